This is an optimization exercise on Yosys and OpenROAD, whose aim is a short achievable clock period, not a production implementation. RTL that was checked went through simulation tests only; none was proved equivalent to the original. The runs stand in the order in which they began. Some may have run side by side, so a run need not build on the results above it, and the first need not be the original design. The series may have gaps, and a smaller design here may also do less where the tests do not look. Only the layout flow was run in runs 1 to 6 and 8; the RTL was not checked for function there. No activity file was given, so power comes from the tool's default toggle rates.

### design/flow/config.mk
export PLATFORM = sky130hd
export DESIGN_NAME = video_box_overlay
export DESIGN_NICKNAME = video_box_overlay
export VERILOG_FILES = /design/flow/design.v
export SDC_FILE = /design/flow/constraint.sdc
export NUM_CORES = 4
export LEC_CHECK = 0
export CAP_MARGIN = 20
export CORE_MARGIN = 2
export CORE_UTILIZATION = 40
export SLEW_MARGIN = 20
export SYNTH_HIERARCHICAL = 0
### design/flow/constraint.sdc
create_clock -name core_clock -period 5.3 [get_ports {clk}]
set_input_delay 1.0600 -clock core_clock [delete_from_list [all_inputs] [get_ports {clk}]]
set_output_delay 1.0600 -clock core_clock [all_outputs]
set_load 0.01 [all_outputs]
### design/flow/design.v
module video_box_overlay #(
  parameter int N_BOX   = 8,
  parameter int W_PIX   = 24,
  parameter int W_COORD = 12,
  parameter int W_THK   = 4,
  localparam int W_IDX  = (N_BOX > 1) ? $clog2(N_BOX) : 1
) (
  input  logic               clk,
  input  logic               rstn,
  input  logic               vsync,
  input  logic               hsync,
  input  logic               de,
  input  logic [W_PIX-1:0]   data,
  input  logic               cfg_we,
  input  logic [W_IDX-1:0]   cfg_idx,
  input  logic               cfg_en,
  input  logic               cfg_blend,
  input  logic [W_COORD-1:0] cfg_x,
  input  logic [W_COORD-1:0] cfg_y,
  input  logic [W_COORD-1:0] cfg_w,
  input  logic [W_COORD-1:0] cfg_h,
  input  logic [W_THK-1:0]   cfg_thick,
  input  logic [W_PIX-1:0]   cfg_color,
  output logic               vsync_o,
  output logic               hsync_o,
  output logic               de_o,
  output logic [W_PIX-1:0]   data_o,
  output logic               cfg_commit
);
  localparam int CW     = W_COORD + 1;
  localparam int N_LANE = W_PIX / 8;
  localparam logic [W_COORD-1:0] COORD_MAX = {W_COORD{1'b1}};
  function automatic logic box_hit(
    input logic [W_COORD-1:0] px, input logic [W_COORD-1:0] py,
    input logic [W_COORD-1:0] bx, input logic [W_COORD-1:0] by,
    input logic [W_COORD-1:0] bw, input logic [W_COORD-1:0] bh,
    input logic [W_THK-1:0]   t
  );
    logic [CW-1:0] xe, ye, x0, y0, x1, y1, te, t2;
    logic          outer, inner_ok, inner;
    xe       = {1'b0, px};
    ye       = {1'b0, py};
    x0       = {1'b0, bx};
    y0       = {1'b0, by};
    x1       = x0 + {1'b0, bw};
    y1       = y0 + {1'b0, bh};
    te       = {{(CW-W_THK){1'b0}}, t};
    t2       = {te[CW-2:0], 1'b0};
    outer    = (xe >= x0) && (xe < x1) && (ye >= y0) && (ye < y1);
    inner_ok = (t != {W_THK{1'b0}}) && (t2 < {1'b0, bw}) && (t2 < {1'b0, bh});
    inner    = (xe >= x0 + te) && (xe < x1 - te) && (ye >= y0 + te) && (ye < y1 - te);
    box_hit = outer && !(inner_ok && inner);
  endfunction
  function automatic logic [7:0] lane_avg(input logic [7:0] a, input logic [7:0] b);
    logic [8:0] sum;
    sum = {1'b0, a} + {1'b0, b};
    lane_avg = sum[8:1];
  endfunction
  logic               vsync_prev_r, de_prev_r;
  logic [W_COORD-1:0] x_cnt_r, y_cnt_r;
  logic               vsync_rise_s, de_fall_s;
  logic               pend_en_r    [N_BOX];
  logic               pend_blend_r [N_BOX];
  logic [W_COORD-1:0] pend_x_r     [N_BOX];
  logic [W_COORD-1:0] pend_y_r     [N_BOX];
  logic [W_COORD-1:0] pend_w_r     [N_BOX];
  logic [W_COORD-1:0] pend_h_r     [N_BOX];
  logic [W_THK-1:0]   pend_thick_r [N_BOX];
  logic [W_PIX-1:0]   pend_color_r [N_BOX];
  logic               act_en_r     [N_BOX];
  logic               act_blend_r  [N_BOX];
  logic [W_COORD-1:0] act_x_r      [N_BOX];
  logic [W_COORD-1:0] act_y_r      [N_BOX];
  logic [W_COORD-1:0] act_w_r      [N_BOX];
  logic [W_COORD-1:0] act_h_r      [N_BOX];
  logic [W_THK-1:0]   act_thick_r  [N_BOX];
  logic [W_PIX-1:0]   act_color_r  [N_BOX];
  logic               s1_vs_r, s1_hs_r, s1_de_r;
  logic [W_PIX-1:0]   s1_data_r;
  logic [W_COORD-1:0] s1_x_r, s1_y_r;
  logic               s2_vs_r, s2_hs_r, s2_de_r;
  logic [W_PIX-1:0]   s2_data_r;
  logic [N_BOX-1:0]   s2_hit_r;
  logic               s3_vs_r, s3_hs_r, s3_de_r, s3_hit_r, s3_blend_r;
  logic [W_PIX-1:0]   s3_data_r, s3_color_r;
  logic [N_BOX-1:0]   hit_s;
  logic               sel_hit_s, sel_blend_s;
  logic [W_PIX-1:0]   sel_color_s, blend_s, mix_s;
  assign vsync_rise_s = vsync & ~vsync_prev_r;
  assign de_fall_s    = ~de & de_prev_r;
  always_ff @(posedge clk or negedge rstn) begin
    if (!rstn) begin
      vsync_prev_r <= 1'b0;
      de_prev_r    <= 1'b0;
      x_cnt_r      <= {W_COORD{1'b0}};
      y_cnt_r      <= {W_COORD{1'b0}};
    end else begin
      vsync_prev_r <= vsync;
      de_prev_r    <= de;
      if (de_fall_s)
        x_cnt_r <= {W_COORD{1'b0}};
      else if (de && (x_cnt_r != COORD_MAX))
        x_cnt_r <= x_cnt_r + {{(W_COORD-1){1'b0}}, 1'b1};
      if (vsync_rise_s)
        y_cnt_r <= {W_COORD{1'b0}};
      else if (de_fall_s && (y_cnt_r != COORD_MAX))
        y_cnt_r <= y_cnt_r + {{(W_COORD-1){1'b0}}, 1'b1};
    end
  end
  always_ff @(posedge clk or negedge rstn) begin
    if (!rstn) begin
      for (int i = 0; i < N_BOX; i++) begin
        pend_en_r[i]    <= 1'b0;
        pend_blend_r[i] <= 1'b0;
        pend_x_r[i]     <= {W_COORD{1'b0}};
        pend_y_r[i]     <= {W_COORD{1'b0}};
        pend_w_r[i]     <= {W_COORD{1'b0}};
        pend_h_r[i]     <= {W_COORD{1'b0}};
        pend_thick_r[i] <= {W_THK{1'b0}};
        pend_color_r[i] <= {W_PIX{1'b0}};
        act_en_r[i]     <= 1'b0;
        act_blend_r[i]  <= 1'b0;
        act_x_r[i]      <= {W_COORD{1'b0}};
        act_y_r[i]      <= {W_COORD{1'b0}};
        act_w_r[i]      <= {W_COORD{1'b0}};
        act_h_r[i]      <= {W_COORD{1'b0}};
        act_thick_r[i]  <= {W_THK{1'b0}};
        act_color_r[i]  <= {W_PIX{1'b0}};
      end
      cfg_commit <= 1'b0;
    end else begin
      for (int i = 0; i < N_BOX; i++) begin
        if (cfg_we && (32'(cfg_idx) == i)) begin
          pend_en_r[i]    <= cfg_en;
          pend_blend_r[i] <= cfg_blend;
          pend_x_r[i]     <= cfg_x;
          pend_y_r[i]     <= cfg_y;
          pend_w_r[i]     <= cfg_w;
          pend_h_r[i]     <= cfg_h;
          pend_thick_r[i] <= cfg_thick;
          pend_color_r[i] <= cfg_color;
        end
        if (vsync_rise_s) begin
          act_en_r[i]    <= pend_en_r[i];
          act_blend_r[i] <= pend_blend_r[i];
          act_x_r[i]     <= pend_x_r[i];
          act_y_r[i]     <= pend_y_r[i];
          act_w_r[i]     <= pend_w_r[i];
          act_h_r[i]     <= pend_h_r[i];
          act_thick_r[i] <= pend_thick_r[i];
          act_color_r[i] <= pend_color_r[i];
        end
      end
      cfg_commit <= vsync_rise_s;
    end
  end
  always_comb begin
    hit_s = {N_BOX{1'b0}};
    for (int i = 0; i < N_BOX; i++)
      hit_s[i] = act_en_r[i] & s1_de_r &
                 box_hit(s1_x_r, s1_y_r, act_x_r[i], act_y_r[i],
                         act_w_r[i], act_h_r[i], act_thick_r[i]);
  end
  always_comb begin
    sel_hit_s   = 1'b0;
    sel_blend_s = 1'b0;
    sel_color_s = {W_PIX{1'b0}};
    for (int i = N_BOX - 1; i >= 0; i--) begin
      sel_color_s = s2_hit_r[i] ? act_color_r[i] : sel_color_s;
      sel_blend_s = s2_hit_r[i] ? act_blend_r[i] : sel_blend_s;
      sel_hit_s   = s2_hit_r[i] | sel_hit_s;
    end
  end
  always_comb begin
    blend_s = {W_PIX{1'b0}};
    mix_s   = s3_data_r;
    for (int l = 0; l < N_LANE; l++)
      blend_s[l*8 +: 8] = lane_avg(s3_data_r[l*8 +: 8], s3_color_r[l*8 +: 8]);
    if (!s3_hit_r)
      mix_s = s3_data_r;
    else if (s3_blend_r)
      mix_s = blend_s;
    else
      mix_s = s3_color_r;
  end
  always_ff @(posedge clk or negedge rstn) begin
    if (!rstn) begin
      s1_vs_r    <= 1'b0;
      s1_hs_r    <= 1'b0;
      s1_de_r    <= 1'b0;
      s1_data_r  <= {W_PIX{1'b0}};
      s1_x_r     <= {W_COORD{1'b0}};
      s1_y_r     <= {W_COORD{1'b0}};
      s2_vs_r    <= 1'b0;
      s2_hs_r    <= 1'b0;
      s2_de_r    <= 1'b0;
      s2_data_r  <= {W_PIX{1'b0}};
      s2_hit_r   <= {N_BOX{1'b0}};
      s3_vs_r    <= 1'b0;
      s3_hs_r    <= 1'b0;
      s3_de_r    <= 1'b0;
      s3_data_r  <= {W_PIX{1'b0}};
      s3_hit_r   <= 1'b0;
      s3_blend_r <= 1'b0;
      s3_color_r <= {W_PIX{1'b0}};
      vsync_o    <= 1'b0;
      hsync_o    <= 1'b0;
      de_o       <= 1'b0;
      data_o     <= {W_PIX{1'b0}};
    end else begin
      s1_vs_r    <= vsync;
      s1_hs_r    <= hsync;
      s1_de_r    <= de;
      s1_data_r  <= data;
      s1_x_r     <= x_cnt_r;
      s1_y_r     <= y_cnt_r;
      s2_vs_r    <= s1_vs_r;
      s2_hs_r    <= s1_hs_r;
      s2_de_r    <= s1_de_r;
      s2_data_r  <= s1_data_r;
      s2_hit_r   <= hit_s;
      s3_vs_r    <= s2_vs_r;
      s3_hs_r    <= s2_hs_r;
      s3_de_r    <= s2_de_r;
      s3_data_r  <= s2_data_r;
      s3_hit_r   <= sel_hit_s;
      s3_blend_r <= sel_blend_s;
      s3_color_r <= sel_color_s;
      vsync_o    <= s3_vs_r;
      hsync_o    <= s3_hs_r;
      de_o       <= s3_de_r;
      data_o     <= mix_s;
    end
  end
endmodule
### design/flow/run.sh
#!/bin/bash
# synth_recipe.tcl (not shown) runs the flow's synth.tcl, then flattens the netlist and writes it again
# the make line also repeats each setting of config.mk as NAME=value (left out here)
make -C /OpenROAD-flow-scripts/flow DESIGN_CONFIG=/design/flow/config.mk WORK_HOME=/design/flow/orfs CLKGATE_MAP_FILE= SYNTH_SCRIPT=/design/flow/synth_recipe.tcl finish
==> results.toml, run 1 <==
[routing]
first_pass_iters = 6
route.detailed.drc = 0
wl_um = 255000
ant_nets = 0
num_vias = 62800
vias_per_cell = 5.54
wl_per_cell_um = 22.5
first_iter_violations = 4121

[cts]
clkSinkCount = 1439
hold_buffers = 0
cts-root-buf = "clkbuf_16"
htree_num_levels = 4
cts-resized-gates = 0
clockBufferDepth = 3
clkLatencyLatePin_ps = 840
cts_tree = "done"
clkTransAtPathRegs_ps = 60
cts_buffers = 165
post_cts.repair.setup_buffers = 0

[placed_design]
gp_congestion = 0.916
dp_hpwl_um = 182000
portBuffers = 138
pre_cts_slack_ps = 521

[timing]
fmax_mhz = 210
worst-slew-pin-transition_ps = 1270
rsz0062_at_grt = "no"
slew_headroom = 0.151
setup_viol = 0
drv_slew = 0
setup_tns_ps = 0
finalHoldWorstSlack_ps = 196
post-route-period-util = 0.897
skew_ps = 68.0
fin_crit_ps = 4750
setup_ws_ps = 546
hold_viol = 0

[cells_and_area]
syn_to_final_growth_pct = 13.4
drive_gt1_frac = 0.176
nets = 9623

[synth]
avgSynthCellArea_sq_um = 10.8
synth_common_cells = "dfrtp_1, ha_1, mux2_2"
synth_warnings = 17
synth_top_cell_by_area = "dfrtp_1"
synth-main-ff-cell = "dfrtp_1"
synth_area_leaders = "dfrtp_1, ha_1, mux2_2"
synth.net_count = 9381
synth_edf_count = 0
synth_top_area_share = 0.411
yosysMostFrequentCell = "dfrtp_1"
synth_area_sq_um = 87600
async_flop_share = 1.00
synth.distinct_cells = 79
syn_inst = 8092
ys_seq_area_frac = 0.411
ys_seq_elements = 1439

[critical_path]
critPathMaxFanout = 10
crit_path_end_kind = "flip-flop"
critPathKind = "reg -> reg"
start_kind = "flip-flop"
r2r-end = "s2_hit_r[2]"
rr_worst_depth = 17
required_ps = 5960
worst_ep_arrival_time_ps = 5420
rr_startpoint = "act_thick_r[2][1]"
rrSetupSlack_ps = 550

[flow_run]
drv_cap = 0

[grt]
grt_pass1_wl_um = 392000
antenna_found_initial = 46
grt_pass1_vias = 64700
groute.usage.overall = 0.228
grt-ovfl-total = 0
grt_max_degree = 174

[floorplanning]
fp.dieH_um = 472
ioPinCount = 139
rows = 171
dieArea_sq_um = 223000
core_area_sq_um = 217000
fp.dieW_um = 472
start_util = 0.403

[power]
seqPwrFrac = 0.327
internal_power_mw = 29.6
power_leakage_nw = 45.5
pwr-share-comb = 0.409
p_sw_frac = 0.367
power_density_nw_per_um2 = 471
power_switching_mw = 17.2
clkPwrFrac = 0.264
vdd_drop_max_mv = 0.282

[min_path]
hold_class = "in -> async"

[status]
status = "complete, no violations"
cell type report:
type | instances | area, sq um
diodes | 8 | 20.0
clock buffers | 237 | 4780
clock inverters | 68 | 1170
fillers | 20100 | 118000
inverters | 498 | 1870
multi-input cells | 5936 | 49000
flip-flops and latches | 1439 | 36000
well taps | 2854 | 3570
repair buffers | 294 | 2920
flip-flops by register name, indices dropped and copies added (netlist names), 32 cells and up:
register / cells
pend_thick_r: 32
pend_h_r: 96
act_thick_r: 32
pend_w_r: 96
act_x_r: 96
pend_y_r: 96
act_h_r: 96
act_color_r: 192
pend_color_r: 192
act_y_r: 96
act_w_r: 96
pend_x_r: 96
worst max path at each step:
stage | start | endpoint | slack (ps) | depth (start not counted)
6_report | act_thick_r[2][1] | s2_hit_r[2] | 550 | 17
5_1_grt | act_thick_r[2][1] | s2_hit_r[2] | 20 | 17
4_1_cts | act_thick_r[2][1] | s2_hit_r[2] | 500 | 19
3_5_place_dp | act_thick_r[2][1] | s2_hit_r[2] | 520 | 19
3_3_place_gp | act_x_r[7][0] | s2_hit_r[7] | 620 | 20
2_1_floorplan | act_x_r[7][0] | s2_hit_r[7] | 1060 | 20
kinds of logic after synthesis:
logic type	after synthesis	synth area share
xor+xnor	502	0.0504
compound gates	1719	0.120
simple gates	1494	0.0826
flops	1439	0.411
fa+ha+maj	1187	0.174
mux	1034	0.132
buf+inv	717	0.0307
through the flow:
step,std cells,power (mW),utilization,instance area (sq um)
global route,11300,50.5,0.457,99300
floorplan,8092,29.3,-,87600
global placement,11000,33.8,0.429,93300
detailed placement,11000,34.5,0.430,93400
CTS,11300,47.1,0.457,99300
finish,11300,46.8,0.457,99300
worst max-delay path: stages (launching register included):
cell and delay, ps:
dfrtp_1 750, ha_1 350, a21o_1 150, a21oi_1 240, nor2b_1 80, o21ai_0 450, nor2_1 160, nand4_1 140
xnor2_1 80, ha_1 280, o21ai_0 70, a2111oi_0 490, o41ai_1 260, a31oi_1 250, o21ai_0 130, a2111oi_1 430
buf_4 210, a211oi_1 70
power groups by stage:
stage	Clock [mW]	Sequential (mW)	Combinational (mW)
after floorplan	0	14.8	14.5
final	12.3	15.3	19.1
after global routing	13.1	15.6	21.8
after global placement	0	15.4	18.5
after CTS	12.6	15.3	19.2
after detailed placement	0	15.5	19.0
cells in the final DEF, fill, tap and decap left out, drive strengths merged, types with 47 or more instances in the layout:
cell	Yosys	routed
nand2	515	515
a21oi	429	429
xor2	134	134
o21a	100	100
mux2	987	987
a211oi	68	68
nand3	93	93
mux2i	47	47
clkbuf	190	237
dfrtp	1439	1439
nor2	268	268
inv	498	506
clkdlybuf4s50	0	132
nor4	54	54
ha	1127	1127
a21o	176	176
xnor2	368	368
buf	29	162
nand2b	121	121
fa	51	51
o21ai	632	632
nor2b	145	145
nor3	133	133
routing by layer:
| metal | routed length (um) | global-route usage | part of all wire |
|---|---|---|---|
| met1 | 113000 | 0.303 | 0.44 |
| met2 | 120000 | 0.381 | 0.47 |
| met3 | 12100 | 0.0295 | 0.047 |
| met4 | 10100 | 0.0856 | 0.040 |
| met5 | 12 | 0 | 0.000047 |
==> run 2, diff against run 1 <==
==> design/flow/design.v (replaced) <==
module video_box_overlay #(
  parameter int N_BOX   = 8,
  parameter int W_PIX   = 24,
  parameter int W_COORD = 12,
  parameter int W_THK   = 4,
  localparam int W_IDX  = (N_BOX > 1) ? $clog2(N_BOX) : 1
) (
  input  logic               clk,
  input  logic               rstn,
  input  logic               vsync,
  input  logic               hsync,
  input  logic               de,
  input  logic [W_PIX-1:0]   data,
  input  logic               cfg_we,
  input  logic [W_IDX-1:0]   cfg_idx,
  input  logic               cfg_en,
  input  logic               cfg_blend,
  input  logic [W_COORD-1:0] cfg_x,
  input  logic [W_COORD-1:0] cfg_y,
  input  logic [W_COORD-1:0] cfg_w,
  input  logic [W_COORD-1:0] cfg_h,
  input  logic [W_THK-1:0]   cfg_thick,
  input  logic [W_PIX-1:0]   cfg_color,
  output logic               vsync_o,
  output logic               hsync_o,
  output logic               de_o,
  output logic [W_PIX-1:0]   data_o,
  output logic               cfg_commit
);
  localparam int CW     = W_COORD + 1;
  localparam int N_LANE = W_PIX / 8;
  localparam logic [W_COORD-1:0] COORD_MAX = {W_COORD{1'b1}};
  localparam logic [CW-1:0]      NEVER     = {CW{1'b1}};
  function automatic logic [7:0] lane_avg(input logic [7:0] a, input logic [7:0] b);
    logic [8:0] sum;
    sum = {1'b0, a} + {1'b0, b};
    lane_avg = sum[8:1];
  endfunction
  logic               s1_vs_r, s1_hs_r, s1_de_r;
  logic [W_PIX-1:0]   s1_data_r;
  logic               c1_we_r, c1_en_r, c1_blend_r;
  logic [W_IDX-1:0]   c1_idx_r;
  logic [W_COORD-1:0] c1_x_r, c1_y_r, c1_w_r, c1_h_r;
  logic [W_THK-1:0]   c1_thick_r;
  logic [W_PIX-1:0]   c1_color_r;
  logic [W_COORD-1:0] x1_r, y1_r;      
  logic               s2_vs_r, s2_hs_r, s2_de_r;
  logic [W_PIX-1:0]   s2_data_r;
  logic [N_BOX-1:0]   s2_ox_r, s2_ix_r, s2_oy_r, s2_iy_r;
  logic               s3_vs_r, s3_hs_r, s3_de_r, s3_hit_r, s3_blend_r;
  logic [W_PIX-1:0]   s3_data_r, s3_color_r;
  logic               rise1_s, fall1_s;
  assign rise1_s = s1_vs_r & ~s2_vs_r;
  assign fall1_s = ~s1_de_r & s2_de_r;
  always_ff @(posedge clk or negedge rstn) begin
    if (!rstn) begin
      s1_vs_r    <= 1'b0;
      s1_hs_r    <= 1'b0;
      s1_de_r    <= 1'b0;
      s1_data_r  <= {W_PIX{1'b0}};
      c1_we_r    <= 1'b0;
      c1_idx_r   <= {W_IDX{1'b0}};
      c1_en_r    <= 1'b0;
      c1_blend_r <= 1'b0;
      c1_x_r     <= {W_COORD{1'b0}};
      c1_y_r     <= {W_COORD{1'b0}};
      c1_w_r     <= {W_COORD{1'b0}};
      c1_h_r     <= {W_COORD{1'b0}};
      c1_thick_r <= {W_THK{1'b0}};
      c1_color_r <= {W_PIX{1'b0}};
      cfg_commit <= 1'b0;
      x1_r       <= {W_COORD{1'b0}};
      y1_r       <= {W_COORD{1'b0}};
    end else begin
      s1_vs_r    <= vsync;
      s1_hs_r    <= hsync;
      s1_de_r    <= de;
      s1_data_r  <= data;
      c1_we_r    <= cfg_we;
      c1_idx_r   <= cfg_idx;
      c1_en_r    <= cfg_en;
      c1_blend_r <= cfg_blend;
      c1_x_r     <= cfg_x;
      c1_y_r     <= cfg_y;
      c1_w_r     <= cfg_w;
      c1_h_r     <= cfg_h;
      c1_thick_r <= cfg_thick;
      c1_color_r <= cfg_color;
      cfg_commit <= vsync & ~s1_vs_r;
      if (fall1_s)
        x1_r <= {W_COORD{1'b0}};
      else if (s1_de_r && (x1_r != COORD_MAX))
        x1_r <= x1_r + {{(W_COORD-1){1'b0}}, 1'b1};
      if (rise1_s)
        y1_r <= {W_COORD{1'b0}};
      else if (fall1_s && (y1_r != COORD_MAX))
        y1_r <= y1_r + {{(W_COORD-1){1'b0}}, 1'b1};
    end
  end
  logic [CW-1:0]      c1_x1_s, c1_y1_s, c1_xi0_s, c1_yi0_s;
  logic               c1_iok_s;
  logic [CW-1:0]      c1_te_s, c1_t2_s;
  assign c1_te_s  = {{(CW-W_THK){1'b0}}, c1_thick_r};
  assign c1_t2_s  = {c1_te_s[CW-2:0], 1'b0};
  assign c1_iok_s = (c1_thick_r != {W_THK{1'b0}}) && (c1_t2_s < {1'b0, c1_w_r}) &&
                    (c1_t2_s < {1'b0, c1_h_r});
  assign c1_x1_s  = c1_en_r ? ({1'b0, c1_x_r} + {1'b0, c1_w_r}) : {CW{1'b0}};
  assign c1_y1_s  = {1'b0, c1_y_r} + {1'b0, c1_h_r};
  assign c1_xi0_s = c1_iok_s ? ({1'b0, c1_x_r} + c1_te_s) : NEVER;
  assign c1_yi0_s = c1_iok_s ? ({1'b0, c1_y_r} + c1_te_s) : NEVER;
  logic               pend_blend_r [N_BOX];
  logic [W_COORD-1:0] pend_x0_r    [N_BOX];
  logic [W_COORD-1:0] pend_y0_r    [N_BOX];
  logic [CW-1:0]      pend_x1_r    [N_BOX];
  logic [CW-1:0]      pend_y1_r    [N_BOX];
  logic [CW-1:0]      pend_xi0_r   [N_BOX];
  logic [CW-1:0]      pend_yi0_r   [N_BOX];
  logic [W_THK-1:0]   pend_t_r     [N_BOX];
  logic [W_PIX-1:0]   pend_color_r [N_BOX];
  logic               act_blend_r  [N_BOX];
  logic [W_COORD-1:0] act_x0_r     [N_BOX];
  logic [W_COORD-1:0] act_y0_r     [N_BOX];
  logic [CW-1:0]      act_x1_r     [N_BOX];
  logic [CW-1:0]      act_y1_r     [N_BOX];
  logic [CW-1:0]      act_xi0_r    [N_BOX];
  logic [CW-1:0]      act_yi0_r    [N_BOX];
  logic [CW-1:0]      act_xi1_r    [N_BOX];
  logic [CW-1:0]      act_yi1_r    [N_BOX];
  logic [W_PIX-1:0]   act_color_r  [N_BOX];
  always_ff @(posedge clk or negedge rstn) begin
    if (!rstn) begin
      for (int i = 0; i < N_BOX; i++) begin
        pend_blend_r[i] <= 1'b0;
        pend_x0_r[i]    <= {W_COORD{1'b0}};
        pend_y0_r[i]    <= {W_COORD{1'b0}};
        pend_x1_r[i]    <= {CW{1'b0}};
        pend_y1_r[i]    <= {CW{1'b0}};
        pend_xi0_r[i]   <= NEVER;
        pend_yi0_r[i]   <= NEVER;
        pend_t_r[i]     <= {W_THK{1'b0}};
        pend_color_r[i] <= {W_PIX{1'b0}};
        act_blend_r[i]  <= 1'b0;
        act_x0_r[i]     <= {W_COORD{1'b0}};
        act_y0_r[i]     <= {W_COORD{1'b0}};
        act_x1_r[i]     <= {CW{1'b0}};
        act_y1_r[i]     <= {CW{1'b0}};
        act_xi0_r[i]    <= NEVER;
        act_yi0_r[i]    <= NEVER;
        act_xi1_r[i]    <= {CW{1'b0}};
        act_yi1_r[i]    <= {CW{1'b0}};
        act_color_r[i]  <= {W_PIX{1'b0}};
      end
    end else begin
      for (int i = 0; i < N_BOX; i++) begin
        if (c1_we_r && (32'(c1_idx_r) == i)) begin
          pend_blend_r[i] <= c1_blend_r;
          pend_x0_r[i]    <= c1_x_r;
          pend_y0_r[i]    <= c1_y_r;
          pend_x1_r[i]    <= c1_x1_s;
          pend_y1_r[i]    <= c1_y1_s;
          pend_xi0_r[i]   <= c1_xi0_s;
          pend_yi0_r[i]   <= c1_yi0_s;
          pend_t_r[i]     <= c1_thick_r;
          pend_color_r[i] <= c1_color_r;
        end
        if (rise1_s) begin
          act_blend_r[i]  <= pend_blend_r[i];
          act_x0_r[i]     <= pend_x0_r[i];
          act_y0_r[i]     <= pend_y0_r[i];
          act_x1_r[i]     <= pend_x1_r[i];
          act_y1_r[i]     <= pend_y1_r[i];
          act_xi0_r[i]    <= pend_xi0_r[i];
          act_yi0_r[i]    <= pend_yi0_r[i];
          act_xi1_r[i]    <= pend_x1_r[i] - {{(CW-W_THK){1'b0}}, pend_t_r[i]};
          act_yi1_r[i]    <= pend_y1_r[i] - {{(CW-W_THK){1'b0}}, pend_t_r[i]};
          act_color_r[i]  <= pend_color_r[i];
        end
      end
    end
  end
  logic [CW-1:0]    xe_s, ye_s;
  logic [N_BOX-1:0] ox_s, ix_s, oy_s, iy_s;
  assign xe_s = {1'b0, x1_r};
  assign ye_s = {1'b0, y1_r};
  always_comb begin
    for (int i = 0; i < N_BOX; i++) begin
      ox_s[i] = (x1_r >= act_x0_r[i]) && (xe_s < act_x1_r[i]);
      ix_s[i] = (xe_s >= act_xi0_r[i]) && (xe_s < act_xi1_r[i]);
      oy_s[i] = (y1_r >= act_y0_r[i]) && (ye_s < act_y1_r[i]);
      iy_s[i] = (ye_s >= act_yi0_r[i]) && (ye_s < act_yi1_r[i]);
    end
  end
  logic [N_BOX-1:0] hit_s;
  logic             sel_hit_s, sel_blend_s;
  logic [W_PIX-1:0] sel_color_s;
  assign hit_s = {N_BOX{s2_de_r}} & s2_ox_r & s2_oy_r & ~(s2_ix_r & s2_iy_r);
  always_comb begin
    sel_hit_s   = 1'b0;
    sel_blend_s = 1'b0;
    sel_color_s = {W_PIX{1'b0}};
    for (int i = N_BOX - 1; i >= 0; i--) begin
      sel_color_s = hit_s[i] ? act_color_r[i] : sel_color_s;
      sel_blend_s = hit_s[i] ? act_blend_r[i] : sel_blend_s;
      sel_hit_s   = hit_s[i] | sel_hit_s;
    end
  end
  logic [W_PIX-1:0] blend_s, mix_s;
  always_comb begin
    blend_s = {W_PIX{1'b0}};
    for (int l = 0; l < N_LANE; l++)
      blend_s[l*8 +: 8] = lane_avg(s3_data_r[l*8 +: 8], s3_color_r[l*8 +: 8]);
    if (!s3_hit_r)
      mix_s = s3_data_r;
    else if (s3_blend_r)
      mix_s = blend_s;
    else
      mix_s = s3_color_r;
  end
  always_ff @(posedge clk or negedge rstn) begin
    if (!rstn) begin
      s2_vs_r    <= 1'b0;
      s2_hs_r    <= 1'b0;
      s2_de_r    <= 1'b0;
      s2_data_r  <= {W_PIX{1'b0}};
      s2_ox_r    <= {N_BOX{1'b0}};
      s2_ix_r    <= {N_BOX{1'b0}};
      s2_oy_r    <= {N_BOX{1'b0}};
      s2_iy_r    <= {N_BOX{1'b0}};
      s3_vs_r    <= 1'b0;
      s3_hs_r    <= 1'b0;
      s3_de_r    <= 1'b0;
      s3_data_r  <= {W_PIX{1'b0}};
      s3_hit_r   <= 1'b0;
      s3_blend_r <= 1'b0;
      s3_color_r <= {W_PIX{1'b0}};
      vsync_o    <= 1'b0;
      hsync_o    <= 1'b0;
      de_o       <= 1'b0;
      data_o     <= {W_PIX{1'b0}};
    end else begin
      s2_vs_r    <= s1_vs_r;
      s2_hs_r    <= s1_hs_r;
      s2_de_r    <= s1_de_r;
      s2_data_r  <= s1_data_r;
      s2_ox_r    <= ox_s;
      s2_ix_r    <= ix_s;
      s2_oy_r    <= oy_s;
      s2_iy_r    <= iy_s;
      s3_vs_r    <= s2_vs_r;
      s3_hs_r    <= s2_hs_r;
      s3_de_r    <= s2_de_r;
      s3_data_r  <= s2_data_r;
      s3_hit_r   <= sel_hit_s;
      s3_blend_r <= sel_blend_s;
      s3_color_r <= sel_color_s;
      vsync_o    <= s3_vs_r;
      hsync_o    <= s3_hs_r;
      de_o       <= s3_de_r;
      data_o     <= mix_s;
    end
  end
endmodule
==> run 2 against run 1 <==
Setup slack better by 1100 ps; global-route usage up 1.4 points; sequential share of layout area up 10 points; final cell count up 27%; critical path type unchanged; critical endpoint is now pend_xi0_r[7][8]; largest power group is now registers; highest routed layer unchanged.
==> results.toml, run 2 <==
[cells_and_area]
layout_commonest_cell = "nand2_1"
seq_area_sq_um = 53800
multi_input_area_sq_um = 43300
drive_gt1_frac = 0.0990
instances_no_fill = 14400
nets = 11800
n_fill_cell = 23600
reg_top3 = "act_color_r x192, pend_color_r x192"
utilization = 0.456
fin_area_sq_um = 116000
syn_to_final_growth_pct = 13.4
layout_common_cells = "nand2_1, dfrtp_1, o21ai_0"

[timing]
hold_viol = 0
fmax_mhz = 274
finalHoldWorstSlack_ps = 208
slew_headroom = 0.176
setup_tns_ps = 0
setup_ws_ps = 1660
drv_slew = 0
worst-slew-pin-transition_ps = 1240
setup_viol = 0
post-route-period-util = 0.688
rsz0062_at_grt = "no"
fin_crit_ps = 3640
skew_ps = 113

[critical_path]
critPathMaxFanout = 14
critPathKind = "reg -> reg"
rrSetupSlack_ps = 1660
crit_path_end_kind = "flip-flop"
required_ps = 6100
worst_ep_arrival_time_ps = 4440
start_kind = "flip-flop"

[synth]
synth_top_cell_by_area = "dfrtp_1"
async_flop_share = 1.00
syn_inst = 10800
synth_area_sq_um = 102000
avgSynthCellArea_sq_um = 9.48
synth_common_cells = "nand2_1, dfrtp_1, o21ai_0"
ys_seq_elements = 2129
synth_edf_count = 0
yosysMostFrequentCell = "nand2_1"
ys_seq_area_frac = 0.527
synth.distinct_cells = 80
synth_area_leaders = "dfrtp_1, nand2_1, dfstp_2"
synth_warnings = 20
synth.net_count = 11800
synth-main-ff-cell = "dfrtp_1"
synth_top_area_share = 0.420

[floorplanning]
start_util = 0.402
core_area_sq_um = 254000
fp.dieW_um = 509
fp.dieH_um = 509
ioPinCount = 139
rows = 185
dieArea_sq_um = 259000

[placed_design]
dpl-instance-area_sq_um = 108000
pre_cts_slack_ps = 1760
portBuffers = 138
placed_cells = 14000
gp_congestion = 0.911
dp_hpwl_um = 206000

[routing]
route.detailed.drc = 0
wl_um = 314000
ant_nets = 0
wl_per_cell_um = 21.8
first_pass_iters = 6
num_vias = 77200
vias_per_cell = 5.36
first_iter_violations = 7130

[power]
vdd_drop_max_mv = 0.402
power_leakage_nw = 56.0
p_total_mw = 50.8
power_density_nw_per_um2 = 439

[grt]
grt_pass1_wl_um = 480000
antenna_found_initial = 14
grt_pass1_vias = 77000
grt_max_degree = 193
grt-ovfl-total = 0
groute.usage.overall = 0.242

[cts]
cts_tree = "done"
cts_buffers = 228
cts-resized-gates = 0
clkTransAtPathRegs_ps = 60
clockBufferDepth = 3
cts-root-buf = "clkbuf_16"
clkLatencyLatePin_ps = 930
clkSinkCount = 2129
htree_num_levels = 4
post_cts.repair.setup_buffers = 0
hold_buffers = 0

[min_path]
hold_class = "in -> async"

[status]
status = "complete, no violations"

[flow_run]
drv_cap = 0
## run 2: critical path: stages, from the launching register on
cell and delay [ps]:
dfrtp_1 720, ha_1 410, fa_1 420, a21o_1 210, a21oi_1 390, nor2_1 130, and3_1 210, xnor2_1 880
a21oi_1 170
## run 2: cell type report
| class | count | area share |
|---|---|---|
| Multi-Input combinational cell | 7310 | 0.374 |
| Timing Repair Buffer | 323 | 0.0279 |
| Clock buffer | 343 | 0.0587 |
| Antenna cell | 2 | 0.0000432 |
| Inverter | 830 | 0.0269 |
| Clock inverter | 83 | 0.0110 |
| Sequential cell | 2129 | 0.465 |
| Tap cell | 3366 | 0.0364 |
## run 2: final timing paths
path	endpoint	from	depth (start not counted)
worst max-delay path	pend_xi0_r[7][8]	c1_thick_r[0]	8
worst min register to register	s2_data_r[10]	s1_data_r[10]	0
worst max register to register	pend_xi0_r[7][8]	c1_thick_r[0]	8
worst min-delay path	act_y1_r[5][12]	rstn	1
min in group core_clock	s2_data_r[10]	s1_data_r[10]	0
max in group asynchronous	pend_x1_r[4][9]	rstn	2
## run 2: report_power, final
part	total, mW	leakage (nW)	internal, mW	switching [mW]
Combinational	11.5	26.0	4.43	7.03
Sequential	22.4	26.1	20.1	2.25
Clock	16.9	3.96	9.90	7.03
Total	50.8	56.0	34.5	16.3
## run 2: cells by family (layout without fill, tap and decap cells)
kind of cell	Yosys count	in the layout	share of synthesized area
muxes	21	21	0.00206
and+or+nand+nor	4000	4000	0.163
xor gates and xnor gates	201	201	0.0172
other	0	2	0
AOI/OAI and AO/OA	2202	2202	0.129
DFF	2129	2129	0.527
buffers and inverters	1331	1579	0.0517
adders and majority gates	886	886	0.110
## run 2: metal layers
layer	wire (um)	GRT usage
met4	11900	0.0868
met3	21900	0.0467
met2	138000	0.370
met5	27	0
met1	142000	0.342
==> run 3, diff against run 2 <==
--- a/design/flow/design.v
+++ b/design/flow/design.v
@@ -59,15 +59,6 @@
       s1_de_r    <= 1'b0;
       s1_data_r  <= {W_PIX{1'b0}};
       c1_we_r    <= 1'b0;
-      c1_idx_r   <= {W_IDX{1'b0}};
-      c1_en_r    <= 1'b0;
-      c1_blend_r <= 1'b0;
-      c1_x_r     <= {W_COORD{1'b0}};
-      c1_y_r     <= {W_COORD{1'b0}};
-      c1_w_r     <= {W_COORD{1'b0}};
-      c1_h_r     <= {W_COORD{1'b0}};
-      c1_thick_r <= {W_THK{1'b0}};
-      c1_color_r <= {W_PIX{1'b0}};
       cfg_commit <= 1'b0;
       x1_r       <= {W_COORD{1'b0}};
       y1_r       <= {W_COORD{1'b0}};
@@ -77,15 +68,6 @@
       s1_de_r    <= de;
       s1_data_r  <= data;
       c1_we_r    <= cfg_we;
-      c1_idx_r   <= cfg_idx;
-      c1_en_r    <= cfg_en;
-      c1_blend_r <= cfg_blend;
-      c1_x_r     <= cfg_x;
-      c1_y_r     <= cfg_y;
-      c1_w_r     <= cfg_w;
-      c1_h_r     <= cfg_h;
-      c1_thick_r <= cfg_thick;
-      c1_color_r <= cfg_color;
       cfg_commit <= vsync & ~s1_vs_r;
       if (fall1_s)
         x1_r <= {W_COORD{1'b0}};
@@ -96,6 +78,17 @@
       else if (fall1_s && (y1_r != COORD_MAX))
         y1_r <= y1_r + {{(W_COORD-1){1'b0}}, 1'b1};
     end
+  end
+  always_ff @(posedge clk) begin
+    c1_idx_r   <= cfg_idx;
+    c1_en_r    <= cfg_en;
+    c1_blend_r <= cfg_blend;
+    c1_x_r     <= cfg_x;
+    c1_y_r     <= cfg_y;
+    c1_w_r     <= cfg_w;
+    c1_h_r     <= cfg_h;
+    c1_thick_r <= cfg_thick;
+    c1_color_r <= cfg_color;
   end
   logic [CW-1:0]      c1_x1_s, c1_y1_s, c1_xi0_s, c1_yi0_s;
   logic               c1_iok_s;
@@ -130,51 +123,40 @@
   always_ff @(posedge clk or negedge rstn) begin
     if (!rstn) begin
       for (int i = 0; i < N_BOX; i++) begin
-        pend_blend_r[i] <= 1'b0;
-        pend_x0_r[i]    <= {W_COORD{1'b0}};
-        pend_y0_r[i]    <= {W_COORD{1'b0}};
-        pend_x1_r[i]    <= {CW{1'b0}};
-        pend_y1_r[i]    <= {CW{1'b0}};
-        pend_xi0_r[i]   <= NEVER;
-        pend_yi0_r[i]   <= NEVER;
-        pend_t_r[i]     <= {W_THK{1'b0}};
-        pend_color_r[i] <= {W_PIX{1'b0}};
-        act_blend_r[i]  <= 1'b0;
-        act_x0_r[i]     <= {W_COORD{1'b0}};
-        act_y0_r[i]     <= {W_COORD{1'b0}};
-        act_x1_r[i]     <= {CW{1'b0}};
-        act_y1_r[i]     <= {CW{1'b0}};
-        act_xi0_r[i]    <= NEVER;
-        act_yi0_r[i]    <= NEVER;
-        act_xi1_r[i]    <= {CW{1'b0}};
-        act_yi1_r[i]    <= {CW{1'b0}};
-        act_color_r[i]  <= {W_PIX{1'b0}};
+        pend_x1_r[i] <= {CW{1'b0}};
+        act_x1_r[i]  <= {CW{1'b0}};
       end
     end else begin
       for (int i = 0; i < N_BOX; i++) begin
-        if (c1_we_r && (32'(c1_idx_r) == i)) begin
-          pend_blend_r[i] <= c1_blend_r;
-          pend_x0_r[i]    <= c1_x_r;
-          pend_y0_r[i]    <= c1_y_r;
-          pend_x1_r[i]    <= c1_x1_s;
-          pend_y1_r[i]    <= c1_y1_s;
-          pend_xi0_r[i]   <= c1_xi0_s;
-          pend_yi0_r[i]   <= c1_yi0_s;
-          pend_t_r[i]     <= c1_thick_r;
-          pend_color_r[i] <= c1_color_r;
-        end
-        if (rise1_s) begin
-          act_blend_r[i]  <= pend_blend_r[i];
-          act_x0_r[i]     <= pend_x0_r[i];
-          act_y0_r[i]     <= pend_y0_r[i];
-          act_x1_r[i]     <= pend_x1_r[i];
-          act_y1_r[i]     <= pend_y1_r[i];
-          act_xi0_r[i]    <= pend_xi0_r[i];
-          act_yi0_r[i]    <= pend_yi0_r[i];
-          act_xi1_r[i]    <= pend_x1_r[i] - {{(CW-W_THK){1'b0}}, pend_t_r[i]};
-          act_yi1_r[i]    <= pend_y1_r[i] - {{(CW-W_THK){1'b0}}, pend_t_r[i]};
-          act_color_r[i]  <= pend_color_r[i];
-        end
+        if (c1_we_r && (32'(c1_idx_r) == i))
+          pend_x1_r[i] <= c1_x1_s;
+        if (rise1_s)
+          act_x1_r[i]  <= pend_x1_r[i];
+      end
+    end
+  end
+  always_ff @(posedge clk) begin
+    for (int i = 0; i < N_BOX; i++) begin
+      if (c1_we_r && (32'(c1_idx_r) == i)) begin
+        pend_blend_r[i] <= c1_blend_r;
+        pend_x0_r[i]    <= c1_x_r;
+        pend_y0_r[i]    <= c1_y_r;
+        pend_y1_r[i]    <= c1_y1_s;
+        pend_xi0_r[i]   <= c1_xi0_s;
+        pend_yi0_r[i]   <= c1_yi0_s;
+        pend_t_r[i]     <= c1_thick_r;
+        pend_color_r[i] <= c1_color_r;
+      end
+      if (rise1_s) begin
+        act_blend_r[i]  <= pend_blend_r[i];
+        act_x0_r[i]     <= pend_x0_r[i];
+        act_y0_r[i]     <= pend_y0_r[i];
+        act_y1_r[i]     <= pend_y1_r[i];
+        act_xi0_r[i]    <= pend_xi0_r[i];
+        act_yi0_r[i]    <= pend_yi0_r[i];
+        act_xi1_r[i]    <= pend_x1_r[i] - {{(CW-W_THK){1'b0}}, pend_t_r[i]};
+        act_yi1_r[i]    <= pend_y1_r[i] - {{(CW-W_THK){1'b0}}, pend_t_r[i]};
+        act_color_r[i]  <= pend_color_r[i];
       end
     end
   end
@@ -216,23 +198,25 @@
     else
       mix_s = s3_color_r;
   end
+  always_ff @(posedge clk) begin
+    s2_ox_r    <= ox_s;
+    s2_ix_r    <= ix_s;
+    s2_oy_r    <= oy_s;
+    s2_iy_r    <= iy_s;
+    s3_blend_r <= sel_blend_s;
+    s3_color_r <= sel_color_s;
+  end
   always_ff @(posedge clk or negedge rstn) begin
     if (!rstn) begin
       s2_vs_r    <= 1'b0;
       s2_hs_r    <= 1'b0;
       s2_de_r    <= 1'b0;
       s2_data_r  <= {W_PIX{1'b0}};
-      s2_ox_r    <= {N_BOX{1'b0}};
-      s2_ix_r    <= {N_BOX{1'b0}};
-      s2_oy_r    <= {N_BOX{1'b0}};
-      s2_iy_r    <= {N_BOX{1'b0}};
       s3_vs_r    <= 1'b0;
       s3_hs_r    <= 1'b0;
       s3_de_r    <= 1'b0;
       s3_data_r  <= {W_PIX{1'b0}};
       s3_hit_r   <= 1'b0;
-      s3_blend_r <= 1'b0;
-      s3_color_r <= {W_PIX{1'b0}};
       vsync_o    <= 1'b0;
       hsync_o    <= 1'b0;
       de_o       <= 1'b0;
@@ -242,17 +226,11 @@
       s2_hs_r    <= s1_hs_r;
       s2_de_r    <= s1_de_r;
       s2_data_r  <= s1_data_r;
-      s2_ox_r    <= ox_s;
-      s2_ix_r    <= ix_s;
-      s2_oy_r    <= oy_s;
-      s2_iy_r    <= iy_s;
       s3_vs_r    <= s2_vs_r;
       s3_hs_r    <= s2_hs_r;
       s3_de_r    <= s2_de_r;
       s3_data_r  <= s2_data_r;
       s3_hit_r   <= sel_hit_s;
-      s3_blend_r <= sel_blend_s;
-      s3_color_r <= sel_color_s;
       vsync_o    <= s3_vs_r;
       hsync_o    <= s3_hs_r;
       de_o       <= s3_de_r;
--- a/design/flow/config.mk
+++ b/design/flow/config.mk
@@ -5,8 +5,10 @@
 export SDC_FILE = /design/flow/constraint.sdc
 export NUM_CORES = 4
 export LEC_CHECK = 0
+export ABC_CLOCK_PERIOD_IN_PS = 1500
 export CAP_MARGIN = 20
 export CORE_MARGIN = 2
-export CORE_UTILIZATION = 40
+export CORE_UTILIZATION = 65
+export SETUP_SLACK_MARGIN = 3.3
 export SLEW_MARGIN = 20
 export SYNTH_HIERARCHICAL = 0
==> run 3 against run 2 <==
Still clean on timing, DRC and antenna; final area is 1.8% lower; register-to-register slack better by 1000 ps; global-route usage is 10 points higher; core utilization is 36 points higher; final cell count is 35% lower; first-iteration DRC count is 24% lower; area after synthesis is 11% lower; sequential share of layout area is 7.2 points higher; synthesized cell count is 39% lower; clock skew is 64 ps lower; fmax is 39% higher.
==> results.toml, run 3 <==
[status]
status = "complete, no violations"

[critical_path]
critPathMaxFanout = 8
worst_ep_arrival_time_ps = 3190
start_kind = "flip-flop"
critPathKind = "reg -> reg"
startpoint = "c1_h_r[1]"
crit_path_end_kind = "flip-flop"
r2r-end = "pend_xi0_r[7][0]"
required_ps = 5870
rr_startpoint = "c1_h_r[1]"
rr_worst_depth = 11
rrSetupSlack_ps = 2690

[cts]
cts_tree = "done"
clkSinkCount = 2129
cts-root-buf = "clkbuf_16"
clkTransAtPathRegs_ps = 70
cts_buffers = 208
clockBufferDepth = 3
clkLatencyLatePin_ps = 860
htree_num_levels = 4

[synth]
async_flop_share = 0.161
synth.net_count = 7513
synth-main-ff-cell = "edfxtp_1"
ys_seq_area_frac = 0.669
synth_warnings = 20
syn_inst = 6516
avgSynthCellArea_sq_um = 14.0
synth.distinct_cells = 85
synth_top_cell_by_area = "edfxtp_1"
synth_area_leaders = "edfxtp_1, ha_1, dfrtp_1"
synth_top_area_share = 0.544
synth_common_cells = "edfxtp_1, ha_1, inv_1"
yosysMostFrequentCell = "edfxtp_1"
synth_edf_count = 1648
synth_area_sq_um = 91000
ys_seq_elements = 2129

[cells_and_area]
syn_to_final_growth_pct = 24.9
fin_area_sq_um = 114000
multi_input_area_sq_um = 32100
n_fill_cell = 7393
layout_common_cells = "edfxtp_1, inv_1, ha_1"
utilization = 0.817
nets = 8310
seq_area_sq_um = 61000
reg_top3 = "act_color_r x192, pend_color_r x192"
drive_gt1_frac = 0.230
layout_commonest_cell = "edfxtp_1"

[placed_design]
dp_hpwl_um = 140000
portBuffers = 138
pre_cts_slack_ps = 1660
dpl-instance-area_sq_um = 95500
gp_congestion = 0.863

[routing]
num_vias = 56800
first_pass_iters = 6
route.detailed.drc = 0
wl_um = 253000
wl_per_cell_um = 27.0
vias_per_cell = 6.06
first_iter_violations = 5414
ant_nets = 0

[floorplanning]
dieArea_sq_um = 143000
start_util = 0.654
core_area_sq_um = 139000
fp.dieW_um = 378
fp.dieH_um = 378
rows = 137
ioPinCount = 139

[timing]
post-route-period-util = 0.493
finalHoldWorstSlack_ps = 262
setup_tns_ps = 0
fmax_mhz = 383
setup_viol = 0
skew_ps = 48.3
setup_ws_ps = 2690
slew_headroom = 0.338
rsz0062_at_grt = "yes"
fin_crit_ps = 2610
worst-slew-pin-transition_ps = 983
hold_viol = 0
drv_slew = 0

[grt]
antenna_found_initial = 8
grt_pass1_vias = 55700
grt-ovfl-total = 0
groute.usage.overall = 0.344
grt_pass1_wl_um = 356000
grt_max_degree = 146

[min_path]
hold_class = "in -> async"

[power]
power_leakage_nw = 46.6
vdd_drop_max_mv = 0.388
power_density_nw_per_um2 = 355

[flow_run]
drv_cap = 0
[run 3: routing by layer]
metal  up-vias  share of wire  track usage
met2      2438           0.48        0.559
met5         -       0.000087            0
met3       652          0.080       0.0604
met4         4          0.059        0.170
li1      25300              -            -
met1     28400           0.38        0.452
[run 3: worst max path at each step]
| stage | to | slack (ps) | cells past startpoint |
|---|---|---|---|
| 2_1_floorplan | act_blend_r[0] | 1810 | 5 |
| 3_3_place_gp | pend_yi0_r[4][12] | 1690 | 8 |
| 3_5_place_dp | pend_yi0_r[4][12] | 1660 | 8 |
| 4_1_cts | de_o | 2720 | 1 |
| 5_1_grt | pend_xi0_r[7][0] | 2630 | 11 |
| 6_report | pend_xi0_r[7][0] | 2690 | 11 |
[run 3: cells by family (layout without fill, tap and decap cells)]
family	after synthesis	in the layout	share of synthesized area
other	0	3	0
multiplexers	13	13	0.00150
XOR/XNOR	239	239	0.0230
AO/OA/AOI/OAI	1163	1163	0.0806
AND/OR/NAND/NOR	1146	1156	0.0627
buffers and inverters	940	1910	0.0397
flip-flops	2129	2129	0.669
adder cells (fa/ha/maj)	886	886	0.124
[run 3: stage by stage]
stage	cells	power (mW)
after global placement	8555	23.6
after detailed placement	8555	23.8
after floorplan	6516	22.3
final	9375	40.4
after CTS	9250	39.6
after global routing	9373	41.7
[run 3: where the power goes]
| group | leakage, nW | switching [mW] | total, mW | internal, mW |
|---|---|---|---|---|
| logic | 22.5 | 3.15 | 5.51 | 2.37 |
| clock network | 3.42 | 6.54 | 15.1 | 8.55 |
| registers | 20.7 | 0.597 | 19.8 | 19.2 |
| total | 46.6 | 10.3 | 40.4 | 30.1 |
[run 3: area by class of cell]
type / instances / area share
Clock inverter: 108 / 0.0118
Antenna cell: 3 / 0.0000661
Timing Repair inverter: 8 / 0.000771
Multi-Input combinational cell: 3457 / 0.282
Sequential cell: 2129 / 0.536
Inverter: 850 / 0.0292
Tap cell: 1876 / 0.0207
Timing Repair Buffer: 659 / 0.0687
Clock buffer: 285 / 0.0502
[run 3: critical path: stages, from the launching register on]
cell and delay (ps):
dfxtp_2 350, inv_1 70, ha_4 230, nor2b_1 130, o21a_1 200, o211ai_1 240, a21oi_2 180, a2111oi_4 280
buf_6 240, buf_6 130, buf_12 180, nand2b_4 100
[run 3: repair_timing]
action	in CTS	in global routing
setup buffers	261	110
cloned	41	12
pin swaps	240	337
hold buffers	0	0
setup endpoints to repair	2118	1316
resized for setup	1072	562
==> run 4, diff against run 3 <==
--- a/design/flow/config.mk
+++ b/design/flow/config.mk
@@ -9,6 +9,8 @@
 export CAP_MARGIN = 20
 export CORE_MARGIN = 2
 export CORE_UTILIZATION = 65
+export CTS_CLUSTER_DIAMETER = 100
+export CTS_CLUSTER_SIZE = 30
 export SETUP_SLACK_MARGIN = 3.3
 export SLEW_MARGIN = 20
 export SYNTH_HIERARCHICAL = 0
==> run 4 against run 3 <==
Highest routed layer unchanged; setup slack better by 64 ps; final cell count fell by 2.9%; final area shrank 4.4%; critical path depth did not move; clock power fell by 47%; combinational power decreased by 3%; flip-flop and latch count stayed put; count of clock-buffer cells in the layout fell by 148; largest power group unchanged; still clean on timing, DRC and antenna.
==> results.toml, run 4 <==
[timing]
post-route-period-util = 0.481
hold_viol = 0
fin_crit_ps = 2550
fmax_mhz = 392
drv_slew = 0
finalHoldWorstSlack_ps = 352
worst-slew-pin-transition_ps = 961
setup_tns_ps = 0
skew_ps = 30.4
slew_headroom = 0.359
setup_ws_ps = 2750
setup_viol = 0
rsz0062_at_grt = "yes"

[synth]
syn_inst = 6516
synth_common_cells = "edfxtp_1, ha_1, inv_1"
synth_top_area_share = 0.544
synth_area_sq_um = 91000
yosysMostFrequentCell = "edfxtp_1"
synth_top_cell_by_area = "edfxtp_1"
synth_edf_count = 1648
synth_warnings = 20
synth.distinct_cells = 85
ys_seq_area_frac = 0.669
ys_seq_elements = 2129
async_flop_share = 0.161
synth_area_leaders = "edfxtp_1, ha_1, dfrtp_1"
synth-main-ff-cell = "edfxtp_1"
avgSynthCellArea_sq_um = 14.0
synth.net_count = 7513

[cells_and_area]
fin_area_sq_um = 109000
syn_to_final_growth_pct = 19.4
layout_commonest_cell = "edfxtp_1"
layout_common_cells = "edfxtp_1, inv_1, ha_1"
nets = 8158
drive_gt1_frac = 0.208
reg_top3 = "act_color_r x192, pend_color_r x192"

[grt]
grt-ovfl-total = 0
antenna_found_initial = 9
grt_max_degree = 135
grt_pass1_vias = 53800
grt_pass1_wl_um = 345000
groute.usage.overall = 0.332

[critical_path]
worst_ep_arrival_time_ps = 3020
critPathMaxFanout = 8
crit_path_end_kind = "flip-flop"
critPathBufInv = 4
crit_chain = "inv_2 -> ha_4 -> nor2b_4 -> o21a_1 -> o21ai_2 -> a21oi_2 -> a2111oi_4 -> buf_6 -> buf_12 -> buf_16 -> nand2_4"
slowest_delay_ps = 370
critPathSlowestCell = "a2111oi_4"
required_ps = 5770
critPathKind = "reg -> reg"
start_kind = "flip-flop"
cpLargestDelayFamily = "compound AO/OA/AOI/OAI gates"

[placed_design]
pre_cts_slack_ps = 1660
dp_hpwl_um = 140000
portBuffers = 138
gp_congestion = 0.863
dpl-instance-area_sq_um = 95500

[power]
p_total_mw = 33.1
power_leakage_nw = 44.3
vdd_drop_max_mv = 0.382
power_density_nw_per_um2 = 305

[min_path]
hold_class = "in -> async"

[routing]
wl_met3_um = 18900
first_pass_iters = 6
ant_nets = 0
wl_met2_um = 117000
top_layer = "met5"
first_iter_violations = 5650
vias_per_cell = 6.03
wl_per_cell_um = 26.7
wl_met1_um = 94600
num_vias = 54900
wl_um = 243000
route.detailed.drc = 0

[floorplanning]
core_area_sq_um = 139000
fp.dieH_um = 378
ioPinCount = 139
dieArea_sq_um = 143000
rows = 137
start_util = 0.654
fp.dieW_um = 378

[cts]
htree_num_levels = 3
cts_tree = "done"
clockBufferDepth = 3
clkLatencyLatePin_ps = 740
cts-root-buf = "clkbuf_16"
hold_buffers = 0
clkSinkCount = 2129
clkTransAtPathRegs_ps = 120
cts_buffers = 81

[status]
status = "complete, no violations"

[flow_run]
drv_cap = 0
[run 4: cell counts after synthesis]
Identical to the previous run, type by type.
[run 4: path summary, 6_finish.rpt]
| kind | start | end | slack, ps | cells after the start |
|---|---|---|---|---|
| min in group core_clock | s1_data_r[21] | s2_data_r[21] | 360 | 0 |
| max in group asynchronous | rstn | data_o[9] | 3710 | 2 |
| hold reg to reg | s1_data_r[21] | s2_data_r[21] | 360 | 0 |
| setup / recovery | c1_w_r[1] | pend_yi0_r[7][10] | 2750 | 11 |
| hold / removal | rstn | act_x1_r[6][10] | 350 | 1 |
| setup reg to reg | c1_w_r[1] | pend_yi0_r[7][10] | 2750 | 11 |
[run 4: layer usage]
layer	up-vias	GRT usage
met2	2092	0.547
met5	-	0
li1	24800	-
met4	6	0.142
met3	481	0.0468
met1	27500	0.446
[run 4: repair_timing]
item	in CTS	in global routing
gates cloned	43	10
resized for setup	1148	514
pin swaps	270	302
setup buffers	249	97
endpoints found under the setup margin	2122	1231
[run 4: power breakdown]
part / internal (mW) / switching (mW) / total (mW)
sequential: 19.2 / 0.583 / 19.7
combinational: 2.28 / 3.07 / 5.35
clock: 3.08 / 4.97 / 8.05
total: 24.5 / 8.62 / 33.1
[run 4: cells by family (layout without fill, tap and decap cells)]
logic type,Yosys count,in the layout,synth area share
DFF,2129,2129,0.669
muxes,13,13,0.00150
AOI/OAI and AO/OA,1163,1163,0.0806
buffers and inverters,940,1640,0.0397
other,0,2,0
and+or+nand+nor,1146,1156,0.0627
xor gates and xnor gates,239,239,0.0230
adders and majority gates,886,886,0.124
[run 4: layout make-up]
type                       instances  area, sq um
sequential                      2129        61000
multi-input combinational       3457        32000
fill                            8214        30500
timing repair buffer             634         7520
inverter                         850         3310
tap                             1876         2350
clock buffer                     137         2260
clock inverter                    11          161
timing repair inverter             8         92.6
antenna                            2         5.00
[run 4: per-stage QoR]
step,utilization,std cells
global route,0.781,9103
detailed placement,0.686,8555
global placement,0.686,8555
floorplan,-,6516
CTS,0.756,8995
finish,0.781,9104
==> run 5, diff against run 4 <==
==> design/flow/design.v (replaced) <==
module video_box_overlay #(
  parameter int N_BOX   = 8,
  parameter int W_PIX   = 24,
  parameter int W_COORD = 12,
  parameter int W_THK   = 4,
  localparam int W_IDX  = (N_BOX > 1) ? $clog2(N_BOX) : 1
) (
  input  logic               clk,
  input  logic               rstn,
  input  logic               vsync,
  input  logic               hsync,
  input  logic               de,
  input  logic [W_PIX-1:0]   data,
  input  logic               cfg_we,
  input  logic [W_IDX-1:0]   cfg_idx,
  input  logic               cfg_en,
  input  logic               cfg_blend,
  input  logic [W_COORD-1:0] cfg_x,
  input  logic [W_COORD-1:0] cfg_y,
  input  logic [W_COORD-1:0] cfg_w,
  input  logic [W_COORD-1:0] cfg_h,
  input  logic [W_THK-1:0]   cfg_thick,
  input  logic [W_PIX-1:0]   cfg_color,
  output logic               vsync_o,
  output logic               hsync_o,
  output logic               de_o,
  output logic [W_PIX-1:0]   data_o,
  output logic               cfg_commit
);
  localparam int CW     = W_COORD + 1;
  localparam int N_LANE = W_PIX / 8;
  localparam logic [W_COORD-1:0] COORD_MAX = {W_COORD{1'b1}};
  localparam logic [CW-1:0]      NEVER     = {CW{1'b1}};
  logic               vsync_prev_r, de_prev_r;
  logic [W_COORD-1:0] x_cnt_r, y_cnt_r;
  logic               vsync_rise_s, de_fall_s;
  assign vsync_rise_s = vsync & ~vsync_prev_r;
  assign de_fall_s    = ~de & de_prev_r;
  always_ff @(posedge clk or negedge rstn) begin
    if (!rstn) begin
      vsync_prev_r <= 1'b0;
      de_prev_r    <= 1'b0;
      x_cnt_r      <= {W_COORD{1'b0}};
      y_cnt_r      <= {W_COORD{1'b0}};
      cfg_commit   <= 1'b0;
    end else begin
      vsync_prev_r <= vsync;
      de_prev_r    <= de;
      cfg_commit   <= vsync_rise_s;
      if (de_fall_s)
        x_cnt_r <= {W_COORD{1'b0}};
      else if (de && (x_cnt_r != COORD_MAX))
        x_cnt_r <= x_cnt_r + {{(W_COORD-1){1'b0}}, 1'b1};
      if (vsync_rise_s)
        y_cnt_r <= {W_COORD{1'b0}};
      else if (de_fall_s && (y_cnt_r != COORD_MAX))
        y_cnt_r <= y_cnt_r + {{(W_COORD-1){1'b0}}, 1'b1};
    end
  end
  logic [CW-1:0] cfg_x1_s, cfg_y1_s, cfg_te_s, cfg_t2_s;
  logic          cfg_iok_s;
  assign cfg_te_s  = {{(CW-W_THK){1'b0}}, cfg_thick};
  assign cfg_t2_s  = {cfg_te_s[CW-2:0], 1'b0};
  assign cfg_iok_s = (cfg_thick != {W_THK{1'b0}}) && (cfg_t2_s < {1'b0, cfg_w}) &&
                     (cfg_t2_s < {1'b0, cfg_h});
  assign cfg_x1_s  = {1'b0, cfg_x} + {1'b0, cfg_w};
  assign cfg_y1_s  = {1'b0, cfg_y} + {1'b0, cfg_h};
  logic               pend_en_r    [N_BOX];
  logic               pend_blend_r [N_BOX];
  logic               pend_iok_r   [N_BOX];
  logic [W_COORD-1:0] pend_x0_r    [N_BOX];
  logic [W_COORD-1:0] pend_y0_r    [N_BOX];
  logic [CW-1:0]      pend_x1_r    [N_BOX];
  logic [CW-1:0]      pend_y1_r    [N_BOX];
  logic [W_THK-1:0]   pend_t_r     [N_BOX];
  logic [W_PIX-1:0]   pend_color_r [N_BOX];
  logic               act_blend_r  [N_BOX];
  logic [W_COORD-1:0] act_x0_r     [N_BOX];
  logic [W_COORD-1:0] act_y0_r     [N_BOX];
  logic [CW-1:0]      act_x1_r     [N_BOX];
  logic [CW-1:0]      act_y1_r     [N_BOX];
  logic [CW-1:0]      act_xi0_r    [N_BOX];
  logic [CW-1:0]      act_yi0_r    [N_BOX];
  logic [CW-1:0]      act_xi1_r    [N_BOX];
  logic [CW-1:0]      act_yi1_r    [N_BOX];
  logic [W_PIX-1:0]   act_color_r  [N_BOX];
  always_ff @(posedge clk or negedge rstn) begin
    if (!rstn) begin
      for (int i = 0; i < N_BOX; i++) begin
        pend_en_r[i] <= 1'b0;
        act_x1_r[i]  <= {CW{1'b0}};
      end
    end else begin
      for (int i = 0; i < N_BOX; i++) begin
        if (cfg_we && (32'(cfg_idx) == i))
          pend_en_r[i] <= cfg_en;
        if (vsync_rise_s)
          act_x1_r[i]  <= pend_en_r[i] ? pend_x1_r[i] : {CW{1'b0}};
      end
    end
  end
  always_ff @(posedge clk) begin
    for (int i = 0; i < N_BOX; i++) begin
      if (cfg_we && (32'(cfg_idx) == i)) begin
        pend_blend_r[i] <= cfg_blend;
        pend_iok_r[i]   <= cfg_iok_s;
        pend_x0_r[i]    <= cfg_x;
        pend_y0_r[i]    <= cfg_y;
        pend_x1_r[i]    <= cfg_x1_s;
        pend_y1_r[i]    <= cfg_y1_s;
        pend_t_r[i]     <= cfg_thick;
        pend_color_r[i] <= cfg_color;
      end
      if (vsync_rise_s) begin
        act_blend_r[i] <= pend_blend_r[i];
        act_x0_r[i]    <= pend_x0_r[i];
        act_y0_r[i]    <= pend_y0_r[i];
        act_y1_r[i]    <= pend_y1_r[i];
        act_xi0_r[i]   <= pend_iok_r[i] ? ({1'b0, pend_x0_r[i]} + {{(CW-W_THK){1'b0}}, pend_t_r[i]})
                                        : NEVER;
        act_yi0_r[i]   <= pend_iok_r[i] ? ({1'b0, pend_y0_r[i]} + {{(CW-W_THK){1'b0}}, pend_t_r[i]})
                                        : NEVER;
        act_xi1_r[i]   <= pend_x1_r[i] - {{(CW-W_THK){1'b0}}, pend_t_r[i]};
        act_yi1_r[i]   <= pend_y1_r[i] - {{(CW-W_THK){1'b0}}, pend_t_r[i]};
        act_color_r[i] <= pend_color_r[i];
      end
    end
  end
  logic [CW-1:0]    xe_s, ye_s;
  logic [N_BOX-1:0] ox_s, ix_s, oy_s, iy_s;
  assign xe_s = {1'b0, x_cnt_r};
  assign ye_s = {1'b0, y_cnt_r};
  always_comb begin
    for (int i = 0; i < N_BOX; i++) begin
      ox_s[i] = (x_cnt_r >= act_x0_r[i]) && (xe_s < act_x1_r[i]);
      ix_s[i] = (xe_s >= act_xi0_r[i]) && (xe_s < act_xi1_r[i]);
      oy_s[i] = (y_cnt_r >= act_y0_r[i]) && (ye_s < act_y1_r[i]);
      iy_s[i] = (ye_s >= act_yi0_r[i]) && (ye_s < act_yi1_r[i]);
    end
  end
  logic               s1_vs_r, s1_hs_r, s1_de_r;
  logic [W_PIX-1:0]   s1_data_r;
  logic [N_BOX-1:0]   s1_ox_r, s1_ix_r, s1_oy_r, s1_iy_r;
  logic               s2_vs_r, s2_hs_r, s2_de_r;
  logic [W_PIX-1:0]   s2_data_r;
  logic [N_BOX-1:0]   s2_sel_r;
  logic               s3_vs_r, s3_hs_r, s3_de_r, s3_hit_r, s3_blend_r;
  logic [W_PIX-1:0]   s3_data_r, s3_color_r, s3_avg_r;
  logic [N_BOX-1:0] hit_s, sel_s;
  assign hit_s = {N_BOX{s1_de_r}} & s1_ox_r & s1_oy_r & ~(s1_ix_r & s1_iy_r);
  always_comb begin
    logic blocked;
    blocked = 1'b0;
    for (int i = 0; i < N_BOX; i++) begin
      sel_s[i] = hit_s[i] & ~blocked;
      blocked  = blocked | hit_s[i];
    end
  end
  logic             sel_hit_s, sel_blend_s;
  logic [W_PIX-1:0] sel_color_s, avg_s;
  always_comb begin
    sel_hit_s   = |s2_sel_r;
    sel_blend_s = 1'b0;
    sel_color_s = {W_PIX{1'b0}};
    for (int i = 0; i < N_BOX; i++) begin
      sel_blend_s = sel_blend_s | (s2_sel_r[i] & act_blend_r[i]);
      sel_color_s = sel_color_s | ({W_PIX{s2_sel_r[i]}} & act_color_r[i]);
    end
  end
  always_comb begin
    for (int l = 0; l < N_LANE; l++)
      avg_s[l*8 +: 8] = 8'(({1'b0, s2_data_r[l*8 +: 8]} + {1'b0, sel_color_s[l*8 +: 8]}) >> 1);
  end
  logic [W_PIX-1:0] mix_s;
  assign mix_s = !s3_hit_r ? s3_data_r : s3_blend_r ? s3_avg_r : s3_color_r;
  always_ff @(posedge clk) begin
    s1_ox_r    <= ox_s;
    s1_ix_r    <= ix_s;
    s1_oy_r    <= oy_s;
    s1_iy_r    <= iy_s;
    s2_sel_r   <= sel_s;
    s3_blend_r <= sel_blend_s;
    s3_color_r <= sel_color_s;
    s3_avg_r   <= avg_s;
  end
  always_ff @(posedge clk or negedge rstn) begin
    if (!rstn) begin
      s1_vs_r    <= 1'b0;
      s1_hs_r    <= 1'b0;
      s1_de_r    <= 1'b0;
      s1_data_r  <= {W_PIX{1'b0}};
      s2_vs_r    <= 1'b0;
      s2_hs_r    <= 1'b0;
      s2_de_r    <= 1'b0;
      s2_data_r  <= {W_PIX{1'b0}};
      s3_vs_r    <= 1'b0;
      s3_hs_r    <= 1'b0;
      s3_de_r    <= 1'b0;
      s3_data_r  <= {W_PIX{1'b0}};
      s3_hit_r   <= 1'b0;
      vsync_o    <= 1'b0;
      hsync_o    <= 1'b0;
      de_o       <= 1'b0;
      data_o     <= {W_PIX{1'b0}};
    end else begin
      s1_vs_r    <= vsync;
      s1_hs_r    <= hsync;
      s1_de_r    <= de;
      s1_data_r  <= data;
      s2_vs_r    <= s1_vs_r;
      s2_hs_r    <= s1_hs_r;
      s2_de_r    <= s1_de_r;
      s2_data_r  <= s1_data_r;
      s3_vs_r    <= s2_vs_r;
      s3_hs_r    <= s2_hs_r;
      s3_de_r    <= s2_de_r;
      s3_data_r  <= s2_data_r;
      s3_hit_r   <= sel_hit_s;
      vsync_o    <= s3_vs_r;
      hsync_o    <= s3_hs_r;
      de_o       <= s3_de_r;
      data_o     <= mix_s;
    end
  end
endmodule
--- a/design/flow/config.mk
+++ b/design/flow/config.mk
@@ -9,8 +9,6 @@
 export CAP_MARGIN = 20
 export CORE_MARGIN = 2
 export CORE_UTILIZATION = 65
-export CTS_CLUSTER_DIAMETER = 100
-export CTS_CLUSTER_SIZE = 30
 export SETUP_SLACK_MARGIN = 3.3
 export SLEW_MARGIN = 20
 export SYNTH_HIERARCHICAL = 0
==> run 5 against run 4 <==
Final area is 3.9% higher; global-route usage increased by 4.6 points; register-to-register slack worse by 70 ps; highest routed layer unchanged; fmax shrank 2.8%; count of clock-buffer cells in the layout grew 103; synthesized cell count is 2.0% higher.
==> results.toml, run 5 <==
[cells_and_area]
reg_top3 = "act_color_r x192, pend_color_r x192"
seq_area_sq_um = 54600
multi_input_area_sq_um = 36100
nets = 8705
syn_to_final_growth_pct = 28.0
n_fill_cell = 6730
layout_common_cells = "edfxtp_1, inv_1, ha_1"
drive_gt1_frac = 0.260
layout_commonest_cell = "edfxtp_1"

[grt]
antenna_found_initial = 10
grt_max_degree = 97
groute.usage.overall = 0.378
grt_pass1_wl_um = 378000
grt_pass1_vias = 58700
grt-ovfl-total = 0

[routing]
vias_per_cell = 6.29
route.detailed.drc = 0
wl_um = 272000
first_pass_iters = 5
wl_per_cell_um = 28.4
first_iter_violations = 6524
ant_nets = 0
num_vias = 60300

[floorplanning]
dieArea_sq_um = 139000
fp.dieH_um = 372
fp.dieW_um = 372
rows = 135
start_util = 0.652
ioPinCount = 139
core_area_sq_um = 135000

[power]
power_switching_mw = 8.99
p_sw_frac = 0.251
pwr-share-comb = 0.121
internal_power_mw = 26.9
seqPwrFrac = 0.482
vdd_drop_max_mv = 0.402
clkPwrFrac = 0.396
power_leakage_nw = 47.3
power_density_nw_per_um2 = 318

[status]
status = "complete, no violations"

[timing]
slew_headroom = 0.239
setup_viol = 0
fmax_mhz = 381
fin_crit_ps = 2620
setup_ws_ps = 2680
drv_slew = 0
rsz0062_at_grt = "yes"
hold_viol = 0
setup_tns_ps = 0
worst-slew-pin-transition_ps = 1140
skew_ps = 40.0
post-route-period-util = 0.495

[min_path]
hold_class = "in -> async"

[critical_path]
critPathKind = "reg -> reg"
cpLargestDelayFamily = "compound AO/OA/AOI/OAI gates"
crit_path_end_kind = "flip-flop"
slowest_delay_ps = 420
start_kind = "flip-flop"
critPathMaxFanout = 5
rr_startpoint = "x_cnt_r[0]"
rr_worst_depth = 10
required_ps = 6030
critPathSlowestCell = "dfrtp_1"
worst_ep_arrival_time_ps = 3350
critPathBufInv = 3
crit_chain = "clkinvlp_4 -> buf_6 -> buf_8 -> ha_1 -> nand2b_1 -> a211oi_1 -> o21bai_2 -> a21oi_1 -> or3_1 -> a211oi_2"
rrSetupSlack_ps = 2680
r2r-end = "s1_ix_r[1]"

[synth]
synth.net_count = 7711
synth.distinct_cells = 66
async_flop_share = 0.130
synth-main-ff-cell = "edfxtp_1"
synth_edf_count = 1552
avgSynthCellArea_sq_um = 13.3
syn_inst = 6644
synth_common_cells = "edfxtp_1, ha_1, inv_1"
synth_top_area_share = 0.529
yosysMostFrequentCell = "edfxtp_1"
synth_area_leaders = "edfxtp_1, ha_1, dfrtp_1"
synth_warnings = 20
synth_top_cell_by_area = "edfxtp_1"
synth_area_sq_um = 88200
ys_seq_elements = 1887
ys_seq_area_frac = 0.619

[cts]
clkTransAtPathRegs_ps = 60
cts-root-buf = "clkbuf_16"
cts_buffers = 189
htree_num_levels = 4
clockBufferDepth = 3
clkSinkCount = 1887
clkLatencyLatePin_ps = 850
cts_tree = "done"

[flow_run]
drv_cap = 0

[placed_design]
portBuffers = 138
gp_congestion = 0.917
dp_hpwl_um = 160000
pre_cts_slack_ps = 970
-- run 5: through the flow --
stage               hold slack, ps  power (mW)  cell area [sq um]  cells   util
floorplan                      331        19.2              88300   6644      -
global placement               331        20.3              92900   8610  0.687
detailed placement             335        20.5              92900   8610  0.687
CTS                            245        35.2             109000   9424  0.807
global route                   264        36.8             113000   9584  0.835
finish                         206        35.9             113000   9586  0.835
-- run 5: how the worst max path moves through the flow --
stage	start	end	slack (ps)	depth (start not counted)
after global routing	x_cnt_r[0]	s1_ix_r[1]	2640	10
after global placement	cfg_x[0]	pend_x1_r[5][12]	1040	10
after CTS	x_cnt_r[0]	s1_ix_r[1]	2730	10
final	x_cnt_r[0]	s1_ix_r[1]	2680	10
after detailed placement	cfg_x[0]	pend_x1_r[5][12]	970	10
after floorplan	vsync	act_blend_r[0]	1200	5
-- run 5: final cells by class --
cell class | instances | area share
clock buffer | 240 | 0.0451
sequential | 1887 | 0.484
multi-input combinational | 3799 | 0.320
clock inverter | 115 | 0.0136
timing repair buffer | 882 | 0.0871
timing repair inverter | 4 | 0.000610
antenna | 3 | 0.0000665
inverter | 875 | 0.0300
tap | 1781 | 0.0197
-- run 5: timing repair --
action | CTS | global route
endpoints found under the setup margin | 2250 | 785
pin swaps | 404 | 369
endpoints found under the hold margin | 0 | 0
cloned | 22 | 5
hold buffers | 0 | 0
resized for setup | 1449 | 506
setup buffers | 437 | 153
-- run 5: per-layer routing --
| metal | global-route usage | share of wire | wire (um) | up-vias |
|---|---|---|---|---|
| li1 | - | - | - | 26200 |
| met4 | 0.181 | 0.065 | 17700 | 4 |
| met3 | 0.0698 | 0.10 | 27800 | 840 |
| met1 | 0.508 | 0.37 | 101000 | 29900 |
| met5 | 0 | 0.00012 | 33 | - |
| met2 | 0.599 | 0.46 | 125000 | 3333 |
-- run 5: logic make-up after synthesis --
group | after synthesis | synth area share
xor gates and xnor gates | 343 | 0.0341
AOI/OAI and AO/OA | 1138 | 0.0839
and+or+nand+nor | 1327 | 0.0794
buffers and inverters | 959 | 0.0412
DFF | 1887 | 0.619
adders and majority gates | 956 | 0.139
muxes | 34 | 0.00397
-- run 5: power by group through the flow --
stage	logic [mW]	clock network (mW)	registers, mW
2_1_floorplan	1.72	0	17.4
3_3_place_gp	2.75	0	17.6
3_5_place_dp	2.86	0	17.6
4_1_cts	3.77	14.2	17.3
5_1_grt	4.63	14.8	17.3
6_report	4.36	14.2	17.3
==> run 6, diff against run 5 <==
--- a/design/flow/design.v
+++ b/design/flow/design.v
@@ -30,9 +30,7 @@
   localparam int CW     = W_COORD + 1;
   localparam int N_LANE = W_PIX / 8;
   localparam logic [W_COORD-1:0] COORD_MAX = {W_COORD{1'b1}};
-  localparam logic [CW-1:0]      NEVER     = {CW{1'b1}};
   logic               vsync_prev_r, de_prev_r;
-  logic [W_COORD-1:0] x_cnt_r, y_cnt_r;
   logic               vsync_rise_s, de_fall_s;
   assign vsync_rise_s = vsync & ~vsync_prev_r;
   assign de_fall_s    = ~de & de_prev_r;
@@ -40,21 +38,32 @@
     if (!rstn) begin
       vsync_prev_r <= 1'b0;
       de_prev_r    <= 1'b0;
-      x_cnt_r      <= {W_COORD{1'b0}};
-      y_cnt_r      <= {W_COORD{1'b0}};
       cfg_commit   <= 1'b0;
     end else begin
       vsync_prev_r <= vsync;
       de_prev_r    <= de;
       cfg_commit   <= vsync_rise_s;
-      if (de_fall_s)
-        x_cnt_r <= {W_COORD{1'b0}};
-      else if (de && (x_cnt_r != COORD_MAX))
-        x_cnt_r <= x_cnt_r + {{(W_COORD-1){1'b0}}, 1'b1};
-      if (vsync_rise_s)
-        y_cnt_r <= {W_COORD{1'b0}};
-      else if (de_fall_s && (y_cnt_r != COORD_MAX))
-        y_cnt_r <= y_cnt_r + {{(W_COORD-1){1'b0}}, 1'b1};
+    end
+  end
+  logic [W_COORD-1:0] x_cnt_r [N_BOX];
+  logic [W_COORD-1:0] y_cnt_r [N_BOX];
+  always_ff @(posedge clk or negedge rstn) begin
+    if (!rstn) begin
+      for (int i = 0; i < N_BOX; i++) begin
+        x_cnt_r[i] <= {W_COORD{1'b0}};
+        y_cnt_r[i] <= {W_COORD{1'b0}};
+      end
+    end else begin
+      for (int i = 0; i < N_BOX; i++) begin
+        if (de_fall_s)
+          x_cnt_r[i] <= {W_COORD{1'b0}};
+        else if (de && (x_cnt_r[i] != COORD_MAX))
+          x_cnt_r[i] <= x_cnt_r[i] + {{(W_COORD-1){1'b0}}, 1'b1};
+        if (vsync_rise_s)
+          y_cnt_r[i] <= {W_COORD{1'b0}};
+        else if (de_fall_s && (y_cnt_r[i] != COORD_MAX))
+          y_cnt_r[i] <= y_cnt_r[i] + {{(W_COORD-1){1'b0}}, 1'b1};
+      end
     end
   end
   logic [CW-1:0] cfg_x1_s, cfg_y1_s, cfg_te_s, cfg_t2_s;
@@ -74,6 +83,8 @@
   logic [CW-1:0]      pend_y1_r    [N_BOX];
   logic [W_THK-1:0]   pend_t_r     [N_BOX];
   logic [W_PIX-1:0]   pend_color_r [N_BOX];
+  logic               act_en_r     [N_BOX];
+  logic               act_iok_r    [N_BOX];
   logic               act_blend_r  [N_BOX];
   logic [W_COORD-1:0] act_x0_r     [N_BOX];
   logic [W_COORD-1:0] act_y0_r     [N_BOX];
@@ -88,14 +99,14 @@
     if (!rstn) begin
       for (int i = 0; i < N_BOX; i++) begin
         pend_en_r[i] <= 1'b0;
-        act_x1_r[i]  <= {CW{1'b0}};
+        act_en_r[i]  <= 1'b0;
       end
     end else begin
       for (int i = 0; i < N_BOX; i++) begin
         if (cfg_we && (32'(cfg_idx) == i))
           pend_en_r[i] <= cfg_en;
         if (vsync_rise_s)
-          act_x1_r[i]  <= pend_en_r[i] ? pend_x1_r[i] : {CW{1'b0}};
+          act_en_r[i]  <= pend_en_r[i];
       end
     end
   end
@@ -112,41 +123,40 @@
         pend_color_r[i] <= cfg_color;
       end
       if (vsync_rise_s) begin
+        act_iok_r[i]   <= pend_iok_r[i];
         act_blend_r[i] <= pend_blend_r[i];
         act_x0_r[i]    <= pend_x0_r[i];
         act_y0_r[i]    <= pend_y0_r[i];
+        act_x1_r[i]    <= pend_x1_r[i];
         act_y1_r[i]    <= pend_y1_r[i];
-        act_xi0_r[i]   <= pend_iok_r[i] ? ({1'b0, pend_x0_r[i]} + {{(CW-W_THK){1'b0}}, pend_t_r[i]})
-                                        : NEVER;
-        act_yi0_r[i]   <= pend_iok_r[i] ? ({1'b0, pend_y0_r[i]} + {{(CW-W_THK){1'b0}}, pend_t_r[i]})
-                                        : NEVER;
+        act_xi0_r[i]   <= {1'b0, pend_x0_r[i]} + {{(CW-W_THK){1'b0}}, pend_t_r[i]};
+        act_yi0_r[i]   <= {1'b0, pend_y0_r[i]} + {{(CW-W_THK){1'b0}}, pend_t_r[i]};
         act_xi1_r[i]   <= pend_x1_r[i] - {{(CW-W_THK){1'b0}}, pend_t_r[i]};
         act_yi1_r[i]   <= pend_y1_r[i] - {{(CW-W_THK){1'b0}}, pend_t_r[i]};
         act_color_r[i] <= pend_color_r[i];
       end
     end
   end
-  logic [CW-1:0]    xe_s, ye_s;
   logic [N_BOX-1:0] ox_s, ix_s, oy_s, iy_s;
-  assign xe_s = {1'b0, x_cnt_r};
-  assign ye_s = {1'b0, y_cnt_r};
   always_comb begin
     for (int i = 0; i < N_BOX; i++) begin
-      ox_s[i] = (x_cnt_r >= act_x0_r[i]) && (xe_s < act_x1_r[i]);
-      ix_s[i] = (xe_s >= act_xi0_r[i]) && (xe_s < act_xi1_r[i]);
-      oy_s[i] = (y_cnt_r >= act_y0_r[i]) && (ye_s < act_y1_r[i]);
-      iy_s[i] = (ye_s >= act_yi0_r[i]) && (ye_s < act_yi1_r[i]);
+      ox_s[i] = act_en_r[i] && (x_cnt_r[i] >= act_x0_r[i]) && ({1'b0, x_cnt_r[i]} < act_x1_r[i]);
+      ix_s[i] = act_iok_r[i] && ({1'b0, x_cnt_r[i]} >= act_xi0_r[i]) &&
+                ({1'b0, x_cnt_r[i]} < act_xi1_r[i]);
+      oy_s[i] = (y_cnt_r[i] >= act_y0_r[i]) && ({1'b0, y_cnt_r[i]} < act_y1_r[i]);
+      iy_s[i] = ({1'b0, y_cnt_r[i]} >= act_yi0_r[i]) && ({1'b0, y_cnt_r[i]} < act_yi1_r[i]);
     end
   end
   logic               s1_vs_r, s1_hs_r, s1_de_r;
   logic [W_PIX-1:0]   s1_data_r;
   logic [N_BOX-1:0]   s1_ox_r, s1_ix_r, s1_oy_r, s1_iy_r;
-  logic               s2_vs_r, s2_hs_r, s2_de_r;
+  logic               s2_vs_r, s2_hs_r, s2_de_r, s2_hit_r, s2_rep_r;
   logic [W_PIX-1:0]   s2_data_r;
   logic [N_BOX-1:0]   s2_sel_r;
-  logic               s3_vs_r, s3_hs_r, s3_de_r, s3_hit_r, s3_blend_r;
-  logic [W_PIX-1:0]   s3_data_r, s3_color_r, s3_avg_r;
+  logic               s3_vs_r, s3_hs_r, s3_de_r;
+  logic [W_PIX-1:0]   s3_a_r, s3_b_r;
   logic [N_BOX-1:0] hit_s, sel_s;
+  logic             hit_any_s, rep_s;
   assign hit_s = {N_BOX{s1_de_r}} & s1_ox_r & s1_oy_r & ~(s1_ix_r & s1_iy_r);
   always_comb begin
     logic blocked;
@@ -155,33 +165,30 @@
       sel_s[i] = hit_s[i] & ~blocked;
       blocked  = blocked | hit_s[i];
     end
-  end
-  logic             sel_hit_s, sel_blend_s;
-  logic [W_PIX-1:0] sel_color_s, avg_s;
-  always_comb begin
-    sel_hit_s   = |s2_sel_r;
-    sel_blend_s = 1'b0;
+    hit_any_s = blocked;
+    rep_s     = 1'b0;
+    for (int i = 0; i < N_BOX; i++)
+      rep_s = rep_s | (sel_s[i] & ~act_blend_r[i]);
+  end
+  logic [W_PIX-1:0] sel_color_s, a_s, b_s;
+  always_comb begin
     sel_color_s = {W_PIX{1'b0}};
-    for (int i = 0; i < N_BOX; i++) begin
-      sel_blend_s = sel_blend_s | (s2_sel_r[i] & act_blend_r[i]);
+    for (int i = 0; i < N_BOX; i++)
       sel_color_s = sel_color_s | ({W_PIX{s2_sel_r[i]}} & act_color_r[i]);
-    end
-  end
+    a_s = s2_rep_r ? sel_color_s : s2_data_r;
+    b_s = s2_hit_r ? sel_color_s : s2_data_r;
+  end
+  logic [W_PIX-1:0] mix_s;
   always_comb begin
     for (int l = 0; l < N_LANE; l++)
-      avg_s[l*8 +: 8] = 8'(({1'b0, s2_data_r[l*8 +: 8]} + {1'b0, sel_color_s[l*8 +: 8]}) >> 1);
-  end
-  logic [W_PIX-1:0] mix_s;
-  assign mix_s = !s3_hit_r ? s3_data_r : s3_blend_r ? s3_avg_r : s3_color_r;
+      mix_s[l*8 +: 8] = 8'(({1'b0, s3_a_r[l*8 +: 8]} + {1'b0, s3_b_r[l*8 +: 8]}) >> 1);
+  end
   always_ff @(posedge clk) begin
-    s1_ox_r    <= ox_s;
-    s1_ix_r    <= ix_s;
-    s1_oy_r    <= oy_s;
-    s1_iy_r    <= iy_s;
-    s2_sel_r   <= sel_s;
-    s3_blend_r <= sel_blend_s;
-    s3_color_r <= sel_color_s;
-    s3_avg_r   <= avg_s;
+    s1_ox_r  <= ox_s;
+    s1_ix_r  <= ix_s;
+    s1_oy_r  <= oy_s;
+    s1_iy_r  <= iy_s;
+    s2_sel_r <= sel_s;
   end
   always_ff @(posedge clk or negedge rstn) begin
     if (!rstn) begin
@@ -192,12 +199,14 @@
       s2_vs_r    <= 1'b0;
       s2_hs_r    <= 1'b0;
       s2_de_r    <= 1'b0;
+      s2_hit_r   <= 1'b0;
+      s2_rep_r   <= 1'b0;
       s2_data_r  <= {W_PIX{1'b0}};
       s3_vs_r    <= 1'b0;
       s3_hs_r    <= 1'b0;
       s3_de_r    <= 1'b0;
-      s3_data_r  <= {W_PIX{1'b0}};
-      s3_hit_r   <= 1'b0;
+      s3_a_r     <= {W_PIX{1'b0}};
+      s3_b_r     <= {W_PIX{1'b0}};
       vsync_o    <= 1'b0;
       hsync_o    <= 1'b0;
       de_o       <= 1'b0;
@@ -210,12 +219,14 @@
       s2_vs_r    <= s1_vs_r;
       s2_hs_r    <= s1_hs_r;
       s2_de_r    <= s1_de_r;
+      s2_hit_r   <= hit_any_s;
+      s2_rep_r   <= rep_s;
       s2_data_r  <= s1_data_r;
       s3_vs_r    <= s2_vs_r;
       s3_hs_r    <= s2_hs_r;
       s3_de_r    <= s2_de_r;
-      s3_data_r  <= s2_data_r;
-      s3_hit_r   <= sel_hit_s;
+      s3_a_r     <= a_s;
+      s3_b_r     <= b_s;
       vsync_o    <= s3_vs_r;
       hsync_o    <= s3_hs_r;
       de_o       <= s3_de_r;
--- a/design/flow/config.mk
+++ b/design/flow/config.mk
@@ -9,6 +9,8 @@
 export CAP_MARGIN = 20
 export CORE_MARGIN = 2
 export CORE_UTILIZATION = 65
+export CTS_CLUSTER_DIAMETER = 80
+export CTS_CLUSTER_SIZE = 25
 export SETUP_SLACK_MARGIN = 3.3
 export SLEW_MARGIN = 20
 export SYNTH_HIERARCHICAL = 0
==> run 6 against run 5 <==
Die area up 8.9%; fmax up 3.9%; count of clock-buffer cells in the layout down 88; non-clock buffer count down 158; sequential power up 8%; synthesized cell count up 11%; clock skew down 4.4 ps; global-route usage down 4.4 points; flip-flop and latch count up 160; combinational power down 8.7%; total power down 9.0%; critical path type is now in -> reg; critical endpoint is now pend_x1_r[7][12]; largest power group unchanged; highest routed layer unchanged.
==> results.toml, run 6 <==
[timing]
fin_crit_ps = 2520
slew_headroom = 0.325
drv_slew = 0
setup_viol = 0
rsz0062_at_grt = "yes"
worst-slew-pin-transition_ps = 1010
setup_tns_ps = 0
hold_viol = 0
post-route-period-util = 0.476
fmax_mhz = 396
finalHoldWorstSlack_ps = 319
skew_ps = 35.5

[flow_run]
drv_cap = 0

[routing]
wl_um = 259000
ant_nets = 0
num_vias = 62600
wl_per_cell_um = 25.5
vias_per_cell = 6.15
route.detailed.drc = 0
first_pass_iters = 8
first_iter_violations = 5790

[grt]
grt-ovfl-total = 0
grt_pass1_vias = 60500
grt_pass1_wl_um = 374000
groute.usage.overall = 0.334
grt_max_degree = 121
antenna_found_initial = 16

[cells_and_area]
layout_common_cells = "edfxtp_1, inv_1, ha_1"
syn_to_final_growth_pct = 20.2
layout_commonest_cell = "edfxtp_1"
drive_gt1_frac = 0.216
fin_area_sq_um = 116000
nets = 9220
reg_top3 = "act_color_r x192, pend_color_r x192"
n_fill_cell = 8732

[power]
clkPwrFrac = 0.304
p_sw_frac = 0.254
power_density_nw_per_um2 = 283
vdd_drop_max_mv = 0.346
power_leakage_nw = 47.3
seqPwrFrac = 0.574
power_switching_mw = 8.30
internal_power_mw = 24.4
pwr-share-comb = 0.122
p_total_mw = 32.7

[cts]
clkTransAtPathRegs_ps = 90
cts_buffers = 108
clkLatencyLatePin_ps = 780
cts-root-buf = "clkbuf_16"
htree_num_levels = 3
clkSinkCount = 2047
cts_tree = "done"
hold_buffers = 0
clockBufferDepth = 3

[synth]
synth_top_cell_by_area = "edfxtp_1"
synth.net_count = 8446
async_flop_share = 0.168
ys_seq_area_frac = 0.617
synth.distinct_cells = 88
synth_top_area_share = 0.520
syn_inst = 7365
avgSynthCellArea_sq_um = 13.1
synth_edf_count = 1664
synth_warnings = 24
synth-main-ff-cell = "edfxtp_1"
synth_area_leaders = "edfxtp_1, ha_1, dfrtp_1"
synth_common_cells = "edfxtp_1, inv_1, ha_1"
yosysMostFrequentCell = "edfxtp_1"
ys_seq_elements = 2047
synth_area_sq_um = 96100

[floorplanning]
core_area_sq_um = 147000
start_util = 0.653
fp.dieW_um = 389
dieArea_sq_um = 151000
ioPinCount = 139
rows = 141
fp.dieH_um = 389

[critical_path]
slowest_delay_ps = 380
critPathMaxFanout = 8
cpLargestDelayFamily = "compound AO/OA/AOI/OAI gates"
start_kind = "input pin"
critPathKind = "in -> reg"
crit_chain = "buf_6 -> buf_12 -> ha_4 -> fa_2 -> a21oi_4 -> o22ai_2 -> o31a_1 -> a221oi_4 -> o21bai_4"
required_ps = 5790
worst_ep_arrival_time_ps = 3010
critPathBufInv = 2
crit_path_end_kind = "flip-flop"
critPathSlowestCell = "fa_2"

[placed_design]
gp_congestion = 0.908
dp_hpwl_um = 166000
portBuffers = 138
dpl-instance-area_sq_um = 101000

[status]
status = "complete, no violations"

[min_path]
hold_class = "in -> async"
==> run 6: cell types whose count changed in the layout (fill, tap and decap cells not counted), sizes merged, moves of 65 or more <==
cell / change
dfrtp: +97
xor2: -68
buf: -151
edfxtp: +112
nor2: +263
xnor2: +161
clkbuf: -93
o21ai: -65
inv: +99
a21o: -87
==> run 6: cell type report <==
| class | instances | area (sq um) | share of cell area |
|---|---|---|---|
| Antenna cell | 6 | 15.0 | 0.000130 |
| Clock buffer | 152 | 2980 | 0.0258 |
| Clock inverter | 52 | 741 | 0.00641 |
| Inverter | 956 | 3710 | 0.0321 |
| Multi-Input combinational cell | 4300 | 38900 | 0.336 |
| Sequential cell | 2047 | 59500 | 0.515 |
| Tap cell | 1930 | 2410 | 0.0209 |
| Timing Repair Buffer | 724 | 7250 | 0.0627 |
| Timing Repair inverter | 2 | 31.3 | 0.000271 |
==> run 6: kinds of logic after synthesis <==
kind of cell,after synthesis,synth area share
simple gates,1665,0.0886
compound gates,1199,0.0824
xor+xnor,436,0.0397
fa+ha+maj,970,0.129
mux,23,0.00251
flops,2047,0.617
buf+inv,1025,0.0403
==> run 6: timing repair <==
item,4_1_cts,5_1_grt
pin swaps,307,418
setup endpoints to repair,2420,942
setup buffers,277,197
gates cloned,13,8
resized for setup,1122,623
==> run 6: path summary, 6_finish.rpt <==
| check | from | to | slack, ps | depth (start not counted) |
|---|---|---|---|---|
| min reg2reg | s1_data_r[19] | s2_data_r[19] | 350 | 0 |
| max reg2reg | pend_t_r[0][1] | act_xi1_r[0][9] | 2900 | 9 |
| max in group asynchronous | rstn | y_cnt_r[3][11] | 3800 | 2 |
| max | cfg_x[0] | pend_x1_r[7][12] | 2780 | 9 |
| min | rstn | x_cnt_r[1][6] | 320 | 1 |
| min in group core_clock | s1_data_r[19] | s2_data_r[19] | 350 | 0 |
==> run 6: stage by stage <==
step                instances  worst slack (ps)  utilization
floorplan                7365              1040            -
global placement         9464               813        0.684
detailed placement       9464               903        0.685
CTS                      9958              2840        0.753
global route            10200              2760        0.784
finish                  10200              2780        0.784
==> run 6: routing by layer <==
| metal | GRT usage | routed length (um) | part of all wire | up-vias |
|---|---|---|---|---|
| li1 | - | - | - | 28400 |
| met1 | 0.466 | 104000 | 0.40 | 31300 |
| met2 | 0.534 | 123000 | 0.47 | 2412 |
| met3 | 0.0468 | 20300 | 0.078 | 503 |
| met4 | 0.132 | 12100 | 0.047 | 2 |
| met5 | 0 | 13 | 0.000050 | - |
==> run 6: power groups by stage <==
| stage | combinational, mW | clock [mW] | sequential [mW] |
|---|---|---|---|
| 2_1_floorplan | 1.71 | 0 | 18.9 |
| 3_3_place_gp | 2.71 | 0 | 19.1 |
| 3_5_place_dp | 2.82 | 0 | 19.1 |
| 4_1_cts | 3.50 | 10.0 | 18.7 |
| 5_1_grt | 4.33 | 10.6 | 18.8 |
| 6_report | 3.98 | 9.93 | 18.7 |
==> run 7, diff against run 6 <==
--- a/design/flow/design.v
+++ b/design/flow/design.v
@@ -30,6 +30,7 @@
   localparam int CW     = W_COORD + 1;
   localparam int N_LANE = W_PIX / 8;
   localparam logic [W_COORD-1:0] COORD_MAX = {W_COORD{1'b1}};
+  localparam logic [CW-1:0]      NEVER     = {CW{1'b1}};
   logic               vsync_prev_r, de_prev_r;
   logic               vsync_rise_s, de_fall_s;
   assign vsync_rise_s = vsync & ~vsync_prev_r;
@@ -83,8 +84,6 @@
   logic [CW-1:0]      pend_y1_r    [N_BOX];
   logic [W_THK-1:0]   pend_t_r     [N_BOX];
   logic [W_PIX-1:0]   pend_color_r [N_BOX];
-  logic               act_en_r     [N_BOX];
-  logic               act_iok_r    [N_BOX];
   logic               act_blend_r  [N_BOX];
   logic [W_COORD-1:0] act_x0_r     [N_BOX];
   logic [W_COORD-1:0] act_y0_r     [N_BOX];
@@ -99,14 +98,14 @@
     if (!rstn) begin
       for (int i = 0; i < N_BOX; i++) begin
         pend_en_r[i] <= 1'b0;
-        act_en_r[i]  <= 1'b0;
+        act_x1_r[i]  <= {CW{1'b0}};
       end
     end else begin
       for (int i = 0; i < N_BOX; i++) begin
         if (cfg_we && (32'(cfg_idx) == i))
           pend_en_r[i] <= cfg_en;
         if (vsync_rise_s)
-          act_en_r[i]  <= pend_en_r[i];
+          act_x1_r[i]  <= pend_en_r[i] ? pend_x1_r[i] : {CW{1'b0}};
       end
     end
   end
@@ -123,14 +122,14 @@
         pend_color_r[i] <= cfg_color;
       end
       if (vsync_rise_s) begin
-        act_iok_r[i]   <= pend_iok_r[i];
         act_blend_r[i] <= pend_blend_r[i];
         act_x0_r[i]    <= pend_x0_r[i];
         act_y0_r[i]    <= pend_y0_r[i];
-        act_x1_r[i]    <= pend_x1_r[i];
         act_y1_r[i]    <= pend_y1_r[i];
-        act_xi0_r[i]   <= {1'b0, pend_x0_r[i]} + {{(CW-W_THK){1'b0}}, pend_t_r[i]};
-        act_yi0_r[i]   <= {1'b0, pend_y0_r[i]} + {{(CW-W_THK){1'b0}}, pend_t_r[i]};
+        act_xi0_r[i]   <= pend_iok_r[i] ? ({1'b0, pend_x0_r[i]} + {{(CW-W_THK){1'b0}}, pend_t_r[i]})
+                                        : NEVER;
+        act_yi0_r[i]   <= pend_iok_r[i] ? ({1'b0, pend_y0_r[i]} + {{(CW-W_THK){1'b0}}, pend_t_r[i]})
+                                        : NEVER;
         act_xi1_r[i]   <= pend_x1_r[i] - {{(CW-W_THK){1'b0}}, pend_t_r[i]};
         act_yi1_r[i]   <= pend_y1_r[i] - {{(CW-W_THK){1'b0}}, pend_t_r[i]};
         act_color_r[i] <= pend_color_r[i];
@@ -140,9 +139,8 @@
   logic [N_BOX-1:0] ox_s, ix_s, oy_s, iy_s;
   always_comb begin
     for (int i = 0; i < N_BOX; i++) begin
-      ox_s[i] = act_en_r[i] && (x_cnt_r[i] >= act_x0_r[i]) && ({1'b0, x_cnt_r[i]} < act_x1_r[i]);
-      ix_s[i] = act_iok_r[i] && ({1'b0, x_cnt_r[i]} >= act_xi0_r[i]) &&
-                ({1'b0, x_cnt_r[i]} < act_xi1_r[i]);
+      ox_s[i] = (x_cnt_r[i] >= act_x0_r[i]) && ({1'b0, x_cnt_r[i]} < act_x1_r[i]);
+      ix_s[i] = ({1'b0, x_cnt_r[i]} >= act_xi0_r[i]) && ({1'b0, x_cnt_r[i]} < act_xi1_r[i]);
       oy_s[i] = (y_cnt_r[i] >= act_y0_r[i]) && ({1'b0, y_cnt_r[i]} < act_y1_r[i]);
       iy_s[i] = ({1'b0, y_cnt_r[i]} >= act_yi0_r[i]) && ({1'b0, y_cnt_r[i]} < act_yi1_r[i]);
     end
@@ -150,13 +148,12 @@
   logic               s1_vs_r, s1_hs_r, s1_de_r;
   logic [W_PIX-1:0]   s1_data_r;
   logic [N_BOX-1:0]   s1_ox_r, s1_ix_r, s1_oy_r, s1_iy_r;
-  logic               s2_vs_r, s2_hs_r, s2_de_r, s2_hit_r, s2_rep_r;
+  logic               s2_vs_r, s2_hs_r, s2_de_r;
   logic [W_PIX-1:0]   s2_data_r;
   logic [N_BOX-1:0]   s2_sel_r;
-  logic               s3_vs_r, s3_hs_r, s3_de_r;
-  logic [W_PIX-1:0]   s3_a_r, s3_b_r;
+  logic               s3_vs_r, s3_hs_r, s3_de_r, s3_hit_r, s3_blend_r;
+  logic [W_PIX-1:0]   s3_data_r, s3_color_r, s3_avg_r;
   logic [N_BOX-1:0] hit_s, sel_s;
-  logic             hit_any_s, rep_s;
   assign hit_s = {N_BOX{s1_de_r}} & s1_ox_r & s1_oy_r & ~(s1_ix_r & s1_iy_r);
   always_comb begin
     logic blocked;
@@ -165,30 +162,33 @@
       sel_s[i] = hit_s[i] & ~blocked;
       blocked  = blocked | hit_s[i];
     end
-    hit_any_s = blocked;
-    rep_s     = 1'b0;
-    for (int i = 0; i < N_BOX; i++)
-      rep_s = rep_s | (sel_s[i] & ~act_blend_r[i]);
-  end
-  logic [W_PIX-1:0] sel_color_s, a_s, b_s;
-  always_comb begin
+  end
+  logic             sel_hit_s, sel_blend_s;
+  logic [W_PIX-1:0] sel_color_s, avg_s;
+  always_comb begin
+    sel_hit_s   = |s2_sel_r;
+    sel_blend_s = 1'b0;
     sel_color_s = {W_PIX{1'b0}};
-    for (int i = 0; i < N_BOX; i++)
+    for (int i = 0; i < N_BOX; i++) begin
+      sel_blend_s = sel_blend_s | (s2_sel_r[i] & act_blend_r[i]);
       sel_color_s = sel_color_s | ({W_PIX{s2_sel_r[i]}} & act_color_r[i]);
-    a_s = s2_rep_r ? sel_color_s : s2_data_r;
-    b_s = s2_hit_r ? sel_color_s : s2_data_r;
+    end
+  end
+  always_comb begin
+    for (int l = 0; l < N_LANE; l++)
+      avg_s[l*8 +: 8] = 8'(({1'b0, s2_data_r[l*8 +: 8]} + {1'b0, sel_color_s[l*8 +: 8]}) >> 1);
   end
   logic [W_PIX-1:0] mix_s;
-  always_comb begin
-    for (int l = 0; l < N_LANE; l++)
-      mix_s[l*8 +: 8] = 8'(({1'b0, s3_a_r[l*8 +: 8]} + {1'b0, s3_b_r[l*8 +: 8]}) >> 1);
-  end
+  assign mix_s = !s3_hit_r ? s3_data_r : s3_blend_r ? s3_avg_r : s3_color_r;
   always_ff @(posedge clk) begin
-    s1_ox_r  <= ox_s;
-    s1_ix_r  <= ix_s;
-    s1_oy_r  <= oy_s;
-    s1_iy_r  <= iy_s;
-    s2_sel_r <= sel_s;
+    s1_ox_r    <= ox_s;
+    s1_ix_r    <= ix_s;
+    s1_oy_r    <= oy_s;
+    s1_iy_r    <= iy_s;
+    s2_sel_r   <= sel_s;
+    s3_blend_r <= sel_blend_s;
+    s3_color_r <= sel_color_s;
+    s3_avg_r   <= avg_s;
   end
   always_ff @(posedge clk or negedge rstn) begin
     if (!rstn) begin
@@ -199,14 +199,12 @@
       s2_vs_r    <= 1'b0;
       s2_hs_r    <= 1'b0;
       s2_de_r    <= 1'b0;
-      s2_hit_r   <= 1'b0;
-      s2_rep_r   <= 1'b0;
       s2_data_r  <= {W_PIX{1'b0}};
       s3_vs_r    <= 1'b0;
       s3_hs_r    <= 1'b0;
       s3_de_r    <= 1'b0;
-      s3_a_r     <= {W_PIX{1'b0}};
-      s3_b_r     <= {W_PIX{1'b0}};
+      s3_data_r  <= {W_PIX{1'b0}};
+      s3_hit_r   <= 1'b0;
       vsync_o    <= 1'b0;
       hsync_o    <= 1'b0;
       de_o       <= 1'b0;
@@ -219,14 +217,12 @@
       s2_vs_r    <= s1_vs_r;
       s2_hs_r    <= s1_hs_r;
       s2_de_r    <= s1_de_r;
-      s2_hit_r   <= hit_any_s;
-      s2_rep_r   <= rep_s;
       s2_data_r  <= s1_data_r;
       s3_vs_r    <= s2_vs_r;
       s3_hs_r    <= s2_hs_r;
       s3_de_r    <= s2_de_r;
-      s3_a_r     <= a_s;
-      s3_b_r     <= b_s;
+      s3_data_r  <= s2_data_r;
+      s3_hit_r   <= sel_hit_s;
       vsync_o    <= s3_vs_r;
       hsync_o    <= s3_hs_r;
       de_o       <= s3_de_r;
==> run 7 against run 6 <==
Still clean; core utilization shrank 0.14 points; flip-flop and latch count up 8; register-to-register slack worse by 90 ps; setup slack better by 33 ps; global-route usage up 0.62 points; fmax up 1.3%; non-clock buffer count increased by 68; via count rose by 2.7%; final cell count grew 2.3%; final area hardly changed; wire length rose by 1.7%; largest cell class unchanged; largest power group unchanged.
==> results.toml, run 7 <==
[status]
status = "complete, no violations"

[cts]
clockBufferDepth = 3
clkLatencyLatePin_ps = 810
clkSinkCount = 2055
hold_buffers = 0
cts_buffers = 104
htree_num_levels = 3
clkTransAtPathRegs_ps = 100
cts_tree = "done"
cts-root-buf = "clkbuf_16"

[synth]
synth_warnings = 22
synth_common_cells = "edfxtp_1, ha_1, inv_1"
synth.distinct_cells = 85
syn_inst = 7586
yosysMostFrequentCell = "edfxtp_1"
ys_seq_elements = 2055
synth_area_sq_um = 96700
avgSynthCellArea_sq_um = 12.7
synth.net_count = 8667
ys_seq_area_frac = 0.608
async_flop_share = 0.201
synth_top_cell_by_area = "edfxtp_1"
synth_edf_count = 1552
synth_area_leaders = "edfxtp_1, ha_1, dfrtp_1"
synth_top_area_share = 0.482
synth-main-ff-cell = "edfxtp_1"

[timing]
worst-slew-pin-transition_ps = 1250
post-route-period-util = 0.470
fin_crit_ps = 2490
setup_viol = 0
fmax_mhz = 401
setup_tns_ps = 0
drv_slew = 0
slew_headroom = 0.169
rsz0062_at_grt = "yes"
skew_ps = 47.7
hold_viol = 0

[floorplanning]
start_util = 0.655
fp.dieH_um = 390
fp.dieW_um = 390
rows = 141
core_area_sq_um = 148000
dieArea_sq_um = 152000
ioPinCount = 139

[critical_path]
worst_ep_arrival_time_ps = 3020
critPathMaxFanout = 4
critPathKind = "reg -> reg"
required_ps = 5830
slowest_delay_ps = 540
crit_cells = 10
startpoint = "pend_t_r[5][1]"
rrSetupSlack_ps = 2810
critPathBufInv = 3
cpLargestDelayFamily = "simple AND/OR/NAND/NOR gates"
rr_worst_depth = 10
critPathCapture = "act_yi0_r[5][10]"
cpMostUsedCell = "buf_6"
r2r-end = "act_yi0_r[5][10]"
crit_chain = "clkinvlp_4 -> buf_6 -> buf_6 -> fa_2 -> nor2b_2 -> o21ai_1 -> nand2b_1 -> nand4_1 -> xor2_1 -> nand2_1"
rr_startpoint = "pend_t_r[5][1]"
critPathSlowestCell = "edfxtp_1"
start_kind = "flip-flop"
crit_path_end_kind = "flip-flop"

[placed_design]
dp_hpwl_um = 165000
portBuffers = 138
gp_congestion = 0.890

[routing]
wl_per_cell_um = 25.4
wl_met3_um = 23900
top_layer = "met5"
first_pass_iters = 6
route.detailed.drc = 0
wl_met1_um = 106000
ant_nets = 0
num_vias = 64200
wl_um = 264000
wl_met2_um = 123000
first_iter_violations = 6077
vias_per_cell = 6.17

[grt]
grt_max_degree = 118
grt-ovfl-total = 0
grt_pass1_wl_um = 383000
antenna_found_initial = 25
grt_pass1_vias = 62400
groute.usage.overall = 0.340

[power]
power_leakage_nw = 48.3
power_density_nw_per_um2 = 280
vdd_drop_max_mv = 0.380
p_total_mw = 32.4

[cells_and_area]
seq_area_sq_um = 58900
syn_to_final_growth_pct = 19.5
layout_commonest_cell = "edfxtp_1"
reg_top3 = "act_color_r x192, pend_color_r x192"
utilization = 0.783
nets = 9457
layout_common_cells = "edfxtp_1, inv_1, ha_1"
multi_input_area_sq_um = 38900
n_fill_cell = 8649
drive_gt1_frac = 0.202

[flow_run]
drv_cap = 0

[min_path]
hold_class = "in -> async"
-- run 7: cell count changes in the layout (fill, tap and decap cells not counted), moves of 63 or more --
cell and change:
a21o_1 +84, inv_1 -63, xor2_1 +120, xnor2_1 -138, nand3_1 +92, nand2_1 +93, dfrtp_1 +119, o21ai_0 +98
edfxtp_1 -112, nor2_1 -134
-- run 7: worst min-delay path by stage --
stage                        from            end  slack (ps)
floorplan                 s3_de_r           de_o         330
global placement    s1_data_r[14]  s2_data_r[14]         330
detailed placement   s1_data_r[0]   s2_data_r[0]         330
CTS                          rstn  x_cnt_r[4][0]         340
global route                 rstn  x_cnt_r[4][0]         370
finish                       rstn  x_cnt_r[4][0]         310
-- run 7: per-layer routing --
metal  vias to the layer above  GRT usage
met1                     32000      0.481
met4                         6      0.124
met3                       516     0.0568
li1                      29000          -
met2                      2714      0.535
met5                         -          0
-- run 7: cells by family after synthesis --
logic type	Yosys count	share of synthesized area
AO/OA/AOI/OAI	1303	0.0861
adder cells (fa/ha/maj)	970	0.128
flip-flops	2055	0.608
buffers and inverters	1008	0.0395
XOR/XNOR	422	0.0382
AND/OR/NAND/NOR	1782	0.0954
multiplexers	46	0.00489
-- run 7: worst register-to-register path: stages, from the launching register on --
cell and delay (ps):
edfxtp_1 540, clkinvlp_4 240, buf_6 170, buf_6 110, fa_2 340, nor2b_2 150
o21ai_1 80, nand2b_1 210, nand4_1 150, xor2_1 190, nand2_1 80
-- run 7: report_power, final --
| part | leakage (nW) | total, mW | switching (mW) | internal [mW] |
|---|---|---|---|---|
| logic | 26.4 | 3.94 | 2.25 | 1.69 |
| clock network | 1.69 | 9.63 | 5.44 | 4.18 |
| registers | 20.2 | 18.8 | 0.656 | 18.2 |
-- run 7: what timing repair did --
item	CTS	global route
gates cloned	26	2
pin swaps	304	308
gates resized for setup	1165	534
setup endpoints to repair	2376	783
setup buffers	332	174
-- run 7: through the flow --
| step | area, sq um | hold slack (ps) | std cells | setup WS [ps] |
|---|---|---|---|---|
| 4_1_cts | 112000 | 340 | 10200 | 2880 |
| 3_3_place_gp | 101000 | 332 | 9665 | 1040 |
| 2_1_floorplan | 96900 | 331 | 7586 | 1160 |
| 5_1_grt | 116000 | 366 | 10400 | 2720 |
| 3_5_place_dp | 101000 | 335 | 9666 | 1020 |
| 6_report | 116000 | 306 | 10400 | 2810 |
-- run 7: cell type report --
| cell class | instances | share of cell area |
|---|---|---|
| clock buffers | 148 | 0.0245 |
| multi-input cells | 4527 | 0.336 |
| repair buffers | 792 | 0.0725 |
| diodes | 10 | 0.000217 |
| inverters | 893 | 0.0298 |
| flip-flops and latches | 2055 | 0.509 |
| clock inverters | 48 | 0.00590 |
| well taps | 1930 | 0.0209 |
| repair inverters | 3 | 0.000422 |
==> run 8, diff against run 7 <==
--- a/design/flow/design.v
+++ b/design/flow/design.v
@@ -30,7 +30,6 @@
   localparam int CW     = W_COORD + 1;
   localparam int N_LANE = W_PIX / 8;
   localparam logic [W_COORD-1:0] COORD_MAX = {W_COORD{1'b1}};
-  localparam logic [CW-1:0]      NEVER     = {CW{1'b1}};
   logic               vsync_prev_r, de_prev_r;
   logic               vsync_rise_s, de_fall_s;
   assign vsync_rise_s = vsync & ~vsync_prev_r;
@@ -67,23 +66,27 @@
       end
     end
   end
-  logic [CW-1:0] cfg_x1_s, cfg_y1_s, cfg_te_s, cfg_t2_s;
-  logic          cfg_iok_s;
-  assign cfg_te_s  = {{(CW-W_THK){1'b0}}, cfg_thick};
-  assign cfg_t2_s  = {cfg_te_s[CW-2:0], 1'b0};
+  logic [CW-1:0]      cfg_t2_s;
+  logic               cfg_iok_s;
+  logic [W_COORD-1:0] cfg_wt_s, cfg_ht_s;
+  assign cfg_t2_s  = {{(CW-W_THK-1){1'b0}}, cfg_thick, 1'b0};
   assign cfg_iok_s = (cfg_thick != {W_THK{1'b0}}) && (cfg_t2_s < {1'b0, cfg_w}) &&
                      (cfg_t2_s < {1'b0, cfg_h});
-  assign cfg_x1_s  = {1'b0, cfg_x} + {1'b0, cfg_w};
-  assign cfg_y1_s  = {1'b0, cfg_y} + {1'b0, cfg_h};
+  assign cfg_wt_s  = cfg_w - {{(W_COORD-W_THK){1'b0}}, cfg_thick};
+  assign cfg_ht_s  = cfg_h - {{(W_COORD-W_THK){1'b0}}, cfg_thick};
   logic               pend_en_r    [N_BOX];
   logic               pend_blend_r [N_BOX];
   logic               pend_iok_r   [N_BOX];
   logic [W_COORD-1:0] pend_x0_r    [N_BOX];
   logic [W_COORD-1:0] pend_y0_r    [N_BOX];
-  logic [CW-1:0]      pend_x1_r    [N_BOX];
-  logic [CW-1:0]      pend_y1_r    [N_BOX];
+  logic [W_COORD-1:0] pend_w_r     [N_BOX];
+  logic [W_COORD-1:0] pend_h_r     [N_BOX];
+  logic [W_COORD-1:0] pend_wt_r    [N_BOX];
+  logic [W_COORD-1:0] pend_ht_r    [N_BOX];
   logic [W_THK-1:0]   pend_t_r     [N_BOX];
   logic [W_PIX-1:0]   pend_color_r [N_BOX];
+  logic               act_en_r     [N_BOX];
+  logic               act_iok_r    [N_BOX];
   logic               act_blend_r  [N_BOX];
   logic [W_COORD-1:0] act_x0_r     [N_BOX];
   logic [W_COORD-1:0] act_y0_r     [N_BOX];
@@ -98,14 +101,14 @@
     if (!rstn) begin
       for (int i = 0; i < N_BOX; i++) begin
         pend_en_r[i] <= 1'b0;
-        act_x1_r[i]  <= {CW{1'b0}};
+        act_en_r[i]  <= 1'b0;
       end
     end else begin
       for (int i = 0; i < N_BOX; i++) begin
         if (cfg_we && (32'(cfg_idx) == i))
           pend_en_r[i] <= cfg_en;
         if (vsync_rise_s)
-          act_x1_r[i]  <= pend_en_r[i] ? pend_x1_r[i] : {CW{1'b0}};
+          act_en_r[i]  <= pend_en_r[i];
       end
     end
   end
@@ -116,22 +119,24 @@
         pend_iok_r[i]   <= cfg_iok_s;
         pend_x0_r[i]    <= cfg_x;
         pend_y0_r[i]    <= cfg_y;
-        pend_x1_r[i]    <= cfg_x1_s;
-        pend_y1_r[i]    <= cfg_y1_s;
+        pend_w_r[i]     <= cfg_w;
+        pend_h_r[i]     <= cfg_h;
+        pend_wt_r[i]    <= cfg_wt_s;
+        pend_ht_r[i]    <= cfg_ht_s;
         pend_t_r[i]     <= cfg_thick;
         pend_color_r[i] <= cfg_color;
       end
       if (vsync_rise_s) begin
+        act_iok_r[i]   <= pend_iok_r[i];
         act_blend_r[i] <= pend_blend_r[i];
         act_x0_r[i]    <= pend_x0_r[i];
         act_y0_r[i]    <= pend_y0_r[i];
-        act_y1_r[i]    <= pend_y1_r[i];
-        act_xi0_r[i]   <= pend_iok_r[i] ? ({1'b0, pend_x0_r[i]} + {{(CW-W_THK){1'b0}}, pend_t_r[i]})
-                                        : NEVER;
-        act_yi0_r[i]   <= pend_iok_r[i] ? ({1'b0, pend_y0_r[i]} + {{(CW-W_THK){1'b0}}, pend_t_r[i]})
-                                        : NEVER;
-        act_xi1_r[i]   <= pend_x1_r[i] - {{(CW-W_THK){1'b0}}, pend_t_r[i]};
-        act_yi1_r[i]   <= pend_y1_r[i] - {{(CW-W_THK){1'b0}}, pend_t_r[i]};
+        act_x1_r[i]    <= {1'b0, pend_x0_r[i]} + {1'b0, pend_w_r[i]};
+        act_y1_r[i]    <= {1'b0, pend_y0_r[i]} + {1'b0, pend_h_r[i]};
+        act_xi0_r[i]   <= {1'b0, pend_x0_r[i]} + {{(CW-W_THK){1'b0}}, pend_t_r[i]};
+        act_yi0_r[i]   <= {1'b0, pend_y0_r[i]} + {{(CW-W_THK){1'b0}}, pend_t_r[i]};
+        act_xi1_r[i]   <= {1'b0, pend_x0_r[i]} + {1'b0, pend_wt_r[i]};
+        act_yi1_r[i]   <= {1'b0, pend_y0_r[i]} + {1'b0, pend_ht_r[i]};
         act_color_r[i] <= pend_color_r[i];
       end
     end
@@ -139,8 +144,9 @@
   logic [N_BOX-1:0] ox_s, ix_s, oy_s, iy_s;
   always_comb begin
     for (int i = 0; i < N_BOX; i++) begin
-      ox_s[i] = (x_cnt_r[i] >= act_x0_r[i]) && ({1'b0, x_cnt_r[i]} < act_x1_r[i]);
-      ix_s[i] = ({1'b0, x_cnt_r[i]} >= act_xi0_r[i]) && ({1'b0, x_cnt_r[i]} < act_xi1_r[i]);
+      ox_s[i] = act_en_r[i] && (x_cnt_r[i] >= act_x0_r[i]) && ({1'b0, x_cnt_r[i]} < act_x1_r[i]);
+      ix_s[i] = act_iok_r[i] && ({1'b0, x_cnt_r[i]} >= act_xi0_r[i]) &&
+                ({1'b0, x_cnt_r[i]} < act_xi1_r[i]);
       oy_s[i] = (y_cnt_r[i] >= act_y0_r[i]) && ({1'b0, y_cnt_r[i]} < act_y1_r[i]);
       iy_s[i] = ({1'b0, y_cnt_r[i]} >= act_yi0_r[i]) && ({1'b0, y_cnt_r[i]} < act_yi1_r[i]);
     end
@@ -148,12 +154,13 @@
   logic               s1_vs_r, s1_hs_r, s1_de_r;
   logic [W_PIX-1:0]   s1_data_r;
   logic [N_BOX-1:0]   s1_ox_r, s1_ix_r, s1_oy_r, s1_iy_r;
-  logic               s2_vs_r, s2_hs_r, s2_de_r;
+  logic               s2_vs_r, s2_hs_r, s2_de_r, s2_hit_r, s2_rep_r;
   logic [W_PIX-1:0]   s2_data_r;
   logic [N_BOX-1:0]   s2_sel_r;
-  logic               s3_vs_r, s3_hs_r, s3_de_r, s3_hit_r, s3_blend_r;
-  logic [W_PIX-1:0]   s3_data_r, s3_color_r, s3_avg_r;
+  logic               s3_vs_r, s3_hs_r, s3_de_r;
+  logic [W_PIX-1:0]   s3_a_r, s3_b_r;
   logic [N_BOX-1:0] hit_s, sel_s;
+  logic             hit_any_s, rep_s;
   assign hit_s = {N_BOX{s1_de_r}} & s1_ox_r & s1_oy_r & ~(s1_ix_r & s1_iy_r);
   always_comb begin
     logic blocked;
@@ -162,33 +169,30 @@
       sel_s[i] = hit_s[i] & ~blocked;
       blocked  = blocked | hit_s[i];
     end
-  end
-  logic             sel_hit_s, sel_blend_s;
-  logic [W_PIX-1:0] sel_color_s, avg_s;
-  always_comb begin
-    sel_hit_s   = |s2_sel_r;
-    sel_blend_s = 1'b0;
+    hit_any_s = blocked;
+    rep_s     = 1'b0;
+    for (int i = 0; i < N_BOX; i++)
+      rep_s = rep_s | (sel_s[i] & ~act_blend_r[i]);
+  end
+  logic [W_PIX-1:0] sel_color_s, a_s, b_s;
+  always_comb begin
     sel_color_s = {W_PIX{1'b0}};
-    for (int i = 0; i < N_BOX; i++) begin
-      sel_blend_s = sel_blend_s | (s2_sel_r[i] & act_blend_r[i]);
+    for (int i = 0; i < N_BOX; i++)
       sel_color_s = sel_color_s | ({W_PIX{s2_sel_r[i]}} & act_color_r[i]);
-    end
-  end
+    a_s = s2_rep_r ? sel_color_s : s2_data_r;
+    b_s = s2_hit_r ? sel_color_s : s2_data_r;
+  end
+  logic [W_PIX-1:0] mix_s;
   always_comb begin
     for (int l = 0; l < N_LANE; l++)
-      avg_s[l*8 +: 8] = 8'(({1'b0, s2_data_r[l*8 +: 8]} + {1'b0, sel_color_s[l*8 +: 8]}) >> 1);
-  end
-  logic [W_PIX-1:0] mix_s;
-  assign mix_s = !s3_hit_r ? s3_data_r : s3_blend_r ? s3_avg_r : s3_color_r;
+      mix_s[l*8 +: 8] = 8'(({1'b0, s3_a_r[l*8 +: 8]} + {1'b0, s3_b_r[l*8 +: 8]}) >> 1);
+  end
   always_ff @(posedge clk) begin
-    s1_ox_r    <= ox_s;
-    s1_ix_r    <= ix_s;
-    s1_oy_r    <= oy_s;
-    s1_iy_r    <= iy_s;
-    s2_sel_r   <= sel_s;
-    s3_blend_r <= sel_blend_s;
-    s3_color_r <= sel_color_s;
-    s3_avg_r   <= avg_s;
+    s1_ox_r  <= ox_s;
+    s1_ix_r  <= ix_s;
+    s1_oy_r  <= oy_s;
+    s1_iy_r  <= iy_s;
+    s2_sel_r <= sel_s;
   end
   always_ff @(posedge clk or negedge rstn) begin
     if (!rstn) begin
@@ -199,12 +203,14 @@
       s2_vs_r    <= 1'b0;
       s2_hs_r    <= 1'b0;
       s2_de_r    <= 1'b0;
+      s2_hit_r   <= 1'b0;
+      s2_rep_r   <= 1'b0;
       s2_data_r  <= {W_PIX{1'b0}};
       s3_vs_r    <= 1'b0;
       s3_hs_r    <= 1'b0;
       s3_de_r    <= 1'b0;
-      s3_data_r  <= {W_PIX{1'b0}};
-      s3_hit_r   <= 1'b0;
+      s3_a_r     <= {W_PIX{1'b0}};
+      s3_b_r     <= {W_PIX{1'b0}};
       vsync_o    <= 1'b0;
       hsync_o    <= 1'b0;
       de_o       <= 1'b0;
@@ -217,12 +223,14 @@
       s2_vs_r    <= s1_vs_r;
       s2_hs_r    <= s1_hs_r;
       s2_de_r    <= s1_de_r;
+      s2_hit_r   <= hit_any_s;
+      s2_rep_r   <= rep_s;
       s2_data_r  <= s1_data_r;
       s3_vs_r    <= s2_vs_r;
       s3_hs_r    <= s2_hs_r;
       s3_de_r    <= s2_de_r;
-      s3_data_r  <= s2_data_r;
-      s3_hit_r   <= sel_hit_s;
+      s3_a_r     <= a_s;
+      s3_b_r     <= b_s;
       vsync_o    <= s3_vs_r;
       hsync_o    <= s3_hs_r;
       de_o       <= s3_de_r;
==> run 8 against run 7 <==
Die area is 16% higher; via count grew 22%; core utilization up 0.96 points; sequential power rose by 9%; final area up 18%; non-clock buffer count is 231 higher; synthesized cell count up 17%; clock skew rose by 6.5 ps; flip-flop and latch count increased by 168; critical path type unchanged; critical endpoint is now act_y1_r[1][12]; largest cell class unchanged; highest routed layer unchanged.
==> results.toml, run 8 <==
[floorplanning]
dieArea_sq_um = 176000
fp.dieH_um = 420
start_util = 0.654
core_area_sq_um = 172000
ioPinCount = 139
rows = 152
fp.dieW_um = 420

[cells_and_area]
fin_area_sq_um = 136000
nets = 11300
multi_input_area_sq_um = 50800
reg_top3 = "act_color_r x192, pend_color_r x192"
utilization = 0.792
layout_common_cells = "edfxtp_1, ha_1, inv_1"
instances_no_fill = 12400
syn_to_final_growth_pct = 21.1
seq_area_sq_um = 64800
layout_commonest_cell = "edfxtp_1"
n_fill_cell = 10000
drive_gt1_frac = 0.224

[power]
p_total_mw = 36.2
power_leakage_nw = 55.4
power_density_nw_per_um2 = 266
vdd_drop_max_mv = 0.343

[routing]
first_iter_violations = 8299
ant_nets = 0
vias_per_cell = 6.33
num_vias = 78200
wl_per_cell_um = 26.1
route.detailed.drc = 0
first_pass_iters = 6
wl_um = 322000

[cts]
clockBufferDepth = 3
clkTransAtPathRegs_ps = 100
clkLatencyLatePin_ps = 850
htree_num_levels = 3
cts-root-buf = "clkbuf_16"
hold_buffers = 0
cts_tree = "done"
clkSinkCount = 2223
cts_buffers = 120

[timing]
drv_slew = 0
setup_tns_ps = 0
post-route-period-util = 0.463
finalHoldWorstSlack_ps = 129
hold_viol = 0
setup_viol = 0
rsz0062_at_grt = "yes"
skew_ps = 54.3
fmax_mhz = 407
worst-slew-pin-transition_ps = 1190
setup_ws_ps = 2850
fin_crit_ps = 2450
slew_headroom = 0.206

[critical_path]
critPathKind = "reg -> reg"
crit_chain = "buf_6 -> ha_4 -> fa_2 -> a21o_1 -> a21bo_2 -> a31o_4 -> o31ai_4 -> o21ai_1"
rr_worst_depth = 8
rr_startpoint = "pend_y0_r[1][0]"
startpoint = "pend_y0_r[1][0]"
required_ps = 5880
slowest_delay_ps = 440
critPathSlowestCell = "edfxtp_1"
critPathMaxFanout = 2
start_kind = "flip-flop"
r2r-end = "act_y1_r[1][12]"
worst_ep_arrival_time_ps = 3040
crit_path_end_kind = "flip-flop"
critPathCapture = "act_y1_r[1][12]"
rrSetupSlack_ps = 2850

[synth]
synth.distinct_cells = 85
async_flop_share = 0.154
synth_top_area_share = 0.492
avgSynthCellArea_sq_um = 12.7
synth_top_cell_by_area = "edfxtp_1"
synth-main-ff-cell = "edfxtp_1"
yosysMostFrequentCell = "edfxtp_1"
synth_edf_count = 1840
synth_warnings = 26
ys_seq_area_frac = 0.576
synth.net_count = 10300
synth_common_cells = "edfxtp_1, ha_1, inv_1"
synth_area_leaders = "edfxtp_1, ha_1, dfrtp_1"
ys_seq_elements = 2223
syn_inst = 8868
synth_area_sq_um = 112000

[placed_design]
dpl-instance-area_sq_um = 117000
portBuffers = 138
pre_cts_slack_ps = 900
placed_cells = 11300
dp_hpwl_um = 204000
gp_congestion = 0.913

[flow_run]
drv_cap = 0

[grt]
grt_pass1_wl_um = 456000
grt-ovfl-total = 0
groute.usage.overall = 0.351
grt_pass1_vias = 73900
grt_max_degree = 96
antenna_found_initial = 26

[min_path]
hold_class = "in -> async"

[status]
status = "complete, no violations"
-- run 8: cell types whose count changed after synthesis, sizes merged, moves of 55 or more --
cell	change
a21oi	+159
xnor2	+229
nor2	+192
o21ai	-88
a211oi	+103
edfxtp	+288
xor2	-107
dfrtp	-71
ha	+304
inv	+55
-- run 8: repair_timing --
item | in CTS | in global routing
pin swaps | 409 | 496
cloned | 17 | 8
gates resized for setup | 1196 | 687
endpoints found under the setup margin | 2594 | 1202
setup buffers | 479 | 289
-- run 8: critical path: cells and delay by family, from the launching register on --
kind                       cells  cell delay, ps
AOI/OAI and AO/OA              5            1060
buffers and inverters          1             150
adders and majority gates      2             570
DFF                            1             440
-- run 8: layout make-up --
class | count | share of cell area
multi-input combinational | 5599 | 0.373
clock inverter | 69 | 0.00611
antenna | 24 | 0.000442
timing repair buffer | 1023 | 0.0717
clock buffer | 156 | 0.0234
tap | 2310 | 0.0213
sequential | 2223 | 0.477
timing repair inverter | 4 | 0.000295
inverter | 947 | 0.0266
-- run 8: logic make-up after synthesis --
| family | count (synthesis) | share of synthesized area |
|---|---|---|
| fa+ha+maj | 1290 | 0.147 |
| simple gates | 1943 | 0.0893 |
| compound gates | 1767 | 0.105 |
| xor+xnor | 544 | 0.0424 |
| mux | 51 | 0.00468 |
| flops | 2223 | 0.576 |
| buf+inv | 1050 | 0.0353 |
-- run 8: worst min-delay path by stage --
stage / from / end / slack (ps) / cells past startpoint
2_1_floorplan: s3_de_r / de_o / 330 / 0
3_3_place_gp: s2_vs_r / s3_vs_r / 330 / 0
3_5_place_dp: s1_data_r[11] / s2_data_r[11] / 330 / 0
4_1_cts: rstn / x_cnt_r[7][9] / 190 / 1
5_1_grt: rstn / x_cnt_r[7][8] / 200 / 1
6_report: rstn / x_cnt_r[7][9] / 130 / 1
-- run 8: power breakdown --
group          leakage, nW  internal (mW)  switching [mW]  total (mW)
Sequential            21.6           19.9           0.563        20.4
Combinational         31.9           2.22            2.83        5.05
Clock                 1.93           4.59            6.15        10.7
-- run 8: routing by layer --
layer	routed length (um)	track usage	vias up
met5	47	0	-
met4	21600	0.192	6
met3	27100	0.0550	904
met2	151000	0.561	3461
met1	123000	0.463	38800
li1	-	-	35100
==> run 9, diff against run 8 <==
--- a/design/flow/design.v
+++ b/design/flow/design.v
@@ -100,44 +100,59 @@
   always_ff @(posedge clk or negedge rstn) begin
     if (!rstn) begin
       for (int i = 0; i < N_BOX; i++) begin
-        pend_en_r[i] <= 1'b0;
-        act_en_r[i]  <= 1'b0;
-      end
-    end else begin
-      for (int i = 0; i < N_BOX; i++) begin
-        if (cfg_we && (32'(cfg_idx) == i))
-          pend_en_r[i] <= cfg_en;
-        if (vsync_rise_s)
-          act_en_r[i]  <= pend_en_r[i];
-      end
-    end
-  end
-  always_ff @(posedge clk) begin
-    for (int i = 0; i < N_BOX; i++) begin
-      if (cfg_we && (32'(cfg_idx) == i)) begin
-        pend_blend_r[i] <= cfg_blend;
-        pend_iok_r[i]   <= cfg_iok_s;
-        pend_x0_r[i]    <= cfg_x;
-        pend_y0_r[i]    <= cfg_y;
-        pend_w_r[i]     <= cfg_w;
-        pend_h_r[i]     <= cfg_h;
-        pend_wt_r[i]    <= cfg_wt_s;
-        pend_ht_r[i]    <= cfg_ht_s;
-        pend_t_r[i]     <= cfg_thick;
-        pend_color_r[i] <= cfg_color;
-      end
-      if (vsync_rise_s) begin
-        act_iok_r[i]   <= pend_iok_r[i];
-        act_blend_r[i] <= pend_blend_r[i];
-        act_x0_r[i]    <= pend_x0_r[i];
-        act_y0_r[i]    <= pend_y0_r[i];
-        act_x1_r[i]    <= {1'b0, pend_x0_r[i]} + {1'b0, pend_w_r[i]};
-        act_y1_r[i]    <= {1'b0, pend_y0_r[i]} + {1'b0, pend_h_r[i]};
-        act_xi0_r[i]   <= {1'b0, pend_x0_r[i]} + {{(CW-W_THK){1'b0}}, pend_t_r[i]};
-        act_yi0_r[i]   <= {1'b0, pend_y0_r[i]} + {{(CW-W_THK){1'b0}}, pend_t_r[i]};
-        act_xi1_r[i]   <= {1'b0, pend_x0_r[i]} + {1'b0, pend_wt_r[i]};
-        act_yi1_r[i]   <= {1'b0, pend_y0_r[i]} + {1'b0, pend_ht_r[i]};
-        act_color_r[i] <= pend_color_r[i];
+        pend_en_r[i]    <= 1'b0;
+        pend_blend_r[i] <= 1'b0;
+        pend_iok_r[i]   <= 1'b0;
+        pend_x0_r[i]    <= {W_COORD{1'b0}};
+        pend_y0_r[i]    <= {W_COORD{1'b0}};
+        pend_w_r[i]     <= {W_COORD{1'b0}};
+        pend_h_r[i]     <= {W_COORD{1'b0}};
+        pend_wt_r[i]    <= {W_COORD{1'b0}};
+        pend_ht_r[i]    <= {W_COORD{1'b0}};
+        pend_t_r[i]     <= {W_THK{1'b0}};
+        pend_color_r[i] <= {W_PIX{1'b0}};
+        act_en_r[i]     <= 1'b0;
+        act_iok_r[i]    <= 1'b0;
+        act_blend_r[i]  <= 1'b0;
+        act_x0_r[i]     <= {W_COORD{1'b0}};
+        act_y0_r[i]     <= {W_COORD{1'b0}};
+        act_x1_r[i]     <= {CW{1'b0}};
+        act_y1_r[i]     <= {CW{1'b0}};
+        act_xi0_r[i]    <= {CW{1'b0}};
+        act_yi0_r[i]    <= {CW{1'b0}};
+        act_xi1_r[i]    <= {CW{1'b0}};
+        act_yi1_r[i]    <= {CW{1'b0}};
+        act_color_r[i]  <= {W_PIX{1'b0}};
+      end
+    end else begin
+      for (int i = 0; i < N_BOX; i++) begin
+        if (cfg_we && (32'(cfg_idx) == i)) begin
+          pend_en_r[i]    <= cfg_en;
+          pend_blend_r[i] <= cfg_blend;
+          pend_iok_r[i]   <= cfg_iok_s;
+          pend_x0_r[i]    <= cfg_x;
+          pend_y0_r[i]    <= cfg_y;
+          pend_w_r[i]     <= cfg_w;
+          pend_h_r[i]     <= cfg_h;
+          pend_wt_r[i]    <= cfg_wt_s;
+          pend_ht_r[i]    <= cfg_ht_s;
+          pend_t_r[i]     <= cfg_thick;
+          pend_color_r[i] <= cfg_color;
+        end
+        if (vsync_rise_s) begin
+          act_en_r[i]    <= pend_en_r[i];
+          act_iok_r[i]   <= pend_iok_r[i];
+          act_blend_r[i] <= pend_blend_r[i];
+          act_x0_r[i]    <= pend_x0_r[i];
+          act_y0_r[i]    <= pend_y0_r[i];
+          act_x1_r[i]    <= {1'b0, pend_x0_r[i]} + {1'b0, pend_w_r[i]};
+          act_y1_r[i]    <= {1'b0, pend_y0_r[i]} + {1'b0, pend_h_r[i]};
+          act_xi0_r[i]   <= {1'b0, pend_x0_r[i]} + {{(CW-W_THK){1'b0}}, pend_t_r[i]};
+          act_yi0_r[i]   <= {1'b0, pend_y0_r[i]} + {{(CW-W_THK){1'b0}}, pend_t_r[i]};
+          act_xi1_r[i]   <= {1'b0, pend_x0_r[i]} + {1'b0, pend_wt_r[i]};
+          act_yi1_r[i]   <= {1'b0, pend_y0_r[i]} + {1'b0, pend_ht_r[i]};
+          act_color_r[i] <= pend_color_r[i];
+        end
       end
     end
   end
--- a/design/flow/config.mk
+++ b/design/flow/config.mk
@@ -8,9 +8,10 @@
 export ABC_CLOCK_PERIOD_IN_PS = 1500
 export CAP_MARGIN = 20
 export CORE_MARGIN = 2
-export CORE_UTILIZATION = 65
+export CORE_UTILIZATION = 75
 export CTS_CLUSTER_DIAMETER = 80
 export CTS_CLUSTER_SIZE = 25
-export SETUP_SLACK_MARGIN = 3.3
+export PLACE_DENSITY = 0.82
+export SETUP_SLACK_MARGIN = 3.5
 export SLEW_MARGIN = 20
 export SYNTH_HIERARCHICAL = 0
==> run 9 against run 8 <==
The run now fails in global routing (5_1_grt); area after synthesis is 8.5% higher; synthesized cell count is 47% higher.
==> results.toml, run 9 <==
[synth]
synth_warnings = 26
synth.net_count = 14400
synth_edf_count = 0
synth_area_sq_um = 122000
synth_common_cells = "nand2_1, dfrtp_1, o21ai_0"
synth.distinct_cells = 82
yosysMostFrequentCell = "nand2_1"
ys_seq_elements = 2223
ys_seq_area_frac = 0.455
syn_inst = 13000
async_flop_share = 0.982
avgSynthCellArea_sq_um = 9.37
synth-main-ff-cell = "dfrtp_1"
synth_top_cell_by_area = "dfrtp_1"
synth_top_area_share = 0.449
synth_area_leaders = "dfrtp_1, ha_1, nand2_1"

[floorplanning]
ioPinCount = 139
fp.dieW_um = 407
rows = 147
fp.dieH_um = 407
start_util = 0.757

[status]
error = "[ERROR DPL-0038] Utilization greater than 100%, impossible to legalize"
status = "aborted with a tool error"
lastStage = "global routing (5_1_grt)"

[grt]
grt_max_degree = 155

[cts]
clockBufferDepth = 3
htree_num_levels = 3
cts_buffers = 119
hold_buffers = 0
cts-root-buf = "clkbuf_16"
clkSinkCount = 2223

[placed_design]
portBuffers = 138
dp_hpwl_um = 250000
dpl-instance-area_sq_um = 128000
gp_congestion = 0.965

[timing]
postGrtWorstEndpoint = "data_o[10]"
worstEndpointType = "primary output"
==> run 9: changes by cell type after synthesis, moves of 76 or more <==
cell / change
nand2_1: +2451
dfrtp_1: +1840
edfxtp_1: -1840
o21ai_0: +1008
mux2_2: +249
clkbuf_1: +228
xnor2_1: -179
a21oi_1: +149
xor2_1: +125
buf_2: +106
a21o_1: +105
o21a_1: +87
a211oi_1: -86
nor3b_1: +76
==> run 9: metrics by stage <==
| step | setup WS [ps] | hold slack, ps | total power, mW | std cells |
|---|---|---|---|---|
| 4_1_cts | 2870 | 287 | 57.2 | 16200 |
| 2_1_floorplan | 2540 | 331 | 36.1 | 13000 |
| 3_3_place_gp | 1230 | 332 | 40.3 | 15000 |
| 3_5_place_dp | 1140 | 335 | 41.6 | 15000 |
==> run 9: how the worst max path moves through the flow <==
| stage | to | slack, ps | from |
|---|---|---|---|
| 4_1_cts | act_yi1_r[7][10] | 2870 | pend_y0_r[7][0] |
| 3_5_place_dp | pend_ht_r[2][10] | 1140 | cfg_h[1] |
| 3_3_place_gp | pend_ht_r[2][10] | 1230 | cfg_h[1] |
| 2_1_floorplan | pend_ht_r[0][8] | 2540 | cfg_thick[2] |
==> run 9: power groups by stage <==
stage	sequential, mW	combinational (mW)	clock, mW
after detailed placement	24.6	17.0	0
after floorplan	23.1	13.0	0
after global placement	24.4	15.9	0
after CTS	24.2	22.0	11.0
==> run 9: cell families after synthesis <==
logic type	share of synthesized area
AOI/OAI and AO/OA	0.149
xor gates and xnor gates	0.0352
adders and majority gates	0.136
buffers and inverters	0.0441
DFF	0.455
muxes	0.0261
and+or+nand+nor	0.154
==> run 9: what timing repair did <==
| action | 4_1_cts |
|---|---|
| endpoints found under the setup margin | 2116 |
| resized for setup | 2117 |
| hold endpoints to repair | 0 |
| pin swaps | 956 |
| gates cloned | 61 |
| setup buffers | 880 |
==> run 10, diff against run 9 <==
--- a/design/flow/config.mk
+++ b/design/flow/config.mk
@@ -8,10 +8,9 @@
 export ABC_CLOCK_PERIOD_IN_PS = 1500
 export CAP_MARGIN = 20
 export CORE_MARGIN = 2
-export CORE_UTILIZATION = 75
+export CORE_UTILIZATION = 65
 export CTS_CLUSTER_DIAMETER = 80
 export CTS_CLUSTER_SIZE = 25
-export PLACE_DENSITY = 0.82
-export SETUP_SLACK_MARGIN = 3.5
+export SETUP_SLACK_MARGIN = 3.3
 export SLEW_MARGIN = 20
 export SYNTH_HIERARCHICAL = 0
==> run 10 against run 9 <==
The run now finishes clean; area after synthesis is the same; synthesized cell count did not move.
==> results.toml, run 10 <==
[synth]
synth-main-ff-cell = "dfrtp_1"
synth_mux_area_frac = 0.0261
synth_warnings = 26
synth.distinct_cells = 82
synth_edf_count = 0
synth_comb_area_leader = "simple AND/OR/NAND/NOR gates"
synth_top_cell_by_area = "dfrtp_1"
ys_seq_area_frac = 0.455
synth_common_cells = "nand2_1, dfrtp_1, o21ai_0"
synth_area_sq_um = 122000
synth_xor_area_frac = 0.0352
synth.net_count = 14400
ys_seq_elements = 2223
async_flop_share = 0.982
synth_area_leaders = "dfrtp_1, ha_1, nand2_1"
synthAdderAreaFrac = 0.136
yosysMostFrequentCell = "nand2_1"
synth_compound_area_frac = 0.149
synth_top_area_share = 0.449
synthSimpleGateAreaFrac = 0.154
syn_inst = 13000
avgSynthCellArea_sq_um = 9.37

[cells_and_area]
layout_commonest_cell = "nand2_1"
layout_common_cells = "nand2_1, dfrtp_1, ha_1"
nets = 15400
reg_top3 = "act_color_r x192, pend_color_r x192"
syn_to_final_growth_pct = 23.7
drive_gt1_frac = 0.241

[critical_path]
crit_path_end_kind = "output port"
slowest_delay_ps = 390
critPathKind = "reg -> out"
required_ps = 4240
rr_worst_depth = 8
startpoint = "data_o[14]"
worst_ep_arrival_time_ps = 1400
start_kind = "flip-flop"
cpLargestDelayFamily = "flip-flops"
critPathSlowestCell = "dfrtp_1"
critPathMaxFanout = 1
crit_cells = 1
crit_chain = "buf_2"
rr_startpoint = "pend_y0_r[7][0]"
critPathBufInv = 1

[placed_design]
dp_hpwl_um = 246000
gp_congestion = 0.939
portBuffers = 138

[power]
clkPwrFrac = 0.209
power_density_nw_per_um2 = 401
internal_power_mw = 37.5
power_switching_mw = 22.9
pwr-share-comb = 0.387
vdd_drop_max_mv = 0.415
seqPwrFrac = 0.404
power_leakage_nw = 72.2
p_sw_frac = 0.380

[timing]
drv_slew = 0
fmax_mhz = 406
hold_viol = 0
setup_viol = 0
worst-slew-pin-transition_ps = 1350
fin_crit_ps = 2460
skew_ps = 49.6
slew_headroom = 0.0966
setup_tns_ps = 0
post-route-period-util = 0.465
rsz0062_at_grt = "yes"
finalHoldWorstSlack_ps = 213

[cts]
clkLatencyLatePin_ps = 890
cts-root-buf = "clkbuf_16"
clkTransAtPathRegs_ps = 90
cts_buffers = 141
clkSinkCount = 2223
cts_tree = "done"
clockBufferDepth = 3
hold_buffers = 0
htree_num_levels = 4

[grt]
groute.usage.overall = 0.419
grt_pass1_vias = 102000
grt-ovfl-total = 0
antenna_found_initial = 53
grt_max_degree = 172
grt_pass1_wl_um = 611000

[routing]
num_vias = 106000
ant_nets = 0
wl_um = 428000
first_iter_violations = 11000
vias_per_cell = 6.42
route.detailed.drc = 0
first_pass_iters = 7
wl_per_cell_um = 25.8

[floorplanning]
start_util = 0.655
fp.dieH_um = 437
dieArea_sq_um = 191000
ioPinCount = 139
fp.dieW_um = 437
core_area_sq_um = 186000
rows = 158

[min_path]
hold_class = "in -> async"

[flow_run]
drv_cap = 0

[status]
status = "complete, no violations"
==> run 10: cell counts after synthesis <==
Identical to the previous run, type by type.
==> run 10: timing repair <==
item	CTS	global route
gates resized for setup	1628	912
cloned	33	11
setup endpoints to repair	2068	953
pin swaps	606	664
setup buffers	631	327
==> run 10: power groups by stage <==
| stage | Combinational, mW | Clock, mW | Sequential, mW |
|---|---|---|---|
| global route | 25.5 | 13.3 | 24.7 |
| detailed placement | 16.5 | 0 | 24.5 |
| finish | 23.4 | 12.6 | 24.4 |
| CTS | 20.1 | 12.6 | 24.2 |
| global placement | 15.6 | 0 | 24.4 |
| floorplan | 12.6 | 0 | 23.1 |
==> run 10: path summary, 6_finish.rpt <==
kind / end / slack [ps]
max reg2reg: act_yi1_r[7][10] / 2920
max in group asynchronous: s2_data_r[19] / 3550
max: data_o[14] / 2840
min: y_cnt_r[7][8] / 210
min in group core_clock: s2_data_r[12] / 350
min reg2reg: s2_data_r[12] / 350
==> run 10: kinds of logic after synthesis <==
family	count (synthesis)
simple gates	4301
compound gates	3023
flops	2223
buf+inv	1389
fa+ha+maj	1290
xor+xnor	490
mux	285
==> run 10: final cells by class <==
class                           instances  area, sq um
Multi-Input combinational cell       9406        70300
Sequential cell                      2223        55800
Clock buffer                          167         3900
Clock inverter                         88         1040
Timing Repair Buffer                 1261        12800
Tap cell                             2480         3100
Timing Repair inverter                  3         26.3
Antenna cell                           42          105
Inverter                              917         3550
Fill cell                           11100        35200
==> run 10: per-layer routing <==
metal	up-vias	routed length, um	global-route usage
met2	5687	189000	0.640
met5	-	184	0
met3	1674	46200	0.0931
met1	52500	158000	0.548
met4	26	34400	0.249
li1	46500	-	-
==> run 10: stage by stage <==
stage               cells  total power [mW]  instance area [sq um]  setup WS (ps)  utilization
floorplan           13000              35.6                 126000           2540            -
global placement    15300              40.0                 128000           1270        0.689
detailed placement  15300              41.0                 128000           1180        0.689
CTS                 16200              56.9                 144000           2820        0.775
global route        16600              63.4                 151000           2790        0.810
finish              16600              60.4                 151000           2840        0.811
==> run 11, diff against run 10 <==
--- a/design/flow/config.mk
+++ b/design/flow/config.mk
@@ -8,9 +8,11 @@
 export ABC_CLOCK_PERIOD_IN_PS = 1500
 export CAP_MARGIN = 20
 export CORE_MARGIN = 2
-export CORE_UTILIZATION = 65
+export CORE_UTILIZATION = 70
 export CTS_CLUSTER_DIAMETER = 80
 export CTS_CLUSTER_SIZE = 25
-export SETUP_SLACK_MARGIN = 3.3
+export PLACE_DENSITY = 0.76
+export SETUP_SLACK_MARGIN = 3.1
 export SLEW_MARGIN = 20
 export SYNTH_HIERARCHICAL = 0
+export TNS_END_PERCENT = 20
==> run 11 against run 10 <==
Critical path depth grew 7; area after synthesis is the same; first-iteration DRC count shrank 2.9%; setup slack gained 15 ps; via count shrank 5.8%; sequential share of layout area grew 3.6 points; final area shrank 9.2%; global-route usage shrank 1.5 points; clock skew shrank 19 ps; still clean; critical path type is now reg -> reg; final cell count shrank 5.0%.
==> results.toml, run 11 <==
[timing]
fmax_mhz = 409
setup_tns_ps = 0
hold_viol = 0
worst-slew-pin-transition_ps = 1320
fin_crit_ps = 2450
post-route-period-util = 0.462
setup_viol = 0
slew_headroom = 0.119
drv_slew = 0
rsz0062_at_grt = "yes"
skew_ps = 30.5

[status]
status = "complete, no violations"

[power]
power_leakage_nw = 66.7
power_density_nw_per_um2 = 399
p_total_mw = 54.5
vdd_drop_max_mv = 0.355

[cells_and_area]
reg_top3 = "act_color_r x192, pend_color_r x192"
drive_gt1_frac = 0.122
layout_commonest_cell = "nand2_1"
syn_to_final_growth_pct = 12.3
layout_common_cells = "nand2_1, dfrtp_1, ha_1"
nets = 14700
instances_no_fill = 15800
fin_area_sq_um = 137000

[grt]
grt_pass1_vias = 97100
antenna_found_initial = 41
grt-ovfl-total = 0
grt_max_degree = 199
groute.usage.overall = 0.403
grt_pass1_wl_um = 554000

[synth]
synth_area_leaders = "dfrtp_1, ha_1, nand2_1"
synth.distinct_cells = 82
synth-main-ff-cell = "dfrtp_1"
synth.net_count = 14400
synth_top_cell_by_area = "dfrtp_1"
syn_inst = 13000
synth_common_cells = "nand2_1, dfrtp_1, o21ai_0"
async_flop_share = 0.982
synth_warnings = 26
synth_edf_count = 0
yosysMostFrequentCell = "nand2_1"
avgSynthCellArea_sq_um = 9.37
ys_seq_area_frac = 0.455
ys_seq_elements = 2223
synth_area_sq_um = 122000
synth_top_area_share = 0.449

[floorplanning]
dieArea_sq_um = 177000
start_util = 0.702
core_area_sq_um = 173000
ioPinCount = 139
rows = 153
fp.dieH_um = 421
fp.dieW_um = 421

[cts]
clkTransAtPathRegs_ps = 90
cts_buffers = 132
clockBufferDepth = 3
cts-root-buf = "clkbuf_16"
clkSinkCount = 2223
clkLatencyLatePin_ps = 860
htree_num_levels = 4
cts_tree = "done"
hold_buffers = 0

[min_path]
hold_class = "in -> async"

[routing]
vias_per_cell = 6.36
num_vias = 100000
first_iter_violations = 10700
wl_per_cell_um = 23.7
route.detailed.drc = 0
first_pass_iters = 8
wl_um = 374000
ant_nets = 0

[critical_path]
rr_worst_depth = 8
rr_startpoint = "pend_y0_r[7][0]"
crit_path_end_kind = "flip-flop"
critPathSlowestCell = "dfrtp_2"
critPathKind = "reg -> reg"
start_kind = "flip-flop"
rrSetupSlack_ps = 2850
slowest_delay_ps = 440
required_ps = 6020
crit_chain = "ha_4 -> fa_2 -> a211oi_2 -> nor2_2 -> o41a_1 -> a311oi_2 -> xor2_1 -> o21ai_1"
worst_ep_arrival_time_ps = 3170
r2r-end = "act_yi1_r[7][10]"
critPathMaxFanout = 3

[flow_run]
drv_cap = 0

[placed_design]
gp_congestion = 0.941
dpl-instance-area_sq_um = 126000
dp_hpwl_um = 241000
portBuffers = 138
placed_cells = 15200
[run 11: cell counts after synthesis]
No cell type changed its count.
[run 11: cells by family (layout without fill, tap and decap cells)]
logic type               Yosys count  count (layout)  synth area share
AND/OR/NAND/NOR                 4301            4309             0.154
flip-flops                      2223            2223             0.455
other                              0              50                 0
AO/OA/AOI/OAI                   3023            3023             0.149
XOR/XNOR                         490             490            0.0352
adder cells (fa/ha/maj)         1290            1290             0.136
buffers and inverters           1389            1770            0.0441
multiplexers                     285             285            0.0261
[run 11: critical path, delay by kind of cell, from the launching register on]
kind	cells	cell delay [ps]
AO/OA/AOI/OAI	4	1060
adder cells (fa/ha/maj)	2	550
flip-flops	1	440
XOR/XNOR	1	210
AND/OR/NAND/NOR	1	80
[run 11: how the worst max path moves through the flow]
stage | end | startpoint
3_5_place_dp | pend_y0_r[5][6] | cfg_idx[0]
5_1_grt | act_yi1_r[7][10] | pend_ht_r[7][0]
3_3_place_gp | pend_y0_r[5][11] | cfg_idx[0]
6_report | act_yi1_r[7][10] | pend_y0_r[7][0]
4_1_cts | act_yi1_r[3][11] | pend_y0_r[3][1]
2_1_floorplan | pend_ht_r[0][8] | cfg_thick[2]
[run 11: routing by layer]
layer	track usage	part of all wire	vias up
met5	0	0.00034	-
met2	0.624	0.45	4775
met1	0.535	0.38	49000
met4	0.240	0.070	20
li1	-	-	45100
met3	0.0733	0.10	1262
[run 11: layout make-up]
| cell class | instances | area (sq um) |
|---|---|---|
| repair inverters | 2 | 17.5 |
| clock buffers | 154 | 3490 |
| inverters | 917 | 3530 |
| clock inverters | 84 | 1010 |
| fillers | 11500 | 36700 |
| flip-flops and latches | 2223 | 55600 |
| repair buffers | 613 | 6160 |
| multi-input cells | 9397 | 63900 |
| well taps | 2325 | 2910 |
| diodes | 50 | 125 |
[run 11: metrics by stage]
step | setup WS, ps | hold WS (ps) | utilization
final | 2850 | 111 | 0.788
after global routing | 2790 | 200 | 0.788
after CTS | 2750 | 256 | 0.762
after detailed placement | 1120 | 335 | 0.728
after global placement | 1170 | 333 | 0.728
after floorplan | 2540 | 331 | -
[run 11: repair_timing]
item	CTS	global route
pin swaps	37	237
gates resized for setup	325	739
setup buffers	80	217
gates cloned	12	14
endpoints found under the setup margin	1584	1325
hold endpoints to repair	0	0
[run 11: where the power goes]
part | internal (mW) | total, mW | switching [mW]
Clock | 5.27 | 11.8 | 6.50
Sequential | 20.8 | 24.2 | 3.40
Combinational | 8.12 | 18.5 | 10.4
Total | 34.2 | 54.5 | 20.3
==> run 12, diff against run 11 <==
==> design/flow/flow/run.sh (new file) <==
#!/bin/bash
# Own flow: the standard layout (standard.sh) unchanged, except that the
# port buffers that global placement inserts are plain buf_4 cells instead of
# the cell buffer_ports picks by default (a slow delay cell on this platform).
set -euo pipefail
export BUFFER_PORTS_ARGS="-buffer_cell sky130_fd_sc_hd__buf_4"
bash standard.sh finish > flow_standard.log 2>&1
==> design/flow/standard.sh (new file) <==
#!/bin/bash
# synth_recipe.tcl (not shown) runs the flow's synth.tcl, then flattens the netlist and writes it again
# the make line also repeats each setting of config.mk as NAME=value (left out here)
make -C /OpenROAD-flow-scripts/flow DESIGN_CONFIG=/design/flow/config.mk WORK_HOME=/design/flow/orfs CLKGATE_MAP_FILE= SYNTH_SCRIPT=/design/flow/synth_recipe.tcl "${@:-finish}"
removed: design/flow/run.sh
==> run 12 against run 11 <==
Clock power barely moved; flip-flop and latch count did not move; final cell count fell by 0.90%; largest cell class unchanged; global-route usage fell by 0.17 points; total power fell by 1.2%; area after synthesis did not move; critical path depth rose by 1.
==> results.toml, run 12 <==
[status]
status = "complete, no violations"

[synth]
synth_area_sq_um = 122000
synth-main-ff-cell = "dfrtp_1"
async_flop_share = 0.982
yosysMostFrequentCell = "nand2_1"
synth.distinct_cells = 82
synth_top_cell_by_area = "dfrtp_1"
synth.net_count = 14400
synth_edf_count = 0
ys_seq_elements = 2223
synth_top_area_share = 0.449
synth_common_cells = "nand2_1, dfrtp_1, o21ai_0"
syn_inst = 13000
avgSynthCellArea_sq_um = 9.37
synth_area_leaders = "dfrtp_1, ha_1, nand2_1"
synth_warnings = 26
ys_seq_area_frac = 0.455

[floorplanning]
fp.dieH_um = 421
dieArea_sq_um = 177000
start_util = 0.702
rows = 153
ioPinCount = 139
core_area_sq_um = 173000
fp.dieW_um = 421

[power]
power_switching_mw = 19.9
p_sw_frac = 0.369
clkPwrFrac = 0.215
power_density_nw_per_um2 = 400
power_leakage_nw = 66.0
seqPwrFrac = 0.449
internal_power_mw = 34.0
pwr-share-comb = 0.335
vdd_drop_max_mv = 0.374

[cts]
hold_buffers = 0
clkLatencyLatePin_ps = 840
cts_buffers = 131
clkSinkCount = 2223
cts_tree = "done"
clockBufferDepth = 3
htree_num_levels = 4
clkTransAtPathRegs_ps = 90
cts-root-buf = "clkbuf_16"

[min_path]
hold_class = "in -> async"

[routing]
first_iter_violations = 10500
ant_nets = 0
route.detailed.drc = 0
first_pass_iters = 8
wl_um = 362000
vias_per_cell = 6.31
num_vias = 98600
wl_per_cell_um = 23.2

[timing]
hold_viol = 0
slew_headroom = 0.130
skew_ps = 36.4
fmax_mhz = 410
fin_crit_ps = 2440
setup_viol = 0
post-route-period-util = 0.461
drv_slew = 0
rsz0062_at_grt = "yes"
setup_tns_ps = 0
worst-slew-pin-transition_ps = 1310
finalHoldWorstSlack_ps = 67.5

[cells_and_area]
nets = 14600
drive_gt1_frac = 0.115
syn_to_final_growth_pct = 10.7
utilization = 0.777
fin_area_sq_um = 135000
layout_commonest_cell = "nand2_1"
n_fill_cell = 11800
reg_top3 = "act_color_r x192, pend_color_r x192"
layout_common_cells = "nand2_1, dfrtp_1, ha_1"

[flow_run]
drv_cap = 0

[critical_path]
critPathBufInv = 2
required_ps = 5980
r2r-end = "act_yi1_r[7][10]"
crit_path_end_kind = "flip-flop"
critPathKind = "in -> reg"
crit_chain = "buf_6 -> inv_16 -> ha_4 -> nor2b_1 -> o21a_1 -> o21ai_2 -> nand4b_1 -> xor2_4 -> o21ai_1"
start_kind = "input pin"
cpLargestDelayFamily = "compound AO/OA/AOI/OAI gates"
slowest_delay_ps = 520
critPathSlowestCell = "xor2_4"
rrSetupSlack_ps = 2900
rr_worst_depth = 8
worst_ep_arrival_time_ps = 3120
critPathMaxFanout = 10
rr_startpoint = "pend_y0_r[7][0]"

[grt]
grt_pass1_vias = 96800
antenna_found_initial = 38
groute.usage.overall = 0.402
grt-ovfl-total = 0
grt_pass1_wl_um = 553000
grt_max_degree = 143

[placed_design]
dp_hpwl_um = 241000
portBuffers = 138
dpl-instance-area_sq_um = 126000
gp_congestion = 0.952
run 12: cell counts after synthesis:
No cell type changed its count.
run 12: timing repair:
action / in CTS / in global routing
pin swaps: 47 / 185
setup buffers: 95 / 133
resized for setup: 272 / 442
endpoints found under the setup margin: 1546 / 694
gates cloned: 12 / 0
run 12: cell type report:
class | count | area, sq um | share of cell area
Timing Repair inverter | 3 | 26.3 | 0.000195
Sequential cell | 2223 | 55600 | 0.412
Clock buffer | 161 | 3610 | 0.0268
Multi-Input combinational cell | 9392 | 63500 | 0.471
Inverter | 917 | 3550 | 0.0263
Clock inverter | 68 | 787 | 0.00584
Timing Repair Buffer | 506 | 4780 | 0.0355
Antenna cell | 28 | 70.1 | 0.000520
Tap cell | 2325 | 2910 | 0.0216
run 12: metal layers:
metal	vias up	track usage	routed length, um
li1	44900	-	-
met1	48500	0.547	145000
met2	4255	0.609	162000
met3	940	0.0827	34700
met4	12	0.216	21100
met5	-	0	82
run 12: cells by family after synthesis:
| family | count (synthesis) | synth area share |
|---|---|---|
| flops | 2223 | 0.455 |
| xor+xnor | 490 | 0.0352 |
| mux | 285 | 0.0261 |
| buf+inv | 1389 | 0.0441 |
| fa+ha+maj | 1290 | 0.136 |
| compound gates | 3023 | 0.149 |
| simple gates | 4301 | 0.154 |
run 12: how the worst max path moves through the flow:
stage	startpoint	to	slack [ps]	cells past startpoint
3_3_place_gp	cfg_we	pend_y0_r[3][11]	1690	6
4_1_cts	pend_y0_r[7][0]	act_yi1_r[7][10]	2840	8
2_1_floorplan	cfg_thick[2]	pend_ht_r[0][8]	2540	8
5_1_grt	pend_y0_r[7][0]	act_y1_r[7][8]	2790	10
3_5_place_dp	cfg_we	pend_y0_r[3][4]	1600	6
6_report	cfg_thick[1]	pend_wt_r[6][9]	2860	9
run 12: per-stage QoR:
stage	setup WS, ps	std cells	power, mW
after global routing	2790	15600	57.1
after CTS	2840	15500	52.5
final	2860	15600	53.9
after global placement	1690	15100	39.4
after detailed placement	1600	15100	40.5
after floorplan	2540	13000	35.0
run 12: power by group through the flow:
stage	logic [mW]	registers (mW)	clock network, mW
CTS	16.8	24.0	11.7
global route	20.2	24.6	12.3
floorplan	12.0	23.0	0
detailed placement	16.1	24.4	0
finish	18.1	24.2	11.6
global placement	15.2	24.2	0
run 12: worst reg2reg max path: stages, from the launching register on:
cell and delay, ps:
dfrtp_2 450, ha_4 180, fa_2 360, a211oi_2 260, nor2_2 90, o41a_1 370
a311oi_2 290, xor2_1 200, o21ai_1 70
==> run 13, diff against run 12 <==
==> design/flow/run.sh (new file) <==
#!/bin/bash
# synth_recipe.tcl (not shown) runs the flow's synth.tcl, then flattens the netlist and writes it again
# the make line also repeats each setting of config.mk as NAME=value (left out here)
make -C /OpenROAD-flow-scripts/flow DESIGN_CONFIG=/design/flow/config.mk WORK_HOME=/design/flow/orfs CLKGATE_MAP_FILE= SYNTH_SCRIPT=/design/flow/synth_recipe.tcl finish
==> design/flow/config.mk (replaced) <==
export PLATFORM = sky130hd
export DESIGN_NAME = video_box_overlay
export DESIGN_NICKNAME = video_box_overlay
export VERILOG_FILES = /design/flow/design.v
export SDC_FILE = /design/flow/constraint.sdc
export NUM_CORES = 4
export LEC_CHECK = 0
export ABC_CLOCK_PERIOD_IN_PS = 1500
export CAP_MARGIN = 20
export CORE_MARGIN = 2
export CORE_UTILIZATION = 65
export CTS_CLUSTER_DIAMETER = 60
export CTS_CLUSTER_SIZE = 30
export SETUP_SLACK_MARGIN = 3.3
export SLEW_MARGIN = 20
export SYNTH_HIERARCHICAL = 0
removed: design/flow/flow/run.sh
removed: design/flow/standard.sh
==> run 13 against run 12 <==
Clock skew rose by 11 ps; synthesized cell count did not move; non-clock buffer count rose by 694; first-iteration DRC count fell by 2.7%; critical path type is now reg -> out.
==> results.toml, run 13 <==
[floorplanning]
dieArea_sq_um = 191000
start_util = 0.655
ioPinCount = 139
core_area_sq_um = 186000
fp.dieW_um = 437
rows = 158
fp.dieH_um = 437

[routing]
first_iter_violations = 10200
wl_um = 414000
first_pass_iters = 13
route.detailed.drc = 0
vias_per_cell = 6.34
wl_per_cell_um = 25.0
num_vias = 105000
ant_nets = 0

[grt]
grt_pass1_wl_um = 604000
grt-ovfl-total = 0
top_usage_layer = "met2"
antenna_found_initial = 34
grt_use_met2 = 0.628
grt_max_degree = 221
grt_util_met3 = 0.0837
grt_pass1_vias = 102000
groute.usage.overall = 0.413
met1_usage = 0.544

[power]
vdd_drop_max_mv = 0.327
power_leakage_nw = 72.0
p_total_mw = 61.1
power_density_nw_per_um2 = 407

[timing]
setup_tns_ps = 0
hold_viol = 0
skew_ps = 47.3
fmax_mhz = 406
worst-slew-pin-transition_ps = 1330
rsz0062_at_grt = "yes"
fin_crit_ps = 2460
slew_headroom = 0.107
drv_slew = 0
finalHoldWorstSlack_ps = 165
setup_ws_ps = 2840
setup_viol = 0
post-route-period-util = 0.465

[critical_path]
critPathKind = "reg -> out"
rr_worst_depth = 8
critPathMaxFanout = 1
slowest_delay_ps = 390
r2r-end = "act_yi1_r[7][10]"
rr_startpoint = "pend_y0_r[7][0]"
rrSetupSlack_ps = 2900
required_ps = 4240
crit_path_end_kind = "output port"
start_kind = "flip-flop"
cpLargestDelayFamily = "flip-flops"
critPathSlowestCell = "dfrtp_1"
critPathBufInv = 1
worst_ep_arrival_time_ps = 1400
crit_chain = "buf_2"

[synth]
avgSynthCellArea_sq_um = 9.37
synth.distinct_cells = 82
synth_area_sq_um = 122000
synth_top_area_share = 0.449
ys_seq_elements = 2223
synth_top_cell_by_area = "dfrtp_1"
synth-main-ff-cell = "dfrtp_1"
syn_inst = 13000
synth_warnings = 26
yosysMostFrequentCell = "nand2_1"
async_flop_share = 0.982
synth_area_leaders = "dfrtp_1, ha_1, nand2_1"
synth_edf_count = 0
synth_common_cells = "nand2_1, dfrtp_1, o21ai_0"
synth.net_count = 14400
ys_seq_area_frac = 0.455

[cts]
cts_tree = "done"
cts-root-buf = "clkbuf_16"
clkSinkCount = 2223
clkTransAtPathRegs_ps = 90
clockBufferDepth = 3
cts_buffers = 161
clkLatencyLatePin_ps = 880
htree_num_levels = 4
hold_buffers = 0

[cells_and_area]
multi_input_area_sq_um = 69900
n_fill_cell = 11300
layout_commonest_cell = "nand2_1"
utilization = 0.808
seq_area_sq_um = 55800
drive_gt1_frac = 0.236
nets = 15300
syn_to_final_growth_pct = 23.3
layout_common_cells = "nand2_1, dfrtp_1, ha_1"
reg_top3 = "act_color_r x192, pend_color_r x192"

[placed_design]
dp_hpwl_um = 246000
portBuffers = 138
pre_cts_slack_ps = 1180
gp_congestion = 0.939

[min_path]
hold_class = "in -> async"

[status]
status = "complete, no violations"

[flow_run]
drv_cap = 0
-- run 13: changes by cell type in the layout (fill, tap and decap cells not counted), sizes merged, moves of 4 or more --
cell and delta:
buf +606, clkdlybuf4s50 +70, clkbuf +32, clkinv +31
inv +21, clkinvlp -7, and2 +5, clkdlybuf4s15 +4
dlygate4sd2 +4
-- run 13: cell type report --
cell class / instances / share of cell area
clock inverter: 114 / 0.00925
clock buffer: 184 / 0.0289
timing repair buffer: 1200 / 0.0797
inverter: 917 / 0.0237
multi-input combinational: 9404 / 0.466
antenna: 29 / 0.000483
sequential: 2223 / 0.371
timing repair inverter: 3 / 0.000175
tap: 2480 / 0.0207
-- run 13: worst max path at each step --
stage	start	end	slack, ps	cells past startpoint
detailed placement	cfg_thick[1]	pend_wt_r[4][7]	1180	10
finish	data_o[4]	data_o[4]	2840	1
floorplan	cfg_thick[2]	pend_ht_r[0][8]	2540	8
CTS	data_o[14]	data_o[14]	2810	1
global placement	cfg_thick[1]	pend_wt_r[1][7]	1270	10
global route	data_o[15]	data_o[15]	2790	1
-- run 13: cells by family after synthesis --
logic type | synth area share
simple gates | 0.154
buf+inv | 0.0441
mux | 0.0261
compound gates | 0.149
fa+ha+maj | 0.136
flops | 0.455
xor+xnor | 0.0352
-- run 13: repair_timing --
action | CTS | global route
setup endpoints to repair | 2067 | 917
setup buffers | 614 | 295
resized for setup | 1565 | 875
gates cloned | 25 | 5
pin swaps | 572 | 628
-- run 13: through the flow --
step,std cells,cell area (sq um)
2_1_floorplan,13000,126000
3_3_place_gp,15300,128000
3_5_place_dp,15300,128000
4_1_cts,16200,144000
5_1_grt,16500,150000
6_report,16600,150000
-- run 13: layer usage --
layer	part of all wire	vias to the layer above	routed length, um
met5	0.00076	-	313
met4	0.077	12	32000
met1	0.38	51900	156000
met2	0.44	5178	184000
li1	-	46400	-
met3	0.10	1492	41800
-- run 13: power breakdown --
group | internal, mW | switching (mW)
sequential | 20.9 | 3.53
clock | 6.54 | 7.18
combinational | 10.6 | 12.3
==> run 14, diff against run 13 <==
==> design/flow/config.mk (replaced) <==
export PLATFORM = sky130hd
export DESIGN_NAME = video_box_overlay
export DESIGN_NICKNAME = video_box_overlay
export VERILOG_FILES = /design/flow/design.v
export SDC_FILE = /design/flow/constraint.sdc
export NUM_CORES = 4
export LEC_CHECK = 0
export ABC_CLOCK_PERIOD_IN_PS = 1000
export CAP_MARGIN = 20
export CORE_MARGIN = 2
export CORE_UTILIZATION = 65
export CTS_CLUSTER_DIAMETER = 80
export CTS_CLUSTER_SIZE = 25
export SETUP_SLACK_MARGIN = 3.3
export SLEW_MARGIN = 20
export SYNTH_HIERARCHICAL = 0
==> run 14 against run 13 <==
Count of clock-buffer cells in the layout is 17 lower; core utilization is 0.27 points higher; final cell count is 0.20% higher; final area is 0.33% higher; synthesized cell count stayed put; register-to-register slack better by 20 ps; largest cell class unchanged.
==> results.toml, run 14 <==
[status]
status = "complete, no violations"

[synth]
synth_warnings = 26
synth_common_cells = "nand2_1, dfrtp_1, o21ai_0"
synth-main-ff-cell = "dfrtp_1"
syn_inst = 13000
synth_area_leaders = "dfrtp_1, ha_1, nand2_1"
synth_area_sq_um = 122000
ys_seq_elements = 2223
ys_seq_area_frac = 0.455
synth_top_area_share = 0.449
synth_edf_count = 0
synth.distinct_cells = 82
async_flop_share = 0.982
synth_top_cell_by_area = "dfrtp_1"
yosysMostFrequentCell = "nand2_1"
synth.net_count = 14400
avgSynthCellArea_sq_um = 9.37

[critical_path]
rr_worst_depth = 8
worst_ep_arrival_time_ps = 1400
critPathSlowestCell = "dfrtp_1"
slowest_delay_ps = 390
critPathMaxFanout = 1
crit_cells = 1
cpLargestDelayFamily = "flip-flops"
crit_path_end_kind = "output port"
critPathBufInv = 1
required_ps = 4240
crit_chain = "buf_2"
start_kind = "flip-flop"
critPathKind = "reg -> out"

[cells_and_area]
multi_input_area_sq_um = 70300
nets = 15400
n_fill_cell = 11100
fin_area_sq_um = 151000
instances_no_fill = 16600
syn_to_final_growth_pct = 23.7
reg_top3 = "act_color_r x192, pend_color_r x192"
layout_common_cells = "nand2_1, dfrtp_1, ha_1"
utilization = 0.811
seq_area_sq_um = 55800
drive_gt1_frac = 0.241
layout_commonest_cell = "nand2_1"

[timing]
drv_slew = 0
fmax_mhz = 406
finalHoldWorstSlack_ps = 213
skew_ps = 49.6
hold_viol = 0
rsz0062_at_grt = "yes"
setup_tns_ps = 0
setup_ws_ps = 2840
fin_crit_ps = 2460
slew_headroom = 0.0966
post-route-period-util = 0.465
worst-slew-pin-transition_ps = 1350
setup_viol = 0

[routing]
num_vias = 106000
vias_per_cell = 6.42
route.detailed.drc = 0
wl_um = 428000
ant_nets = 0
wl_per_cell_um = 25.8
first_pass_iters = 7
first_iter_violations = 11000

[floorplanning]
ioPinCount = 139
start_util = 0.655
dieArea_sq_um = 191000
rows = 158
core_area_sq_um = 186000
fp.dieH_um = 437
fp.dieW_um = 437

[power]
clkPwrFrac = 0.209
pwr-share-comb = 0.387
vdd_drop_max_mv = 0.415
internal_power_mw = 37.5
p_sw_frac = 0.380
p_total_mw = 60.4
power_density_nw_per_um2 = 401
power_switching_mw = 22.9
power_leakage_nw = 72.2
seqPwrFrac = 0.404

[cts]
cts_buffers = 141
clockBufferDepth = 3
clkSinkCount = 2223
htree_num_levels = 4
cts_tree = "done"
clkTransAtPathRegs_ps = 90
clkLatencyLatePin_ps = 890
cts-root-buf = "clkbuf_16"
hold_buffers = 0

[grt]
antenna_found_initial = 53
grt-ovfl-total = 0
grt_pass1_vias = 102000
grt_pass1_wl_um = 611000
groute.usage.overall = 0.419
grt_max_degree = 172

[placed_design]
placed_cells = 15300
pre_cts_slack_ps = 1180
portBuffers = 138
dpl-instance-area_sq_um = 128000
dp_hpwl_um = 246000
gp_congestion = 0.939

[flow_run]
drv_cap = 0

[min_path]
hold_class = "in -> async"
[run 14: metal layers]
metal,global-route usage,up-vias,wire length [um]
li1,-,46500,-
met1,0.548,52500,158000
met2,0.640,5687,189000
met3,0.0931,1674,46200
met4,0.249,26,34400
met5,0,-,184
[run 14: power by group through the flow]
stage / clock, mW / combinational (mW) / sequential, mW
after CTS: 12.6 / 20.1 / 24.2
after global placement: 0 / 15.6 / 24.4
after floorplan: 0 / 12.6 / 23.1
after global routing: 13.3 / 25.5 / 24.7
final: 12.6 / 23.4 / 24.4
after detailed placement: 0 / 16.5 / 24.5
[run 14: layout make-up]
cell class,count,area share
diodes,42,0.000698
clock inverters,88,0.00693
repair inverters,3,0.000174
repair buffers,1261,0.0847
inverters,917,0.0236
flip-flops and latches,2223,0.370
well taps,2480,0.0206
multi-input cells,9406,0.467
clock buffers,167,0.0259
[run 14: logic make-up after synthesis]
logic type | share of synthesized area
compound gates | 0.149
xor+xnor | 0.0352
fa+ha+maj | 0.136
buf+inv | 0.0441
flops | 0.455
mux | 0.0261
simple gates | 0.154
[run 14: repair_timing]
item | CTS | global route
gates cloned | 33 | 11
resized for setup | 1628 | 912
setup buffers | 631 | 327
pin swaps | 606 | 664
endpoints found under the setup margin | 2068 | 953
[run 14: worst paths after layout]
check                                        end  slack [ps]       startpoint
min in group core_clock            s2_data_r[12]         350    s1_data_r[12]
worst max-delay path                  data_o[14]        2840       data_o[14]
worst min-delay path               y_cnt_r[7][8]         210             rstn
worst max register to register  act_yi1_r[7][10]        2920  pend_y0_r[7][0]
max in group asynchronous          s2_data_r[19]        3550             rstn
worst min register to register     s2_data_r[12]         350    s1_data_r[12]
[run 14: worst register-to-register path: cells and delay by family, from the launching register on]
kind / cells / cell delay, ps
flops: 1 / 440
xor+xnor: 1 / 220
simple gates: 1 / 90
fa+ha+maj: 2 / 520
compound gates: 4 / 990

## port drivers added, routing unchanged
In the flow no input, the clock included, has a driving cell. The finished layouts below were timed again as built, in two steps.
Step 1 assumes that a clkbuf_16 drives the clock port and a buf_2 every other input.
Step 2 moves the port delays by t, midway between the first and last clock arrival at a register: inputs arrive t later, outputs are due t later. That takes back most of the time a late clock gives input paths.
Three values: ideal, step 1, step 2; two values: the first two.
| run | t (ns) | setup slack, ns | clock arrival spread, ns |
|---|---|---|---|
| run 1 | 0.893 | 0.546 / 0.546 / 0.546 | 0.077 / 0.077 |
| run 2 | 0.975 | 1.656 / 1.656 / 1.656 | 0.135 / 0.134 |
| run 3 | 0.923 | 2.688 / 2.675 / 2.688 | 0.056 / 0.056 |
| run 4 | 0.815 | 2.751 / 2.751 / 2.751 | 0.035 / 0.035 |
| run 5 | 0.920 | 2.679 / 2.679 / 2.080 | 0.048 / 0.048 |
| run 6 | 0.848 | 2.777 / 2.793 / 1.986 | 0.044 / 0.044 |
| run 7 | 0.861 | 2.809 / 2.809 / 2.171 | 0.057 / 0.058 |
| run 8 | 0.912 | 2.846 / 2.784 / 2.287 | 0.059 / 0.059 |
| run 10 | 0.968 | 2.838 / 2.739 / 1.868 | 0.054 / 0.054 |
| run 11 | 0.933 | 2.853 / 2.775 / 2.019 | 0.036 / 0.036 |
| run 12 | 0.931 | 2.859 / 2.775 / 1.844 | 0.040 / 0.040 |
| run 13 | 0.951 | 2.838 / 2.746 / 2.023 | 0.049 / 0.048 |
| run 14 | 0.968 | 2.838 / 2.739 / 1.868 | 0.054 / 0.054 |
After both steps every run listed still meets setup and hold. For run 12, which loses most, drivers alone change the setup slack by -0.084 ns; drivers and shift together by -1.015 ns.
